Background: an optimization exercise with open tools, aiming at small area, a short achievable clock period and few clock cycles per item. Do not read the settings as production practice. RTL that was checked went through simulation tests only; none was proved equivalent to the original. Order is by start time. A run may have started before the one above it ended, and the first run may already hold edits. The series may have gaps, and a smaller design here may also do less where the tests do not look. Function not checked in runs 3 to 6 and 25: the RTL went through the layout flow alone. Power is estimated from default activity; no workload was simulated.

**design.v**
```verilog
`timescale 1ns/1ns
`default_nettype none
package conv_pkg;
    typedef logic [19:0] addr_t;
    typedef logic [7:0]  pix_t;
    typedef logic [9:0]  dim_t;
    typedef logic [3:0]  tap_t;
    typedef logic [19:0] acc_t;
    localparam int TAPS = 9;
    typedef struct packed {
        addr_t weight_base;
        addr_t bias_base;
        addr_t data_base;
        addr_t result_base;
        dim_t  rownum;
        dim_t  columnnum;
        dim_t  filternum;
    } conv_cfg_t;
    typedef struct packed {
        logic  en;
        logic  we;
        addr_t addr;
        pix_t  wdata;
    } mem_req_t;
    typedef enum logic [1:0] {
        RD_NONE,
        RD_WEIGHT,
        RD_BIAS,
        RD_DATA
    } rd_kind_e;
    typedef struct packed {
        rd_kind_e kind;
        tap_t     tap;
        logic     pad;
        logic     last;
    } rd_tag_t;
    typedef enum logic [1:0] {
        PH_WEIGHT,
        PH_BIAS,
        PH_DATA,
        PH_STORE
    } phase_e;
    typedef enum logic [2:0] {
        S_IDLE,
        S_LOAD_WEIGHTS,
        S_LOAD_BIAS,
        S_LOAD_WINDOW,
        S_DRAIN,
        S_COMPUTE,
        S_STORE,
        S_NEXT
    } ctrl_state_e;
endpackage
`default_nettype wire
`timescale 1ns/1ns
`default_nettype none
module conv_ctrl
(
    input  logic   clk,
    input  logic   rst,
    input  logic   start,
    input  logic   tap_last,
    input  logic   col_last,
    input  logic   pix_last,
    input  logic   filter_last,
    input  logic   load_done,
    output conv_pkg::phase_e phase,
    output logic   issue,
    output logic   mark_last,
    output logic   adv_tap,
    output logic   adv_pixel,
    output logic   adv_filter,
    output logic   clr_tap,
    output logic   compute,
    output logic   conv_finish
);
    conv_pkg::ctrl_state_e state;
    conv_pkg::ctrl_state_e state_next;
    logic        win_load;
    logic        img_end;
    assign img_end = col_last && pix_last;
    always_comb
    begin
        state_next = state;
        phase      = conv_pkg::PH_WEIGHT;
        issue      = 1'b0;
        mark_last  = 1'b0;
        adv_tap    = 1'b0;
        adv_pixel  = 1'b0;
        adv_filter = 1'b0;
        clr_tap    = 1'b0;
        compute    = 1'b0;
        case (state)
            conv_pkg::S_IDLE:
            begin
                if (start)
                begin
                    clr_tap    = 1'b1;
                    state_next = conv_pkg::S_LOAD_WEIGHTS;
                end
            end
            conv_pkg::S_LOAD_WEIGHTS:
            begin
                issue   = 1'b1;
                phase   = conv_pkg::PH_WEIGHT;
                adv_tap = 1'b1;
                if (tap_last)
                    state_next = conv_pkg::S_LOAD_BIAS;
            end
            conv_pkg::S_LOAD_BIAS:
            begin
                issue      = 1'b1;
                phase      = conv_pkg::PH_BIAS;
                mark_last  = 1'b1;
                state_next = conv_pkg::S_DRAIN;
            end
            conv_pkg::S_LOAD_WINDOW:
            begin
                issue     = 1'b1;
                phase     = conv_pkg::PH_DATA;
                adv_tap   = 1'b1;
                mark_last = tap_last;
                if (tap_last)
                    state_next = conv_pkg::S_DRAIN;
            end
            conv_pkg::S_DRAIN:
            begin
                if (load_done)
                    state_next = win_load ? conv_pkg::S_COMPUTE : conv_pkg::S_LOAD_WINDOW;
            end
            conv_pkg::S_COMPUTE:
            begin
                compute    = 1'b1;
                state_next = conv_pkg::S_STORE;
            end
            conv_pkg::S_STORE:
            begin
                issue      = 1'b1;
                phase      = conv_pkg::PH_STORE;
                state_next = conv_pkg::S_NEXT;
            end
            conv_pkg::S_NEXT:
            begin
                adv_pixel = 1'b1;
                if (img_end)
                begin
                    adv_filter = 1'b1;
                    state_next = filter_last ? conv_pkg::S_IDLE : conv_pkg::S_LOAD_WEIGHTS;
                end
                else
                begin
                    state_next = conv_pkg::S_LOAD_WINDOW;
                end
            end
            default:
            begin
                state_next = conv_pkg::S_IDLE;
            end
        endcase
    end
    always_ff @(posedge clk)
    begin
        if (rst)
        begin
            state       <= conv_pkg::S_IDLE;
            win_load    <= 1'b0;
            conv_finish <= 1'b0;
        end
        else
        begin
            state       <= state_next;
            conv_finish <= (state == conv_pkg::S_NEXT) && img_end && filter_last;
            if (state == conv_pkg::S_LOAD_BIAS)
                win_load <= 1'b0;
            else if (state == conv_pkg::S_LOAD_WINDOW)
                win_load <= 1'b1;
        end
    end
endmodule
`default_nettype wire
`timescale 1ns/1ns
`default_nettype none
module conv_pos_counter
(
    input  logic clk,
    input  logic rst,
    input  logic adv_tap,
    input  logic clr_tap,
    input  logic adv_pixel,
    input  logic adv_filter,
    input  conv_pkg::dim_t cfg_rows,
    input  conv_pkg::dim_t cfg_cols,
    input  conv_pkg::dim_t cfg_filters,
    output conv_pkg::tap_t tap,
    output conv_pkg::dim_t row,
    output conv_pkg::dim_t column,
    output conv_pkg::dim_t filter,
    output logic tap_last,
    output logic col_last,
    output logic pix_last,
    output logic filter_last
);
    assign tap_last    = (tap == conv_pkg::tap_t'(conv_pkg::TAPS - 1));
    assign col_last    = (column == cfg_cols - conv_pkg::dim_t'(1));
    assign pix_last    = (row == cfg_rows - conv_pkg::dim_t'(1));
    assign filter_last = (filter == cfg_filters - conv_pkg::dim_t'(1));
    always_ff @(posedge clk)
    begin
        if (rst)
        begin
            tap    <= '0;
            column <= '0;
            row    <= '0;
            filter <= '0;
        end
        else
        begin
            if (clr_tap)
                tap <= '0;
            else if (adv_tap)
                tap <= tap_last ? conv_pkg::tap_t'(0) : tap + conv_pkg::tap_t'(1);
            if (adv_pixel)
            begin
                column <= col_last ? conv_pkg::dim_t'(0) : column + conv_pkg::dim_t'(1);
                if (col_last)
                    row <= pix_last ? conv_pkg::dim_t'(0) : row + conv_pkg::dim_t'(1);
            end
            if (adv_filter)
                filter <= filter_last ? conv_pkg::dim_t'(0) : filter + conv_pkg::dim_t'(1);
        end
    end
endmodule
`default_nettype wire
`timescale 1ns/1ns
`default_nettype none
module conv_addr_gen
(
    input  logic      clk,
    input  logic      rst,
    input  conv_pkg::conv_cfg_t cfg,
    input  conv_pkg::phase_e    phase,
    input  logic      issue,
    input  logic      mark_last,
    input  conv_pkg::tap_t      tap,
    input  conv_pkg::dim_t      row,
    input  conv_pkg::dim_t      column,
    input  conv_pkg::dim_t      filter,
    input  conv_pkg::pix_t      result,
    output conv_pkg::mem_req_t  mem_req,
    output conv_pkg::rd_tag_t   tag
);
    logic [11:0]        tap_row;
    logic [11:0]        tap_col;
    logic signed [11:0] win_row;
    logic signed [11:0] win_col;
    logic               pad;
    conv_pkg::addr_t              addr_d;
    conv_pkg::rd_kind_e           kind_d;
    logic     en_q;
    logic     we_q;
    conv_pkg::addr_t    addr_q;
    conv_pkg::pix_t     wdata_q;
    conv_pkg::rd_kind_e kind_q;
    conv_pkg::tap_t     tap_q;
    logic     pad_q;
    logic     last_q;
    assign tap_row = 12'(tap / 4'd3);
    assign tap_col = 12'(tap % 4'd3);
    assign win_row = $signed(12'(row) + tap_row - 12'd1);
    assign win_col = $signed(12'(column) + tap_col - 12'd1);
    assign pad = (win_row < 0) || (win_row >= $signed(12'(cfg.rownum)))
              || (win_col < 0) || (win_col >= $signed(12'(cfg.columnnum)));
    always_comb
    begin
        case (phase)
            conv_pkg::PH_WEIGHT:
            begin
                addr_d = cfg.weight_base + conv_pkg::addr_t'(filter) * conv_pkg::addr_t'(conv_pkg::TAPS) + conv_pkg::addr_t'(tap);
                kind_d = conv_pkg::RD_WEIGHT;
            end
            conv_pkg::PH_BIAS:
            begin
                addr_d = cfg.bias_base + conv_pkg::addr_t'(filter);
                kind_d = conv_pkg::RD_BIAS;
            end
            conv_pkg::PH_DATA:
            begin
                addr_d = cfg.data_base
                       + conv_pkg::addr_t'(win_row[9:0]) * conv_pkg::addr_t'(cfg.columnnum)
                       + conv_pkg::addr_t'(win_col[9:0]);
                kind_d = conv_pkg::RD_DATA;
            end
            default:
            begin
                addr_d = cfg.result_base
                       + conv_pkg::addr_t'(filter) * conv_pkg::addr_t'(cfg.rownum) * conv_pkg::addr_t'(cfg.columnnum)
                       + conv_pkg::addr_t'(row) * conv_pkg::addr_t'(cfg.columnnum)
                       + conv_pkg::addr_t'(column);
                kind_d = conv_pkg::RD_NONE;
            end
        endcase
    end
    always_ff @(posedge clk)
    begin
        if (rst)
        begin
            en_q   <= 1'b0;
            we_q   <= 1'b0;
            kind_q <= conv_pkg::RD_NONE;
        end
        else
        begin
            en_q   <= issue && !(phase == conv_pkg::PH_DATA && pad);
            we_q   <= issue && (phase == conv_pkg::PH_STORE);
            kind_q <= issue ? kind_d : conv_pkg::RD_NONE;
        end
    end
    always_ff @(posedge clk)
    begin
        addr_q  <= addr_d;
        wdata_q <= result;
        tap_q   <= tap;
        pad_q   <= (phase == conv_pkg::PH_DATA) && pad;
        last_q  <= mark_last;
    end
    assign mem_req = {en_q, we_q, addr_q, wdata_q};
    assign tag     = {kind_q, tap_q, pad_q, last_q};
endmodule
`default_nettype wire
`timescale 1ns/1ns
`default_nettype none
module conv_window
#(
    parameter int RD_LATENCY = 2
)
(
    input  logic              clk,
    input  logic              rst,
    input  conv_pkg::rd_tag_t           tag,
    input  conv_pkg::pix_t              mem_rdata,
    output conv_pkg::pix_t [conv_pkg::TAPS-1:0]   taps,
    output conv_pkg::pix_t [conv_pkg::TAPS-1:0]   weights,
    output conv_pkg::pix_t              bias,
    output logic              load_done
);
    logic [RD_LATENCY-1:0][$bits(tag)-1:0] pipe;
    conv_pkg::rd_tag_t tag_out;
    conv_pkg::pix_t    din;
    always_ff @(posedge clk)
    begin
        if (rst)
        begin
            for (int i = 0; i < RD_LATENCY; i++)
                pipe[i] <= '0;
        end
        else
        begin
            pipe[0] <= tag;
            for (int i = 1; i < RD_LATENCY; i++)
                pipe[i] <= pipe[i-1];
        end
    end
    assign tag_out   = pipe[RD_LATENCY-1];
    assign load_done = (tag_out.kind != conv_pkg::RD_NONE) && tag_out.last;
    assign din = tag_out.pad ? conv_pkg::pix_t'(0) : mem_rdata;
    always_ff @(posedge clk)
    begin
        case (tag_out.kind)
            conv_pkg::RD_WEIGHT: weights[tag_out.tap] <= din;
            conv_pkg::RD_BIAS:   bias <= din;
            conv_pkg::RD_DATA:   taps[tag_out.tap] <= din;
            default:
            begin
            end
        endcase
    end
endmodule
`default_nettype wire
`timescale 1ns/1ns
`default_nettype none
module conv_mac
#(
    parameter int OUT_SHIFT = 4
)
(
    input  logic            clk,
    input  logic            rst,
    input  logic            compute,
    input  conv_pkg::pix_t [conv_pkg::TAPS-1:0] taps,
    input  conv_pkg::pix_t [conv_pkg::TAPS-1:0] weights,
    input  conv_pkg::pix_t            bias,
    output conv_pkg::pix_t            result
);
    conv_pkg::acc_t sum;
    conv_pkg::acc_t shifted;
    conv_pkg::pix_t sat;
    always_comb
    begin
        sum = conv_pkg::acc_t'($signed(bias));
        for (int i = 0; i < conv_pkg::TAPS; i++)
            sum = sum + conv_pkg::acc_t'($signed(taps[i]) * $signed(weights[i]));
        shifted = sum[$bits(sum)-1] ? conv_pkg::acc_t'(0) : (sum >> OUT_SHIFT);
        sat = (shifted > conv_pkg::acc_t'(127)) ? conv_pkg::pix_t'(127) : conv_pkg::pix_t'(shifted);
    end
    always_ff @(posedge clk)
    begin
        if (rst)
            result <= '0;
        else if (compute)
            result <= sat;
    end
endmodule
`default_nettype wire
`timescale 1ns/1ns
`default_nettype none
module conv_top
#(
    parameter int RD_LATENCY = 2,
    parameter int OUT_SHIFT  = 4
)
(
    input  logic        clk,
    input  logic        rst,
    input  logic        start,
    input  logic [19:0] cfg_weight_base,
    input  logic [19:0] cfg_bias_base,
    input  logic [19:0] cfg_data_base,
    input  logic [19:0] cfg_result_base,
    input  logic [9:0]  cfg_rownum,
    input  logic [9:0]  cfg_columnnum,
    input  logic [9:0]  cfg_filternum,
    input  logic [7:0]  mem_rdata,
    output logic        mem_en,
    output logic        mem_we,
    output logic [19:0] mem_addr,
    output logic [7:0]  mem_wdata,
    output logic        conv_finish
);
    conv_pkg::conv_cfg_t       cfg;
    conv_pkg::mem_req_t        mem_req;
    assign cfg = {cfg_weight_base, cfg_bias_base, cfg_data_base, cfg_result_base,
                  cfg_rownum, cfg_columnnum, cfg_filternum};
    assign mem_en    = mem_req.en;
    assign mem_we    = mem_req.we;
    assign mem_addr  = mem_req.addr;
    assign mem_wdata = mem_req.wdata;
    conv_pkg::conv_cfg_t       cfg_q;
    conv_pkg::phase_e          phase;
    logic            issue;
    logic            mark_last;
    logic            adv_tap;
    logic            adv_pixel;
    logic            adv_filter;
    logic            clr_tap;
    logic            compute;
    logic            tap_last;
    logic            col_last;
    logic            pix_last;
    logic            filter_last;
    logic            load_done;
    conv_pkg::tap_t            tap;
    conv_pkg::dim_t            row;
    conv_pkg::dim_t            column;
    conv_pkg::dim_t            filter;
    conv_pkg::rd_tag_t         tag;
    conv_pkg::pix_t [conv_pkg::TAPS-1:0] taps;
    conv_pkg::pix_t [conv_pkg::TAPS-1:0] weights;
    conv_pkg::pix_t            bias;
    conv_pkg::pix_t            result;
    always_ff @(posedge clk)
    begin
        if (clr_tap)
            cfg_q <= cfg;
    end
    conv_ctrl u_ctrl (
        .clk         (clk),
        .rst         (rst),
        .start       (start),
        .tap_last    (tap_last),
        .col_last    (col_last),
        .pix_last    (pix_last),
        .filter_last (filter_last),
        .load_done   (load_done),
        .phase       (phase),
        .issue       (issue),
        .mark_last   (mark_last),
        .adv_tap     (adv_tap),
        .adv_pixel   (adv_pixel),
        .adv_filter  (adv_filter),
        .clr_tap     (clr_tap),
        .compute     (compute),
        .conv_finish (conv_finish)
    );
    conv_pos_counter u_pos (
        .clk         (clk),
        .rst         (rst),
        .adv_tap     (adv_tap),
        .clr_tap     (clr_tap),
        .adv_pixel   (adv_pixel),
        .adv_filter  (adv_filter),
        .cfg_rows    (cfg_q.rownum),
        .cfg_cols    (cfg_q.columnnum),
        .cfg_filters (cfg_q.filternum),
        .tap         (tap),
        .row         (row),
        .column      (column),
        .filter      (filter),
        .tap_last    (tap_last),
        .col_last    (col_last),
        .pix_last    (pix_last),
        .filter_last (filter_last)
    );
    conv_addr_gen u_addr (
        .clk       (clk),
        .rst       (rst),
        .cfg       (cfg_q),
        .phase     (phase),
        .issue     (issue),
        .mark_last (mark_last),
        .tap       (tap),
        .row       (row),
        .column    (column),
        .filter    (filter),
        .result    (result),
        .mem_req   (mem_req),
        .tag       (tag)
    );
    conv_window #(
        .RD_LATENCY (RD_LATENCY)
    ) u_window (
        .clk       (clk),
        .rst       (rst),
        .tag       (tag),
        .mem_rdata (mem_rdata),
        .taps      (taps),
        .weights   (weights),
        .bias      (bias),
        .load_done (load_done)
    );
    conv_mac #(
        .OUT_SHIFT (OUT_SHIFT)
    ) u_mac (
        .clk     (clk),
        .rst     (rst),
        .compute (compute),
        .taps    (taps),
        .weights (weights),
        .bias    (bias),
        .result  (result)
    );
endmodule
`default_nettype wire
```
**constraint.sdc**
```tcl
create_clock -name core_clock -period 11.5 [get_ports {clk}]
set_input_delay 2.3000 -clock core_clock [delete_from_list [all_inputs] [get_ports {clk}]]
set_output_delay 2.3000 -clock core_clock [all_outputs]
set_load 0.01 [all_outputs]
```
**run.sh**
```bash
#!/bin/bash
# synth_recipe.tcl (not shown) runs the flow's synth.tcl, then flattens the netlist and writes it again
# the make line also repeats each setting of config.mk as NAME=value (left out here)
make -C /OpenROAD-flow-scripts/flow DESIGN_CONFIG=/design/flow/config.mk WORK_HOME=/design/flow/orfs CLKGATE_MAP_FILE= SYNTH_SCRIPT=/design/flow/synth_recipe.tcl finish
```
**config.mk**
```make
export PLATFORM = sky130hd
export DESIGN_NAME = conv_top
export DESIGN_NICKNAME = conv_top
export VERILOG_FILES = /design/flow/design.v
export SDC_FILE = /design/flow/constraint.sdc
export NUM_CORES = 4
export LEC_CHECK = 0
export CAP_MARGIN = 20
export CORE_MARGIN = 2
export CORE_UTILIZATION = 40
export SLEW_MARGIN = 20
```
==> results of run 1 <==
## cell usage in the layout (no fill, tap or decap), types with 12 or more instances in the layout
| cell type | synthesis | final |
|---|---|---|
| nand2b_1 | 88 | 88 |
| inv_1 | 1376 | 1376 |
| buf_4 | 0 | 82 |
| dfxtp_1 | 101 | 99 |
| and2_1 | 499 | 498 |
| nand2_1 | 534 | 534 |
| a21oi_1 | 176 | 176 |
| clkbuf_16 | 0 | 50 |
| nor2b_1 | 52 | 51 |
| nand4_1 | 19 | 19 |
| or3_1 | 14 | 13 |
| mux2i_1 | 12 | 12 |
| xor2_1 | 83 | 82 |
| nor3_1 | 31 | 30 |
| clkdlybuf4s50_1 | 0 | 150 |
| ha_1 | 586 | 585 |
| nand3_1 | 36 | 36 |
| o21a_1 | 19 | 19 |
| o21ai_0 | 156 | 154 |
| fa_1 | 1014 | 1014 |
| edfxtp_1 | 262 | 262 |
| mux2_2 | 79 | 79 |
| and3_1 | 21 | 21 |
| a21o_1 | 62 | 62 |
| xnor2_1 | 260 | 258 |
| nor2_1 | 207 | 205 |
| o21bai_1 | 59 | 58 |
## worst paths after layout
kind | startpoint | endpoint | depth (start not counted)
min | u_mac.result[7]$_SDFFE_PP0N_ | u_addr.wdata_q[7]$_DFF_P_ | 0
min reg2reg | u_mac.result[7]$_SDFFE_PP0N_ | u_addr.wdata_q[7]$_DFF_P_ | 0
max | u_pos.filter[6]$_SDFFE_PP0P_ | u_addr.addr_q[19]$_DFF_P_ | 39
max reg2reg | u_pos.filter[6]$_SDFFE_PP0P_ | u_addr.addr_q[19]$_DFF_P_ | 39
## cell usage after synthesis, types with 5 or more instances
library cell,count
o21ai_0,156
nand2_1,534
edfxtp_1,262
o22ai_1,5
a221oi_1,7
or2_2,9
a22o_1,9
clkbuf_1,150
mux2i_1,12
o21a_1,19
nor3b_1,5
buf_1,9
or3_1,14
a222oi_1,7
and3_1,21
a31oi_1,9
ha_1,586
a21oi_1,176
nand4_1,19
nor3_1,31
o21bai_1,59
and2_1,499
a211oi_1,10
nand3b_1,5
fa_1,1014
xnor2_1,260
nor2_1,207
nor4_1,7
nand3_1,36
nand2b_1,88
o31ai_1,5
dfxtp_1,101
mux2_2,79
inv_1,1376
xor2_1,83
a22oi_1,5
nor2b_1,52
a21o_1,62
## layout make-up
class	count	area (um^2)
repair buffers	236	2140
fillers	14061	81400
inverters	1380	5180
flip-flops and latches	363	9890
diodes	1	2.50
clock inverters	24	288
multi-input cells	4166	43300
well taps	1917	2400
clock buffers	61	1340
## sequential cells by signal (all words and copies together) (netlist names), 2 cells and up
| name | cells |
|---|---|
| u_window.bias | 8 |
| u_addr.wdata_q | 8 |
| u_window.pipe | 16 |
| u_pos.filter | 10 |
| u_addr.addr_q | 20 |
| u_pos.tap | 4 |
| u_window.taps | 72 |
| u_addr.tap_q | 4 |
| u_pos.row | 10 |
| u_pos.column | 10 |
| u_addr.kind_q | 2 |
| u_mac.result | 8 |
| u_window.weights | 72 |
| u_ctrl.state | 3 |
| cfg_q | 110 |
## kinds of logic (layout without fill, tap and decap cells)
family,Yosys count,count (layout),synth area share
AO/OA/AOI/OAI,590,590,0.0635
XOR/XNOR,346,346,0.0522
adder cells (fa/ha/maj),1600,1600,0.469
buffers and inverters,1541,1701,0.0983
flip-flops,363,363,0.168
multiplexers,91,91,0.0172
other,0,1,0
AND/OR/NAND/NOR,1539,1539,0.131
## layer usage
| metal | routed length (um) | track usage |
|---|---|---|
| met4 | 7110 | 0.0862 |
| met5 | 0 | 0 |
| met2 | 75700 | 0.367 |
| met1 | 63900 | 0.269 |
| met3 | 6080 | 0.0224 |
## what timing repair did
action | in CTS | in global routing
hold buffers | 0 | 0
gates resized for setup | 0 | 18
setup buffers | 0 | 13
endpoints found under the setup margin | 0 | 3
## per-stage QoR
step	TNS, ps	instances	hold WS, ps
finish	0	8148	353
global route	-12.4	8147	370
CTS	0	8134	353
detailed placement	0	8049	332
global placement	0	8049	333
floorplan	0	6070	323
## critical path: cells and delay by family, from the launching register on
family | cells | cell delay (ps)
AOI/OAI and AO/OA | 4 | 880
xor gates and xnor gates | 11 | 2210
adders and majority gates | 13 | 6000
buffers and inverters | 6 | 480
DFF | 1 | 350
and+or+nand+nor | 5 | 890
==> impl_metrics.yaml, run 1 <==
global_route:
  grt_start_max_net_pins: 61
  antenna_found_initial: 7
  overflow: 0
  grt_pass1_vias: 43635
  grt_pass1_wl_um: 248000
  grt_usage: 0.211
routing:
  avgViaCountPerCell: 4.96
  vias: 40452
  firstDrtPassIters: 5
  finalWirelength_um: 153000
  ant_nets: 0
  drcViolationCount: 0
  drtIter0Drc: 2144
  wl_per_cell_um: 18.7
synthesis:
  ys_async_sr_fraction: 0
  yosysSeqAreaShare: 0.168
  netlist_area_um2: 58900
  synthTopCellsByArea: "fa_1, edfxtp_1, ha_1"
  synth_edf_count: 262
  ys_ff_latch: 363
  synth_cells: 6070
  ys_types: 80
  synth_warnings: 6
  yosysTopAreaCell: "fa_1"
  avgSynthCellArea_um2: 9.70
  netlist.area_leader.share: 0.345
  synth_nets: 7791
  synth_flop_cell: "edfxtp_1"
sta:
  slew_viol_final: 0
  fmax_mhz: 91.0
  skew_ps: 38.2
  setup_slack_ps: 509
  min_period_ps: 10990
  setup_viol: 0
  max_slew_margin: 0.214
  hold_viol_final: 0
  timing.final.crit_share: 0.956
  worstMarginPinSlew_ps: 1180
flow_run:
  drv_cap: 0
layout:
  drive_gt1_frac: 0.0465
  nNetsFinal: 7914
  postLayoutCoreUtil: 0.442
  area_delta_synth_final_pct: 9.66
  final_area_um2: 64500
place:
  io_buffers: 151
  gp_congestion: 0.884
  post_dp_cell_area_um2: 62700
  dp_slack_ps: 149
  dp_hpwl_um: 125000
worst_setup_path:
  max_stage_delay_ps: 540
  crit_top_cell: "fa_1"
  crit_fanout: 13
  slowest_stage: "fa_1"
  ff2ff_setup_slack_ps: 510
  start_kind: "flop"
  crit_type: "reg -> reg"
  worstPathRequired_ps: 11970
  cp.arrival_ps: 11460
  end_kind: "flop"
die:
  row_count: 140
  core-area_um2: 146000
  die_x_um: 388
  die_y_um: 388
  initial_core_util: 0.403
  ios: 152
  design.die.area_um2: 150000
clock_network:
  clkSinkCount: 363
  cts_max_path_buffers: 3
  clk_pin_slew_ps: 60
  cts_tree: "done"
  root_buffer: "clkbuf_16"
  cts.htree.levels: 2
  clk_latency_ps: 650
  numCtsBuffers: 46
hold_path:
  min_path_type: "reg -> reg"
outcome:
  outcome: "finished clean"
Testbench counts, summed over its fixed seeds: cycles 164,072, results 10,859.
Power of run 1 is left out: the tool's default activity adds up to more than one toggle a clock period on the data nets, which glitch-free logic cannot reach.
==> run 2: changes to the inputs <==
==> design.v (replaced) <==
`timescale 1ns/1ns
`default_nettype none
module conv_top
(
    input  logic        clk,
    input  logic        rst,
    input  logic        start,
    input  logic [19:0] cfg_weight_base,
    input  logic [19:0] cfg_bias_base,
    input  logic [19:0] cfg_data_base,
    input  logic [19:0] cfg_result_base,
    input  logic [9:0]  cfg_rownum,
    input  logic [9:0]  cfg_columnnum,
    input  logic [9:0]  cfg_filternum,
    input  logic [7:0]  mem_rdata,
    output logic        mem_en,
    output logic        mem_we,
    output logic [19:0] mem_addr,
    output logic [7:0]  mem_wdata,
    output logic        conv_finish
);
    localparam logic [1:0] PH_LOAD  = 2'd0;
    localparam logic [1:0] PH_DATA  = 2'd1;
    localparam logic [1:0] PH_DRAIN = 2'd2;
    logic        busy;
    logic [1:0]  phase;
    logic [3:0]  tapcnt;
    logic [19:0] wptr;
    logic [19:0] bptr;
    logic [19:0] rptr;
    logic [19:0] db;
    logic [19:0] cp;           
    logic [9:0]  nrows;
    logic [9:0]  ncols;
    logic [9:0]  rowcnt;       
    logic [9:0]  colcnt;       
    logic [9:0]  filtcnt;      
    logic [1:0]  wrow;         
    logic        rfirst;
    logic        cfirst;
    logic        en_q;
    logic        we_q;
    logic [19:0] addr_q;
    logic [7:0]  wdata_q;
    logic [7:0]  tg0, tg1, tg2, tg3;
    logic        t4_data, t4_first, t4_initrow, t4_emit_a, t4_emit_b, t4_runlast;
    logic        t5_emit_a, t5_emit_b, t5_runlast;
    logic        t6_emit_b, t6_runlast;
    logic        t7_runlast;
    logic        write_due;
    logic        rlast;
    logic        clast;
    logic        flast;
    logic        rd_first;
    logic        rd_last;
    logic [19:0] off;
    logic        off_cin;
    logic [19:0] data_addr;
    logic [7:0]  tag_d;
    assign write_due = t5_emit_a || t6_emit_b;
    assign rlast     = (rowcnt == 10'd1);
    assign clast     = (colcnt == 10'd1);
    assign flast     = (filtcnt == 10'd1);
    assign rd_first  = (wrow == (rfirst ? 2'd1 : 2'd0));
    assign rd_last   = (wrow == (rlast ? 2'd1 : 2'd2));
    always_comb
    begin
        case (wrow)
            2'd0:    begin off = ~{10'd0, ncols}; off_cin = 1'b1; end
            2'd2:    begin off =  {10'd0, ncols}; off_cin = 1'b0; end
            default: begin off = 20'd0;           off_cin = 1'b0; end
        endcase
    end
    assign data_addr = cp + off + {19'd0, off_cin};
    always_comb
    begin
        tag_d = 8'd0;
        if (busy && !write_due)
        begin
            if (phase == PH_LOAD)
                tag_d = {1'b1, 2'd3, 5'd0};
            else if (phase == PH_DATA)
                tag_d = {1'b1, wrow, rd_first, rd_first && cfirst,
                         rd_last && !cfirst, rd_last && clast,
                         rd_last && clast && rlast && flast};
        end
    end
    always_ff @(posedge clk)
    begin
        if (rst)
        begin
            busy    <= 1'b0;
            phase   <= PH_LOAD;
            en_q    <= 1'b0;
            we_q    <= 1'b0;
            tg0     <= 8'd0;
        end
        else
        begin
            tg0  <= tag_d;
            en_q <= 1'b0;
            we_q <= 1'b0;
            if (!busy)
            begin
                if (start)
                begin
                    busy    <= 1'b1;
                    phase   <= PH_LOAD;
                end
            end
            else if (write_due)
            begin
                en_q <= 1'b1;
                we_q <= 1'b1;
            end
            else if (phase == PH_LOAD)
            begin
                en_q <= 1'b1;
                if (tapcnt == 4'd9)
                    phase <= PH_DATA;
            end
            else if (phase == PH_DATA)
            begin
                en_q <= 1'b1;
                if (rd_last && clast && rlast)
                    phase <= flast ? PH_DRAIN : PH_LOAD;
            end
            if (t7_runlast)
                busy <= 1'b0;
        end
    end
    always_ff @(posedge clk)
    begin
        if (!busy)
        begin
            if (start)
            begin
                wptr    <= cfg_weight_base;
                bptr    <= cfg_bias_base;
                db      <= cfg_data_base;
                rptr    <= cfg_result_base;
                nrows   <= cfg_rownum;
                ncols   <= cfg_columnnum;
                filtcnt <= cfg_filternum;
                tapcnt  <= 4'd0;
            end
        end
        else if (write_due)
        begin
            addr_q <= rptr;
            rptr   <= rptr + 20'd1;
        end
        else if (phase == PH_LOAD)
        begin
            if (tapcnt == 4'd9)
            begin
                addr_q <= bptr;
                bptr   <= bptr + 20'd1;
                tapcnt <= 4'd0;
                cp     <= db;
                rowcnt <= nrows;
                colcnt <= ncols;
                rfirst <= 1'b1;
                cfirst <= 1'b1;
                wrow   <= 2'd1;
            end
            else
            begin
                addr_q <= wptr;
                wptr   <= wptr + 20'd1;
                tapcnt <= tapcnt + 4'd1;
            end
        end
        else if (phase == PH_DATA)
        begin
            addr_q <= data_addr;
            if (!rd_last)
                wrow <= wrow + 2'd1;
            else
            begin
                cp     <= cp + 20'd1;
                cfirst <= 1'b0;
                wrow   <= rfirst ? 2'd1 : 2'd0;
                colcnt <= colcnt - 10'd1;
                if (clast)
                begin
                    colcnt <= ncols;
                    cfirst <= 1'b1;
                    rowcnt <= rowcnt - 10'd1;
                    rfirst <= 1'b0;
                    wrow   <= 2'd0;
                    if (rlast)
                        filtcnt <= filtcnt - 10'd1;
                end
            end
        end
    end
    assign mem_en    = en_q;
    assign mem_we    = we_q;
    assign mem_addr  = addr_q;
    assign mem_wdata = wdata_q;
    always_ff @(posedge clk)
    begin
        if (rst)
        begin
            tg1        <= 8'd0;
            tg2        <= 8'd0;
            tg3        <= 8'd0;
            t4_data    <= 1'b0;
            t4_emit_a  <= 1'b0;
            t4_emit_b  <= 1'b0;
            t4_runlast <= 1'b0;
            t5_emit_a  <= 1'b0;
            t5_emit_b  <= 1'b0;
            t5_runlast <= 1'b0;
            t6_emit_b  <= 1'b0;
            t6_runlast <= 1'b0;
            t7_runlast <= 1'b0;
            conv_finish <= 1'b0;
        end
        else
        begin
            tg1        <= tg0;
            tg2        <= tg1;
            tg3        <= tg2;
            t4_data    <= tg3[7] && (tg3[6:5] != 2'd3);
            t4_emit_a  <= tg3[7] && tg3[2];
            t4_emit_b  <= tg3[7] && tg3[1];
            t4_runlast <= tg3[7] && tg3[0];
            t5_emit_a  <= t4_emit_a;
            t5_emit_b  <= t4_emit_b;
            t5_runlast <= t4_runlast;
            t6_emit_b  <= t5_emit_b;
            t6_runlast <= t5_runlast;
            t7_runlast <= t6_runlast;
            conv_finish <= t7_runlast;
        end
    end
    always_ff @(posedge clk)
    begin
        t4_first   <= tg3[4];
        t4_initrow <= tg3[3];
    end
    logic [7:0]         pix;
    logic [9:0][7:0]    wreg;          
    logic signed [7:0]  w_a, w_b, w_d;
    logic signed [15:0] p_a, p_b, p_d;
    logic signed [18:0] acc_a;
    logic signed [17:0] acc_b;
    logic signed [16:0] acc_d;
    logic signed [16:0] bias_x;
    logic [7:0]         out_b;
    logic [7:0]         sat_a;
    logic [7:0]         sat_b;
    always_ff @(posedge clk)
        pix <= mem_rdata;
    always_ff @(posedge clk)
    begin
        if (tg3[7] && tg3[6:5] == 2'd3)
        begin
            for (int k = 0; k < 9; k++)
                wreg[k] <= wreg[k+1];
            wreg[9] <= pix;
        end
    end
    always_comb
    begin
        case (tg3[6:5])
            2'd0:    begin w_d = wreg[0]; w_b = wreg[1]; w_a = wreg[2]; end
            2'd1:    begin w_d = wreg[3]; w_b = wreg[4]; w_a = wreg[5]; end
            default: begin w_d = wreg[6]; w_b = wreg[7]; w_a = wreg[8]; end
        endcase
    end
    always_ff @(posedge clk)
    begin
        p_a <= $signed(pix) * w_a;
        p_b <= $signed(pix) * w_b;
        p_d <= $signed(pix) * w_d;
    end
    assign bias_x = 17'($signed(wreg[9]));
    always_ff @(posedge clk)
    begin
        if (t4_data)
        begin
            acc_a <= (t4_first ? 19'(acc_b) : acc_a) + 19'(p_a);
            acc_b <= (t4_first ? (t4_initrow ? 18'(bias_x) : 18'(acc_d)) : acc_b) + 18'(p_b);
            acc_d <= (t4_first ? bias_x : acc_d) + 17'(p_d);
        end
    end
    assign sat_a = acc_a[18] ? 8'd0 : ((|acc_a[17:11]) ? 8'd127 : {1'b0, acc_a[10:4]});
    assign sat_b = acc_b[17] ? 8'd0 : ((|acc_b[16:11]) ? 8'd127 : {1'b0, acc_b[10:4]});
    always_ff @(posedge clk)
    begin
        if (t5_emit_b)
            out_b <= sat_b;
        wdata_q <= t5_emit_a ? sat_a : out_b;
    end
endmodule
`default_nettype wire
==> impl_metrics.yaml, run 2 <==
outcome:
  outcome: "finished clean"
layout:
  largest_reg_flops: 80
  top_register: "wreg"
  area_delta_synth_final_pct: 15.1
  fill_cells: 6489
  layout_common_cells: "edfxtp_1, inv_1, nor2_1"
  drive_gt1_frac: 0.0561
  nNetsFinal: 3309
  final_cells: 3829
  postLayoutCoreUtil: 0.464
  mostFrequentLayoutCell: "edfxtp_1"
  diodes: 0
synthesis:
  synthAdderAreaFrac: 0.197
  synthTopCellsByCount: "edfxtp_1, inv_1, nor2_1"
  synth_xor_area_frac: 0.0623
  muxShareOfSynthArea: 0.0316
  ys_ff_latch: 432
  avgSynthCellArea_um2: 10.4
  synth_most_common_cell: "edfxtp_1"
  synth_flop_cell: "edfxtp_1"
  synth-compound-area-share: 0.0957
  synthTopCellsByArea: "edfxtp_1, fa_1, dfxtp_1"
  ys_types: 74
  ys_async_sr_fraction: 0
  synth_edf_count: 319
  synth_comb_area_leader: "adder cells"
  synthSimpleGateAreaFrac: 0.139
  synth_cells: 2707
  synth_nets: 3168
  netlist.area_leader.share: 0.341
  netlist_area_um2: 28100
  synth_warnings: 1
  yosysTopAreaCell: "edfxtp_1"
  yosysSeqAreaShare: 0.421
routing:
  firstDrtPassIters: 5
  wl_per_cell_um: 17.4
  finalWirelength_um: 66500
  ant_nets: 0
  vias: 19581
  drtIter0Drc: 1305
  drcViolationCount: 0
  avgViaCountPerCell: 5.11
clock_network:
  clk_latency_ps: 600
  root_buffer: "clkbuf_16"
  numCtsBuffers: 49
  clk_pin_slew_ps: 60
  cts_tree: "done"
  cts.htree.levels: 2
  postCtsResizedCells: 0
  clkSinkCount: 432
  cts_max_path_buffers: 3
  cts_setup_buffers: 0
  holdBufCountCts: 0
sta:
  max_slew_margin: 0.248
  skew_ps: 21.3
  slew_viol_final: 0
  hold_viol_final: 0
  worstMarginPinSlew_ps: 1130
  setup_viol: 0
  setup_slack_ps: 5780
  timing.final.crit_share: 0.498
  fmax_mhz: 175
  setup-tns-final_ps: 0
  min_period_ps: 5720
  rsz0062_at_grt: "no"
worst_setup_path:
  crit_fanout: 26
  crit_top_cell: "fa_1"
  crit_family: "adder cells"
  crit_chain: "buf_4, mux2i_1, nor2_1, a21oi_1, or2_2, fa_1, fa_1, inv_1, fa_1, inv_1, fa_1, inv_1, ha_1, o21ai_0, a21boi_0, o21ai_0, a21oi_1, or4_1, nand3_1"
  end_kind: "flop"
  worstPathRequired_ps: 12030
  slowest_stage: "a21oi_1"
  start_kind: "flop"
  cp.arrival_ps: 6250
  max_stage_delay_ps: 590
  crit_type: "reg -> reg"
  cp.buffers_inverters: 4
global_route:
  grt_start_max_net_pins: 98
  overflow: 0
  grt_usage: 0.184
  grt_pass1_vias: 20211
  grt_pass1_wl_um: 107000
  antenna_found_initial: 0
pwr:
  seqPwrFrac: 0.372
  share_comb_of_total_power: 0.322
  p_sw_frac: 0.323
  power.leakage_uw: 0.0131
  p_per_area_nw_per_um2: 164
  vdd_drop_max_mv: 0.126
  p_total_uw: 5310
  p_sw_uw: 1720
  p_int_uw: 3600
  clkPwrFrac: 0.306
hold_path:
  min_path_type: "reg -> reg"
die:
  initial_core_util: 0.403
  die_y_um: 269
  row_count: 97
  die_x_um: 269
  core-area_um2: 69800
  design.die.area_um2: 72400
  ios: 152
place:
  dp_slack_ps: 5800
  io_buffers: 150
  gp_congestion: 0.869
  place_inst: 3737
  dp_hpwl_um: 50500
flow_run:
  drv_cap: 0
==> run 2: changes by cell type after synthesis, sizes merged, moves of 42 or more <==
cell	previous run	this run
and2	500	58
clkbuf	150	68
edfxtp	262	319
fa	1014	170
ha	586	170
inv	1376	317
mux2	79	31
mux2i	12	54
nand2	534	193
nand2b	88	19
nor2b	52	133
o21bai	59	8
xnor2	260	124
==> run 2: path summary, 6_finish.rpt <==
path         cells past startpoint               from  slack [ps]            endpoint
min reg2reg                      0  tg3[3]$_SDFF_PP0_         330  t4_initrow$_DFF_P_
max                             19  tg3[5]$_SDFF_PP0_        5780     p_b[14]$_DFF_P_
max reg2reg                     19  tg3[5]$_SDFF_PP0_        5780     p_b[14]$_DFF_P_
min                              0  tg3[3]$_SDFF_PP0_         330  t4_initrow$_DFF_P_
==> run 2: worst register-to-register path: stages (launching register included) <==
cell and delay [ps]:
dfxtp_1 320, buf_4 380, mux2i_1 250, nor2_1 50, a21oi_1 590, or2_2 240, fa_1 420, fa_1 590
inv_1 70, fa_1 530, inv_1 50, fa_1 530, inv_1 40, ha_1 310, o21ai_0 130, a21boi_0 160
o21ai_0 240, a21oi_1 140, or4_1 510, nand3_1 100
==> run 2: area by class of cell <==
type	instances	area (um^2)	share of cell area
Clock buffer	68	1460	0.0450
Clock inverter	24	253	0.00781
Inverter	320	1200	0.0371
Multi-Input combinational cell	1876	14800	0.457
Sequential cell	432	11800	0.366
Tap cell	940	1180	0.0363
Timing Repair Buffer	169	1640	0.0508
==> run 2: logic make-up (layout without fill, tap and decap cells) <==
logic type / count (synthesis) / in the layout
and+or+nand+nor: 791 / 791
AOI/OAI and AO/OA: 459 / 459
DFF: 432 / 432
buffers and inverters: 399 / 581
adders and majority gates: 340 / 340
xor gates and xnor gates: 200 / 200
muxes: 85 / 85
other: 1 / 1
==> run 2: per-stage QoR <==
step	instance area, um^2	hold slack, ps
6_report	32400	325
2_1_floorplan	28100	310
3_5_place_dp	30700	313
5_1_grt	32400	333
4_1_cts	32400	327
3_3_place_gp	30700	314
==> run 2: power groups by stage <==
stage	registers (uW)	clock network [uW]	logic, uW
floorplan	1950	0	1300
global placement	2020	0	1670
detailed placement	2010	0	1720
CTS	1980	1670	1730
global route	1990	1730	1940
finish	1980	1630	1710
==> run 2: layer usage <==
| metal | part of all wire | vias to the layer above | track usage |
|---|---|---|---|
| li1 | - | 9456 | - |
| met1 | 0.45 | 9586 | 0.245 |
| met2 | 0.49 | 452 | 0.316 |
| met3 | 0.044 | 87 | 0.0229 |
| met4 | 0.022 | 0 | 0.0478 |
| met5 | 0 | - | 0 |
Testbench counts for the RTL of run 2, summed over its fixed seeds: cycles 42,591, results 10,859.
==> run 3: changes to the inputs <==
--- a/design.v
+++ b/design.v
@@ -44,8 +44,7 @@
     logic [7:0]  wdata_q;
     logic [7:0]  tg0, tg1, tg2, tg3;
-    logic        t4_data, t4_first, t4_initrow, t4_emit_a, t4_emit_b, t4_runlast;
-    logic        t5_emit_a, t5_emit_b, t5_runlast;
-    logic        t6_emit_b, t6_runlast;
-    logic        t7_runlast;
+    logic        t4_emit_a, t4_emit_b, t4_runlast;
+    logic        t5_emit_b, t5_runlast;
+    logic        t6_runlast;
     logic        write_due;
     logic        rlast;
@@ -58,5 +57,5 @@
     logic [19:0] data_addr;
     logic [7:0]  tag_d;
-    assign write_due = t5_emit_a || t6_emit_b;
+    assign write_due = t4_emit_a || t5_emit_b;
     assign rlast     = (rowcnt == 10'd1);
     assign clast     = (colcnt == 10'd1);
@@ -126,5 +125,5 @@
                     phase <= flast ? PH_DRAIN : PH_LOAD;
             end
-            if (t7_runlast)
+            if (t6_runlast)
                 busy <= 1'b0;
         end
@@ -134,15 +133,12 @@
         if (!busy)
         begin
-            if (start)
-            begin
-                wptr    <= cfg_weight_base;
-                bptr    <= cfg_bias_base;
-                db      <= cfg_data_base;
-                rptr    <= cfg_result_base;
-                nrows   <= cfg_rownum;
-                ncols   <= cfg_columnnum;
-                filtcnt <= cfg_filternum;
-                tapcnt  <= 4'd0;
-            end
+            wptr    <= cfg_weight_base;
+            bptr    <= cfg_bias_base;
+            db      <= cfg_data_base;
+            rptr    <= cfg_result_base;
+            nrows   <= cfg_rownum;
+            ncols   <= cfg_columnnum;
+            filtcnt <= cfg_filternum;
+            tapcnt  <= 4'd0;
         end
         else if (write_due)
@@ -204,50 +200,78 @@
         if (rst)
         begin
-            tg1        <= 8'd0;
-            tg2        <= 8'd0;
-            tg3        <= 8'd0;
-            t4_data    <= 1'b0;
-            t4_emit_a  <= 1'b0;
-            t4_emit_b  <= 1'b0;
-            t4_runlast <= 1'b0;
-            t5_emit_a  <= 1'b0;
-            t5_emit_b  <= 1'b0;
-            t5_runlast <= 1'b0;
-            t6_emit_b  <= 1'b0;
-            t6_runlast <= 1'b0;
-            t7_runlast <= 1'b0;
+            tg1         <= 8'd0;
+            tg2         <= 8'd0;
+            tg3         <= 8'd0;
+            t4_emit_a   <= 1'b0;
+            t4_emit_b   <= 1'b0;
+            t4_runlast  <= 1'b0;
+            t5_emit_b   <= 1'b0;
+            t5_runlast  <= 1'b0;
+            t6_runlast  <= 1'b0;
             conv_finish <= 1'b0;
         end
         else
         begin
-            tg1        <= tg0;
-            tg2        <= tg1;
-            tg3        <= tg2;
-            t4_data    <= tg3[7] && (tg3[6:5] != 2'd3);
-            t4_emit_a  <= tg3[7] && tg3[2];
-            t4_emit_b  <= tg3[7] && tg3[1];
-            t4_runlast <= tg3[7] && tg3[0];
-            t5_emit_a  <= t4_emit_a;
-            t5_emit_b  <= t4_emit_b;
-            t5_runlast <= t4_runlast;
-            t6_emit_b  <= t5_emit_b;
-            t6_runlast <= t5_runlast;
-            t7_runlast <= t6_runlast;
-            conv_finish <= t7_runlast;
-        end
-    end
-    always_ff @(posedge clk)
-    begin
-        t4_first   <= tg3[4];
-        t4_initrow <= tg3[3];
-    end
+            tg1         <= tg0;
+            tg2         <= tg1;
+            tg3         <= tg2;
+            t4_emit_a   <= tg3[7] && tg3[2];
+            t4_emit_b   <= tg3[7] && tg3[1];
+            t4_runlast  <= tg3[7] && tg3[0];
+            t5_emit_b   <= t4_emit_b;
+            t5_runlast  <= t4_runlast;
+            t6_runlast  <= t5_runlast;
+            conv_finish <= t6_runlast;
+        end
+    end
+    function automatic logic [18:0] mac(input logic [18:0] acc,
+                                        input logic [7:0]  x,
+                                        input logic [7:0]  w);
+        logic [8:0]  xe;
+        logic [8:0]  mag;
+        logic [3:0][8:0] pp;
+        logic [3:0]  neg;
+        logic        one;
+        logic        two;
+        logic [18:0] r0, r1, r2, r3, rk;
+        logic [18:0] s1, c1, s2, c2, s3, c3, s4, c4;
+        xe = {x, 1'b0};
+        for (int k = 0; k < 4; k++)
+        begin
+            one    = xe[2*k+1] ^ xe[2*k];
+            two    = (xe[2*k+2] && !xe[2*k+1] && !xe[2*k])
+                  || (!xe[2*k+2] && xe[2*k+1] && xe[2*k]);
+            neg[k] = xe[2*k+2];
+            mag    = one ? {w[7], w} : (two ? {w, 1'b0} : 9'd0);
+            pp[k]  = neg[k] ? ~mag : mag;
+        end
+        r0 = {10'd0, ~pp[0][8], pp[0][7:0]};
+        r1 = { 8'd0, ~pp[1][8], pp[1][7:0], 1'b0, neg[0]};
+        r2 = { 6'd0, ~pp[2][8], pp[2][7:0], 1'b0, neg[1], 2'd0};
+        r3 = { 4'd0, ~pp[3][8], pp[3][7:0], 1'b0, neg[2], 4'd0};
+        rk = 19'h7AB00 | {12'd0, neg[3], 6'd0};
+        s1 = acc ^ rk ^ r0;
+        c1 = ((acc & rk) | (acc & r0) | (rk & r0)) << 1;
+        s2 = r1 ^ r2 ^ r3;
+        c2 = ((r1 & r2) | (r1 & r3) | (r2 & r3)) << 1;
+        s3 = s1 ^ c1 ^ s2;
+        c3 = ((s1 & c1) | (s1 & s2) | (c1 & s2)) << 1;
+        s4 = s3 ^ c3 ^ c2;
+        c4 = ((s3 & c3) | (s3 & c2) | (c3 & c2)) << 1;
+        mac = s4 + c4;
+    endfunction
     logic [7:0]         pix;
     logic [9:0][7:0]    wreg;          
-    logic signed [7:0]  w_a, w_b, w_d;
-    logic signed [15:0] p_a, p_b, p_d;
-    logic signed [18:0] acc_a;
-    logic signed [17:0] acc_b;
-    logic signed [16:0] acc_d;
-    logic signed [16:0] bias_x;
+    logic [7:0]         w_a, w_b, w_d;
+    logic               m_data;
+    logic               m_first;
+    logic               m_initrow;
+    logic [7:0]         x;
+    logic [18:0]        src_a, src_b, src_d;
+    logic [18:0]        sum_a, sum_b, sum_d;
+    logic [18:0]        acc_a;
+    logic [17:0]        acc_b;
+    logic [16:0]        acc_d;
+    logic [18:0]        bias_x;
     logic [7:0]         out_b;
     logic [7:0]         sat_a;
@@ -272,19 +296,21 @@
         endcase
     end
+    assign m_data    = tg3[7] && (tg3[6:5] != 2'd3);
+    assign m_first   = m_data && tg3[4];
+    assign m_initrow = tg3[3];
+    assign x         = m_data ? pix : 8'd0;
+    assign bias_x    = {{11{wreg[9][7]}}, wreg[9]};
+    assign src_a = m_first ? {acc_b[17], acc_b} : acc_a;
+    assign src_b = m_first ? (m_initrow ? bias_x : {{2{acc_d[16]}}, acc_d})
+                           : {acc_b[17], acc_b};
+    assign src_d = m_first ? bias_x : {{2{acc_d[16]}}, acc_d};
+    assign sum_a = mac(src_a, x, w_a);
+    assign sum_b = mac(src_b, x, w_b);
+    assign sum_d = mac(src_d, x, w_d);
     always_ff @(posedge clk)
     begin
-        p_a <= $signed(pix) * w_a;
-        p_b <= $signed(pix) * w_b;
-        p_d <= $signed(pix) * w_d;
-    end
-    assign bias_x = 17'($signed(wreg[9]));
-    always_ff @(posedge clk)
-    begin
-        if (t4_data)
-        begin
-            acc_a <= (t4_first ? 19'(acc_b) : acc_a) + 19'(p_a);
-            acc_b <= (t4_first ? (t4_initrow ? 18'(bias_x) : 18'(acc_d)) : acc_b) + 18'(p_b);
-            acc_d <= (t4_first ? bias_x : acc_d) + 17'(p_d);
-        end
+        acc_a <= sum_a;
+        acc_b <= sum_b[17:0];
+        acc_d <= sum_d[16:0];
     end
     assign sat_a = acc_a[18] ? 8'd0 : ((|acc_a[17:11]) ? 8'd127 : {1'b0, acc_a[10:4]});
@@ -292,7 +318,7 @@
     always_ff @(posedge clk)
     begin
-        if (t5_emit_b)
+        if (t4_emit_b)
             out_b <= sat_b;
-        wdata_q <= t5_emit_a ? sat_a : out_b;
+        wdata_q <= t4_emit_a ? sat_a : out_b;
     end
 endmodule
--- a/config.mk
+++ b/config.mk
@@ -6,4 +6,5 @@
 export NUM_CORES = 4
 export LEC_CHECK = 0
+export ABC_CLOCK_PERIOD_IN_PS = 3000
 export CAP_MARGIN = 20
 export CORE_MARGIN = 2
==> impl_metrics.yaml, run 3 <==
outcome:
  outcome: "finished clean"
routing:
  finalWirelength_um: 70700
  vias: 20875
  drtIter0Drc: 1806
  drcViolationCount: 0
  wl_per_cell_um: 18.7
  firstDrtPassIters: 6
  ant_nets: 0
  avgViaCountPerCell: 5.53
worst_setup_path:
  ff2ff_setup_slack_ps: 5180
  cp.arrival_ps: 6800
  worstPathRequired_ps: 11980
  crit_fanout: 26
  cp.buffers_inverters: 2
  path_depth: 19
  crit_top_cell: "fa_1"
  crit_family: "compound AO/OA/AOI/OAI gates"
  worstReg2RegStart: "tg3[5]$_SDFF_PP0_"
  r2r-end: "acc_d[16]$_DFF_P_"
  start_kind: "flop"
  crit_chain: "buf_4, mux2_2, mux2i_2, nor2_1, a221oi_1, a21oi_1, o21ai_0, fa_1, fa_1, inv_1, fa_1, ha_1, and3_1, a221oi_1, a21oi_1, o21a_1, o21ai_0, a31oi_1, xnor2_1"
  slowest_stage: "mux2i_2"
  rr_worst_depth: 19
  max_stage_delay_ps: 770
  end_kind: "flop"
  crit_type: "reg -> reg"
place:
  gp_congestion: 0.884
  dp_slack_ps: 5200
  place_inst: 3685
  dp_hpwl_um: 50200
  io_buffers: 150
clock_network:
  root_buffer: "clkbuf_16"
  clkSinkCount: 378
  cts_tree: "done"
  holdBufCountCts: 0
  cts.htree.levels: 2
  clk_latency_ps: 610
  numCtsBuffers: 46
  clk_pin_slew_ps: 60
  cts_max_path_buffers: 3
  postCtsResizedCells: 0
  cts_setup_buffers: 0
synthesis:
  synth_edf_count: 261
  synthTopCellsByCount: "nand2_1, edfxtp_1, nor2_1"
  synth_warnings: 1
  ys_ff_latch: 378
  yosysSeqAreaShare: 0.387
  synthTopCellsByArea: "edfxtp_1, dfxtp_1, ha_1"
  ys_types: 77
  synth_nets: 3171
  synth_flop_cell: "edfxtp_1"
  netlist.area_leader.share: 0.298
  synth_most_common_cell: "nand2_1"
  ys_async_sr_fraction: 0
  yosysTopAreaCell: "edfxtp_1"
  netlist_area_um2: 26300
  avgSynthCellArea_um2: 9.32
  synth_cells: 2823
layout:
  largest_reg_flops: 80
  mostFrequentLayoutCell: "nand2_1"
  fill_cells: 6317
  area_delta_synth_final_pct: 13.9
  drive_gt1_frac: 0.0636
  layout_common_cells: "nand2_1, edfxtp_1, nor2_1"
  top_register: "wreg"
  final_cells: 3772
  nNetsFinal: 3217
hold_path:
  min_to: "t4_runlast$_SDFF_PP0_"
  worstHoldStart: "tg3[0]$_SDFF_PP0_"
  min_path_type: "reg -> reg"
  whs_path_depth: 1
die:
  design.die.area_um2: 67800
  die_x_um: 260
  die_y_um: 260
  row_count: 94
  initial_core_util: 0.402
  ios: 152
  core-area_um2: 65400
sta:
  min_period_ps: 6320
  max_slew_margin: 0.272
  hold_viol_final: 0
  skew_ps: 50.5
  worstMarginPinSlew_ps: 1090
  rsz0062_at_grt: "no"
  setup_viol: 0
  fmax_mhz: 158
  fin_hold_ws_ps: 425
  setup-tns-final_ps: 0
  setup_slack_ps: 5180
  slew_viol_final: 0
  timing.final.crit_share: 0.549
pwr:
  p_per_area_nw_per_um2: 162
  power.leakage_uw: 0.0116
  p_total_uw: 4870
  vdd_drop_max_mv: 0.128
global_route:
  grt_start_max_net_pins: 98
  antenna_found_initial: 1
  grt_pass1_wl_um: 111000
  overflow: 0
  grt_usage: 0.207
  grt_pass1_vias: 20332
flow_run:
  drv_cap: 0
==> run 3: cell count changes in the layout (fill, tap and decap cells not counted), sizes merged, moves of 47 or more <==
cell | before | now
a21oi | 186 | 233
edfxtp | 319 | 261
fa | 170 | 86
inv | 321 | 188
maj3 | 0 | 50
nand2 | 193 | 302
nor2b | 133 | 42
==> run 3: logic make-up after synthesis <==
| logic type | after synthesis | share of synthesized area |
|---|---|---|
| AO/OA/AOI/OAI | 685 | 0.163 |
| multiplexers | 95 | 0.0382 |
| other | 1 | 0.000143 |
| XOR/XNOR | 187 | 0.0622 |
| buffers and inverters | 380 | 0.0573 |
| AND/OR/NAND/NOR | 820 | 0.140 |
| flip-flops | 378 | 0.387 |
| adder cells (fa/ha/maj) | 277 | 0.152 |
==> run 3: power breakdown <==
group | total (uW) | switching [uW] | internal [uW]
registers | 1760 | 129 | 1630
logic | 1650 | 902 | 747
clock network | 1460 | 613 | 842
==> run 3: worst max-delay path by stage <==
stage / start / slack [ps] / end
after floorplan: tg3[5]$_SDFF_PP0_ / 6400 / acc_d[14]$_DFF_P_
after global placement: tg3[6]$_SDFF_PP0_ / 5380 / acc_d[16]$_DFF_P_
after detailed placement: tg3[5]$_SDFF_PP0_ / 5200 / acc_d[16]$_DFF_P_
after CTS: tg3[5]$_SDFF_PP0_ / 5180 / acc_d[16]$_DFF_P_
after global routing: tg3[6]$_SDFF_PP0_ / 4580 / acc_d[16]$_DFF_P_
final: tg3[5]$_SDFF_PP0_ / 5180 / acc_d[16]$_DFF_P_
==> run 3: worst reg2reg max path, stage by stage (launching register included) <==
cell      delay [ps]
dfxtp_1          320
buf_4            370
mux2_2           410
mux2i_2          770
nor2_1            80
a221oi_1         300
a21oi_1           70
o21ai_0          270
fa_1             510
fa_1             550
inv_1             50
fa_1             480
ha_1             340
and3_1           160
a221oi_1         580
a21oi_1          180
o21a_1           220
o21ai_0          250
a31oi_1          150
xnor2_1          150
==> run 3: per-stage QoR <==
stage                     instance area (um^2)  utilization
after CTS                                30000        0.458
after global routing                     30000        0.458
final                                    30000        0.458
after floorplan                          26300            -
after global placement                   28500        0.435
after detailed placement                 28500        0.435
==> run 3: per-layer routing <==
layer	wire length [um]	global-route usage	vias to the layer above
li1	-	-	10061
met1	30100	0.263	10086
met2	34400	0.357	583
met3	3470	0.0264	145
met4	2700	0.0833	0
met5	0	0	-
==> run 3: layout make-up <==
cell class / count / area [um^2] / area share
multi-input cells: 2065 / 14700 / 0.490
flip-flops and latches: 378 / 10200 / 0.340
repair buffers: 189 / 1790 / 0.0598
clock buffers: 62 / 1250 / 0.0418
well taps: 864 / 1080 / 0.0361
inverters: 189 / 711 / 0.0237
clock inverters: 24 / 253 / 0.00843
diodes: 1 / 2.50 / 0.0000835
==> run 4: changes to the inputs <==
--- a/config.mk
+++ b/config.mk
@@ -6,5 +6,4 @@
 export NUM_CORES = 4
 export LEC_CHECK = 0
-export ABC_CLOCK_PERIOD_IN_PS = 3000
 export CAP_MARGIN = 20
 export CORE_MARGIN = 2
==> impl_metrics.yaml, run 4 <==
clock_network:
  cts_setup_buffers: 0
  root_buffer: "clkbuf_16"
  cts_tree: "done"
  clkSinkCount: 378
  holdBufCountCts: 0
  cts_max_path_buffers: 3
  cts.htree.levels: 2
  clk_pin_slew_ps: 60
  clk_latency_ps: 610
  numCtsBuffers: 46
  postCtsResizedCells: 0
pwr:
  p_per_area_nw_per_um2: 162
  seqPwrFrac: 0.362
  share_comb_of_total_power: 0.339
  power.leakage_uw: 0.0116
  vdd_drop_max_mv: 0.128
  p_int_uw: 3220
  clkPwrFrac: 0.299
  p_sw_uw: 1640
  p_sw_frac: 0.338
hold_path:
  min_path_type: "reg -> reg"
worst_setup_path:
  cp.arrival_ps: 6800
  crit_top_cell: "fa_1"
  max_stage_delay_ps: 770
  end_kind: "flop"
  worstPathRequired_ps: 11980
  cp.buffers_inverters: 2
  start_kind: "flop"
  crit_type: "reg -> reg"
  slowest_stage: "mux2i_2"
  crit_family: "compound AO/OA/AOI/OAI gates"
  crit_chain: "buf_4, mux2_2, mux2i_2, nor2_1, a221oi_1, a21oi_1, o21ai_0, fa_1, fa_1, inv_1, fa_1, ha_1, and3_1, a221oi_1, a21oi_1, o21a_1, o21ai_0, a31oi_1, xnor2_1"
  crit_fanout: 26
layout:
  nNetsFinal: 3217
  area_delta_synth_final_pct: 13.9
  top_register: "wreg"
  postLayoutCoreUtil: 0.458
  largest_reg_flops: 80
  drive_gt1_frac: 0.0636
  final-seq-area_um2: 10200
  fill_cells: 6317
  layout_common_cells: "nand2_1, edfxtp_1, nor2_1"
  mostFrequentLayoutCell: "nand2_1"
  multi_input_area_um2: 14700
synthesis:
  netlist_area_um2: 26300
  ys_ff_latch: 378
  synth_warnings: 1
  synth_flop_cell: "edfxtp_1"
  synthTopCellsByArea: "edfxtp_1, dfxtp_1, ha_1"
  synth_cells: 2823
  synth_nets: 3171
  yosysTopAreaCell: "edfxtp_1"
  synth_most_common_cell: "nand2_1"
  avgSynthCellArea_um2: 9.32
  yosysSeqAreaShare: 0.387
  synthTopCellsByCount: "nand2_1, edfxtp_1, nor2_1"
  netlist.area_leader.share: 0.298
  ys_async_sr_fraction: 0
  ys_types: 77
  synth_edf_count: 261
place:
  io_buffers: 150
  gp_congestion: 0.884
  dp_hpwl_um: 50200
sta:
  rsz0062_at_grt: "no"
  max_slew_margin: 0.272
  fin_hold_ws_ps: 425
  timing.final.crit_share: 0.549
  slew_viol_final: 0
  skew_ps: 50.5
  worstMarginPinSlew_ps: 1090
  hold_viol_final: 0
  fmax_mhz: 158
  setup_viol: 0
  setup-tns-final_ps: 0
  min_period_ps: 6320
die:
  core-area_um2: 65400
  row_count: 94
  die_y_um: 260
  design.die.area_um2: 67800
  initial_core_util: 0.402
  die_x_um: 260
  ios: 152
global_route:
  grt_pass1_wl_um: 111000
  antenna_found_initial: 1
  grt_start_max_net_pins: 98
  overflow: 0
  grt_pass1_vias: 20332
  grt_usage: 0.207
outcome:
  outcome: "finished clean"
routing:
  finalWirelength_um: 70700
  firstDrtPassIters: 6
  wl_per_cell_um: 18.7
  drtIter0Drc: 1806
  drcViolationCount: 0
  avgViaCountPerCell: 5.53
  ant_nets: 0
  vias: 20875
flow_run:
  drv_cap: 0
==> run 4: cell counts in the layout (fill, tap and decap cells not counted) <==
No cell type changed its count.
==> run 4: logic make-up (layout without fill, tap and decap cells) <==
family,after synthesis,count (layout),share of synthesized area
AO/OA/AOI/OAI,685,685,0.163
XOR/XNOR,187,187,0.0622
adder cells (fa/ha/maj),277,277,0.152
buffers and inverters,380,464,0.0573
flip-flops,378,378,0.387
multiplexers,95,95,0.0382
other,1,2,0.000143
AND/OR/NAND/NOR,820,820,0.140
==> run 4: area by class of cell <==
type | instances | area share
repair buffers | 189 | 0.0598
flip-flops and latches | 378 | 0.340
multi-input cells | 2065 | 0.490
clock inverters | 24 | 0.00843
clock buffers | 62 | 0.0418
inverters | 189 | 0.0237
well taps | 864 | 0.0361
diodes | 1 | 0.0000835
==> run 4: path summary, 6_finish.rpt <==
path                                   startpoint                    end  slack [ps]  cells after the start
worst min register to register  tg3[0]$_SDFF_PP0_  t4_runlast$_SDFF_PP0_         430                      1
worst min-delay path            tg3[0]$_SDFF_PP0_  t4_runlast$_SDFF_PP0_         430                      1
worst max-delay path            tg3[5]$_SDFF_PP0_      acc_d[16]$_DFF_P_        5180                     19
worst max register to register  tg3[5]$_SDFF_PP0_      acc_d[16]$_DFF_P_        5180                     19
==> run 4: per-stage QoR <==
step	cells	area, um^2	setup WS, ps	total power, uW
after global placement	3685	28500	5380	3380
after CTS	3771	30000	5180	4910
after global routing	3772	30000	4580	5220
after floorplan	2823	26300	6400	3030
after detailed placement	3685	28500	5200	3430
final	3772	30000	5180	4870
==> run 4: per-layer routing <==
metal / GRT usage / wire length [um] / vias up
met2: 0.357 / 34400 / 583
met3: 0.0264 / 3470 / 145
met5: 0 / 0 / -
li1: - / - / 10061
met1: 0.263 / 30100 / 10086
met4: 0.0833 / 2700 / 0
==> run 4: power groups by stage <==
stage | Sequential, uW | Combinational [uW] | Clock [uW]
global route | 1780 | 1900 | 1540
global placement | 1780 | 1590 | 0
finish | 1760 | 1650 | 1460
detailed placement | 1790 | 1640 | 0
CTS | 1760 | 1660 | 1490
floorplan | 1730 | 1300 | 0
==> run 5: changes to the inputs <==
--- a/design.v
+++ b/design.v
@@ -25,5 +25,5 @@
     logic        busy;
     logic [1:0]  phase;
-    logic [3:0]  tapcnt;
+    logic [3:0]  tapcnt;       
     logic [19:0] wptr;
     logic [19:0] bptr;
@@ -43,8 +43,8 @@
     logic [19:0] addr_q;
     logic [7:0]  wdata_q;
-    logic [7:0]  tg0, tg1, tg2, tg3;
-    logic        t4_emit_a, t4_emit_b, t4_runlast;
-    logic        t5_emit_b, t5_runlast;
-    logic        t6_runlast;
+    logic [6:0]  tg0, tg1, tg2;
+    logic        t3_data, t3_first, t3_initrow, t3_emit_a, t3_emit_b;
+    logic        t4_emit_a, t4_emit_b;
+    logic        t5_emit_b;
     logic        write_due;
     logic        rlast;
@@ -53,8 +53,9 @@
     logic        rd_first;
     logic        rd_last;
+    logic        drained;
     logic [19:0] off;
     logic        off_cin;
     logic [19:0] data_addr;
-    logic [7:0]  tag_d;
+    logic [6:0]  tag_d;
     assign write_due = t4_emit_a || t5_emit_b;
     assign rlast     = (rowcnt == 10'd1);
@@ -63,4 +64,5 @@
     assign rd_first  = (wrow == (rfirst ? 2'd1 : 2'd0));
     assign rd_last   = (wrow == (rlast ? 2'd1 : 2'd2));
+    assign drained   = (phase == PH_DRAIN) && (tapcnt == 4'd6);
     always_comb
     begin
@@ -74,13 +76,12 @@
     always_comb
     begin
-        tag_d = 8'd0;
+        tag_d = 7'd0;
         if (busy && !write_due)
         begin
             if (phase == PH_LOAD)
-                tag_d = {1'b1, 2'd3, 5'd0};
+                tag_d = {1'b1, 2'd3, 4'd0};
             else if (phase == PH_DATA)
                 tag_d = {1'b1, wrow, rd_first, rd_first && cfirst,
-                         rd_last && !cfirst, rd_last && clast,
-                         rd_last && clast && rlast && flast};
+                         rd_last && !cfirst, rd_last && clast};
         end
     end
@@ -89,21 +90,23 @@
         if (rst)
         begin
-            busy    <= 1'b0;
-            phase   <= PH_LOAD;
-            en_q    <= 1'b0;
-            we_q    <= 1'b0;
-            tg0     <= 8'd0;
+            busy        <= 1'b0;
+            phase       <= PH_LOAD;
+            en_q        <= 1'b0;
+            we_q        <= 1'b0;
+            tg0         <= 7'd0;
+            conv_finish <= 1'b0;
         end
         else
         begin
-            tg0  <= tag_d;
-            en_q <= 1'b0;
-            we_q <= 1'b0;
+            tg0         <= tag_d;
+            en_q        <= 1'b0;
+            we_q        <= 1'b0;
+            conv_finish <= busy && drained;
             if (!busy)
             begin
                 if (start)
                 begin
-                    busy    <= 1'b1;
-                    phase   <= PH_LOAD;
+                    busy  <= 1'b1;
+                    phase <= PH_LOAD;
                 end
             end
@@ -125,6 +128,8 @@
                     phase <= flast ? PH_DRAIN : PH_LOAD;
             end
-            if (t6_runlast)
+            else if (drained)
+            begin
                 busy <= 1'b0;
+            end
         end
     end
@@ -146,4 +151,6 @@
             addr_q <= rptr;
             rptr   <= rptr + 20'd1;
+            if (phase == PH_DRAIN)
+                tapcnt <= tapcnt + 4'd1;
         end
         else if (phase == PH_LOAD)
@@ -191,4 +198,8 @@
             end
         end
+        else
+        begin
+            tapcnt <= tapcnt + 4'd1;
+        end
     end
     assign mem_en    = en_q;
@@ -200,49 +211,42 @@
         if (rst)
         begin
-            tg1         <= 8'd0;
-            tg2         <= 8'd0;
-            tg3         <= 8'd0;
-            t4_emit_a   <= 1'b0;
-            t4_emit_b   <= 1'b0;
-            t4_runlast  <= 1'b0;
-            t5_emit_b   <= 1'b0;
-            t5_runlast  <= 1'b0;
-            t6_runlast  <= 1'b0;
-            conv_finish <= 1'b0;
+            tg1       <= 7'd0;
+            tg2       <= 7'd0;
+            t3_data   <= 1'b0;
+            t3_first  <= 1'b0;
+            t3_emit_a <= 1'b0;
+            t3_emit_b <= 1'b0;
+            t4_emit_a <= 1'b0;
+            t4_emit_b <= 1'b0;
+            t5_emit_b <= 1'b0;
         end
         else
         begin
-            tg1         <= tg0;
-            tg2         <= tg1;
-            tg3         <= tg2;
-            t4_emit_a   <= tg3[7] && tg3[2];
-            t4_emit_b   <= tg3[7] && tg3[1];
-            t4_runlast  <= tg3[7] && tg3[0];
-            t5_emit_b   <= t4_emit_b;
-            t5_runlast  <= t4_runlast;
-            t6_runlast  <= t5_runlast;
-            conv_finish <= t6_runlast;
+            tg1       <= tg0;
+            tg2       <= tg1;
+            t3_data   <= tg2[6] && (tg2[5:4] != 2'd3);
+            t3_first  <= tg2[6] && (tg2[5:4] != 2'd3) && tg2[3];
+            t3_emit_a <= tg2[6] && tg2[1];
+            t3_emit_b <= tg2[6] && tg2[0];
+            t4_emit_a <= t3_emit_a;
+            t4_emit_b <= t3_emit_b;
+            t5_emit_b <= t4_emit_b;
         end
     end
+    always_ff @(posedge clk)
+        t3_initrow <= tg2[2];
     function automatic logic [18:0] mac(input logic [18:0] acc,
-                                        input logic [7:0]  x,
+                                        input logic [3:0]  one,
+                                        input logic [3:0]  two,
+                                        input logic [3:0]  neg,
                                         input logic [7:0]  w);
-        logic [8:0]  xe;
-        logic [8:0]  mag;
+        logic [8:0]      mag;
         logic [3:0][8:0] pp;
-        logic [3:0]  neg;
-        logic        one;
-        logic        two;
-        logic [18:0] r0, r1, r2, r3, rk;
-        logic [18:0] s1, c1, s2, c2, s3, c3, s4, c4;
-        xe = {x, 1'b0};
+        logic [18:0]     r0, r1, r2, r3, rk;
+        logic [18:0]     s1, c1, s2, c2, s3, c3, s4, c4;
         for (int k = 0; k < 4; k++)
         begin
-            one    = xe[2*k+1] ^ xe[2*k];
-            two    = (xe[2*k+2] && !xe[2*k+1] && !xe[2*k])
-                  || (!xe[2*k+2] && xe[2*k+1] && xe[2*k]);
-            neg[k] = xe[2*k+2];
-            mag    = one ? {w[7], w} : (two ? {w, 1'b0} : 9'd0);
-            pp[k]  = neg[k] ? ~mag : mag;
+            mag   = one[k] ? {w[7], w} : (two[k] ? {w, 1'b0} : 9'd0);
+            pp[k] = neg[k] ? ~mag : mag;
         end
         r0 = {10'd0, ~pp[0][8], pp[0][7:0]};
@@ -261,11 +265,9 @@
         mac = s4 + c4;
     endfunction
-    logic [7:0]         pix;
     logic [9:0][7:0]    wreg;          
+    logic               in_data;
+    logic [8:0]         xe;
+    logic [3:0]         b_one, b_two, b_neg;
     logic [7:0]         w_a, w_b, w_d;
-    logic               m_data;
-    logic               m_first;
-    logic               m_initrow;
-    logic [7:0]         x;
     logic [18:0]        src_a, src_b, src_d;
     logic [18:0]        sum_a, sum_b, sum_d;
@@ -278,34 +280,37 @@
     logic [7:0]         sat_b;
     always_ff @(posedge clk)
-        pix <= mem_rdata;
-    always_ff @(posedge clk)
     begin
-        if (tg3[7] && tg3[6:5] == 2'd3)
+        if (tg2[6] && tg2[5:4] == 2'd3)
         begin
             for (int k = 0; k < 9; k++)
                 wreg[k] <= wreg[k+1];
-            wreg[9] <= pix;
+            wreg[9] <= mem_rdata;
         end
     end
-    always_comb
+    assign in_data = tg2[6] && (tg2[5:4] != 2'd3);
+    assign xe      = {mem_rdata, 1'b0};
+    always_ff @(posedge clk)
     begin
-        case (tg3[6:5])
-            2'd0:    begin w_d = wreg[0]; w_b = wreg[1]; w_a = wreg[2]; end
-            2'd1:    begin w_d = wreg[3]; w_b = wreg[4]; w_a = wreg[5]; end
-            default: begin w_d = wreg[6]; w_b = wreg[7]; w_a = wreg[8]; end
+        for (int k = 0; k < 4; k++)
+        begin
+            b_one[k] <= in_data && (xe[2*k+1] ^ xe[2*k]);
+            b_two[k] <= in_data && ((xe[2*k+2] && !xe[2*k+1] && !xe[2*k])
+                                 || (!xe[2*k+2] && xe[2*k+1] && xe[2*k]));
+            b_neg[k] <= in_data && xe[2*k+2];
+        end
+        case (tg2[5:4])
+            2'd0:    begin w_d <= wreg[0]; w_b <= wreg[1]; w_a <= wreg[2]; end
+            2'd1:    begin w_d <= wreg[3]; w_b <= wreg[4]; w_a <= wreg[5]; end
+            default: begin w_d <= wreg[6]; w_b <= wreg[7]; w_a <= wreg[8]; end
         endcase
     end
-    assign m_data    = tg3[7] && (tg3[6:5] != 2'd3);
-    assign m_first   = m_data && tg3[4];
-    assign m_initrow = tg3[3];
-    assign x         = m_data ? pix : 8'd0;
-    assign bias_x    = {{11{wreg[9][7]}}, wreg[9]};
-    assign src_a = m_first ? {acc_b[17], acc_b} : acc_a;
-    assign src_b = m_first ? (m_initrow ? bias_x : {{2{acc_d[16]}}, acc_d})
-                           : {acc_b[17], acc_b};
-    assign src_d = m_first ? bias_x : {{2{acc_d[16]}}, acc_d};
-    assign sum_a = mac(src_a, x, w_a);
-    assign sum_b = mac(src_b, x, w_b);
-    assign sum_d = mac(src_d, x, w_d);
+    assign bias_x = {{11{wreg[9][7]}}, wreg[9]};
+    assign src_a = t3_first ? {acc_b[17], acc_b} : acc_a;
+    assign src_b = t3_first ? (t3_initrow ? bias_x : {{2{acc_d[16]}}, acc_d})
+                            : {acc_b[17], acc_b};
+    assign src_d = t3_first ? bias_x : {{2{acc_d[16]}}, acc_d};
+    assign sum_a = mac(src_a, b_one, b_two, b_neg, w_a);
+    assign sum_b = mac(src_b, b_one, b_two, b_neg, w_b);
+    assign sum_d = mac(src_d, b_one, b_two, b_neg, w_d);
     always_ff @(posedge clk)
     begin
==> impl_metrics.yaml, run 5 <==
outcome:
  outcome: "finished clean"
place:
  gp_congestion: 0.882
  io_buffers: 150
  dp_hpwl_um: 43000
clock_network:
  clkSinkCount: 396
  numCtsBuffers: 47
  clk_latency_ps: 590
  cts_max_path_buffers: 3
  postCtsResizedCells: 0
  cts.htree.levels: 2
  clk_pin_slew_ps: 60
  cts_tree: "done"
  holdBufCountCts: 0
  cts_setup_buffers: 0
  root_buffer: "clkbuf_16"
synthesis:
  synth_most_common_cell: "edfxtp_1"
  avgSynthCellArea_um2: 10.1
  synth_edf_count: 261
  yosysSeqAreaShare: 0.436
  netlist_area_um2: 24200
  ys_async_sr_fraction: 0
  synth_cells: 2402
  synthTopCellsByCount: "edfxtp_1, nand2_1, nor2_1"
  ys_ff_latch: 396
  synth_warnings: 1
  netlist.area_leader.share: 0.324
  ys_types: 86
  synth_flop_cell: "edfxtp_1"
  yosysTopAreaCell: "edfxtp_1"
  synth_nets: 2753
  synthTopCellsByArea: "edfxtp_1, dfxtp_1, ha_1"
die:
  initial_core_util: 0.402
  ios: 152
  design.die.area_um2: 62500
  die_y_um: 250
  row_count: 90
  die_x_um: 250
  core-area_um2: 60100
worst_setup_path:
  crit_top_cell: "fa_1"
  worstReg2RegStart: "b_two[3]$_DFF_P_"
  crit_chain: "nor2b_1, a22oi_1, xnor2_1, fa_1, inv_1, fa_1, fa_1, ha_1, a21oi_1, a21boi_1, or2_2, a21oi_1, o21ai_0, or4_1, nand3_1"
  ff2ff_setup_slack_ps: 6130
  r2r-end: "acc_d[15]$_DFF_P_"
  cp.arrival_ps: 5890
  worstPathRequired_ps: 12020
  rr_worst_depth: 15
  crit_fanout: 15
  start_kind: "flop"
  end_kind: "flop"
  max_stage_delay_ps: 890
  crit_type: "reg -> reg"
  slowest_stage: "nor2b_1"
sta:
  hold_viol_final: 0
  setup-tns-final_ps: 0
  rsz0062_at_grt: "no"
  timing.final.crit_share: 0.467
  setup_viol: 0
  skew_ps: 20.4
  slew_viol_final: 0
  min_period_ps: 5370
  fmax_mhz: 186
  max_slew_margin: 0.269
  worstMarginPinSlew_ps: 1100
routing:
  avgViaCountPerCell: 5.21
  firstDrtPassIters: 8
  ant_nets: 0
  drtIter0Drc: 1214
  wl_per_cell_um: 17.8
  vias: 17288
  drcViolationCount: 0
  finalWirelength_um: 59100
hold_path:
  min_to: "t3_initrow$_DFF_P_"
  min_path_type: "reg -> reg"
  worstHoldStart: "tg2[2]$_SDFF_PP0_"
  whs_path_depth: 0
layout:
  nNetsFinal: 2852
  final-seq-area_um2: 10500
  diodes: 0
  fill_cells: 5662
  largest_reg_flops: 80
  layout_common_cells: "edfxtp_1, nand2_1, nor2_1"
  postLayoutCoreUtil: 0.467
  mostFrequentLayoutCell: "edfxtp_1"
  drive_gt1_frac: 0.0610
  top_register: "wreg"
  area_delta_synth_final_pct: 16.0
  multi_input_area_um2: 12500
pwr:
  power.leakage_uw: 0.0108
  p_per_area_nw_per_um2: 182
  vdd_drop_max_mv: 0.119
flow_run:
  drv_cap: 0
global_route:
  overflow: 0
  antenna_found_initial: 0
  grt_start_max_net_pins: 107
  grt_pass1_vias: 17883
  grt_pass1_wl_um: 95900
  grt_usage: 0.191
## run 5: cell types whose count changed after synthesis, moves of 27 or more
cell	delta
a21oi_1	-59
a22oi_1	+59
nor2_1	-69
buf_2	-28
nand2_1	-63
maj3_1	-50
a211oi_1	-34
xnor2_1	+51
nand2b_1	-27
clkbuf_1	-41
a221oi_1	-43
## run 5: logic make-up (layout without fill, tap and decap cells)
family	Yosys count	count (layout)	share of synthesized area
simple gates	627	627	0.117
compound gates	498	498	0.124
flops	396	396	0.436
buf+inv	311	448	0.0496
xor+xnor	261	261	0.0945
fa+ha+maj	230	230	0.146
mux	78	78	0.0335
other cells	1	1	0.000155
## run 5: final cells by class
class	count	area share
multi-input combinational	1695	0.445
sequential	396	0.376
timing repair buffer	174	0.0599
clock buffer	66	0.0496
tap	782	0.0349
inverter	187	0.0250
clock inverter	21	0.0104
## run 5: per-layer routing
layer,GRT usage,up-vias,part of all wire
li1,-,8494,-
met1,0.250,8302,0.44
met2,0.331,402,0.49
met3,0.0224,90,0.041
met4,0.0587,0,0.025
met5,0,-,0
## run 5: report_power, final
part / switching (uW) / total [uW] / internal [uW]
combinational: 878 / 1640 / 758
sequential: 159 / 1870 / 1710
clock: 615 / 1600 / 983
## run 5: worst max-delay path by stage
| stage | startpoint | end | cells past startpoint |
|---|---|---|---|
| 4_1_cts | b_two[3]$_DFF_P_ | acc_d[15]$_DFF_P_ | 15 |
| 2_1_floorplan | b_neg[1]$_DFF_P_ | acc_d[15]$_DFF_P_ | 15 |
| 3_3_place_gp | b_one[2]$_DFF_P_ | acc_d[15]$_DFF_P_ | 16 |
| 3_5_place_dp | b_one[0]$_DFF_P_ | acc_b[16]$_DFF_P_ | 17 |
| 5_1_grt | b_one[0]$_DFF_P_ | acc_b[16]$_DFF_P_ | 17 |
| 6_report | b_two[3]$_DFF_P_ | acc_d[15]$_DFF_P_ | 15 |
## run 5: critical path: cells and delay by family, from the launching register on
family / cells / cell delay [ps]
fa+ha+maj: 4 / 1850
simple gates: 4 / 1710
compound gates: 5 / 920
flops: 1 / 560
xor+xnor: 1 / 210
buf+inv: 1 / 50
## run 5: metrics by stage
step | total power (uW) | cell area (um^2) | hold WS [ps] | instances | setup slack, ps
floorplan | 3100 | 24200 | 310 | 2402 | 6880
detailed placement | 3520 | 26400 | 351 | 3234 | 6190
finish | 5100 | 28100 | 366 | 3321 | 6130
CTS | 5150 | 28100 | 362 | 3321 | 6150
global placement | 3470 | 26400 | 348 | 3234 | 6250
global route | 5450 | 28100 | 368 | 3321 | 5700
==> run 6: changes to the inputs <==
==> flow/run.sh (new file) <==
#!/bin/bash
# The standard layout (standard.sh, unchanged synthesis and steps),
# with the timing repair aiming at a setup slack of SETUP_SLACK_MARGIN ns
# instead of 0, so that it sizes and buffers the paths for a shorter period.
# The clock period and every constraint stay the design's.
set -euo pipefail
export SETUP_SLACK_MARGIN=${SETUP_SLACK_MARGIN:-8}
bash standard.sh > standard.log 2>&1
==> standard.sh (new file) <==
#!/bin/bash
# synth_recipe.tcl (not shown) runs the flow's synth.tcl, then flattens the netlist and writes it again
# the make line also repeats each setting of config.mk as NAME=value (left out here)
make -C /OpenROAD-flow-scripts/flow DESIGN_CONFIG=/design/flow/config.mk WORK_HOME=/design/flow/orfs CLKGATE_MAP_FILE= SYNTH_SCRIPT=/design/flow/synth_recipe.tcl "${@:-finish}"
removed: run.sh
==> impl_metrics.yaml, run 6 <==
synthesis:
  yosysSeqAreaShare: 0.436
  synthSimpleGateAreaFrac: 0.117
  synthTopCellsByCount: "edfxtp_1, nand2_1, nor2_1"
  muxShareOfSynthArea: 0.0335
  synthAdderAreaFrac: 0.146
  synth_cells: 2402
  synth_xor_area_frac: 0.0945
  synth-compound-area-share: 0.124
  netlist.area_leader.share: 0.324
  ys_types: 86
  ys_ff_latch: 396
  ys_async_sr_fraction: 0
  synth_flop_cell: "edfxtp_1"
  synthTopCellsByArea: "edfxtp_1, dfxtp_1, ha_1"
  avgSynthCellArea_um2: 10.1
  synth_most_common_cell: "edfxtp_1"
  netlist_area_um2: 24200
  synth_edf_count: 261
  synth_nets: 2753
  yosysTopAreaCell: "edfxtp_1"
  synth_comb_area_leader: "adder cells"
  synth_warnings: 1
pwr:
  seqPwrFrac: 0.354
  vdd_drop_max_mv: 0.146
  p_per_area_nw_per_um2: 178
  clkPwrFrac: 0.273
  share_comb_of_total_power: 0.373
  p_sw_uw: 1800
  power.leakage_uw: 0.0114
  p_int_uw: 3490
  p_sw_frac: 0.341
place:
  place_inst: 3235
  dp_hpwl_um: 43700
  io_buffers: 150
  gp_congestion: 0.868
  dp_slack_ps: 6340
die:
  die_x_um: 250
  initial_core_util: 0.402
  die_y_um: 250
  ios: 152
  core-area_um2: 60100
  design.die.area_um2: 62500
  row_count: 90
layout:
  final-seq-area_um2: 10600
  nNetsFinal: 2939
  fill_cells: 5544
  top_register: "wreg"
  mostFrequentLayoutCell: "edfxtp_1"
  postLayoutCoreUtil: 0.493
  largest_reg_flops: 80
  area_delta_synth_final_pct: 22.6
  multi_input_area_um2: 13400
  diodes: 0
  drive_gt1_frac: 0.162
  final_cells: 3404
  layout_common_cells: "edfxtp_1, nand2_1, nor2_1"
routing:
  ant_nets: 0
  avgViaCountPerCell: 5.29
  drcViolationCount: 0
  wl_per_cell_um: 18.5
  firstDrtPassIters: 5
  vias: 17996
  finalWirelength_um: 63000
  drtIter0Drc: 1210
sta:
  min_period_ps: 4110
  hold_viol_final: 0
  setup_slack_ps: 7390
  fmax_mhz: 243
  setup_viol: 0
  timing.final.crit_share: 0.358
  max_slew_margin: 0.257
  skew_ps: 24.6
  worstMarginPinSlew_ps: 1110
  rsz0062_at_grt: "yes"
  setup-tns-final_ps: 0
  slew_viol_final: 0
hold_path:
  whs_path_depth: 0
  min_path_type: "reg -> reg"
  min_to: "t3_initrow$_DFF_P_"
  worstHoldStart: "tg2[2]$_SDFF_PP0_"
global_route:
  grt_start_max_net_pins: 72
  overflow: 0
  grt_usage: 0.200
  grt_pass1_wl_um: 99600
  grt_pass1_vias: 18288
  antenna_found_initial: 0
worst_setup_path:
  cp.arrival_ps: 4630
  worstPathRequired_ps: 12020
  ff2ff_setup_slack_ps: 7390
  start_kind: "flop"
  worstReg2RegStart: "w_d[6]$_DFF_P_"
  rr_worst_depth: 14
  crit_fanout: 8
  crit_type: "reg -> reg"
  r2r-end: "acc_d[15]$_DFF_P_"
  end_kind: "flop"
clock_network:
  cts_tree: "done"
  clkSinkCount: 396
  holdBufCountCts: 0
  numCtsBuffers: 44
  cts_max_path_buffers: 3
  clk_pin_slew_ps: 60
  clk_latency_ps: 590
  cts.htree.levels: 2
  root_buffer: "clkbuf_16"
flow_run:
  drv_cap: 0
outcome:
  outcome: "finished clean"
-- run 6: timing repair --
action | 4_1_cts | 5_1_grt
gates cloned | 7 | 0
gates resized for setup | 254 | 34
setup buffers | 66 | 16
pin swaps | 57 | 33
endpoints found under the setup margin | 100 | 54
-- run 6: worst max path at each step --
stage / slack, ps / end / startpoint
3_5_place_dp: 6340 / acc_b[17]$_DFF_P_ / b_one[1]$_DFF_P_
4_1_cts: 7400 / acc_d[15]$_DFF_P_ / b_one[2]$_DFF_P_
3_3_place_gp: 6470 / acc_a[18]$_DFF_P_ / b_one[1]$_DFF_P_
5_1_grt: 7240 / acc_b[17]$_DFF_P_ / b_one[2]$_DFF_P_
2_1_floorplan: 7450 / acc_a[18]$_DFF_P_ / b_two[1]$_DFF_P_
6_report: 7390 / acc_d[15]$_DFF_P_ / w_d[6]$_DFF_P_
-- run 6: cell families (layout without fill, tap and decap cells) --
group / Yosys count / count (layout)
mux: 78 / 78
other cells: 1 / 1
simple gates: 627 / 627
buf+inv: 311 / 531
xor+xnor: 261 / 261
compound gates: 498 / 498
flops: 396 / 396
fa+ha+maj: 230 / 230
-- run 6: cell type report --
cell class | instances | share of cell area
clock inverter | 25 | 0.00755
inverter | 187 | 0.0240
timing repair buffer | 264 | 0.0854
multi-input combinational | 1695 | 0.451
sequential | 396 | 0.357
tap | 782 | 0.0330
clock buffer | 55 | 0.0421
-- run 6: through the flow --
| step | instance area, um^2 | total power [uW] | hold WS [ps] |
|---|---|---|---|
| after global placement | 26800 | 3600 | 328 |
| after detailed placement | 26800 | 3660 | 326 |
| after CTS | 29400 | 5280 | 337 |
| after floorplan | 24700 | 3230 | 310 |
| final | 29700 | 5290 | 334 |
| after global routing | 29700 | 5640 | 353 |
-- run 6: worst max-delay path, cell delays in order (launching register included) --
cell      delay [ps]
dfxtp_1          650
a22oi_2          170
xor2_2           200
fa_1             540
inv_1             50
fa_1             510
fa_1             450
ha_4             270
a21oi_4          160
a21boi_2          80
or2_4            250
a21oi_4          160
o21ai_4           70
or4_1            400
nand3_1           90
-- run 6: power by group through the flow --
stage               clock [uW]  combinational, uW  sequential [uW]
floorplan                    0               1420             1810
global placement             0               1700             1900
detailed placement           0               1760             1900
CTS                       1480               1940             1870
global route              1530               2220             1890
finish                    1440               1970             1870
-- run 6: per-layer routing --
| metal | track usage | vias up | share of wire |
|---|---|---|---|
| met5 | 0 | - | 0 |
| met4 | 0.0821 | 0 | 0.041 |
| met3 | 0.0252 | 138 | 0.042 |
| met2 | 0.333 | 477 | 0.47 |
| met1 | 0.264 | 8702 | 0.45 |
| li1 | - | 8679 | - |
==> run 7: changes to the inputs <==
==> design.v (replaced) <==
`timescale 1ns/1ns
`default_nettype none
module conv_top
(
    input  logic        clk,
    input  logic        rst,
    input  logic        start,
    input  logic [19:0] cfg_weight_base,
    input  logic [19:0] cfg_bias_base,
    input  logic [19:0] cfg_data_base,
    input  logic [19:0] cfg_result_base,
    input  logic [9:0]  cfg_rownum,
    input  logic [9:0]  cfg_columnnum,
    input  logic [9:0]  cfg_filternum,
    input  logic [7:0]  mem_rdata,
    output logic        mem_en,
    output logic        mem_we,
    output logic [19:0] mem_addr,
    output logic [7:0]  mem_wdata,
    output logic        conv_finish
);
    localparam logic [1:0] PH_LOAD  = 2'd0;
    localparam logic [1:0] PH_DATA  = 2'd1;
    localparam logic [1:0] PH_DRAIN = 2'd2;
    logic        busy;
    logic [1:0]  phase;
    logic [3:0]  tapcnt;       
    logic [19:0] wptr;
    logic [19:0] bptr;
    logic [19:0] rptr;
    logic [19:0] db;
    logic [19:0] cp;           
    logic [9:0]  nrows;
    logic [9:0]  ncols;
    logic [9:0]  rowcnt;       
    logic [9:0]  colcnt;       
    logic [9:0]  filtcnt;      
    logic [1:0]  wrow;         
    logic        rfirst;
    logic        cfirst;
    logic        en_q;
    logic        we_q;
    logic [19:0] addr_q;
    logic [7:0]  wdata_q;
    logic [6:0]  tg0, tg1, tg2;
    logic        t3_first, t3_initrow, t3_emit_a, t3_emit_b;
    logic        t4_emit_a, t4_emit_b;
    logic        t5_emit_b;
    logic        write_due;
    logic        rd_data;
    logic        rd_weight;
    logic        rd_bias;
    logic        rlast;
    logic        clast;
    logic        flast;
    logic        rd_first;
    logic        rd_last;
    logic        drained;
    logic [19:0] off;
    logic        off_cin;
    logic [19:0] data_addr;
    logic [19:0] ptr;
    logic [19:0] ptr_inc;
    logic [6:0]  tag_d;
    assign write_due = t4_emit_a || t5_emit_b;
    assign rd_data   = busy && !write_due && (phase == PH_DATA);
    assign rd_weight = busy && !write_due && (phase == PH_LOAD) && (tapcnt != 4'd9);
    assign rd_bias   = busy && !write_due && (phase == PH_LOAD) && (tapcnt == 4'd9);
    assign rlast     = (rowcnt == 10'd1);
    assign clast     = (colcnt == 10'd1);
    assign flast     = (filtcnt == 10'd1);
    assign rd_first  = (wrow == 2'd1);
    assign rd_last   = (wrow == 2'd2) || (wrow == 2'd0 && rlast)
                    || (wrow == 2'd1 && rfirst && rlast);
    assign drained   = (phase == PH_DRAIN) && (tapcnt == 4'd6);
    always_comb
    begin
        case (wrow)
            2'd0:    begin off = ~{10'd0, ncols}; off_cin = 1'b1; end
            2'd2:    begin off =  {10'd0, ncols}; off_cin = 1'b0; end
            default: begin off = 20'd0;           off_cin = !(rfirst && cfirst); end
        endcase
    end
    assign data_addr = cp + off + {19'd0, off_cin};
    assign ptr     = write_due ? rptr : ((tapcnt == 4'd9) ? bptr : wptr);
    assign ptr_inc = ptr + 20'd1;
    always_comb
    begin
        tag_d = 7'd0;
        if (rd_weight || rd_bias)
            tag_d = {1'b1, 2'd3, 4'd0};
        else if (rd_data)
            tag_d = {1'b1, wrow, rd_first, rd_first && cfirst,
                     rd_last && !cfirst, rd_last && clast};
    end
    always_ff @(posedge clk)
    begin
        if (rst)
        begin
            busy        <= 1'b0;
            phase       <= PH_LOAD;
            en_q        <= 1'b0;
            we_q        <= 1'b0;
            tg0         <= 7'd0;
            conv_finish <= 1'b0;
        end
        else
        begin
            tg0         <= tag_d;
            en_q        <= busy && (write_due || phase == PH_LOAD || phase == PH_DATA);
            we_q        <= busy && write_due;
            conv_finish <= busy && drained;
            if (!busy)
            begin
                if (start)
                begin
                    busy  <= 1'b1;
                    phase <= PH_LOAD;
                end
            end
            else if (drained)
                busy <= 1'b0;
            if (rd_bias)
                phase <= PH_DATA;
            if (rd_data && rd_last && clast && rlast)
                phase <= flast ? PH_DRAIN : PH_LOAD;
        end
    end
    always_ff @(posedge clk)
        addr_q <= rd_data ? data_addr : ptr;
    always_ff @(posedge clk)
    begin
        if (!busy)
        begin
            wptr    <= cfg_weight_base;
            bptr    <= cfg_bias_base;
            db      <= cfg_data_base;
            rptr    <= cfg_result_base;
            nrows   <= cfg_rownum;
            ncols   <= cfg_columnnum;
            filtcnt <= cfg_filternum;
            tapcnt  <= 4'd0;
        end
        else
        begin
            if (write_due)
                rptr <= ptr_inc;
            if (rd_weight)
            begin
                wptr   <= ptr_inc;
                tapcnt <= tapcnt + 4'd1;
            end
            if (rd_bias)
            begin
                bptr   <= ptr_inc;
                tapcnt <= 4'd0;
                cp     <= db;
                rowcnt <= nrows;
                colcnt <= ncols;
                rfirst <= 1'b1;
                cfirst <= 1'b1;
                wrow   <= 2'd1;
            end
            if (phase == PH_DRAIN)
                tapcnt <= tapcnt + 4'd1;
            if (rd_data)
            begin
                if (wrow == 2'd1)
                    cp <= data_addr;
                if (!rd_last)
                    wrow <= (wrow == 2'd1 && !rfirst) ? 2'd0 : 2'd2;
                else
                begin
                    wrow   <= 2'd1;
                    cfirst <= 1'b0;
                    colcnt <= colcnt - 10'd1;
                    if (clast)
                    begin
                        colcnt <= ncols;
                        cfirst <= 1'b1;
                        rowcnt <= rowcnt - 10'd1;
                        rfirst <= 1'b0;
                        if (rlast)
                            filtcnt <= filtcnt - 10'd1;
                    end
                end
            end
        end
    end
    assign mem_en    = en_q;
    assign mem_we    = we_q;
    assign mem_addr  = addr_q;
    assign mem_wdata = wdata_q;
    always_ff @(posedge clk)
    begin
        if (rst)
        begin
            tg1       <= 7'd0;
            tg2       <= 7'd0;
            t3_first  <= 1'b0;
            t3_emit_a <= 1'b0;
            t3_emit_b <= 1'b0;
            t4_emit_a <= 1'b0;
            t4_emit_b <= 1'b0;
            t5_emit_b <= 1'b0;
        end
        else
        begin
            tg1       <= tg0;
            tg2       <= tg1;
            t3_first  <= tg2[6] && (tg2[5:4] != 2'd3) && tg2[3];
            t3_emit_a <= tg2[6] && tg2[1];
            t3_emit_b <= tg2[6] && tg2[0];
            t4_emit_a <= t3_emit_a;
            t4_emit_b <= t3_emit_b;
            t5_emit_b <= t4_emit_b;
        end
    end
    always_ff @(posedge clk)
        t3_initrow <= tg2[2];
    function automatic logic [37:0] mac(input logic [18:0] acc_s,
                                        input logic [18:0] acc_c,
                                        input logic [3:0]  one,
                                        input logic [3:0]  two,
                                        input logic [3:0]  neg,
                                        input logic [7:0]  w);
        logic [8:0]      mag;
        logic [3:0][8:0] pp;
        logic [18:0]     r0, r1, r2, r3, rk;
        logic [18:0]     s1, c1, s2, c2, s3, c3, s4, c4, s5, c5;
        for (int k = 0; k < 4; k++)
        begin
            mag   = one[k] ? {w[7], w} : (two[k] ? {w, 1'b0} : 9'd0);
            pp[k] = neg[k] ? ~mag : mag;
        end
        r0 = {10'd0, ~pp[0][8], pp[0][7:0]};
        r1 = { 8'd0, ~pp[1][8], pp[1][7:0], 1'b0, neg[0]};
        r2 = { 6'd0, ~pp[2][8], pp[2][7:0], 1'b0, neg[1], 2'd0};
        r3 = { 4'd0, ~pp[3][8], pp[3][7:0], 1'b0, neg[2], 4'd0};
        rk = 19'h7AB00 | {12'd0, neg[3], 6'd0};
        s1 = r0 ^ r1 ^ r2;
        c1 = ((r0 & r1) | (r0 & r2) | (r1 & r2)) << 1;
        s2 = r3 ^ rk ^ acc_c;
        c2 = ((r3 & rk) | (r3 & acc_c) | (rk & acc_c)) << 1;
        s3 = s1 ^ c1 ^ s2;
        c3 = ((s1 & c1) | (s1 & s2) | (c1 & s2)) << 1;
        s4 = s3 ^ c3 ^ c2;
        c4 = ((s3 & c3) | (s3 & c2) | (c3 & c2)) << 1;
        s5 = s4 ^ c4 ^ acc_s;
        c5 = ((s4 & c4) | (s4 & acc_s) | (c4 & acc_s)) << 1;
        mac = {c5, s5};
    endfunction
    logic [9:0][7:0]    wreg;          
    logic               in_data;
    logic [8:0]         xe;
    logic [3:0]         b_one, b_two, b_neg;
    logic [7:0]         w_a, w_b, w_d;
    logic [18:0]        a_s, a_c, b_s, b_c, d_s, d_c;
    logic [18:0]        src_as, src_ac, src_bs, src_bc, src_ds, src_dc;
    logic [18:0]        bias_x;
    logic [18:0]        a_sum;
    logic [7:0]         sat_a;
    always_ff @(posedge clk)
    begin
        if (tg2[6] && tg2[5:4] == 2'd3)
        begin
            for (int k = 0; k < 9; k++)
                wreg[k] <= wreg[k+1];
            wreg[9] <= mem_rdata;
        end
    end
    assign in_data = tg2[6] && (tg2[5:4] != 2'd3);
    assign xe      = {mem_rdata, 1'b0};
    always_ff @(posedge clk)
    begin
        for (int k = 0; k < 4; k++)
        begin
            b_one[k] <= in_data && (xe[2*k+1] ^ xe[2*k]);
            b_two[k] <= in_data && ((xe[2*k+2] && !xe[2*k+1] && !xe[2*k])
                                 || (!xe[2*k+2] && xe[2*k+1] && xe[2*k]));
            b_neg[k] <= in_data && xe[2*k+2];
        end
        case (tg2[5:4])
            2'd0:    begin w_d <= wreg[0]; w_b <= wreg[1]; w_a <= wreg[2]; end
            2'd1:    begin w_d <= wreg[3]; w_b <= wreg[4]; w_a <= wreg[5]; end
            default: begin w_d <= wreg[6]; w_b <= wreg[7]; w_a <= wreg[8]; end
        endcase
        if (t3_emit_b)
            w_a <= 8'd0;
    end
    assign bias_x = {{11{wreg[9][7]}}, wreg[9]};
    always_comb
    begin
        if (t3_first || t4_emit_b)
        begin
            src_as = b_s;
            src_ac = b_c;
        end
        else
        begin
            src_as = a_s;
            src_ac = a_c;
        end
        if (!t3_first)
        begin
            src_bs = b_s;
            src_bc = b_c;
        end
        else if (t3_initrow)
        begin
            src_bs = bias_x;
            src_bc = 19'd0;
        end
        else
        begin
            src_bs = d_s;
            src_bc = d_c;
        end
        if (t3_first)
        begin
            src_ds = bias_x;
            src_dc = 19'd0;
        end
        else
        begin
            src_ds = d_s;
            src_dc = d_c;
        end
    end
    always_ff @(posedge clk)
    begin
        {a_c, a_s} <= mac(src_as, src_ac, b_one, b_two, b_neg, w_a);
        {b_c, b_s} <= mac(src_bs, src_bc, b_one, b_two, b_neg, w_b);
        {d_c, d_s} <= mac(src_ds, src_dc, b_one, b_two, b_neg, w_d);
    end
    assign a_sum = a_s + a_c;
    assign sat_a = a_sum[18] ? 8'd0 : ((|a_sum[17:11]) ? 8'd127 : {1'b0, a_sum[10:4]});
    always_ff @(posedge clk)
        wdata_q <= sat_a;
endmodule
`default_nettype wire
==> impl_metrics.yaml, run 7 <==
sta:
  skew_ps: 21.2
  timing.final.crit_share: 0.300
  fmax_mhz: 290
  rsz0062_at_grt: "yes"
  hold_viol_final: 0
  worstMarginPinSlew_ps: 1040
  min_period_ps: 3440
  setup-tns-final_ps: 0
  max_slew_margin: 0.307
  slew_viol_final: 0
  setup_viol: 0
  setup_slack_ps: 8060
routing:
  vias: 17112
  avgViaCountPerCell: 5.26
  finalWirelength_um: 59100
  drtIter0Drc: 1099
  wl_per_cell_um: 18.2
  drcViolationCount: 0
  ant_nets: 0
  firstDrtPassIters: 7
pwr:
  p_per_area_nw_per_um2: 177
  p_sw_uw: 1500
  clkPwrFrac: 0.345
  vdd_drop_max_mv: 0.101
  seqPwrFrac: 0.413
  p_total_uw: 5110
  share_comb_of_total_power: 0.242
  power.leakage_uw: 0.0117
  p_int_uw: 3600
  p_sw_frac: 0.295
die:
  die_y_um: 252
  design.die.area_um2: 63600
  die_x_um: 252
  ios: 152
  row_count: 90
  core-area_um2: 60600
  initial_core_util: 0.407
synthesis:
  synth_warnings: 1
  netlist.area_leader.share: 0.285
  netlist_area_um2: 24600
  ys_types: 78
  avgSynthCellArea_um2: 10.6
  synth_cells: 2321
  synth_edf_count: 234
  synth_most_common_cell: "edfxtp_1"
  ys_ff_latch: 446
  synth_nets: 2680
  synth_flop_cell: "edfxtp_1"
  ys_async_sr_fraction: 0
  yosysTopAreaCell: "edfxtp_1"
  synthTopCellsByArea: "edfxtp_1, dfxtp_1, fa_1"
  yosysSeqAreaShare: 0.457
  synthTopCellsByCount: "edfxtp_1, dfxtp_1, inv_1"
outcome:
  outcome: "finished clean"
place:
  dp_hpwl_um: 41300
  dp_slack_ps: 7410
  gp_congestion: 0.855
  io_buffers: 150
clock_network:
  cts_tree: "done"
  cts.htree.levels: 2
  clk_latency_ps: 600
  clk_pin_slew_ps: 60
  numCtsBuffers: 50
  root_buffer: "clkbuf_16"
  cts_max_path_buffers: 3
  clkSinkCount: 446
  holdBufCountCts: 0
layout:
  top_register: "wreg"
  largest_reg_flops: 80
  diodes: 0
  mostFrequentLayoutCell: "edfxtp_1"
  area_delta_synth_final_pct: 17.0
  layout_common_cells: "edfxtp_1, dfxtp_1, inv_1"
  nNetsFinal: 2792
  drive_gt1_frac: 0.101
  fill_cells: 5577
worst_setup_path:
  crit_fanout: 1
  worstReg2RegStart: "b_one[2]$_DFF_P_"
  crit_type: "reg -> out"
  setup.worst_path.start: "wdata_q[5]$_SDFF_PP0_"
  cp.arrival_ps: 1140
  slowest_stage: "dfxtp_1"
  worstPathRequired_ps: 9200
  crit_family: "flip-flops"
  crit_chain: "dlygate4sd2_1"
  max_stage_delay_ps: 290
  ff2ff_setup_slack_ps: 8140
  end_kind: "output port"
  cp.buffers_inverters: 1
  start_kind: "flop"
global_route:
  overflow: 0
  grt_pass1_wl_um: 94700
  antenna_found_initial: 5
  grt_pass1_vias: 17741
  grt_start_max_net_pins: 60
  grt_usage: 0.186
hold_path:
  worstHoldStart: "tg2[2]$_SDFF_PP0_"
  min_path_type: "reg -> reg"
flow_run:
  drv_cap: 0
-- run 7: logic make-up (layout without fill, tap and decap cells) --
family          count (synthesis)  count (layout)  share of synthesized area
fa+ha+maj                     238             238                      0.156
mux                           108             108                     0.0462
compound gates                468             468                      0.120
buf+inv                       335             487                     0.0537
simple gates                  556             557                      0.107
flops                         446             446                      0.457
other cells                     1               1                   0.000152
xor+xnor                      169             169                     0.0601
-- run 7: path summary, 6_finish.rpt --
kind,end,cells after the start
setup / recovery,mem_wdata[5],1
hold / removal,t3_initrow$_DFF_P_,0
setup reg to reg,a_s[5]$_DFF_P_,11
hold reg to reg,t3_initrow$_DFF_P_,0
-- run 7: per-stage QoR --
stage	instances	hold slack [ps]	utilization	area, um^2
6_report	3256	328	0.476	28800
3_3_place_gp	3145	313	0.442	26800
3_5_place_dp	3146	317	0.442	26800
2_1_floorplan	2321	310	-	24600
5_1_grt	3256	358	0.476	28800
4_1_cts	3245	328	0.474	28700
-- run 7: repair_timing --
item,CTS,global route
pin swaps,1,4
setup buffers,5,9
resized for setup,87,42
endpoints found under the hold margin,0,0
cloned,1,1
setup endpoints to repair,149,88
-- run 7: power by group through the flow --
stage	sequential [uW]	clock (uW)	combinational [uW]
2_1_floorplan	2090	0	920
3_3_place_gp	2140	0	1180
3_5_place_dp	2140	0	1260
4_1_cts	2110	1810	1260
5_1_grt	2140	1860	1460
6_report	2110	1760	1240
-- run 7: cell type report --
class | count | area [um^2] | share of cell area
clock buffers | 58 | 1340 | 0.0465
clock inverters | 35 | 482 | 0.0167
inverters | 202 | 764 | 0.0265
multi-input cells | 1541 | 12200 | 0.422
flip-flops and latches | 446 | 11300 | 0.392
well taps | 782 | 978 | 0.0339
repair buffers | 191 | 1820 | 0.0630
repair inverters | 1 | 5.00 | 0.000174
-- run 7: layer usage --
metal | global-route usage | up-vias | wire length [um]
li1 | - | 8283 | -
met1 | 0.242 | 8294 | 26300
met2 | 0.319 | 428 | 28400
met3 | 0.0368 | 97 | 3100
met4 | 0.0478 | 10 | 1240
met5 | 0 | - | 58
Testbench counts for the RTL of run 7, summed over its fixed seeds: cycles 42,564, results 10,859.
==> run 8: changes to the inputs <==
--- a/flow/run.sh
+++ b/flow/run.sh
@@ -5,4 +5,4 @@
 # The clock period and every constraint stay the design's.
 set -euo pipefail
-export SETUP_SLACK_MARGIN=${SETUP_SLACK_MARGIN:-8}
+export SETUP_SLACK_MARGIN=${SETUP_SLACK_MARGIN:-9}
 bash standard.sh > standard.log 2>&1
==> impl_metrics.yaml, run 8 <==
synthesis:
  synth-compound-area-share: 0.120
  avgSynthCellArea_um2: 10.6
  netlist.area_leader.share: 0.285
  netlist_area_um2: 24600
  synth_nets: 2680
  synth_most_common_cell: "edfxtp_1"
  synth_flop_cell: "edfxtp_1"
  synth_cells: 2321
  synth_edf_count: 234
  synthSimpleGateAreaFrac: 0.107
  synth_warnings: 1
  yosysSeqAreaShare: 0.457
  synthTopCellsByArea: "edfxtp_1, dfxtp_1, fa_1"
  ys_ff_latch: 446
  yosysTopAreaCell: "edfxtp_1"
  ys_async_sr_fraction: 0
  synth_xor_area_frac: 0.0601
  synthTopCellsByCount: "edfxtp_1, dfxtp_1, inv_1"
  muxShareOfSynthArea: 0.0462
  ys_types: 78
  synth_comb_area_leader: "adder cells"
  synthAdderAreaFrac: 0.156
worst_setup_path:
  crit_family: "flip-flops"
  crit_chain: "buf_6"
  crit_fanout: 1
  crit_type: "reg -> out"
  cp.buffers_inverters: 1
  max_stage_delay_ps: 360
  cp.arrival_ps: 1110
  start_kind: "flop"
  end_kind: "output port"
  worstPathRequired_ps: 9200
  slowest_stage: "dfxtp_4"
clock_network:
  cts_max_path_buffers: 3
  numCtsBuffers: 51
  root_buffer: "clkbuf_16"
  clk_pin_slew_ps: 60
  cts.htree.levels: 2
  holdBufCountCts: 0
  clkSinkCount: 446
  cts_tree: "done"
  clk_latency_ps: 620
sta:
  fin_hold_ws_ps: 328
  rsz0062_at_grt: "yes"
  max_slew_margin: 0.306
  setup-tns-final_ps: 0
  fmax_mhz: 294
  timing.final.crit_share: 0.296
  worstMarginPinSlew_ps: 1040
  hold_viol_final: 0
  setup_viol: 0
  min_period_ps: 3410
  skew_ps: 31.5
  slew_viol_final: 0
global_route:
  overflow: 0
  grt_pass1_vias: 19183
  grt_pass1_wl_um: 103000
  grt_usage: 0.207
  grt_start_max_net_pins: 81
  antenna_found_initial: 2
routing:
  vias: 18799
  wl_per_cell_um: 19.3
  drcViolationCount: 0
  ant_nets: 0
  avgViaCountPerCell: 5.42
  drtIter0Drc: 1184
  finalWirelength_um: 66900
  firstDrtPassIters: 5
outcome:
  outcome: "finished clean"
place:
  gp_congestion: 0.860
  dp_hpwl_um: 42000
  io_buffers: 150
hold_path:
  min_path_type: "reg -> reg"
layout:
  multi_input_area_um2: 14400
  top_register: "wreg"
  postLayoutCoreUtil: 0.558
  layout_common_cells: "edfxtp_1, nand2_1, dfxtp_1"
  nNetsFinal: 3003
  area_delta_synth_final_pct: 37.2
  fill_cells: 5000
  mostFrequentLayoutCell: "edfxtp_1"
  drive_gt1_frac: 0.355
  final-seq-area_um2: 11400
  largest_reg_flops: 80
pwr:
  p_sw_frac: 0.309
  p_int_uw: 3680
  clkPwrFrac: 0.311
  p_sw_uw: 1640
  p_per_area_nw_per_um2: 157
  vdd_drop_max_mv: 0.102
  seqPwrFrac: 0.402
  share_comb_of_total_power: 0.288
  p_total_uw: 5320
  power.leakage_uw: 0.0134
die:
  row_count: 90
  die_y_um: 252
  die_x_um: 252
  design.die.area_um2: 63600
  ios: 152
  core-area_um2: 60600
  initial_core_util: 0.407
flow_run:
  drv_cap: 0
[run 8: cell types whose count changed in the layout (fill, tap and decap cells not counted), sizes merged, moves of 2 or more]
cell           change
clkdlybuf4s15      -9
clkinv             -2
clkbuf            +12
buf              +219
dlymetal6s2s       +5
bufinv             -8
dlygate4sd2       +26
inv                -4
bufbuf             +7
clkdlybuf4s50     -39
[run 8: cell type report]
class                   instances  share of cell area
clock buffers                  74              0.0453
flip-flops and latches        446               0.336
inverters                     202              0.0304
repair buffers                396               0.126
diodes                          1           0.0000740
multi-input cells            1546               0.427
well taps                     782              0.0289
clock inverters                20             0.00577
repair inverters                1            0.000222
[run 8: metal layers]
layer	global-route usage	routed length, um	up-vias
li1	-	-	8732
met1	0.255	27700	9280
met2	0.360	33100	615
met3	0.0355	3700	168
met4	0.0811	2420	4
met5	0	24	-
[run 8: path summary, 6_finish.rpt]
path / from / to / slack [ps] / cells past startpoint
worst max register to register: b_one[1]$_DFF_P_ / b_s[5]$_DFF_P_ / 8180 / 12
worst max-delay path: addr_q[2]$_DFF_P_ / mem_addr[2] / 8090 / 1
worst min-delay path: tg2[2]$_SDFF_PP0_ / t3_initrow$_DFF_P_ / 330 / 0
worst min register to register: tg2[2]$_SDFF_PP0_ / t3_initrow$_DFF_P_ / 330 / 0
[run 8: cell families after synthesis]
group	count (synthesis)
and+or+nand+nor	556
AOI/OAI and AO/OA	468
DFF	446
buffers and inverters	335
adders and majority gates	238
xor gates and xnor gates	169
muxes	108
other	1
[run 8: repair_timing]
| action | in CTS | in global routing |
|---|---|---|
| hold endpoints to repair | 0 | 0 |
| resized for setup | 553 | 201 |
| gates cloned | 20 | 0 |
| pin swaps | 169 | 126 |
| setup buffers | 162 | 46 |
| setup endpoints to repair | 379 | 247 |
[run 8: stage by stage]
step	instances	instance area [um^2]	setup slack, ps
after floorplan	2321	25900	8350
after global placement	3145	27700	7630
after detailed placement	3145	27700	7600
after CTS	3421	32600	8080
final	3468	33800	8090
after global routing	3467	33800	8070
[run 8: power groups by stage]
stage	clock network (uW)	logic, uW	registers [uW]
final	1650	1530	2140
after global routing	1750	1750	2160
after CTS	1690	1460	2130
after detailed placement	0	1330	2150
after global placement	0	1260	2150
after floorplan	0	979	2090
==> run 9: changes to the inputs <==
==> flow/run.sh (replaced) <==
#!/bin/bash
# The standard layout (standard.sh, unchanged synthesis and steps),
# with the timing repair aiming at a setup slack of SETUP_SLACK_MARGIN ns
# instead of 0, so that it sizes and buffers the paths for a shorter period,
# and the smallest buffer on the ports (timing repair upsizes those that
# need it). The clock period and every constraint stay the design's.
set -euo pipefail
export SETUP_SLACK_MARGIN=${SETUP_SLACK_MARGIN:-8.3}
export BUFFER_PORTS_ARGS="-buffer_cell sky130_fd_sc_hd__buf_1"
bash standard.sh > standard.log 2>&1
==> impl_metrics.yaml, run 9 <==
outcome:
  outcome: "finished clean"
sta:
  min_period_ps: 3370
  fin_hold_ws_ps: 327
  timing.final.crit_share: 0.293
  max_slew_margin: 0.356
  slew_viol_final: 0
  setup-tns-final_ps: 0
  skew_ps: 22.7
  fmax_mhz: 297
  rsz0062_at_grt: "yes"
  hold_viol_final: 0
  worstMarginPinSlew_ps: 967
  setup_viol: 0
layout:
  area_delta_synth_final_pct: 18.5
  fill_cells: 5469
  largest_reg_flops: 80
  drive_gt1_frac: 0.166
  top_register: "wreg"
  mostFrequentLayoutCell: "edfxtp_1"
  nNetsFinal: 2854
  layout_common_cells: "edfxtp_1, inv_1, nand2_1"
  postLayoutCoreUtil: 0.482
clock_network:
  cts_tree: "done"
  cts.htree.levels: 2
  cts_max_path_buffers: 3
  root_buffer: "clkbuf_16"
  clkSinkCount: 446
  clk_latency_ps: 590
  numCtsBuffers: 50
  clk_pin_slew_ps: 60
  holdBufCountCts: 0
place:
  io_buffers: 150
  gp_congestion: 0.850
  dp_hpwl_um: 41400
synthesis:
  synthTopCellsByCount: "edfxtp_1, dfxtp_1, inv_1"
  synth_flop_cell: "edfxtp_1"
  ys_types: 78
  ys_async_sr_fraction: 0
  avgSynthCellArea_um2: 10.6
  synth_nets: 2680
  synth_edf_count: 234
  yosysSeqAreaShare: 0.457
  synth_most_common_cell: "edfxtp_1"
  ys_ff_latch: 446
  yosysTopAreaCell: "edfxtp_1"
  netlist.area_leader.share: 0.285
  synth_warnings: 1
  synth_cells: 2321
  synthTopCellsByArea: "edfxtp_1, dfxtp_1, fa_1"
  netlist_area_um2: 24600
worst_setup_path:
  r2r-end: "a_s[8]$_DFF_P_"
  max_stage_delay_ps: 360
  rr_worst_depth: 11
  worstPathRequired_ps: 9200
  crit_family: "flip-flops"
  setup.worst_path.start: "addr_q[2]$_DFF_P_"
  end_kind: "output port"
  crit_fanout: 1
  worstReg2RegStart: "b_one[2]$_DFF_P_"
  crit_chain: "buf_6"
  slowest_stage: "dfxtp_4"
  cp.buffers_inverters: 1
  cp.arrival_ps: 1070
  start_kind: "flop"
  ff2ff_setup_slack_ps: 8230
  crit_type: "reg -> out"
pwr:
  p_total_uw: 5020
  p_per_area_nw_per_um2: 172
  power.leakage_uw: 0.0118
  vdd_drop_max_mv: 0.133
routing:
  vias: 17769
  ant_nets: 0
  finalWirelength_um: 62000
  firstDrtPassIters: 5
  drcViolationCount: 0
  avgViaCountPerCell: 5.35
  drtIter0Drc: 1245
  wl_per_cell_um: 18.7
hold_path:
  min_to: "t3_initrow$_DFF_P_"
  min_path_type: "reg -> reg"
  whs_path_depth: 0
  worstHoldStart: "tg2[2]$_SDFF_PP0_"
die:
  ios: 152
  die_y_um: 252
  core-area_um2: 60600
  die_x_um: 252
  design.die.area_um2: 63600
  row_count: 90
  initial_core_util: 0.407
global_route:
  grt_usage: 0.193
  grt_start_max_net_pins: 104
  grt_pass1_wl_um: 97800
  grt_pass1_vias: 17944
  overflow: 0
  antenna_found_initial: 4
flow_run:
  drv_cap: 0
[run 9: cell counts after synthesis]
Identical to the previous run, type by type.
[run 9: final cells by class]
class                      instances  area (um^2)  share of cell area
antenna                            3         7.51            0.000257
clock buffer                      64         1400              0.0478
clock inverter                    28          292             0.00998
inverter                         202          772              0.0264
multi-input combinational       1542        12600               0.430
sequential                       446        11300               0.388
tap                              782          978              0.0335
timing repair buffer             252         1860              0.0637
timing repair inverter             1         5.00            0.000171
[run 9: worst max-delay path by stage]
stage,end,slack (ps),cells after the start
2_1_floorplan,b_s[5]$_DFF_P_,8300,12
3_3_place_gp,b_s[5]$_DFF_P_,7050,9
3_5_place_dp,b_s[5]$_DFF_P_,6950,9
4_1_cts,mem_addr[2],8100,1
6_report,mem_addr[2],8130,1
5_1_grt,mem_addr[2],8110,1
[run 9: timing repair]
action / CTS / global route
pin swaps: 22 / 65
setup buffers: 39 / 29
hold endpoints to repair: 0 / 0
gates resized for setup: 132 / 135
setup endpoints to repair: 223 / 162
cloned: 8 / 2
[run 9: power by group]
part           internal, uW  total [uW]  leakage (uW)  switching (uW)
Sequential             1960        2120       0.00404             166
Clock                   975        1650      0.000840             672
Combinational           572        1250       0.00694             677
[run 9: through the flow]
step	area, um^2	std cells	setup WS (ps)
floorplan	24700	2321	8300
global placement	25900	3147	7050
detailed placement	25900	3147	6950
CTS	28500	3286	8100
global route	29200	3317	8110
finish	29200	3320	8130
[run 9: cell families (layout without fill, tap and decap cells)]
kind of cell,Yosys count,count (layout),share of synthesized area
buffers and inverters,335,547,0.0537
other,1,4,0.000152
muxes,108,108,0.0462
xor gates and xnor gates,169,169,0.0601
adders and majority gates,238,238,0.156
DFF,446,446,0.457
AOI/OAI and AO/OA,468,469,0.120
and+or+nand+nor,556,557,0.107
[run 9: routing by layer]
layer | global-route usage | vias up | share of wire
li1 | - | 8424 | -
met1 | 0.255 | 8655 | 0.44
met2 | 0.319 | 556 | 0.47
met3 | 0.0306 | 132 | 0.056
met4 | 0.0695 | 2 | 0.034
met5 | 0 | - | 0.00015
==> run 10: changes to the inputs <==
--- a/flow/run.sh
+++ b/flow/run.sh
@@ -6,5 +6,5 @@
 # need it). The clock period and every constraint stay the design's.
 set -euo pipefail
-export SETUP_SLACK_MARGIN=${SETUP_SLACK_MARGIN:-8.3}
+export SETUP_SLACK_MARGIN=${SETUP_SLACK_MARGIN:-8}
 export BUFFER_PORTS_ARGS="-buffer_cell sky130_fd_sc_hd__buf_1"
 bash standard.sh > standard.log 2>&1
--- a/config.mk
+++ b/config.mk
@@ -9,3 +9,5 @@
 export CORE_MARGIN = 2
 export CORE_UTILIZATION = 40
+export CTS_CLUSTER_DIAMETER = 100
+export CTS_CLUSTER_SIZE = 30
 export SLEW_MARGIN = 20
==> impl_metrics.yaml, run 10 <==
sta:
  setup-tns-final_ps: 0
  max_slew_margin: 0.270
  rsz0062_at_grt: "yes"
  min_period_ps: 3450
  timing.final.crit_share: 0.300
  worstMarginPinSlew_ps: 1090
  setup_slack_ps: 8050
  fmax_mhz: 290
  hold_viol_final: 0
  setup_viol: 0
  skew_ps: 26.2
  slew_viol_final: 0
synthesis:
  synth_nets: 2680
  synthTopCellsByCount: "edfxtp_1, dfxtp_1, inv_1"
  synth_most_common_cell: "edfxtp_1"
  synth_flop_cell: "edfxtp_1"
  netlist_area_um2: 24600
  netlist.area_leader.share: 0.285
  ys_async_sr_fraction: 0
  muxShareOfSynthArea: 0.0462
  ys_ff_latch: 446
  yosysSeqAreaShare: 0.457
  synthTopCellsByArea: "edfxtp_1, dfxtp_1, fa_1"
  synthAdderAreaFrac: 0.156
  ys_types: 78
  synth-compound-area-share: 0.120
  yosysTopAreaCell: "edfxtp_1"
  synth_edf_count: 234
  avgSynthCellArea_um2: 10.6
  synth_comb_area_leader: "adder cells"
  synthSimpleGateAreaFrac: 0.107
  synth_cells: 2321
  synth_xor_area_frac: 0.0601
  synth_warnings: 1
routing:
  drcViolationCount: 0
  finalWirelength_um: 57700
  avgViaCountPerCell: 5.28
  vias: 16934
  wl_per_cell_um: 18.0
  firstDrtPassIters: 5
  ant_nets: 0
  drtIter0Drc: 1106
clock_network:
  clk_pin_slew_ps: 110
  clkSinkCount: 446
  cts_tree: "done"
  cts.htree.levels: 1
  root_buffer: "clkbuf_16"
  numCtsBuffers: 23
  cts_max_path_buffers: 3
  clk_latency_ps: 590
  holdBufCountCts: 0
die:
  initial_core_util: 0.407
  ios: 152
  die_y_um: 252
  core-area_um2: 60600
  row_count: 90
  design.die.area_um2: 63600
  die_x_um: 252
place:
  post_dp_cell_area_um2: 25800
  gp_congestion: 0.871
  place_inst: 3146
  dp_slack_ps: 7470
  io_buffers: 150
  dp_hpwl_um: 40700
layout:
  area_delta_synth_final_pct: 9.62
  layout_common_cells: "edfxtp_1, dfxtp_1, inv_1"
  top_register: "wreg"
  final_area_um2: 27000
  final-seq-area_um2: 11300
  final_cells: 3207
  fill_cells: 5747
  diodes: 0
  drive_gt1_frac: 0.0746
  nNetsFinal: 2768
  multi_input_area_um2: 12200
  largest_reg_flops: 80
  mostFrequentLayoutCell: "edfxtp_1"
worst_setup_path:
  max_stage_delay_ps: 400
  cp.buffers_inverters: 1
  crit_family: "flip-flops"
  start_kind: "flop"
  end_kind: "output port"
  cp.arrival_ps: 1150
  rr_worst_depth: 11
  crit_type: "reg -> out"
  slowest_stage: "dfxtp_1"
  crit_chain: "buf_1"
  crit_fanout: 1
  path_depth: 1
  worstPathRequired_ps: 9200
global_route:
  grt_pass1_vias: 17799
  grt_usage: 0.181
  antenna_found_initial: 5
  grt_pass1_wl_um: 93000
  overflow: 0
  grt_start_max_net_pins: 81
pwr:
  power.leakage_uw: 0.0108
  p_total_uw: 4320
  p_per_area_nw_per_um2: 160
  vdd_drop_max_mv: 0.124
outcome:
  outcome: "finished clean"
flow_run:
  drv_cap: 0
hold_path:
  whs_path_depth: 0
  min_path_type: "reg -> reg"
==> run 10: where the power goes <==
group / switching [uW] / internal (uW)
Clock: 588 / 437
Combinational: 657 / 535
Sequential: 151 / 1950
Total: 1400 / 2920
==> run 10: repair_timing <==
action                                  4_1_cts  5_1_grt
resized for setup                            14       25
endpoints found under the setup margin      117       64
pin swaps                                     1        4
setup buffers                                 5       11
gates cloned                                  1        1
==> run 10: metal layers <==
layer,global-route usage,part of all wire,up-vias
met5,0,0.0010,-
met4,0.0490,0.023,10
met3,0.0263,0.046,95
met2,0.311,0.48,385
met1,0.237,0.45,8252
li1,-,-,8192
==> run 10: kinds of logic (layout without fill, tap and decap cells) <==
group / Yosys count / in the layout
other: 1 / 1
AND/OR/NAND/NOR: 556 / 557
adder cells (fa/ha/maj): 238 / 238
AO/OA/AOI/OAI: 468 / 468
buffers and inverters: 335 / 438
multiplexers: 108 / 108
flip-flops: 446 / 446
XOR/XNOR: 169 / 169
==> run 10: path summary, 6_finish.rpt <==
| path | from | endpoint | slack (ps) |
|---|---|---|---|
| setup / recovery | addr_q[2]$_DFF_P_ | mem_addr[2] | 8050 |
| hold / removal | tg2[2]$_SDFF_PP0_ | t3_initrow$_DFF_P_ | 340 |
| setup reg to reg | b_one[2]$_DFF_P_ | b_s[5]$_DFF_P_ | 8140 |
| hold reg to reg | tg2[2]$_SDFF_PP0_ | t3_initrow$_DFF_P_ | 340 |
==> run 10: layout make-up <==
class	instances	area share
clock buffer	27	0.0224
clock inverter	14	0.00801
inverter	202	0.0284
multi-input combinational	1541	0.451
sequential	446	0.418
tap	782	0.0362
timing repair buffer	194	0.0365
timing repair inverter	1	0.000185
==> run 10: metrics by stage <==
stage,utilization,hold slack [ps]
2_1_floorplan,-,310
3_3_place_gp,0.426,312
3_5_place_dp,0.426,316
4_1_cts,0.442,344
5_1_grt,0.446,356
6_report,0.446,344
==> run 11: changes to the inputs <==
--- a/config.mk
+++ b/config.mk
@@ -9,5 +9,5 @@
 export CORE_MARGIN = 2
 export CORE_UTILIZATION = 40
-export CTS_CLUSTER_DIAMETER = 100
-export CTS_CLUSTER_SIZE = 30
+export CTS_CLUSTER_DIAMETER = 80
+export CTS_CLUSTER_SIZE = 24
 export SLEW_MARGIN = 20
==> impl_metrics.yaml, run 11 <==
layout:
  nNetsFinal: 2778
  area_delta_synth_final_pct: 10.5
  final_cells: 3224
  top_register: "wreg"
  final_area_um2: 27200
  largest_reg_flops: 80
  diodes: 0
  mostFrequentLayoutCell: "edfxtp_1"
  drive_gt1_frac: 0.0803
  layout_common_cells: "edfxtp_1, dfxtp_1, inv_1"
place:
  post_dp_cell_area_um2: 25800
  gp_congestion: 0.871
  io_buffers: 150
  place_inst: 3146
  dp_hpwl_um: 40700
worst_setup_path:
  crit_family: "flip-flops"
  path_depth: 1
  end_kind: "output port"
  ff2ff_setup_slack_ps: 8130
  worstPathRequired_ps: 9200
  cp.arrival_ps: 1140
  crit_chain: "buf_1"
  crit_type: "reg -> out"
  cp.buffers_inverters: 1
  crit_fanout: 1
  max_stage_delay_ps: 370
  slowest_stage: "dfxtp_2"
  start_kind: "flop"
  rr_worst_depth: 11
global_route:
  grt_usage: 0.181
  grt_start_max_net_pins: 81
  antenna_found_initial: 5
  grt_pass1_wl_um: 93400
  overflow: 0
  grt_pass1_vias: 17887
hold_path:
  min_path_type: "reg -> reg"
  whs_path_depth: 0
routing:
  finalWirelength_um: 58300
  firstDrtPassIters: 5
  vias: 17174
  ant_nets: 0
  drtIter0Drc: 1098
  drcViolationCount: 0
  wl_per_cell_um: 18.1
  avgViaCountPerCell: 5.33
clock_network:
  root_buffer: "clkbuf_16"
  cts_tree: "done"
  clkSinkCount: 446
  clk_latency_ps: 620
  cts.htree.levels: 1
  clk_pin_slew_ps: 100
  cts_max_path_buffers: 3
  holdBufCountCts: 0
  numCtsBuffers: 29
die:
  die_y_um: 252
  ios: 152
  core-area_um2: 60600
  design.die.area_um2: 63600
  row_count: 90
  initial_core_util: 0.407
  die_x_um: 252
sta:
  hold_viol_final: 0
  skew_ps: 32.9
  min_period_ps: 3440
  fmax_mhz: 290
  max_slew_margin: 0.270
  rsz0062_at_grt: "no"
  setup-tns-final_ps: 0
  slew_viol_final: 0
  timing.final.crit_share: 0.299
  worstMarginPinSlew_ps: 1090
  setup_viol: 0
synthesis:
  yosysSeqAreaShare: 0.457
  netlist.area_leader.share: 0.285
  ys_ff_latch: 446
  synthTopCellsByArea: "edfxtp_1, dfxtp_1, fa_1"
  synth_most_common_cell: "edfxtp_1"
  ys_types: 78
  synthTopCellsByCount: "edfxtp_1, dfxtp_1, inv_1"
  synth_flop_cell: "edfxtp_1"
  yosysTopAreaCell: "edfxtp_1"
  synth_nets: 2680
  synth_edf_count: 234
  netlist_area_um2: 24600
  synth_cells: 2321
  ys_async_sr_fraction: 0
  synth_warnings: 1
  avgSynthCellArea_um2: 10.6
outcome:
  outcome: "finished clean"
flow_run:
  drv_cap: 0
pwr:
  vdd_drop_max_mv: 0.124
  p_per_area_nw_per_um2: 162
  power.leakage_uw: 0.0109
[run 11: where the power goes]
part,internal [uW],switching (uW)
combinational,535,658
clock,505,619
sequential,1950,152
[run 11: final timing paths]
path | end | start
max | mem_addr[2] | addr_q[2]$_DFF_P_
min | t3_initrow$_DFF_P_ | tg2[2]$_SDFF_PP0_
max reg2reg | b_s[8]$_DFF_P_ | b_one[1]$_DFF_P_
min reg2reg | t3_initrow$_DFF_P_ | tg2[2]$_SDFF_PP0_
[run 11: timing repair]
action,CTS,global route
setup buffers,5,13
setup endpoints to repair,118,72
gates resized for setup,15,29
pin swaps,1,5
gates cloned,1,3
[run 11: layout make-up]
class | instances | area [um^2]
Fill cell | 5740 | 33300
Sequential cell | 446 | 11300
Clock buffer | 37 | 756
Timing Repair inverter | 1 | 5.00
Clock inverter | 17 | 221
Multi-Input combinational cell | 1541 | 12200
Inverter | 202 | 767
Tap cell | 782 | 978
Timing Repair Buffer | 198 | 1050
[run 11: kinds of logic (layout without fill, tap and decap cells)]
group                    after synthesis  after routing  synth area share
multiplexers                         108            108            0.0462
flip-flops                           446            446             0.457
other                                  1              1          0.000152
AND/OR/NAND/NOR                      556            557             0.107
buffers and inverters                335            455            0.0537
AO/OA/AOI/OAI                        468            468             0.120
adder cells (fa/ha/maj)              238            238             0.156
XOR/XNOR                             169            169            0.0601
[run 11: stage by stage]
step / hold slack (ps) / setup slack (ps) / utilization / total power [uW]
6_report: 337 / 8060 / 0.450 / 4420
5_1_grt: 353 / 7980 / 0.450 / 4760
4_1_cts: 338 / 7980 / 0.444 / 4480
3_5_place_dp: 316 / 7470 / 0.426 / 3340
3_3_place_gp: 312 / 7500 / 0.426 / 3270
2_1_floorplan: 310 / 8010 / - / 3010
[run 11: per-layer routing]
metal  part of all wire  GRT usage  vias up  wire length [um]
li1                   -          -     8232                 -
met1               0.44      0.237     8396             25800
met2               0.48      0.316      420             28000
met3              0.051     0.0263      116              2960
met4              0.026     0.0445       10              1490
met5            0.00094          0        -                55
==> run 12: changes to the inputs <==
--- a/flow/run.sh
+++ b/flow/run.sh
@@ -6,5 +6,5 @@
 # need it). The clock period and every constraint stay the design's.
 set -euo pipefail
-export SETUP_SLACK_MARGIN=${SETUP_SLACK_MARGIN:-8}
+export SETUP_SLACK_MARGIN=${SETUP_SLACK_MARGIN:-7.7}
 export BUFFER_PORTS_ARGS="-buffer_cell sky130_fd_sc_hd__buf_1"
 bash standard.sh > standard.log 2>&1
==> impl_metrics.yaml, run 12 <==
outcome:
  outcome: "finished clean"
pwr:
  vdd_drop_max_mv: 0.137
  power.leakage_uw: 0.0108
  p_per_area_nw_per_um2: 164
synthesis:
  netlist.area_leader.share: 0.285
  synth_most_common_cell: "edfxtp_1"
  synth_nets: 2680
  synth_warnings: 1
  netlist_area_um2: 24600
  synthTopCellsByArea: "edfxtp_1, dfxtp_1, fa_1"
  ys_types: 78
  yosysSeqAreaShare: 0.457
  synthTopCellsByCount: "edfxtp_1, dfxtp_1, inv_1"
  avgSynthCellArea_um2: 10.6
  yosysTopAreaCell: "edfxtp_1"
  synth_cells: 2321
  synth_edf_count: 234
  ys_async_sr_fraction: 0
  ys_ff_latch: 446
  synth_flop_cell: "edfxtp_1"
routing:
  ant_nets: 0
  firstDrtPassIters: 5
  avgViaCountPerCell: 5.32
  vias: 17073
  wl_per_cell_um: 18.0
  finalWirelength_um: 57700
  drtIter0Drc: 1056
  drcViolationCount: 0
flow_run:
  drv_cap: 0
die:
  core-area_um2: 60600
  ios: 152
  design.die.area_um2: 63600
  die_x_um: 252
  row_count: 90
  initial_core_util: 0.407
  die_y_um: 252
sta:
  min_period_ps: 3620
  hold_viol_final: 0
  worstMarginPinSlew_ps: 1020
  timing.final.crit_share: 0.315
  rsz0062_at_grt: "no"
  setup-tns-final_ps: 0
  slew_viol_final: 0
  setup_viol: 0
  skew_ps: 27.2
  fmax_mhz: 276
  max_slew_margin: 0.322
worst_setup_path:
  slowest_stage: "fa_1"
  cp.arrival_ps: 4100
  cp.buffers_inverters: 3
  crit_chain: "nor2b_4, buf_4, a22oi_1, xnor2_1, fa_1, inv_1, fa_1, fa_1, inv_1, fa_1"
  start_kind: "flop"
  crit_fanout: 12
  max_stage_delay_ps: 570
  end_kind: "flop"
  crit_top_cell: "fa_1"
  worstReg2RegStart: "b_two[2]$_DFF_P_"
  setup.worst_path.start: "b_two[2]$_DFF_P_"
  worstPathRequired_ps: 11970
  crit_family: "adder cells"
  crit_type: "reg -> reg"
hold_path:
  worstHoldStart: "tg2[2]$_SDFF_PP0_"
  min_path_type: "reg -> reg"
layout:
  top_register: "wreg"
  area_delta_synth_final_pct: 9.30
  drive_gt1_frac: 0.0684
  mostFrequentLayoutCell: "edfxtp_1"
  largest_reg_flops: 80
  nNetsFinal: 2765
  diodes: 0
  postLayoutCoreUtil: 0.445
  final_cells: 3210
  layout_common_cells: "edfxtp_1, dfxtp_1, inv_1"
place:
  io_buffers: 150
  place_inst: 3145
  gp_congestion: 0.852
  dp_hpwl_um: 40900
clock_network:
  cts_tree: "done"
  clk_latency_ps: 610
  root_buffer: "clkbuf_16"
  clk_pin_slew_ps: 90
  clkSinkCount: 446
  cts_max_path_buffers: 3
  cts.htree.levels: 1
  numCtsBuffers: 28
  holdBufCountCts: 0
global_route:
  grt_start_max_net_pins: 59
  antenna_found_initial: 4
  grt_pass1_wl_um: 92900
  grt_usage: 0.181
  grt_pass1_vias: 17249
  overflow: 0
## run 12: cell counts after synthesis
No cell type changed its count.
## run 12: through the flow
step                      worst slack, ps  power (uW)  cell area, um^2  hold slack, ps
after global placement               7050        3270            25800             313
after detailed placement             6990        3350            25800             314
final                                7880        4420            26900             334
after CTS                            7750        4470            26800             335
after floorplan                      7880        3010            24600             310
after global routing                 7740        4760            26900             339
## run 12: cells by family after synthesis
| logic type | after synthesis | synth area share |
|---|---|---|
| compound gates | 468 | 0.120 |
| xor+xnor | 169 | 0.0601 |
| fa+ha+maj | 238 | 0.156 |
| buf+inv | 335 | 0.0537 |
| flops | 446 | 0.457 |
| mux | 108 | 0.0462 |
| other cells | 1 | 0.000152 |
| simple gates | 556 | 0.107 |
## run 12: worst paths after layout
path	end	cells after the start	slack, ps
worst max-delay path	d_s[8]$_DFF_P_	10	7880
worst min-delay path	t3_initrow$_DFF_P_	0	330
worst max register to register	d_s[8]$_DFF_P_	10	7880
worst min register to register	t3_initrow$_DFF_P_	0	330
## run 12: layer usage
| metal | part of all wire | GRT usage |
|---|---|---|
| met1 | 0.45 | 0.244 |
| met2 | 0.47 | 0.306 |
| met3 | 0.047 | 0.0281 |
| met4 | 0.023 | 0.0472 |
| met5 | 0.00045 | 0 |
## run 12: report_power, final
group | switching [uW] | total (uW) | internal (uW)
registers | 156 | 2110 | 1950
logic | 658 | 1190 | 534
clock network | 613 | 1120 | 502
total | 1430 | 4420 | 2990
## run 12: layout make-up
class | count | area (um^2)
clock inverters | 16 | 184
flip-flops and latches | 446 | 11300
clock buffers | 36 | 762
inverters | 202 | 763
well taps | 782 | 978
multi-input cells | 1541 | 12100
repair buffers | 187 | 872
fillers | 5699 | 33600
## run 12: what timing repair did
item	CTS	global route
setup buffers	3	7
cloned	1	0
gates resized for setup	5	6
setup endpoints to repair	63	39
pin swaps	0	1
==> run 13: changes to the inputs <==
--- a/flow/run.sh
+++ b/flow/run.sh
@@ -6,5 +6,5 @@
 # need it). The clock period and every constraint stay the design's.
 set -euo pipefail
-export SETUP_SLACK_MARGIN=${SETUP_SLACK_MARGIN:-7.7}
+export SETUP_SLACK_MARGIN=${SETUP_SLACK_MARGIN:-8}
 export BUFFER_PORTS_ARGS="-buffer_cell sky130_fd_sc_hd__buf_1"
 bash standard.sh > standard.log 2>&1
--- a/config.mk
+++ b/config.mk
@@ -8,5 +8,5 @@
 export CAP_MARGIN = 20
 export CORE_MARGIN = 2
-export CORE_UTILIZATION = 40
+export CORE_UTILIZATION = 60
 export CTS_CLUSTER_DIAMETER = 80
 export CTS_CLUSTER_SIZE = 24
==> impl_metrics.yaml, run 13 <==
sta:
  hold_viol_final: 0
  skew_ps: 21.5
  setup_slack_ps: 8060
  timing.final.crit_share: 0.299
  min_period_ps: 3440
  worstMarginPinSlew_ps: 1060
  rsz0062_at_grt: "no"
  setup-tns-final_ps: 0
  setup_viol: 0
  fmax_mhz: 291
  slew_viol_final: 0
  max_slew_margin: 0.289
synthesis:
  netlist_area_um2: 24600
  synthTopCellsByArea: "edfxtp_1, dfxtp_1, fa_1"
  synth_warnings: 1
  synth_flop_cell: "edfxtp_1"
  ys_types: 78
  synth_most_common_cell: "edfxtp_1"
  netlist.area_leader.share: 0.285
  ys_async_sr_fraction: 0
  yosysSeqAreaShare: 0.457
  yosysTopAreaCell: "edfxtp_1"
  synth_nets: 2680
  synthTopCellsByCount: "edfxtp_1, dfxtp_1, inv_1"
  ys_ff_latch: 446
  avgSynthCellArea_um2: 10.6
  synth_cells: 2321
  synth_edf_count: 234
clock_network:
  clkSinkCount: 446
  holdBufCountCts: 0
  clk_pin_slew_ps: 80
  numCtsBuffers: 28
  cts.htree.levels: 1
  root_buffer: "clkbuf_16"
  cts_max_path_buffers: 3
  clk_latency_ps: 600
  cts_tree: "done"
global_route:
  grt_pass1_wl_um: 89500
  grt_usage: 0.266
  overflow: 0
  top_usage_layer: "met2"
  grt_start_max_net_pins: 90
  grt_use_met2: 0.473
  grt_pass1_vias: 17247
  antenna_found_initial: 0
  grt_use_met1: 0.346
  grtUsageMet3: 0.0251
routing:
  wl_per_cell_um: 18.9
  finalWirelength_um: 56000
  drtIter0Drc: 1103
  ant_nets: 0
  vias: 17110
  avgViaCountPerCell: 5.77
  drcViolationCount: 0
  firstDrtPassIters: 5
pwr:
  vdd_drop_max_mv: 0.164
  power.leakage_uw: 0.0109
  p_per_area_nw_per_um2: 165
worst_setup_path:
  crit_type: "reg -> out"
  cp.arrival_ps: 1140
  slowest_stage: "dfxtp_1"
  crit_chain: "buf_1"
  worstPathRequired_ps: 9200
  cp.buffers_inverters: 1
  start_kind: "flop"
  max_stage_delay_ps: 380
  crit_fanout: 1
  end_kind: "output port"
  crit_family: "flip-flops"
die:
  die_y_um: 207
  core-area_um2: 40600
  ios: 152
  row_count: 74
  initial_core_util: 0.606
  design.die.area_um2: 42700
  die_x_um: 207
layout:
  area_delta_synth_final_pct: 8.62
  nNetsFinal: 2772
  layout_common_cells: "edfxtp_1, dfxtp_1, inv_1"
  largest_reg_flops: 80
  multi_input_area_um2: 12200
  drive_gt1_frac: 0.0739
  mostFrequentLayoutCell: "edfxtp_1"
  final-seq-area_um2: 11300
  fill_cells: 3272
  diodes: 0
  top_register: "wreg"
  final_cells: 2967
place:
  io_buffers: 150
  dp_hpwl_um: 39700
  dp_slack_ps: 7610
  place_inst: 2897
  gp_congestion: 0.851
outcome:
  outcome: "finished clean"
flow_run:
  drv_cap: 0
hold_path:
  min_path_type: "reg -> reg"
[run 13: final timing paths]
check                      from            endpoint  slack (ps)  cells after the start
max          addr_q[15]$_DFF_P_        mem_addr[15]        8060                      1
max reg2reg    b_one[0]$_DFF_P_      a_s[5]$_DFF_P_        8140                     11
min reg2reg   tg2[2]$_SDFF_PP0_  t3_initrow$_DFF_P_         330                      0
min           tg2[2]$_SDFF_PP0_  t3_initrow$_DFF_P_         330                      0
[run 13: logic make-up after synthesis]
group	count (synthesis)	share of synthesized area
adder cells (fa/ha/maj)	238	0.156
buffers and inverters	335	0.0537
other	1	0.000152
AO/OA/AOI/OAI	468	0.120
XOR/XNOR	169	0.0601
flip-flops	446	0.457
AND/OR/NAND/NOR	556	0.107
multiplexers	108	0.0462
[run 13: through the flow]
step,power [uW],hold slack [ps],cell area [um^2],utilization
3_5_place_dp,3350,316,25500,0.628
2_1_floorplan,3010,310,24600,-
3_3_place_gp,3270,313,25500,0.628
5_1_grt,4730,337,26800,0.659
6_report,4410,333,26800,0.659
4_1_cts,4460,335,26600,0.655
[run 13: per-layer routing]
metal / wire [um] / vias up
met5: 0 / -
met4: 1570 / 0
met3: 2160 / 87
met2: 28100 / 421
met1: 24200 / 8389
li1: - / 8213
[run 13: timing repair]
item                                   4_1_cts  5_1_grt
setup buffers                                9        8
cloned                                       1        0
setup endpoints to repair                   75       68
gates resized for setup                     12       21
endpoints found under the hold margin        0        0
pin swaps                                    2        4
[run 13: power breakdown]
group | switching [uW] | internal (uW)
registers | 158 | 1950
clock network | 602 | 506
logic | 656 | 534
total | 1420 | 2990
[run 13: cell type report]
type,instances,share of cell area
flip-flops and latches,446,0.422
well taps,532,0.0249
multi-input cells,1541,0.455
clock inverters,16,0.00879
inverters,202,0.0283
repair buffers,194,0.0347
clock buffers,36,0.0273
==> run 14: changes to the inputs <==
--- a/config.mk
+++ b/config.mk
@@ -11,3 +11,4 @@
 export CTS_CLUSTER_DIAMETER = 80
 export CTS_CLUSTER_SIZE = 24
+export PLACE_DENSITY = 0.8
 export SLEW_MARGIN = 20
==> impl_metrics.yaml, run 14 <==
sta:
  setup_viol: 0
  min_period_ps: 3450
  fmax_mhz: 290
  worstMarginPinSlew_ps: 1090
  max_slew_margin: 0.272
  setup_slack_ps: 8050
  skew_ps: 30.4
  fin_hold_ws_ps: 335
  setup-tns-final_ps: 0
  timing.final.crit_share: 0.300
  rsz0062_at_grt: "yes"
  hold_viol_final: 0
  slew_viol_final: 0
worst_setup_path:
  crit_fanout: 1
  slowest_stage: "dfxtp_1"
  crit_chain: "buf_1"
  cp.arrival_ps: 1150
  ff2ff_setup_slack_ps: 8110
  worstPathRequired_ps: 9200
  max_stage_delay_ps: 390
  cp.buffers_inverters: 1
  crit_family: "flip-flops"
  crit_type: "reg -> out"
  start_kind: "flop"
  end_kind: "output port"
routing:
  drtIter0Drc: 1685
  wl_per_cell_um: 19.0
  vias: 17459
  drcViolationCount: 0
  ant_nets: 0
  avgViaCountPerCell: 5.88
  firstDrtPassIters: 5
  finalWirelength_um: 56200
synthesis:
  ys_async_sr_fraction: 0
  netlist_area_um2: 24600
  avgSynthCellArea_um2: 10.6
  muxShareOfSynthArea: 0.0462
  synth_cells: 2321
  synth_most_common_cell: "edfxtp_1"
  yosysTopAreaCell: "edfxtp_1"
  synth_edf_count: 234
  synth_nets: 2680
  synth_xor_area_frac: 0.0601
  ys_ff_latch: 446
  synthTopCellsByArea: "edfxtp_1, dfxtp_1, fa_1"
  ys_types: 78
  synthAdderAreaFrac: 0.156
  synth-compound-area-share: 0.120
  yosysSeqAreaShare: 0.457
  synthTopCellsByCount: "edfxtp_1, dfxtp_1, inv_1"
  synthSimpleGateAreaFrac: 0.107
  netlist.area_leader.share: 0.285
  synth_warnings: 1
  synth_flop_cell: "edfxtp_1"
  synth_comb_area_leader: "adder cells"
die:
  die_y_um: 207
  design.die.area_um2: 42700
  die_x_um: 207
  row_count: 74
  core-area_um2: 40600
  initial_core_util: 0.606
  ios: 152
clock_network:
  clk_latency_ps: 590
  cts.htree.levels: 1
  numCtsBuffers: 27
  cts_tree: "done"
  root_buffer: "clkbuf_16"
  clk_pin_slew_ps: 90
  clkSinkCount: 446
  cts_max_path_buffers: 3
  holdBufCountCts: 0
layout:
  layout_common_cells: "edfxtp_1, dfxtp_1, inv_1"
  nNetsFinal: 2772
  drive_gt1_frac: 0.0744
  mostFrequentLayoutCell: "edfxtp_1"
  largest_reg_flops: 80
  area_delta_synth_final_pct: 8.44
  top_register: "wreg"
  postLayoutCoreUtil: 0.657
  final_cells: 2967
  final-seq-area_um2: 11300
  multi_input_area_um2: 12200
  fill_cells: 3052
global_route:
  grt_start_max_net_pins: 118
  grt_usage: 0.265
  antenna_found_initial: 1
  grt_pass1_wl_um: 89900
  grt_pass1_vias: 17624
  overflow: 0
outcome:
  outcome: "finished clean"
place:
  gp_congestion: 0.883
  dp_slack_ps: 7500
  place_inst: 2897
  dp_hpwl_um: 39400
  io_buffers: 150
hold_path:
  min_path_type: "reg -> reg"
pwr:
  power.leakage_uw: 0.0108
  p_per_area_nw_per_um2: 164
  vdd_drop_max_mv: 0.153
flow_run:
  drv_cap: 0
run 14: cell counts after synthesis:
Identical to the previous run, type by type.
run 14: kinds of logic after synthesis:
group	after synthesis
mux	108
compound gates	468
xor+xnor	169
buf+inv	335
simple gates	556
fa+ha+maj	238
other cells	1
flops	446
run 14: layout make-up:
| cell class | count | share of cell area |
|---|---|---|
| multi-input cells | 1541 | 0.456 |
| flip-flops and latches | 446 | 0.422 |
| repair buffers | 194 | 0.0352 |
| inverters | 202 | 0.0285 |
| clock buffers | 35 | 0.0264 |
| well taps | 532 | 0.0249 |
| clock inverters | 15 | 0.00684 |
| repair inverters | 1 | 0.000187 |
| diodes | 1 | 0.0000936 |
run 14: layer usage:
metal,global-route usage,part of all wire,vias to the layer above
met5,0,0,-
met4,0.0923,0.036,0
met3,0.0380,0.064,122
met2,0.466,0.50,682
met1,0.336,0.40,8441
li1,-,-,8214
run 14: path summary, 6_finish.rpt:
kind                                         start  cells after the start                  to
worst max-delay path             addr_q[2]$_DFF_P_                      1         mem_addr[2]
worst min-delay path             tg2[2]$_SDFF_PP0_                      0  t3_initrow$_DFF_P_
worst max register to register  t3_initrow$_DFF_P_                      9      b_s[9]$_DFF_P_
worst min register to register   tg2[2]$_SDFF_PP0_                      0  t3_initrow$_DFF_P_
run 14: what timing repair did:
item,CTS,global route
gates cloned,1,1
hold endpoints to repair,0,0
gates resized for setup,12,21
pin swaps,1,3
setup buffers,2,14
setup endpoints to repair,96,74
run 14: power breakdown:
part	switching, uW	internal [uW]
sequential	157	1950
clock	575	485
combinational	682	542
total	1410	2980
run 14: metrics by stage:
step | area (um^2) | power, uW
after floorplan | 24600 | 3010
after global placement | 25500 | 3260
after detailed placement | 25500 | 3350
after CTS | 26500 | 4420
after global routing | 26700 | 4690
final | 26700 | 4390
==> run 15: changes to the inputs <==
--- a/config.mk
+++ b/config.mk
@@ -6,4 +6,5 @@
 export NUM_CORES = 4
 export LEC_CHECK = 0
+export ABC_AREA = 1
 export CAP_MARGIN = 20
 export CORE_MARGIN = 2
@@ -11,4 +12,3 @@
 export CTS_CLUSTER_DIAMETER = 80
 export CTS_CLUSTER_SIZE = 24
-export PLACE_DENSITY = 0.8
 export SLEW_MARGIN = 20
==> impl_metrics.yaml, run 15 <==
die:
  die_y_um: 211
  ios: 152
  row_count: 75
  design.die.area_um2: 44700
  die_x_um: 211
  core-area_um2: 42200
  initial_core_util: 0.611
clock_network:
  clk_pin_slew_ps: 100
  root_buffer: "clkbuf_16"
  cts_max_path_buffers: 3
  clkSinkCount: 446
  numCtsBuffers: 29
  cts.htree.levels: 1
  clk_latency_ps: 620
  holdBufCountCts: 0
  cts_tree: "done"
worst_setup_path:
  crit_type: "reg -> out"
  rr_worst_depth: 11
  setup.worst_path.start: "en_q$_SDFF_PP0_"
  crit_fanout: 1
  start_kind: "flop"
  cp.arrival_ps: 1160
  worstReg2RegStart: "b_one[2]$_DFF_P_"
  slowest_stage: "dfxtp_1"
  max_stage_delay_ps: 380
  crit_chain: "buf_1"
  crit_family: "flip-flops"
  cp.buffers_inverters: 1
  end_kind: "output port"
  ff2ff_setup_slack_ps: 8090
  r2r-end: "d_s[9]$_DFF_P_"
  worstPathRequired_ps: 9200
synthesis:
  synth_xor_area_frac: 0.0519
  yosysSeqAreaShare: 0.437
  synth_warnings: 1
  netlist_area_um2: 25800
  synth_comb_area_leader: "simple AND/OR/NAND/NOR gates"
  yosysTopAreaCell: "edfxtp_1"
  synthSimpleGateAreaFrac: 0.175
  synth_cells: 2973
  synth_nets: 3332
  synth_flop_cell: "edfxtp_1"
  synthAdderAreaFrac: 0.149
  ys_ff_latch: 446
  synth_most_common_cell: "nand2_1"
  avgSynthCellArea_um2: 8.68
  synth-compound-area-share: 0.0967
  synthTopCellsByArea: "edfxtp_1, dfxtp_1, nand2_1"
  ys_types: 48
  muxShareOfSynthArea: 0.00364
  netlist.area_leader.share: 0.272
  synthTopCellsByCount: "nand2_1, inv_1, o21ai_0"
  synth_edf_count: 234
  ys_async_sr_fraction: 0
sta:
  slew_viol_final: 0
  rsz0062_at_grt: "yes"
  worstMarginPinSlew_ps: 1040
  skew_ps: 25.9
  fmax_mhz: 289
  min_period_ps: 3460
  setup_viol: 0
  max_slew_margin: 0.303
  hold_viol_final: 0
  setup-tns-final_ps: 0
  timing.final.crit_share: 0.301
routing:
  ant_nets: 0
  drcViolationCount: 0
  avgViaCountPerCell: 5.51
  maxUsedRoutingLayer: "met4"
  wl_met1_um: 26900
  wl_met2_um: 30800
  drtIter0Drc: 1626
  firstDrtPassIters: 5
  wl_met3_um: 4050
  wl_per_cell_um: 17.8
  finalWirelength_um: 65000
  vias: 20150
pwr:
  power.leakage_uw: 0.0130
  p_per_area_nw_per_um2: 169
  vdd_drop_max_mv: 0.137
layout:
  nNetsFinal: 3457
  largest_reg_flops: 80
  area_delta_synth_final_pct: 8.90
  drive_gt1_frac: 0.0631
  diodes: 0
  top_register: "wreg"
  layout_common_cells: "nand2_1, inv_1, o21ai_0"
  postLayoutCoreUtil: 0.665
  final_cells: 3660
  fill_cells: 3589
  mostFrequentLayoutCell: "nand2_1"
global_route:
  grt_pass1_wl_um: 102000
  antenna_found_initial: 0
  grt_pass1_vias: 19630
  grt_usage: 0.291
  overflow: 0
  grt_start_max_net_pins: 111
flow_run:
  drv_cap: 0
place:
  place_inst: 3575
  io_buffers: 150
  gp_congestion: 0.961
  dp_hpwl_um: 46700
hold_path:
  min_path_type: "reg -> reg"
  worstHoldStart: "tg2[2]$_SDFF_PP0_"
  min_to: "t3_initrow$_DFF_P_"
  whs_path_depth: 0
outcome:
  outcome: "finished clean"
[run 15: cell count changes after synthesis, moves of 39 or more]
cell / previous run / this run
nand2_1: 189 / 691
inv_1: 200 / 463
o21ai_0: 130 / 330
nand3_1: 23 / 128
xnor2_1: 103 / 24
xor2_1: 66 / 129
mux2i_1: 63 / 6
a21oi_1: 126 / 71
a22oi_1: 71 / 18
mux2_2: 45 / 3
nor2b_1: 39 / 0
[run 15: what timing repair did]
| action | in CTS | in global routing |
|---|---|---|
| endpoints found under the setup margin | 124 | 82 |
| gates resized for setup | 32 | 35 |
| setup buffers | 4 | 11 |
| cloned | 12 | 4 |
| hold endpoints to repair | 0 | 0 |
| pin swaps | 0 | 1 |
[run 15: through the flow]
stage	total power, uW	cell area [um^2]	setup slack [ps]	hold WS (ps)
2_1_floorplan	3210	25800	8070	310
3_3_place_gp	3560	26800	7340	314
3_5_place_dp	3650	26800	7250	314
4_1_cts	4780	27900	7910	326
5_1_grt	5100	28100	7980	321
6_report	4740	28100	8040	314
[run 15: area by class of cell]
type	count	area, um^2	share of cell area
clock buffers	37	766	0.0273
clock inverters	17	216	0.00770
inverters	473	1830	0.0651
multi-input cells	1947	12400	0.440
flip-flops and latches	446	11300	0.402
well taps	539	674	0.0240
repair buffers	186	846	0.0301
repair inverters	15	108	0.00383
[run 15: routing by layer]
| layer | global-route usage | vias to the layer above |
|---|---|---|
| met4 | 0.125 | 0 |
| met1 | 0.376 | 9515 |
| met3 | 0.0381 | 168 |
| met5 | 0 | - |
| li1 | - | 9762 |
| met2 | 0.494 | 705 |
[run 15: how the worst max path moves through the flow]
stage	cells after the start	end
2_1_floorplan	10	b_s[5]$_DFF_P_
5_1_grt	11	d_s[7]$_DFF_P_
4_1_cts	11	filtcnt[9]$_DFFE_PP_
3_3_place_gp	11	filtcnt[5]$_DFFE_PP_
6_report	1	mem_en
3_5_place_dp	11	filtcnt[7]$_DFFE_PP_
[run 15: kinds of logic (layout without fill, tap and decap cells)]
kind of cell               Yosys count  count (layout)
buffers and inverters              581             728
and+or+nand+nor                   1074            1075
adders and majority gates          238             238
AOI/OAI and AO/OA                  471             471
other                                1               1
DFF                                446             446
muxes                                9               9
xor gates and xnor gates           153             153
[run 15: power breakdown]
group	switching [uW]	total (uW)	leakage (uW)	internal, uW
registers	131	2100	0.00403	1970
logic	931	1510	0.00844	579
clock network	622	1130	0.000478	512
==> run 16: changes to the inputs <==
--- a/design.v
+++ b/design.v
@@ -43,5 +43,7 @@
     logic [19:0] addr_q;
     logic [7:0]  wdata_q;
-    logic [6:0]  tg0, tg1, tg2;
+    logic        tv0, tv1, tv2;
+    logic [2:0]  tp0, tp1, tp2;
+    logic [1:0]  te0, te1, te2;
     logic        t3_first, t3_initrow, t3_emit_a, t3_emit_b;
     logic        t4_emit_a, t4_emit_b;
@@ -62,5 +64,5 @@
     logic [19:0] ptr;
     logic [19:0] ptr_inc;
-    logic [6:0]  tag_d;
+    logic [5:0]  tag_d;
     assign write_due = t4_emit_a || t5_emit_b;
     assign rd_data   = busy && !write_due && (phase == PH_DATA);
@@ -87,9 +89,9 @@
     always_comb
     begin
-        tag_d = 7'd0;
+        tag_d = 6'd0;
         if (rd_weight || rd_bias)
-            tag_d = {1'b1, 2'd3, 4'd0};
+            tag_d = {1'b1, 2'd3, 3'd0};
         else if (rd_data)
-            tag_d = {1'b1, wrow, rd_first, rd_first && cfirst,
+            tag_d = {1'b1, wrow, rd_first && cfirst,
                      rd_last && !cfirst, rd_last && clast};
     end
@@ -102,10 +104,12 @@
             en_q        <= 1'b0;
             we_q        <= 1'b0;
-            tg0         <= 7'd0;
+            tv0         <= 1'b0;
+            te0         <= 2'd0;
             conv_finish <= 1'b0;
         end
         else
         begin
-            tg0         <= tag_d;
+            tv0         <= tag_d[5];
+            te0         <= tag_d[1:0];
             en_q        <= busy && (write_due || phase == PH_LOAD || phase == PH_DATA);
             we_q        <= busy && write_due;
@@ -196,6 +200,8 @@
         if (rst)
         begin
-            tg1       <= 7'd0;
-            tg2       <= 7'd0;
+            tv1       <= 1'b0;
+            te1       <= 2'd0;
+            tv2       <= 1'b0;
+            te2       <= 2'd0;
             t3_first  <= 1'b0;
             t3_emit_a <= 1'b0;
@@ -207,9 +213,11 @@
         else
         begin
-            tg1       <= tg0;
-            tg2       <= tg1;
-            t3_first  <= tg2[6] && (tg2[5:4] != 2'd3) && tg2[3];
-            t3_emit_a <= tg2[6] && tg2[1];
-            t3_emit_b <= tg2[6] && tg2[0];
+            tv1       <= tv0;
+            te1       <= te0;
+            tv2       <= tv1;
+            te2       <= te1;
+            t3_first  <= tv2 && (tp2[2:1] == 2'd1);
+            t3_emit_a <= tv2 && te2[1];
+            t3_emit_b <= tv2 && te2[0];
             t4_emit_a <= t3_emit_a;
             t4_emit_b <= t3_emit_b;
@@ -218,5 +226,10 @@
     end
     always_ff @(posedge clk)
-        t3_initrow <= tg2[2];
+    begin
+        tp0        <= tag_d[4:2];
+        tp1        <= tp0;
+        tp2        <= tp1;
+        t3_initrow <= tp2[0];
+    end
     function automatic logic [37:0] mac(input logic [18:0] acc_s,
                                         input logic [18:0] acc_c,
@@ -263,5 +276,5 @@
     always_ff @(posedge clk)
     begin
-        if (tg2[6] && tg2[5:4] == 2'd3)
+        if (tv2 && tp2[2:1] == 2'd3)
         begin
             for (int k = 0; k < 9; k++)
@@ -270,5 +283,5 @@
         end
     end
-    assign in_data = tg2[6] && (tg2[5:4] != 2'd3);
+    assign in_data = tv2 && (tp2[2:1] != 2'd3);
     assign xe      = {mem_rdata, 1'b0};
     always_ff @(posedge clk)
@@ -281,5 +294,5 @@
             b_neg[k] <= in_data && xe[2*k+2];
         end
-        case (tg2[5:4])
+        case (tp2[2:1])
             2'd0:    begin w_d <= wreg[0]; w_b <= wreg[1]; w_a <= wreg[2]; end
             2'd1:    begin w_d <= wreg[3]; w_b <= wreg[4]; w_a <= wreg[5]; end
--- a/config.mk
+++ b/config.mk
@@ -6,5 +6,4 @@
 export NUM_CORES = 4
 export LEC_CHECK = 0
-export ABC_AREA = 1
 export CAP_MARGIN = 20
 export CORE_MARGIN = 2
==> impl_metrics.yaml, run 16 <==
outcome:
  outcome: "finished clean"
sta:
  hold_viol_final: 0
  fin_hold_ws_ps: 334
  fmax_mhz: 290
  setup_viol: 0
  skew_ps: 30.0
  max_slew_margin: 0.318
  setup-tns-final_ps: 0
  rsz0062_at_grt: "yes"
  min_period_ps: 3450
  slew_viol_final: 0
  timing.final.crit_share: 0.300
  worstMarginPinSlew_ps: 1020
synthesis:
  synth_flop_cell: "edfxtp_1"
  netlist.area_leader.share: 0.289
  ys_types: 77
  synthTopCellsByArea: "edfxtp_1, dfxtp_1, fa_1"
  avgSynthCellArea_um2: 10.8
  ys_async_sr_fraction: 0
  synth_nets: 2609
  yosysTopAreaCell: "edfxtp_1"
  synth_warnings: 1
  synthTopCellsByCount: "edfxtp_1, dfxtp_1, nand2_1"
  synth_cells: 2250
  netlist_area_um2: 24300
  ys_ff_latch: 443
  yosysSeqAreaShare: 0.461
  synth_edf_count: 234
  synth_most_common_cell: "edfxtp_1"
routing:
  finalWirelength_um: 53800
  vias: 16235
  ant_nets: 0
  drcViolationCount: 0
  drtIter0Drc: 1037
  avgViaCountPerCell: 5.63
  wl_per_cell_um: 18.7
  firstDrtPassIters: 5
worst_setup_path:
  slowest_stage: "dfxtp_1"
  end_kind: "output port"
  start_kind: "flop"
  max_stage_delay_ps: 390
  cp.buffers_inverters: 1
  crit_type: "reg -> out"
  crit_chain: "buf_1"
  crit_fanout: 1
  worstPathRequired_ps: 9200
  crit_family: "flip-flops"
  cp.arrival_ps: 1150
pwr:
  p_sw_frac: 0.325
  seqPwrFrac: 0.482
  share_comb_of_total_power: 0.279
  p_per_area_nw_per_um2: 167
  p_sw_uw: 1430
  clkPwrFrac: 0.239
  vdd_drop_max_mv: 0.130
  p_int_uw: 2980
  p_total_uw: 4410
  power.leakage_uw: 0.0109
layout:
  final-seq-area_um2: 11200
  top_register: "wreg"
  nNetsFinal: 2697
  area_delta_synth_final_pct: 8.41
  mostFrequentLayoutCell: "edfxtp_1"
  drive_gt1_frac: 0.0763
  layout_common_cells: "edfxtp_1, dfxtp_1, nand2_1"
  fill_cells: 3227
  largest_reg_flops: 80
  multi_input_area_um2: 11900
  diodes: 0
  final_cells: 2883
die:
  die_y_um: 205
  core-area_um2: 39800
  initial_core_util: 0.610
  ios: 152
  design.die.area_um2: 42100
  row_count: 73
  die_x_um: 205
global_route:
  antenna_found_initial: 1
  grt_pass1_wl_um: 86000
  grt_start_max_net_pins: 87
  grt_usage: 0.259
  overflow: 0
  grt_pass1_vias: 16413
clock_network:
  numCtsBuffers: 26
  cts_tree: "done"
  clk_latency_ps: 600
  clkSinkCount: 443
  cts_max_path_buffers: 3
  holdBufCountCts: 0
  clk_pin_slew_ps: 100
  cts.htree.levels: 1
  root_buffer: "clkbuf_16"
place:
  place_inst: 2821
  io_buffers: 150
  gp_congestion: 0.813
  dp_hpwl_um: 38800
hold_path:
  min_path_type: "reg -> reg"
flow_run:
  drv_cap: 0
[run 16: cell count changes after synthesis, sizes merged, moves of 40 or more]
| cell | previous run | this run |
|---|---|---|
| xor2 | 129 | 76 |
| o21ai | 336 | 137 |
| a21oi | 71 | 139 |
| mux2i | 6 | 73 |
| xnor2 | 24 | 113 |
| a22oi | 18 | 71 |
| nor2 | 174 | 134 |
| inv | 471 | 190 |
| nand2 | 698 | 205 |
| nand3 | 139 | 15 |
| mux2 | 3 | 54 |
[run 16: worst paths after layout]
path	startpoint	to	slack, ps	cells after the start
setup / recovery	addr_q[0]$_DFF_P_	mem_addr[0]	8050	1
hold / removal	tp0[2]$_SDFF_PP1_	tp1[2]$_DFF_P_	330	0
setup reg to reg	b_one[2]$_DFF_P_	b_s[5]$_DFF_P_	8140	11
hold reg to reg	tp0[2]$_SDFF_PP1_	tp1[2]$_DFF_P_	330	0
[run 16: power groups by stage]
| stage | logic, uW | registers, uW | clock network (uW) |
|---|---|---|---|
| after floorplan | 951 | 2090 | 0 |
| after CTS | 1250 | 2130 | 1080 |
| after global placement | 1160 | 2160 | 0 |
| after global routing | 1440 | 2160 | 1130 |
| after detailed placement | 1240 | 2160 | 0 |
| final | 1230 | 2130 | 1060 |
[run 16: cell families (layout without fill, tap and decap cells)]
group                    Yosys count  after routing  share of synthesized area
multiplexers                     127            127                     0.0551
XOR/XNOR                         189            189                     0.0700
adder cells (fa/ha/maj)          238            238                      0.158
AO/OA/AOI/OAI                    439            439                      0.108
AND/OR/NAND/NOR                  492            492                     0.0947
flip-flops                       443            443                      0.461
buffers and inverters            321            429                     0.0520
other                              1              1                   0.000154
[run 16: per-stage QoR]
stage	area (um^2)	worst slack, ps	util
floorplan	24300	8010	-
global placement	25200	7050	0.633
detailed placement	25200	7000	0.633
CTS	26200	7980	0.658
global route	26300	7910	0.662
finish	26300	8050	0.662
[run 16: worst reg2reg max path: stages (launching register included)]
cell and delay (ps):
dfxtp_1 350, buf_8 240, nor2b_4 110, buf_6 170, a22oi_1 230, xnor2_1 130
fa_1 570, fa_1 430, fa_1 490, inv_1 50, fa_1 480, inv_1 40
[run 16: layout make-up]
class,count,share of cell area
tap,525,0.0249
clock inverter,10,0.00484
timing repair buffer,190,0.0353
sequential,443,0.426
multi-input combinational,1486,0.452
clock buffer,38,0.0292
inverter,191,0.0274
[run 16: what timing repair did]
action / in CTS / in global routing
setup buffers: 7 / 7
endpoints found under the setup margin: 121 / 75
pin swaps: 0 / 6
resized for setup: 14 / 21
[run 16: routing by layer]
| layer | part of all wire | vias to the layer above | wire length (um) | track usage |
|---|---|---|---|---|
| met5 | 0.00020 | - | 11 | 0 |
| met4 | 0.022 | 2 | 1190 | 0.0609 |
| met3 | 0.037 | 82 | 1990 | 0.0268 |
| met2 | 0.50 | 328 | 27100 | 0.460 |
| met1 | 0.44 | 7944 | 23600 | 0.343 |
| li1 | - | 7879 | - | - |
Testbench counts for the RTL of run 16, summed over its fixed seeds: cycles 42,564, results 10,859.
==> run 17: changes to the inputs <==
--- a/flow/run.sh
+++ b/flow/run.sh
@@ -8,3 +8,4 @@
 export SETUP_SLACK_MARGIN=${SETUP_SLACK_MARGIN:-8}
 export BUFFER_PORTS_ARGS="-buffer_cell sky130_fd_sc_hd__buf_1"
+export CTS_ARGS="-sink_clustering_enable -sink_clustering_size 24 -sink_clustering_max_diameter 80 -distance_between_buffers 400 -repair_clock_nets"
 bash standard.sh > standard.log 2>&1
==> impl_metrics.yaml, run 17 <==
global_route:
  grt_pass1_wl_um: 86000
  grt_pass1_vias: 16413
  grt_start_max_net_pins: 87
  grt_usage: 0.259
  antenna_found_initial: 1
  overflow: 0
layout:
  largest_reg_flops: 80
  mostFrequentLayoutCell: "edfxtp_1"
  drive_gt1_frac: 0.0763
  nNetsFinal: 2697
  final_area_um2: 26300
  layout_common_cells: "edfxtp_1, dfxtp_1, nand2_1"
  area_delta_synth_final_pct: 8.41
  top_register: "wreg"
  diodes: 0
  final_cells: 2883
die:
  ios: 152
  core-area_um2: 39800
  design.die.area_um2: 42100
  die_x_um: 205
  die_y_um: 205
  initial_core_util: 0.610
  row_count: 73
synthesis:
  synthTopCellsByArea: "edfxtp_1, dfxtp_1, fa_1"
  ys_types: 77
  synthTopCellsByCount: "edfxtp_1, dfxtp_1, nand2_1"
  avgSynthCellArea_um2: 10.8
  synth_flop_cell: "edfxtp_1"
  ys_async_sr_fraction: 0
  synth_warnings: 1
  synth_cells: 2250
  netlist_area_um2: 24300
  yosysSeqAreaShare: 0.461
  ys_ff_latch: 443
  synth_nets: 2609
  synth_most_common_cell: "edfxtp_1"
  netlist.area_leader.share: 0.289
  synth_edf_count: 234
  yosysTopAreaCell: "edfxtp_1"
sta:
  worstMarginPinSlew_ps: 1020
  timing.final.crit_share: 0.300
  setup_viol: 0
  max_slew_margin: 0.318
  skew_ps: 30.0
  setup-tns-final_ps: 0
  hold_viol_final: 0
  slew_viol_final: 0
  fmax_mhz: 290
  setup_slack_ps: 8050
  min_period_ps: 3450
  rsz0062_at_grt: "yes"
routing:
  drcViolationCount: 0
  wl_per_cell_um: 18.7
  firstDrtPassIters: 5
  drtIter0Drc: 1037
  avgViaCountPerCell: 5.63
  vias: 16235
  finalWirelength_um: 53800
  ant_nets: 0
outcome:
  outcome: "finished clean"
hold_path:
  worstHoldStart: "tp0[2]$_SDFF_PP1_"
  whs_path_depth: 0
  min_to: "tp1[2]$_DFF_P_"
  min_path_type: "reg -> reg"
worst_setup_path:
  crit_family: "flip-flops"
  crit_type: "reg -> out"
  worstPathRequired_ps: 9200
  ff2ff_setup_slack_ps: 8140
  crit_fanout: 1
  crit_chain: "buf_1"
  cp.arrival_ps: 1150
  rr_worst_depth: 11
  max_stage_delay_ps: 390
  worstReg2RegStart: "b_one[2]$_DFF_P_"
  r2r-end: "b_s[5]$_DFF_P_"
  cp.buffers_inverters: 1
  start_kind: "flop"
  slowest_stage: "dfxtp_1"
  end_kind: "output port"
pwr:
  seqPwrFrac: 0.482
  p_int_uw: 2980
  share_comb_of_total_power: 0.279
  vdd_drop_max_mv: 0.130
  p_per_area_nw_per_um2: 167
  clkPwrFrac: 0.239
  p_sw_uw: 1430
  p_total_uw: 4410
  p_sw_frac: 0.325
  power.leakage_uw: 0.0109
clock_network:
  clk_pin_slew_ps: 100
  root_buffer: "clkbuf_16"
  holdBufCountCts: 0
  cts_max_path_buffers: 3
  cts_tree: "done"
  cts.htree.levels: 1
  clkSinkCount: 443
  clk_latency_ps: 600
  numCtsBuffers: 26
place:
  place_inst: 2821
  dp_slack_ps: 7000
  dp_hpwl_um: 38800
  gp_congestion: 0.813
  post_dp_cell_area_um2: 25200
  io_buffers: 150
flow_run:
  drv_cap: 0
run 17: cell counts after synthesis:
No cell type changed its count.
run 17: layout make-up:
type	instances	area [um^2]
Tap cell	525	657
Fill cell	3227	13500
Clock buffer	38	768
Timing Repair Buffer	190	930
Multi-Input combinational cell	1486	11900
Clock inverter	10	128
Sequential cell	443	11200
Inverter	191	722
run 17: power groups by stage:
stage	registers [uW]	logic, uW	clock network [uW]
finish	2130	1230	1060
global route	2160	1440	1130
CTS	2130	1250	1080
detailed placement	2160	1240	0
floorplan	2090	951	0
global placement	2160	1160	0
run 17: repair_timing:
action | in CTS | in global routing
pin swaps | 0 | 6
gates resized for setup | 14 | 21
setup endpoints to repair | 121 | 75
setup buffers | 7 | 7
run 17: stage by stage:
step	hold WS (ps)	utilization
6_report	334	0.662
5_1_grt	339	0.662
4_1_cts	337	0.658
3_5_place_dp	314	0.633
3_3_place_gp	312	0.633
2_1_floorplan	310	-
run 17: cells by family (layout without fill, tap and decap cells):
kind of cell               count (synthesis)  in the layout  share of synthesized area
and+or+nand+nor                          492            492                     0.0947
DFF                                      443            443                      0.461
AOI/OAI and AO/OA                        439            439                      0.108
buffers and inverters                    321            429                     0.0520
adders and majority gates                238            238                      0.158
xor gates and xnor gates                 189            189                     0.0700
muxes                                    127            127                     0.0551
other                                      1              1                   0.000154
run 17: per-layer routing:
layer,vias to the layer above,part of all wire,track usage
met5,-,0.00020,0
met4,2,0.022,0.0609
li1,7879,-,-
met1,7944,0.44,0.343
met2,328,0.50,0.460
met3,82,0.037,0.0268
run 17: worst max-delay path by stage:
stage | end | depth (start not counted) | from | slack [ps]
6_report | mem_addr[0] | 1 | addr_q[0]$_DFF_P_ | 8050
5_1_grt | cp[12]$_DFFE_PP_ | 13 | wrow[1]$_SDFFCE_PP0P_ | 7910
4_1_cts | b_s[5]$_DFF_P_ | 11 | b_one[2]$_DFF_P_ | 7980
3_5_place_dp | b_s[5]$_DFF_P_ | 9 | t3_first$_SDFF_PP0_ | 7000
3_3_place_gp | b_s[5]$_DFF_P_ | 9 | t3_first$_SDFF_PP0_ | 7050
2_1_floorplan | b_s[5]$_DFF_P_ | 9 | b_neg[2]$_DFF_P_ | 8010
==> run 18: changes to the inputs <==
--- a/flow/run.sh
+++ b/flow/run.sh
@@ -8,4 +8,4 @@
 export SETUP_SLACK_MARGIN=${SETUP_SLACK_MARGIN:-8}
 export BUFFER_PORTS_ARGS="-buffer_cell sky130_fd_sc_hd__buf_1"
-export CTS_ARGS="-sink_clustering_enable -sink_clustering_size 24 -sink_clustering_max_diameter 80 -distance_between_buffers 400 -repair_clock_nets"
+export CTS_ARGS="-sink_clustering_enable -sink_clustering_size 24 -sink_clustering_max_diameter 80 -sink_clustering_levels 1 -repair_clock_nets"
 bash standard.sh > standard.log 2>&1
==> impl_metrics.yaml, run 18 <==
sta:
  hold_viol_final: 0
  skew_ps: 30.0
  setup_viol: 0
  fmax_mhz: 290
  worstMarginPinSlew_ps: 1020
  min_period_ps: 3450
  setup-tns-final_ps: 0
  timing.final.crit_share: 0.300
  rsz0062_at_grt: "yes"
  max_slew_margin: 0.318
  slew_viol_final: 0
synthesis:
  synth_most_common_cell: "edfxtp_1"
  synth_warnings: 1
  synthTopCellsByCount: "edfxtp_1, dfxtp_1, nand2_1"
  yosysTopAreaCell: "edfxtp_1"
  yosysSeqAreaShare: 0.461
  avgSynthCellArea_um2: 10.8
  synth_cells: 2250
  synth_flop_cell: "edfxtp_1"
  ys_types: 77
  ys_async_sr_fraction: 0
  ys_ff_latch: 443
  synth_nets: 2609
  synthTopCellsByArea: "edfxtp_1, dfxtp_1, fa_1"
  netlist.area_leader.share: 0.289
  netlist_area_um2: 24300
  synth_edf_count: 234
clock_network:
  holdBufCountCts: 0
  clkSinkCount: 443
  clk_pin_slew_ps: 100
  cts.htree.levels: 1
  clk_latency_ps: 600
  numCtsBuffers: 26
  cts_max_path_buffers: 3
  root_buffer: "clkbuf_16"
  cts_tree: "done"
layout:
  mostFrequentLayoutCell: "edfxtp_1"
  drive_gt1_frac: 0.0763
  final_area_um2: 26300
  nNetsFinal: 2697
  postLayoutCoreUtil: 0.662
  largest_reg_flops: 80
  top_register: "wreg"
  area_delta_synth_final_pct: 8.41
  diodes: 0
  layout_common_cells: "edfxtp_1, dfxtp_1, nand2_1"
routing:
  drtIter0Drc: 1037
  avgViaCountPerCell: 5.63
  finalWirelength_um: 53800
  drcViolationCount: 0
  firstDrtPassIters: 5
  wl_per_cell_um: 18.7
  ant_nets: 0
  vias: 16235
die:
  row_count: 73
  initial_core_util: 0.610
  die_x_um: 205
  die_y_um: 205
  design.die.area_um2: 42100
  core-area_um2: 39800
  ios: 152
hold_path:
  min_to: "tp1[2]$_DFF_P_"
  worstHoldStart: "tp0[2]$_SDFF_PP1_"
  min_path_type: "reg -> reg"
  whs_path_depth: 0
worst_setup_path:
  max_stage_delay_ps: 390
  crit_type: "reg -> out"
  rr_worst_depth: 11
  r2r-end: "b_s[5]$_DFF_P_"
  ff2ff_setup_slack_ps: 8140
  crit_family: "flip-flops"
  end_kind: "output port"
  slowest_stage: "dfxtp_1"
  cp.buffers_inverters: 1
  worstReg2RegStart: "b_one[2]$_DFF_P_"
  crit_fanout: 1
  crit_chain: "buf_1"
  worstPathRequired_ps: 9200
  setup.worst_path.start: "addr_q[0]$_DFF_P_"
  start_kind: "flop"
  cp.arrival_ps: 1150
pwr:
  vdd_drop_max_mv: 0.130
  p_total_uw: 4410
  p_per_area_nw_per_um2: 167
  power.leakage_uw: 0.0109
global_route:
  overflow: 0
  grt_pass1_vias: 16413
  grt_start_max_net_pins: 87
  grt_pass1_wl_um: 86000
  grt_usage: 0.259
  antenna_found_initial: 1
place:
  dp_hpwl_um: 38800
  post_dp_cell_area_um2: 25200
  io_buffers: 150
  gp_congestion: 0.813
outcome:
  outcome: "finished clean"
flow_run:
  drv_cap: 0
run 18: cell counts in the layout (fill, tap and decap cells not counted):
Identical to the previous run, type by type.
run 18: layer usage:
metal,global-route usage,up-vias,routed length (um)
li1,-,7879,-
met1,0.343,7944,23600
met2,0.460,328,27100
met3,0.0268,82,1990
met4,0.0609,2,1190
met5,0,-,11
run 18: report_power, final:
group | switching (uW) | leakage, uW | internal (uW)
registers | 173 | 0.00400 | 1950
logic | 692 | 0.00648 | 537
clock network | 569 | 0.000433 | 487
run 18: worst max-delay path by stage:
stage                            end  slack [ps]  cells after the start
global route        cp[12]$_DFFE_PP_        7910                     13
finish                   mem_addr[0]        8050                      1
detailed placement    b_s[5]$_DFF_P_        7000                      9
CTS                   b_s[5]$_DFF_P_        7980                     11
floorplan             b_s[5]$_DFF_P_        8010                      9
global placement      b_s[5]$_DFF_P_        7050                      9
run 18: area by class of cell:
type / instances / area, um^2
multi-input cells: 1486 / 11900
well taps: 525 / 657
fillers: 3227 / 13500
flip-flops and latches: 443 / 11200
repair buffers: 190 / 930
clock buffers: 38 / 768
clock inverters: 10 / 128
inverters: 191 / 722
run 18: cells by family (layout without fill, tap and decap cells):
kind of cell / after synthesis / in the layout / share of synthesized area
AO/OA/AOI/OAI: 439 / 439 / 0.108
XOR/XNOR: 189 / 189 / 0.0700
adder cells (fa/ha/maj): 238 / 238 / 0.158
buffers and inverters: 321 / 429 / 0.0520
flip-flops: 443 / 443 / 0.461
multiplexers: 127 / 127 / 0.0551
other: 1 / 1 / 0.000154
AND/OR/NAND/NOR: 492 / 492 / 0.0947
run 18: what timing repair did:
item	4_1_cts	5_1_grt
resized for setup	14	21
pin swaps	0	6
setup buffers	7	7
endpoints found under the setup margin	121	75
run 18: metrics by stage:
step                      instances  worst slack, ps  hold slack (ps)
after floorplan                2250             8010              310
after global placement         2821             7050              312
after detailed placement       2821             7000              314
after CTS                      2876             7980              337
after global routing           2883             7910              339
final                          2883             8050              334
==> run 19: changes to the inputs <==
--- a/flow/run.sh
+++ b/flow/run.sh
@@ -6,6 +6,5 @@
 # need it). The clock period and every constraint stay the design's.
 set -euo pipefail
-export SETUP_SLACK_MARGIN=${SETUP_SLACK_MARGIN:-8}
+export SETUP_SLACK_MARGIN=${SETUP_SLACK_MARGIN:-8.15}
 export BUFFER_PORTS_ARGS="-buffer_cell sky130_fd_sc_hd__buf_1"
-export CTS_ARGS="-sink_clustering_enable -sink_clustering_size 24 -sink_clustering_max_diameter 80 -sink_clustering_levels 1 -repair_clock_nets"
 bash standard.sh > standard.log 2>&1
==> impl_metrics.yaml, run 19 <==
routing:
  finalWirelength_um: 55300
  wl_per_cell_um: 18.9
  ant_nets: 0
  avgViaCountPerCell: 5.66
  drcViolationCount: 0
  firstDrtPassIters: 5
  drtIter0Drc: 1014
  vias: 16564
die:
  row_count: 73
  die_x_um: 205
  initial_core_util: 0.610
  ios: 152
  core-area_um2: 39800
  die_y_um: 205
  design.die.area_um2: 42100
global_route:
  top_usage_layer: "met2"
  grt_use_met1: 0.339
  grt_start_max_net_pins: 88
  grtUsageMet3: 0.0318
  grt_usage: 0.260
  grt_pass1_vias: 16856
  grt_pass1_wl_um: 86600
  antenna_found_initial: 1
  grt_use_met2: 0.465
  overflow: 0
layout:
  final_cells: 2925
  final-seq-area_um2: 11300
  fill_cells: 3131
  mostFrequentLayoutCell: "edfxtp_1"
  top_register: "wreg"
  area_delta_synth_final_pct: 11.3
  layout_common_cells: "edfxtp_1, nand2_1, inv_1"
  multi_input_area_um2: 11900
  largest_reg_flops: 80
  nNetsFinal: 2737
  drive_gt1_frac: 0.120
sta:
  setup_viol: 0
  fmax_mhz: 296
  hold_viol_final: 0
  timing.final.crit_share: 0.294
  worstMarginPinSlew_ps: 1120
  setup-tns-final_ps: 0
  max_slew_margin: 0.253
  slew_viol_final: 0
  skew_ps: 22.2
  rsz0062_at_grt: "yes"
  min_period_ps: 3380
worst_setup_path:
  worstPathRequired_ps: 9200
  slowest_stage: "dfxtp_2"
  worstReg2RegStart: "b_one[0]$_DFF_P_"
  crit_chain: "buf_6"
  cp.buffers_inverters: 1
  start_kind: "flop"
  end_kind: "output port"
  ff2ff_setup_slack_ps: 8200
  rr_worst_depth: 12
  crit_family: "flip-flops"
  crit_fanout: 1
  cp.arrival_ps: 1080
  max_stage_delay_ps: 380
  crit_type: "reg -> out"
  r2r-end: "a_s[5]$_DFF_P_"
place:
  gp_congestion: 0.872
  dp_hpwl_um: 38600
  place_inst: 2824
  io_buffers: 150
synthesis:
  ys_ff_latch: 443
  avgSynthCellArea_um2: 10.8
  synth_edf_count: 234
  yosysSeqAreaShare: 0.461
  synth_flop_cell: "edfxtp_1"
  synth_warnings: 1
  netlist.area_leader.share: 0.289
  ys_async_sr_fraction: 0
  synthTopCellsByCount: "edfxtp_1, dfxtp_1, nand2_1"
  yosysTopAreaCell: "edfxtp_1"
  synth_most_common_cell: "edfxtp_1"
  synth_cells: 2250
  netlist_area_um2: 24300
  synth_nets: 2609
  ys_types: 77
  synthTopCellsByArea: "edfxtp_1, dfxtp_1, fa_1"
hold_path:
  whs_path_depth: 0
  min_path_type: "reg -> reg"
  min_to: "tp1[2]$_DFF_P_"
  worstHoldStart: "tp0[2]$_SDFF_PP1_"
pwr:
  power.leakage_uw: 0.0113
  p_per_area_nw_per_um2: 164
  seqPwrFrac: 0.480
  vdd_drop_max_mv: 0.132
  share_comb_of_total_power: 0.284
  p_sw_uw: 1450
  clkPwrFrac: 0.236
  p_int_uw: 2990
  p_sw_frac: 0.327
clock_network:
  clk_pin_slew_ps: 100
  clkSinkCount: 443
  numCtsBuffers: 27
  cts_tree: "done"
  holdBufCountCts: 0
  cts_max_path_buffers: 3
  cts.htree.levels: 1
  clk_latency_ps: 590
  root_buffer: "clkbuf_16"
outcome:
  outcome: "finished clean"
flow_run:
  drv_cap: 0
## run 19: through the flow
step           setup slack (ps)   util  hold slack (ps)  power, uW  instance area, um^2
3_5_place_dp               7770  0.634              313       3400                25200
3_3_place_gp               7880  0.633              310       3320                25200
4_1_cts                    8090  0.663              336       4470                26400
5_1_grt                    8090  0.679              344       4760                27000
2_1_floorplan              8160      -              310       3040                24300
6_report                   8120  0.679              334       4440                27000
## run 19: kinds of logic after synthesis
| logic type | count (synthesis) | share of synthesized area |
|---|---|---|
| adders and majority gates | 238 | 0.158 |
| DFF | 443 | 0.461 |
| buffers and inverters | 321 | 0.0520 |
| muxes | 127 | 0.0551 |
| and+or+nand+nor | 492 | 0.0947 |
| xor gates and xnor gates | 189 | 0.0700 |
| other | 1 | 0.000154 |
| AOI/OAI and AO/OA | 439 | 0.108 |
## run 19: worst max path at each step
stage / from / endpoint / slack [ps] / cells after the start
after detailed placement: wrow[1]$_SDFFCE_PP0P_ / cp[18]$_DFFE_PP_ / 7770 / 9
after CTS: addr_q[1]$_DFF_P_ / mem_addr[1] / 8090 / 1
after global placement: busy$_SDFF_PP0_ / colcnt[9]$_DFFE_PP_ / 7880 / 8
after global routing: addr_q[4]$_DFF_P_ / mem_addr[4] / 8090 / 1
after floorplan: b_two[2]$_DFF_P_ / b_s[5]$_DFF_P_ / 8160 / 11
final: addr_q[4]$_DFF_P_ / mem_addr[4] / 8120 / 1
## run 19: layer usage
layer / vias to the layer above / part of all wire
met4: 0 / 0.022
met5: - / 0
met2: 388 / 0.50
met1: 8131 / 0.43
met3: 81 / 0.046
li1: 7964 / -
## run 19: what timing repair did
action,CTS,global route
setup buffers,6,37
pin swaps,0,17
gates resized for setup,93,58
cloned,0,7
endpoints found under the setup margin,128,102
## run 19: final cells by class
type                            instances  share of cell area
Multi-Input combinational cell       1486               0.442
Sequential cell                       443               0.417
Timing Repair Buffer                  228              0.0579
Inverter                              191              0.0266
Clock buffer                           35              0.0261
Tap cell                              525              0.0243
Clock inverter                         15             0.00638
Timing Repair inverter                  1            0.000185
Antenna cell                            1           0.0000925
## run 19: power groups by stage
stage / Clock, uW / Sequential [uW] / Combinational, uW
after global routing: 1120 / 2160 / 1480
after CTS: 1080 / 2130 / 1260
after global placement: 0 / 2160 / 1170
after detailed placement: 0 / 2160 / 1240
final: 1050 / 2130 / 1260
after floorplan: 0 / 2090 / 951
==> run 20: changes to the inputs <==
--- a/flow/run.sh
+++ b/flow/run.sh
@@ -6,5 +6,6 @@
 # need it). The clock period and every constraint stay the design's.
 set -euo pipefail
-export SETUP_SLACK_MARGIN=${SETUP_SLACK_MARGIN:-8.15}
+export SETUP_SLACK_MARGIN=${SETUP_SLACK_MARGIN:-8}
 export BUFFER_PORTS_ARGS="-buffer_cell sky130_fd_sc_hd__buf_1"
+export CTS_ARGS="-sink_clustering_enable -dont_use_dummy_load -repair_clock_nets"
 bash standard.sh > standard.log 2>&1
==> impl_metrics.yaml, run 20 <==
pwr:
  vdd_drop_max_mv: 0.119
  seqPwrFrac: 0.459
  share_comb_of_total_power: 0.265
  p_int_uw: 3210
  clkPwrFrac: 0.276
  p_per_area_nw_per_um2: 174
  p_sw_uw: 1440
  p_total_uw: 4650
  power.leakage_uw: 0.0111
  p_sw_frac: 0.309
global_route:
  grt_pass1_vias: 16647
  overflow: 0
  grt_start_max_net_pins: 87
  antenna_found_initial: 1
  grt_pass1_wl_um: 87200
  grt_usage: 0.265
worst_setup_path:
  r2r-end: "a_s[8]$_DFF_P_"
  crit_fanout: 1
  start_kind: "flop"
  crit_chain: "buf_1"
  rr_worst_depth: 10
  slowest_stage: "dfxtp_1"
  crit_family: "flip-flops"
  worstPathRequired_ps: 9200
  cp.buffers_inverters: 1
  ff2ff_setup_slack_ps: 8130
  end_kind: "output port"
  crit_type: "reg -> out"
  setup.worst_path.start: "addr_q[0]$_DFF_P_"
  cp.arrival_ps: 1110
  max_stage_delay_ps: 380
  worstReg2RegStart: "b_two[1]$_DFF_P_"
synthesis:
  ys_async_sr_fraction: 0
  netlist_area_um2: 24300
  yosysSeqAreaShare: 0.461
  synth_most_common_cell: "edfxtp_1"
  netlist.area_leader.share: 0.289
  yosysTopAreaCell: "edfxtp_1"
  synth_cells: 2250
  avgSynthCellArea_um2: 10.8
  synthTopCellsByArea: "edfxtp_1, dfxtp_1, fa_1"
  ys_ff_latch: 443
  ys_types: 77
  synth_edf_count: 234
  synth_warnings: 1
  synthTopCellsByCount: "edfxtp_1, dfxtp_1, nand2_1"
  synth_flop_cell: "edfxtp_1"
  synth_nets: 2609
clock_network:
  root_buffer: "clkbuf_16"
  cts.htree.levels: 2
  clk_pin_slew_ps: 60
  clk_latency_ps: 580
  clkSinkCount: 443
  cts_tree: "done"
  numCtsBuffers: 47
  cts_max_path_buffers: 3
place:
  dp_hpwl_um: 38800
  io_buffers: 150
  gp_congestion: 0.813
flow_run:
  drv_cap: 0
die:
  initial_core_util: 0.610
  die_y_um: 205
  design.die.area_um2: 42100
  core-area_um2: 39800
  ios: 152
  row_count: 73
  die_x_um: 205
routing:
  drtIter0Drc: 1000
  drcViolationCount: 0
  wl_met2_um: 27300
  wl_met3_um: 2610
  wl_met1_um: 23300
  maxUsedRoutingLayer: "met5"
  ant_nets: 0
  vias: 16343
  finalWirelength_um: 54600
  firstDrtPassIters: 5
  avgViaCountPerCell: 5.67
  wl_per_cell_um: 18.9
hold_path:
  worstHoldStart: "tp0[1]$_SDFF_PP1_"
  whs_path_depth: 0
  min_path_type: "reg -> reg"
  min_to: "tp1[1]$_DFF_P_"
sta:
  skew_ps: 41.0
  slew_viol_final: 0
  fmax_mhz: 293
  max_slew_margin: 0.310
  min_period_ps: 3410
  setup-tns-final_ps: 0
  worstMarginPinSlew_ps: 1030
  timing.final.crit_share: 0.296
  setup_viol: 0
  hold_viol_final: 0
  rsz0062_at_grt: "no"
layout:
  postLayoutCoreUtil: 0.669
  multi_input_area_um2: 11900
  final-seq-area_um2: 11200
  diodes: 0
  fill_cells: 3209
  drive_gt1_frac: 0.0801
  largest_reg_flops: 80
  mostFrequentLayoutCell: "edfxtp_1"
  nNetsFinal: 2720
  top_register: "wreg"
  area_delta_synth_final_pct: 9.62
  layout_common_cells: "edfxtp_1, dfxtp_1, nand2_1"
outcome:
  outcome: "finished clean"
run 20: cell count changes in the layout (fill, tap and decap cells not counted), moves of 4 or more:
cell / delta
clkbuf_16: +14
clkbuf_1: -8
dfxtp_2: -27
buf_2: -7
dfxtp_1: +31
buf_6: -24
dfxtp_4: -4
buf_1: +30
buf_4: -24
inv_6: -4
run 20: cell type report:
cell class | count | area share
clock buffers | 47 | 0.0441
flip-flops and latches | 443 | 0.421
well taps | 525 | 0.0247
repair buffers | 192 | 0.0356
multi-input cells | 1486 | 0.447
inverters | 191 | 0.0271
run 20: what timing repair did:
item                                    4_1_cts  5_1_grt
hold buffers                                  0        0
resized for setup                            15       20
pin swaps                                     0        5
endpoints found under the setup margin      125       70
setup buffers                                 8        8
run 20: power by group through the flow:
stage / Clock, uW / Combinational, uW / Sequential (uW)
2_1_floorplan: 0 / 951 / 2090
3_3_place_gp: 0 / 1160 / 2160
3_5_place_dp: 0 / 1240 / 2160
4_1_cts: 1310 / 1250 / 2130
5_1_grt: 1370 / 1440 / 2160
6_report: 1280 / 1230 / 2130
run 20: kinds of logic (layout without fill, tap and decap cells):
| logic type | Yosys count | in the layout | synth area share |
|---|---|---|---|
| xor+xnor | 189 | 189 | 0.0700 |
| fa+ha+maj | 238 | 238 | 0.158 |
| other cells | 1 | 1 | 0.000154 |
| compound gates | 439 | 439 | 0.108 |
| buf+inv | 321 | 430 | 0.0520 |
| simple gates | 492 | 492 | 0.0947 |
| mux | 127 | 127 | 0.0551 |
| flops | 443 | 443 | 0.461 |
run 20: worst max-delay path by stage:
| stage | endpoint | depth (start not counted) |
|---|---|---|
| final | mem_addr[0] | 1 |
| after global routing | cp[16]$_DFFE_PP_ | 13 |
| after CTS | a_s[7]$_DFF_P_ | 10 |
| after detailed placement | b_s[5]$_DFF_P_ | 9 |
| after global placement | b_s[5]$_DFF_P_ | 9 |
| after floorplan | b_s[5]$_DFF_P_ | 9 |
run 20: metrics by stage:
stage / cells / setup WS (ps) / hold slack (ps) / area, um^2
after global routing: 2884 / 8000 / 329 / 26600
after CTS: 2876 / 8010 / 328 / 26500
after global placement: 2821 / 7050 / 312 / 25200
after floorplan: 2250 / 8010 / 310 / 24300
after detailed placement: 2821 / 7000 / 314 / 25200
final: 2884 / 8090 / 326 / 26600
run 20: metal layers:
layer,vias up,global-route usage
met5,-,0
met4,2,0.0763
met3,101,0.0412
met2,399,0.464
met1,7935,0.342
li1,7906,-
==> run 21: changes to the inputs <==
--- a/flow/run.sh
+++ b/flow/run.sh
@@ -8,4 +8,4 @@
 export SETUP_SLACK_MARGIN=${SETUP_SLACK_MARGIN:-8}
 export BUFFER_PORTS_ARGS="-buffer_cell sky130_fd_sc_hd__buf_1"
-export CTS_ARGS="-sink_clustering_enable -dont_use_dummy_load -repair_clock_nets"
+export CTS_ARGS="-sink_clustering_enable -sink_clustering_size 32 -sink_clustering_max_diameter 70 -dont_use_dummy_load -repair_clock_nets"
 bash standard.sh > standard.log 2>&1
==> impl_metrics.yaml, run 21 <==
die:
  die_y_um: 205
  ios: 152
  core-area_um2: 39800
  row_count: 73
  die_x_um: 205
  design.die.area_um2: 42100
  initial_core_util: 0.610
sta:
  fmax_mhz: 290
  hold_viol_final: 0
  slew_viol_final: 0
  skew_ps: 71.3
  min_period_ps: 3450
  max_slew_margin: 0.320
  setup-tns-final_ps: 0
  setup_viol: 0
  setup_slack_ps: 8050
  worstMarginPinSlew_ps: 1020
  timing.final.crit_share: 0.300
  rsz0062_at_grt: "no"
worst_setup_path:
  crit_family: "flip-flops"
  start_kind: "flop"
  end_kind: "output port"
  cp.buffers_inverters: 1
  worstReg2RegStart: "b_one[2]$_DFF_P_"
  crit_chain: "buf_1"
  rr_worst_depth: 11
  max_stage_delay_ps: 390
  r2r-end: "a_s[7]$_DFF_P_"
  crit_fanout: 1
  ff2ff_setup_slack_ps: 8120
  cp.arrival_ps: 1150
  slowest_stage: "dfxtp_1"
  crit_type: "reg -> out"
  worstPathRequired_ps: 9200
synthesis:
  synthTopCellsByArea: "edfxtp_1, dfxtp_1, fa_1"
  synth_warnings: 1
  avgSynthCellArea_um2: 10.8
  synthTopCellsByCount: "edfxtp_1, dfxtp_1, nand2_1"
  yosysTopAreaCell: "edfxtp_1"
  ys_ff_latch: 443
  synth_most_common_cell: "edfxtp_1"
  synth_cells: 2250
  synth_edf_count: 234
  synth_nets: 2609
  netlist_area_um2: 24300
  ys_types: 77
  yosysSeqAreaShare: 0.461
  ys_async_sr_fraction: 0
  synth_flop_cell: "edfxtp_1"
  netlist.area_leader.share: 0.289
layout:
  layout_common_cells: "edfxtp_1, dfxtp_1, nand2_1"
  postLayoutCoreUtil: 0.658
  largest_reg_flops: 80
  top_register: "wreg"
  drive_gt1_frac: 0.0735
  area_delta_synth_final_pct: 7.88
  mostFrequentLayoutCell: "edfxtp_1"
  diodes: 0
  final_area_um2: 26200
  nNetsFinal: 2701
routing:
  ant_nets: 0
  finalWirelength_um: 54100
  drcViolationCount: 0
  avgViaCountPerCell: 5.67
  vias: 16254
  firstDrtPassIters: 8
  drtIter0Drc: 1032
  wl_per_cell_um: 18.9
global_route:
  grt_start_max_net_pins: 87
  antenna_found_initial: 1
  grt_pass1_vias: 16484
  grt_pass1_wl_um: 86700
  grt_usage: 0.261
  overflow: 0
clock_network:
  holdBufCountCts: 0
  cts_max_path_buffers: 3
  cts.htree.levels: 1
  cts_tree: "done"
  root_buffer: "clkbuf_16"
  clk_pin_slew_ps: 100
  clk_latency_ps: 610
  clkSinkCount: 443
  numCtsBuffers: 30
pwr:
  p_per_area_nw_per_um2: 165
  vdd_drop_max_mv: 0.130
  p_total_uw: 4330
  power.leakage_uw: 0.0108
place:
  gp_congestion: 0.813
  io_buffers: 150
  dp_hpwl_um: 38800
  dp_slack_ps: 7000
  post_dp_cell_area_um2: 25200
hold_path:
  worstHoldStart: "tp0[2]$_SDFF_PP1_"
  min_path_type: "reg -> reg"
  min_to: "tp1[2]$_DFF_P_"
  whs_path_depth: 0
outcome:
  outcome: "finished clean"
flow_run:
  drv_cap: 0
[run 21: routing by layer]
metal  global-route usage  part of all wire
met1                0.345              0.43
met3               0.0285             0.042
met4               0.0640             0.020
met5                    0           0.00026
met2                0.461              0.50
[run 21: final cells by class]
| type | instances | area [um^2] |
|---|---|---|
| sequential | 443 | 11200 |
| timing repair buffer | 190 | 942 |
| multi-input combinational | 1486 | 11900 |
| fill | 3247 | 13600 |
| tap | 525 | 657 |
| clock buffer | 30 | 751 |
| inverter | 191 | 722 |
[run 21: kinds of logic after synthesis]
group                    share of synthesized area
AND/OR/NAND/NOR                             0.0947
flip-flops                                   0.461
AO/OA/AOI/OAI                                0.108
buffers and inverters                       0.0520
adder cells (fa/ha/maj)                      0.158
XOR/XNOR                                    0.0700
multiplexers                                0.0551
other                                     0.000154
[run 21: worst max-delay path by stage]
stage                        start              to  slack [ps]  depth (start not counted)
2_1_floorplan     b_neg[2]$_DFF_P_  b_s[5]$_DFF_P_        8010                          9
3_3_place_gp   t3_first$_SDFF_PP0_  b_s[5]$_DFF_P_        7050                          9
3_5_place_dp   t3_first$_SDFF_PP0_  b_s[5]$_DFF_P_        7000                          9
4_1_cts           b_one[2]$_DFF_P_  a_s[8]$_DFF_P_        8020                         11
5_1_grt          addr_q[0]$_DFF_P_     mem_addr[0]        8000                          1
6_report         addr_q[5]$_DFF_P_     mem_addr[5]        8050                          1
[run 21: report_power, final]
group | switching, uW | total (uW) | leakage [uW] | internal [uW]
registers | 173 | 2130 | 0.00400 | 1960
logic | 696 | 1240 | 0.00648 | 542
clock network | 510 | 968 | 0.000370 | 458
[run 21: metrics by stage]
stage | cells | hold slack, ps
final | 2865 | 331
after global routing | 2865 | 335
after CTS | 2859 | 333
after detailed placement | 2821 | 314
after global placement | 2821 | 312
after floorplan | 2250 | 310
[run 21: what timing repair did]
item                                    in CTS  in global routing
setup buffers                                8                  6
endpoints found under the setup margin     126                 67
gates resized for setup                     17                 24
pin swaps                                    0                  2
==> run 22: changes to the inputs <==
--- a/flow/run.sh
+++ b/flow/run.sh
@@ -8,4 +8,4 @@
 export SETUP_SLACK_MARGIN=${SETUP_SLACK_MARGIN:-8}
 export BUFFER_PORTS_ARGS="-buffer_cell sky130_fd_sc_hd__buf_1"
-export CTS_ARGS="-sink_clustering_enable -sink_clustering_size 32 -sink_clustering_max_diameter 70 -dont_use_dummy_load -repair_clock_nets"
+export CTS_ARGS="-sink_clustering_enable -sink_clustering_size 24 -sink_clustering_max_diameter 80 -dont_use_dummy_load -repair_clock_nets"
 bash standard.sh > standard.log 2>&1
==> impl_metrics.yaml, run 22 <==
synthesis:
  synth_cells: 2250
  ys_async_sr_fraction: 0
  ys_types: 77
  synth_flop_cell: "edfxtp_1"
  synthTopCellsByCount: "edfxtp_1, dfxtp_1, nand2_1"
  ys_ff_latch: 443
  netlist_area_um2: 24300
  synth_edf_count: 234
  yosysTopAreaCell: "edfxtp_1"
  yosysSeqAreaShare: 0.461
  synth_warnings: 1
  synthTopCellsByArea: "edfxtp_1, dfxtp_1, fa_1"
  avgSynthCellArea_um2: 10.8
  netlist.area_leader.share: 0.289
  synth_most_common_cell: "edfxtp_1"
  synth_nets: 2609
worst_setup_path:
  crit_type: "reg -> out"
  slowest_stage: "dfxtp_1"
  worstPathRequired_ps: 9200
  ff2ff_setup_slack_ps: 8130
  cp.arrival_ps: 1150
  max_stage_delay_ps: 400
  crit_family: "flip-flops"
  start_kind: "flop"
  cp.buffers_inverters: 1
  end_kind: "output port"
  crit_chain: "buf_1"
  crit_fanout: 1
die:
  row_count: 73
  die_y_um: 205
  initial_core_util: 0.610
  core-area_um2: 39800
  die_x_um: 205
  design.die.area_um2: 42100
  ios: 152
sta:
  max_slew_margin: 0.324
  rsz0062_at_grt: "yes"
  fin_hold_ws_ps: 334
  min_period_ps: 3450
  skew_ps: 63.0
  worstMarginPinSlew_ps: 1010
  hold_viol_final: 0
  setup_viol: 0
  setup-tns-final_ps: 0
  fmax_mhz: 289
  timing.final.crit_share: 0.300
  slew_viol_final: 0
pwr:
  vdd_drop_max_mv: 0.0997
  p_total_uw: 4260
  p_per_area_nw_per_um2: 163
  power.leakage_uw: 0.0108
global_route:
  grt_pass1_vias: 16487
  grt_pass1_wl_um: 85900
  grt_usage: 0.259
  grt_start_max_net_pins: 87
  antenna_found_initial: 1
  overflow: 0
routing:
  ant_nets: 0
  avgViaCountPerCell: 5.65
  drcViolationCount: 0
  drtIter0Drc: 1024
  firstDrtPassIters: 5
  finalWirelength_um: 53900
  vias: 16161
  wl_per_cell_um: 18.8
clock_network:
  clk_pin_slew_ps: 90
  cts.htree.levels: 1
  clkSinkCount: 443
  cts_max_path_buffers: 3
  root_buffer: "clkbuf_16"
  numCtsBuffers: 26
  clk_latency_ps: 600
  cts_tree: "done"
place:
  io_buffers: 150
  dp_hpwl_um: 38800
  place_inst: 2821
  gp_congestion: 0.813
layout:
  nNetsFinal: 2698
  mostFrequentLayoutCell: "edfxtp_1"
  top_register: "wreg"
  largest_reg_flops: 80
  drive_gt1_frac: 0.0710
  area_delta_synth_final_pct: 7.39
  postLayoutCoreUtil: 0.655
  layout_common_cells: "edfxtp_1, dfxtp_1, nand2_1"
  final_cells: 2862
  diodes: 0
outcome:
  outcome: "finished clean"
flow_run:
  drv_cap: 0
hold_path:
  min_path_type: "reg -> reg"
==> run 22: worst reg2reg max path: cells and delay by family (launching register included) <==
family | cells | cell delay (ps)
buf+inv | 4 | 540
flops | 1 | 480
compound gates | 5 | 1240
xor+xnor | 2 | 380
simple gates | 1 | 130
fa+ha+maj | 1 | 290
==> run 22: timing repair <==
item,4_1_cts,5_1_grt
pin swaps,0,3
setup buffers,7,8
resized for setup,14,18
cloned,0,0
hold buffers,0,0
setup endpoints to repair,123,67
==> run 22: worst paths after layout <==
kind,from,end,depth (start not counted)
setup / recovery,addr_q[0]$_DFF_P_,mem_addr[0],1
hold / removal,tp0[2]$_SDFF_PP1_,tp1[2]$_DFF_P_,0
setup reg to reg,wrow[1]$_SDFFCE_PP0P_,cp[18]$_DFFE_PP_,13
hold reg to reg,tp0[2]$_SDFF_PP1_,tp1[2]$_DFF_P_,0
==> run 22: area by class of cell <==
class / instances / area [um^2]
Timing Repair Buffer: 191 / 937
Multi-Input combinational cell: 1486 / 11900
Tap cell: 525 / 657
Inverter: 191 / 722
Fill cell: 3264 / 13700
Sequential cell: 443 / 11200
Clock buffer: 26 / 651
==> run 22: power breakdown <==
group	switching, uW	total (uW)	internal [uW]
clock	505	905	400
sequential	173	2130	1950
combinational	689	1230	537
==> run 22: per-layer routing <==
layer  up-vias  GRT usage  wire length [um]
li1       7853          -                 -
met1      7882      0.338             23500
met2       336      0.458             27000
met3        88     0.0283              2100
met4         2     0.0691              1370
met5         -          0                14
==> run 22: kinds of logic after synthesis <==
logic type | share of synthesized area
and+or+nand+nor | 0.0947
DFF | 0.461
AOI/OAI and AO/OA | 0.108
buffers and inverters | 0.0520
adders and majority gates | 0.158
xor gates and xnor gates | 0.0700
muxes | 0.0551
other | 0.000154
==> run 22: through the flow <==
| stage | worst slack, ps | area [um^2] |
|---|---|---|
| floorplan | 8010 | 24300 |
| global placement | 7050 | 25200 |
| detailed placement | 7000 | 25200 |
| CTS | 7990 | 26000 |
| global route | 7990 | 26100 |
| finish | 8050 | 26100 |
==> run 23: changes to the inputs <==
--- a/config.mk
+++ b/config.mk
@@ -8,6 +8,7 @@
 export CAP_MARGIN = 20
 export CORE_MARGIN = 2
-export CORE_UTILIZATION = 60
+export CORE_UTILIZATION = 75
 export CTS_CLUSTER_DIAMETER = 80
 export CTS_CLUSTER_SIZE = 24
+export PLACE_DENSITY = 0.85
 export SLEW_MARGIN = 20
==> impl_metrics.yaml, run 23 <==
clock_network:
  holdBufCountCts: 0
  cts.htree.levels: 1
  cts_tree: "done"
  root_buffer: "clkbuf_16"
  cts_max_path_buffers: 3
  clkSinkCount: 443
  clk_pin_slew_ps: 90
  clk_latency_ps: 560
  numCtsBuffers: 23
global_route:
  top_usage_layer: "met2"
  grt_start_max_net_pins: 90
  grt_use_met1: 0.408
  antenna_found_initial: 3
  grtUsageMet3: 0.0491
  grt_pass1_wl_um: 87000
  grt_usage: 0.326
  grt_use_met2: 0.565
  grt_pass1_vias: 17420
  overflow: 0
sta:
  hold_viol_final: 0
  setup_viol: 0
  max_slew_margin: 0.299
  rsz0062_at_grt: "yes"
  min_period_ps: 3400
  setup-tns-final_ps: 0
  skew_ps: 41.4
  timing.final.crit_share: 0.296
  slew_viol_final: 0
  fmax_mhz: 294
  worstMarginPinSlew_ps: 1050
worst_setup_path:
  cp.buffers_inverters: 1
  crit_fanout: 1
  crit_family: "flip-flops"
  r2r-end: "a_s[8]$_DFF_P_"
  worstPathRequired_ps: 9200
  max_stage_delay_ps: 370
  crit_type: "reg -> out"
  slowest_stage: "dfxtp_1"
  rr_worst_depth: 11
  ff2ff_setup_slack_ps: 8110
  cp-endpoint: "mem_addr[2]"
  crit_chain: "buf_1"
  setup.worst_path.start: "addr_q[2]$_DFF_P_"
  start_kind: "flop"
  worstReg2RegStart: "b_one[2]$_DFF_P_"
  path_depth: 1
  end_kind: "output port"
  cp.arrival_ps: 1100
synthesis:
  synth_nets: 2609
  netlist.area_leader.share: 0.289
  synth_warnings: 1
  ys_async_sr_fraction: 0
  synth_edf_count: 234
  synthTopCellsByCount: "edfxtp_1, dfxtp_1, nand2_1"
  ys_types: 77
  avgSynthCellArea_um2: 10.8
  netlist_area_um2: 24300
  ys_ff_latch: 443
  yosysSeqAreaShare: 0.461
  synth_most_common_cell: "edfxtp_1"
  synth_cells: 2250
  synth_flop_cell: "edfxtp_1"
  synthTopCellsByArea: "edfxtp_1, dfxtp_1, fa_1"
  yosysTopAreaCell: "edfxtp_1"
die:
  ios: 152
  initial_core_util: 0.766
  die_y_um: 184
  die_x_um: 184
  row_count: 65
  core-area_um2: 31700
  design.die.area_um2: 33900
pwr:
  p_per_area_nw_per_um2: 163
  power.leakage_uw: 0.0107
  vdd_drop_max_mv: 0.117
  p_total_uw: 4220
outcome:
  outcome: "finished clean"
place:
  io_buffers: 150
  gp_congestion: 0.902
  dp_hpwl_um: 38800
routing:
  finalWirelength_um: 54100
  firstDrtPassIters: 6
  avgViaCountPerCell: 6.15
  vias: 16846
  ant_nets: 0
  drcViolationCount: 0
  drtIter0Drc: 1356
  wl_per_cell_um: 19.8
layout:
  mostFrequentLayoutCell: "edfxtp_1"
  area_delta_synth_final_pct: 6.28
  fill_cells: 1838
  largest_reg_flops: 80
  final-seq-area_um2: 11200
  drive_gt1_frac: 0.0682
  nNetsFinal: 2693
  layout_common_cells: "edfxtp_1, dfxtp_1, nand2_1"
  multi_input_area_um2: 11900
  top_register: "wreg"
hold_path:
  whs_path_depth: 0
  worstHoldStart: "tp2[0]$_DFF_P_"
  min_path_type: "reg -> reg"
flow_run:
  drv_cap: 0
==> run 23: through the flow <==
step / hold slack [ps] / setup slack, ps / cell area [um^2] / cells / utilization
floorplan: 310 / 8010 / 24300 / 2250 / -
global placement: 311 / 7560 / 25000 / 2698 / 0.789
detailed placement: 312 / 7390 / 25000 / 2698 / 0.789
CTS: 332 / 7960 / 25700 / 2727 / 0.810
global route: 342 / 7930 / 25800 / 2734 / 0.814
finish: 333 / 8100 / 25800 / 2737 / 0.814
==> run 23: what timing repair did <==
| action | 4_1_cts | 5_1_grt |
|---|---|---|
| gates cloned | 0 | 1 |
| setup buffers | 6 | 6 |
| pin swaps | 1 | 5 |
| endpoints found under the hold margin | 0 | 0 |
| resized for setup | 9 | 21 |
| setup endpoints to repair | 88 | 46 |
==> run 23: layout make-up <==
cell class	count	share of cell area
flip-flops and latches	443	0.434
repair inverters	1	0.000194
inverters	191	0.0280
diodes	3	0.000291
well taps	402	0.0195
clock buffers	23	0.0223
multi-input cells	1486	0.460
repair buffers	188	0.0352
==> run 23: worst register-to-register path, delay by kind of cell (launching register included) <==
kind	cells	cell delay, ps
adder cells (fa/ha/maj)	4	1950
buffers and inverters	4	490
flip-flops	1	340
XOR/XNOR	1	190
AND/OR/NAND/NOR	1	160
AO/OA/AOI/OAI	1	110
==> run 23: worst min path at each step <==
stage / end / slack (ps)
global placement: tp2[0]$_DFF_P_ / 310
detailed placement: t3_initrow$_DFF_P_ / 310
floorplan: t3_initrow$_DFF_P_ / 310
global route: tp2[1]$_DFF_P_ / 340
finish: t3_initrow$_DFF_P_ / 330
CTS: tp2[2]$_DFF_P_ / 330
==> run 23: where the power goes <==
part	total, uW	switching (uW)	internal, uW
Sequential	2130	176	1950
Clock	833	475	358
Combinational	1260	712	548
==> run 23: kinds of logic after synthesis <==
group / Yosys count / share of synthesized area
mux: 127 / 0.0551
flops: 443 / 0.461
buf+inv: 321 / 0.0520
fa+ha+maj: 238 / 0.158
xor+xnor: 189 / 0.0700
compound gates: 439 / 0.108
other cells: 1 / 0.000154
simple gates: 492 / 0.0947
==> run 23: routing by layer <==
metal / routed length (um) / up-vias
met5: 0 / -
met4: 2200 / 0
met3: 4020 / 162
met2: 26800 / 749
met1: 21100 / 8083
li1: - / 7852
==> run 24: changes to the inputs <==
--- a/flow/run.sh
+++ b/flow/run.sh
@@ -8,4 +8,4 @@
 export SETUP_SLACK_MARGIN=${SETUP_SLACK_MARGIN:-8}
 export BUFFER_PORTS_ARGS="-buffer_cell sky130_fd_sc_hd__buf_1"
-export CTS_ARGS="-sink_clustering_enable -sink_clustering_size 24 -sink_clustering_max_diameter 80 -dont_use_dummy_load -repair_clock_nets"
+export CTS_ARGS="-sink_clustering_enable -sink_clustering_size 32 -sink_clustering_max_diameter 70 -dont_use_dummy_load -repair_clock_nets"
 bash standard.sh > standard.log 2>&1
==> impl_metrics.yaml, run 24 <==
pwr:
  p_int_uw: 2870
  clkPwrFrac: 0.199
  p_sw_uw: 1370
  share_comb_of_total_power: 0.298
  vdd_drop_max_mv: 0.143
  power.leakage_uw: 0.0108
  p_per_area_nw_per_um2: 164
  seqPwrFrac: 0.502
  p_sw_frac: 0.322
worst_setup_path:
  crit_type: "reg -> out"
  worstReg2RegStart: "b_one[2]$_DFF_P_"
  crit_fanout: 1
  cp.arrival_ps: 1140
  crit_chain: "buf_1"
  start_kind: "flop"
  setup.worst_path.start: "addr_q[0]$_DFF_P_"
  crit_family: "flip-flops"
  worstPathRequired_ps: 9200
  max_stage_delay_ps: 390
  end_kind: "output port"
  slowest_stage: "dfxtp_1"
  cp.buffers_inverters: 1
sta:
  slew_viol_final: 0
  fin_hold_ws_ps: 335
  timing.final.crit_share: 0.299
  setup-tns-final_ps: 0
  skew_ps: 81.2
  setup_viol: 0
  worstMarginPinSlew_ps: 1010
  hold_viol_final: 0
  setup_slack_ps: 8060
  min_period_ps: 3440
  max_slew_margin: 0.325
  fmax_mhz: 291
  rsz0062_at_grt: "yes"
clock_network:
  clk_pin_slew_ps: 100
  clk_latency_ps: 580
  cts_max_path_buffers: 3
  root_buffer: "clkbuf_16"
  cts.htree.levels: 1
  cts_tree: "done"
  holdBufCountCts: 0
  clkSinkCount: 443
  numCtsBuffers: 24
global_route:
  overflow: 0
  grt_pass1_wl_um: 87400
  grt_pass1_vias: 17474
  grt_usage: 0.328
  antenna_found_initial: 3
  grt_start_max_net_pins: 90
synthesis:
  avgSynthCellArea_um2: 10.8
  synth_warnings: 1
  netlist.area_leader.share: 0.289
  ys_types: 77
  ys_async_sr_fraction: 0
  synth_cells: 2250
  yosysTopAreaCell: "edfxtp_1"
  netlist_area_um2: 24300
  synth_most_common_cell: "edfxtp_1"
  synth_flop_cell: "edfxtp_1"
  synth_nets: 2609
  synth_edf_count: 234
  yosysSeqAreaShare: 0.461
  ys_ff_latch: 443
  synthTopCellsByArea: "edfxtp_1, dfxtp_1, fa_1"
  synthTopCellsByCount: "edfxtp_1, dfxtp_1, nand2_1"
die:
  initial_core_util: 0.766
  die_x_um: 184
  design.die.area_um2: 33900
  ios: 152
  core-area_um2: 31700
  die_y_um: 184
  row_count: 65
outcome:
  outcome: "finished clean"
routing:
  ant_nets: 0
  wl_per_cell_um: 19.9
  drtIter0Drc: 1399
  avgViaCountPerCell: 6.21
  drcViolationCount: 0
  vias: 17021
  firstDrtPassIters: 6
  finalWirelength_um: 54600
layout:
  layout_common_cells: "edfxtp_1, dfxtp_1, nand2_1"
  mostFrequentLayoutCell: "edfxtp_1"
  top_register: "wreg"
  area_delta_synth_final_pct: 6.53
  largest_reg_flops: 80
  drive_gt1_frac: 0.0702
  nNetsFinal: 2696
  fill_cells: 1829
hold_path:
  min_path_type: "reg -> reg"
  worstHoldStart: "tp1[2]$_DFF_P_"
place:
  io_buffers: 150
  dp_slack_ps: 7390
  dp_hpwl_um: 38800
  gp_congestion: 0.902
flow_run:
  drv_cap: 0
run 24: cell counts after synthesis:
Identical to the previous run, type by type.
run 24: final cells by class:
cell class                      count  area [um^2]  share of cell area
Clock buffer                       24          601              0.0232
Multi-Input combinational cell   1486        11900               0.460
Inverter                          191          723              0.0279
Tap cell                          402          503              0.0194
Timing Repair inverter              1         5.00            0.000193
Sequential cell                   443        11200               0.433
Timing Repair Buffer              190          927              0.0358
Antenna cell                        3         7.51            0.000290
run 24: stage by stage:
step,instance area [um^2],utilization,power [uW],instances
3_5_place_dp,25000,0.789,3420,2698
4_1_cts,25700,0.812,4250,2731
2_1_floorplan,24300,-,3040,2250
6_report,25900,0.816,4240,2740
5_1_grt,25900,0.816,4520,2737
3_3_place_gp,25000,0.789,3280,2698
run 24: per-layer routing:
| metal | track usage | wire length, um | vias up |
|---|---|---|---|
| met1 | 0.409 | 21200 | 8212 |
| met4 | 0.151 | 2440 | 0 |
| met3 | 0.0493 | 3860 | 174 |
| li1 | - | - | 7865 |
| met5 | 0 | 0 | - |
| met2 | 0.568 | 27100 | 770 |
run 24: worst paths after layout:
path / to / slack (ps) / depth (start not counted)
max: mem_addr[0] / 8060 / 1
min reg2reg: tp2[2]$_DFF_P_ / 340 / 0
max reg2reg: d_s[8]$_DFF_P_ / 8120 / 11
min: tp2[2]$_DFF_P_ / 340 / 0
run 24: cells by family (layout without fill, tap and decap cells):
| kind of cell | after synthesis | count (layout) | share of synthesized area |
|---|---|---|---|
| multiplexers | 127 | 127 | 0.0551 |
| XOR/XNOR | 189 | 189 | 0.0700 |
| buffers and inverters | 321 | 406 | 0.0520 |
| flip-flops | 443 | 443 | 0.461 |
| AND/OR/NAND/NOR | 492 | 492 | 0.0947 |
| adder cells (fa/ha/maj) | 238 | 238 | 0.158 |
| other | 1 | 4 | 0.000154 |
| AO/OA/AOI/OAI | 439 | 439 | 0.108 |
run 24: repair_timing:
| action | in CTS | in global routing |
|---|---|---|
| cloned | 0 | 1 |
| setup buffers | 9 | 5 |
| endpoints found under the setup margin | 87 | 46 |
| gates resized for setup | 8 | 27 |
| pin swaps | 0 | 7 |
run 24: power by group through the flow:
stage               logic [uW]  clock network (uW)  registers (uW)
detailed placement        1260                   0            2160
global route              1460                 900            2160
CTS                       1270                 854            2130
finish                    1270                 845            2130
floorplan                  951                   0            2090
global placement          1140                   0            2150
==> run 25: changes to the inputs <==
--- a/design.v
+++ b/design.v
@@ -268,4 +268,5 @@
     logic [8:0]         xe;
     logic [3:0]         b_one, b_two, b_neg;
+    logic [2:0]         row_sel, row_sel_a;
     logic [7:0]         w_a, w_b, w_d;
     logic [18:0]        a_s, a_c, b_s, b_c, d_s, d_c;
@@ -294,11 +295,21 @@
             b_neg[k] <= in_data && xe[2*k+2];
         end
-        case (tp2[2:1])
-            2'd0:    begin w_d <= wreg[0]; w_b <= wreg[1]; w_a <= wreg[2]; end
-            2'd1:    begin w_d <= wreg[3]; w_b <= wreg[4]; w_a <= wreg[5]; end
-            default: begin w_d <= wreg[6]; w_b <= wreg[7]; w_a <= wreg[8]; end
-        endcase
-        if (t3_emit_b)
-            w_a <= 8'd0;
+        for (int k = 0; k < 3; k++)
+        begin
+            row_sel[k]   <= (tp2[2:1] == 2'(k));
+            row_sel_a[k] <= (tp2[2:1] == 2'(k)) && !t3_emit_b;
+        end
+    end
+    always_comb
+    begin
+        w_d = 8'd0;
+        w_b = 8'd0;
+        w_a = 8'd0;
+        for (int k = 0; k < 3; k++)
+        begin
+            w_d = w_d | ({8{row_sel[k]}}   & wreg[3*k]);
+            w_b = w_b | ({8{row_sel[k]}}   & wreg[3*k+1]);
+            w_a = w_a | ({8{row_sel_a[k]}} & wreg[3*k+2]);
+        end
     end
     assign bias_x = {{11{wreg[9][7]}}, wreg[9]};
==> impl_metrics.yaml, run 25 <==
outcome:
  outcome: "finished clean"
layout:
  postLayoutCoreUtil: 0.814
  area_delta_synth_final_pct: 7.63
  layout_common_cells: "edfxtp_1, nand2_1, inv_1"
  final_area_um2: 25500
  final-seq-area_um2: 10900
  multi_input_area_um2: 11900
  fill_cells: 1816
  mostFrequentLayoutCell: "edfxtp_1"
  largest_reg_flops: 80
  nNetsFinal: 2674
  top_register: "wreg"
  drive_gt1_frac: 0.0895
clock_network:
  clk_pin_slew_ps: 110
  clk_latency_ps: 580
  root_buffer: "clkbuf_16"
  cts_tree: "done"
  cts.htree.levels: 1
  numCtsBuffers: 25
  holdBufCountCts: 0
  cts_max_path_buffers: 3
  clkSinkCount: 425
routing:
  firstDrtPassIters: 6
  finalWirelength_um: 55600
  ant_nets: 0
  avgViaCountPerCell: 6.30
  wl_per_cell_um: 20.5
  drtIter0Drc: 2031
  vias: 17106
  drcViolationCount: 0
pwr:
  p_per_area_nw_per_um2: 161
  share_comb_of_total_power: 0.296
  p_sw_uw: 1300
  vdd_drop_max_mv: 0.124
  seqPwrFrac: 0.497
  power.leakage_uw: 0.0105
  clkPwrFrac: 0.207
  p_int_uw: 2810
  p_sw_frac: 0.317
global_route:
  grt_start_max_net_pins: 104
  overflow: 0
  grt_pass1_vias: 17019
  grt_pass1_wl_um: 88000
  grt_usage: 0.335
  antenna_found_initial: 1
worst_setup_path:
  crit_fanout: 16
  cp.arrival_ps: 3930
  slowest_stage: "fa_1"
  worstPathRequired_ps: 11890
  crit_top_cell: "fa_1"
  end_kind: "flop"
  crit_type: "reg -> reg"
  crit_family: "adder cells"
  max_stage_delay_ps: 520
  cp.buffers_inverters: 0
  start_kind: "flop"
  ff2ff_setup_slack_ps: 7960
  crit_chain: "a22oi_1, nand2_2, a22oi_1, xnor2_1, fa_1, fa_1, fa_1, fa_1"
synthesis:
  synthTopCellsByCount: "edfxtp_1, nand2_1, inv_1"
  ys_async_sr_fraction: 0
  ys_types: 80
  ys_ff_latch: 425
  netlist_area_um2: 23700
  synth_flop_cell: "edfxtp_1"
  synth_warnings: 1
  synth_cells: 2199
  avgSynthCellArea_um2: 10.8
  synth_nets: 2558
  synth_most_common_cell: "edfxtp_1"
  netlist.area_leader.share: 0.296
  yosysTopAreaCell: "edfxtp_1"
  yosysSeqAreaShare: 0.457
  synth_edf_count: 234
  synthTopCellsByArea: "edfxtp_1, dfxtp_1, fa_1"
sta:
  worstMarginPinSlew_ps: 1070
  timing.final.crit_share: 0.308
  rsz0062_at_grt: "yes"
  skew_ps: 87.6
  hold_viol_final: 0
  setup_viol: 0
  setup_slack_ps: 7960
  max_slew_margin: 0.282
  min_period_ps: 3540
  setup-tns-final_ps: 0
  fmax_mhz: 282
  fin_hold_ws_ps: 318
  slew_viol_final: 0
die:
  die_x_um: 182
  row_count: 65
  die_y_um: 182
  initial_core_util: 0.756
  core-area_um2: 31400
  design.die.area_um2: 33100
  ios: 152
place:
  dp_slack_ps: 7490
  gp_congestion: 0.953
  dp_hpwl_um: 39300
  post_dp_cell_area_um2: 24500
  io_buffers: 150
hold_path:
  min_path_type: "reg -> reg"
flow_run:
  drv_cap: 0
run 25: through the flow:
step,total power (uW),cells
5_1_grt,4380,2716
6_report,4110,2717
3_5_place_dp,3260,2666
4_1_cts,4100,2697
3_3_place_gp,3160,2666
2_1_floorplan,2910,2199
run 25: metal layers:
layer | share of wire | track usage
met1 | 0.38 | 0.433
met3 | 0.087 | 0.0501
met4 | 0.045 | 0.135
met5 | 0 | 0
met2 | 0.49 | 0.575
run 25: layout make-up:
cell class	instances	area share
Antenna cell	2	0.000196
Clock buffer	25	0.0245
Inverter	196	0.0288
Multi-Input combinational cell	1471	0.464
Sequential cell	425	0.426
Tap cell	402	0.0197
Timing Repair Buffer	196	0.0366
run 25: cells by family after synthesis:
kind of cell | Yosys count | share of synthesized area
mux | 96 | 0.0446
flops | 425 | 0.457
fa+ha+maj | 238 | 0.162
compound gates | 449 | 0.121
simple gates | 510 | 0.0990
buf+inv | 303 | 0.0504
xor+xnor | 177 | 0.0656
other cells | 1 | 0.000158
run 25: worst paths after layout:
kind | depth (start not counted) | start | to
worst max register to register | 8 | row_sel[0]$_DFF_P_ | d_s[5]$_DFF_P_
worst min register to register | 0 | tp0[0]$_SDFF_PP0_ | tp1[0]$_DFF_P_
worst min-delay path | 0 | tp0[0]$_SDFF_PP0_ | tp1[0]$_DFF_P_
worst max-delay path | 8 | row_sel[0]$_DFF_P_ | d_s[5]$_DFF_P_
run 25: power groups by stage:
stage | Clock (uW) | Combinational [uW] | Sequential, uW
CTS | 857 | 1210 | 2040
global route | 903 | 1410 | 2060
detailed placement | 0 | 1190 | 2070
global placement | 0 | 1100 | 2050
floorplan | 0 | 899 | 2010
finish | 852 | 1210 | 2040
run 25: timing repair:
item | CTS | global route
pin swaps | 1 | 12
resized for setup | 32 | 41
endpoints found under the setup margin | 75 | 88
setup buffers | 6 | 18
gates cloned | 0 | 0
==> run 26: changes to the inputs <==
--- a/design.v
+++ b/design.v
@@ -268,5 +268,4 @@
     logic [8:0]         xe;
     logic [3:0]         b_one, b_two, b_neg;
-    logic [2:0]         row_sel, row_sel_a;
     logic [7:0]         w_a, w_b, w_d;
     logic [18:0]        a_s, a_c, b_s, b_c, d_s, d_c;
@@ -295,21 +294,11 @@
             b_neg[k] <= in_data && xe[2*k+2];
         end
-        for (int k = 0; k < 3; k++)
-        begin
-            row_sel[k]   <= (tp2[2:1] == 2'(k));
-            row_sel_a[k] <= (tp2[2:1] == 2'(k)) && !t3_emit_b;
-        end
-    end
-    always_comb
-    begin
-        w_d = 8'd0;
-        w_b = 8'd0;
-        w_a = 8'd0;
-        for (int k = 0; k < 3; k++)
-        begin
-            w_d = w_d | ({8{row_sel[k]}}   & wreg[3*k]);
-            w_b = w_b | ({8{row_sel[k]}}   & wreg[3*k+1]);
-            w_a = w_a | ({8{row_sel_a[k]}} & wreg[3*k+2]);
-        end
+        case (tp2[2:1])
+            2'd0:    begin w_d <= wreg[0]; w_b <= wreg[1]; w_a <= wreg[2]; end
+            2'd1:    begin w_d <= wreg[3]; w_b <= wreg[4]; w_a <= wreg[5]; end
+            default: begin w_d <= wreg[6]; w_b <= wreg[7]; w_a <= wreg[8]; end
+        endcase
+        if (t3_emit_b)
+            w_a <= 8'd0;
     end
     assign bias_x = {{11{wreg[9][7]}}, wreg[9]};
--- a/config.mk
+++ b/config.mk
@@ -6,9 +6,9 @@
 export NUM_CORES = 4
 export LEC_CHECK = 0
-export CAP_MARGIN = 20
+export CAP_MARGIN = 5
 export CORE_MARGIN = 2
 export CORE_UTILIZATION = 75
-export CTS_CLUSTER_DIAMETER = 80
-export CTS_CLUSTER_SIZE = 24
+export CTS_CLUSTER_DIAMETER = 70
+export CTS_CLUSTER_SIZE = 32
 export PLACE_DENSITY = 0.85
-export SLEW_MARGIN = 20
+export SLEW_MARGIN = 5
==> impl_metrics.yaml, run 26 <==
outcome:
  outcome: "finished clean"
worst_setup_path:
  worstReg2RegStart: "b_one[2]$_DFF_P_"
  start_kind: "flop"
  worstPathRequired_ps: 9200
  crit_chain: "buf_1"
  slowest_stage: "dfxtp_1"
  max_stage_delay_ps: 390
  crit_family: "flip-flops"
  crit_type: "reg -> out"
  crit_fanout: 1
  end_kind: "output port"
  rr_worst_depth: 11
  cp.arrival_ps: 1140
  r2r-end: "d_s[8]$_DFF_P_"
  cp.buffers_inverters: 1
  ff2ff_setup_slack_ps: 8120
synthesis:
  synthAdderAreaFrac: 0.158
  synthSimpleGateAreaFrac: 0.0947
  yosysSeqAreaShare: 0.461
  yosysTopAreaCell: "edfxtp_1"
  synthTopCellsByArea: "edfxtp_1, dfxtp_1, fa_1"
  ys_types: 77
  synth-compound-area-share: 0.108
  synth_comb_area_leader: "adder cells"
  synth_flop_cell: "edfxtp_1"
  netlist.area_leader.share: 0.289
  synth_cells: 2250
  muxShareOfSynthArea: 0.0551
  avgSynthCellArea_um2: 10.8
  ys_ff_latch: 443
  synth_most_common_cell: "edfxtp_1"
  synthTopCellsByCount: "edfxtp_1, dfxtp_1, nand2_1"
  netlist_area_um2: 24300
  synth_nets: 2609
  synth_xor_area_frac: 0.0700
  synth_warnings: 1
  synth_edf_count: 234
  ys_async_sr_fraction: 0
global_route:
  grt_usage: 0.328
  antenna_found_initial: 3
  grt_start_max_net_pins: 90
  grt_pass1_wl_um: 87400
  overflow: 0
  grt_pass1_vias: 17474
clock_network:
  root_buffer: "clkbuf_16"
  clk_pin_slew_ps: 100
  cts_tree: "done"
  clkSinkCount: 443
  clk_latency_ps: 580
  cts.htree.levels: 1
  cts_max_path_buffers: 3
  holdBufCountCts: 0
  numCtsBuffers: 24
layout:
  layout_common_cells: "edfxtp_1, dfxtp_1, nand2_1"
  largest_reg_flops: 80
  final_cells: 2740
  drive_gt1_frac: 0.0702
  nNetsFinal: 2696
  area_delta_synth_final_pct: 6.53
  top_register: "wreg"
  mostFrequentLayoutCell: "edfxtp_1"
hold_path:
  min_path_type: "reg -> reg"
  min_to: "tp2[2]$_DFF_P_"
  whs_path_depth: 0
  worstHoldStart: "tp1[2]$_DFF_P_"
pwr:
  power.leakage_uw: 0.0108
  p_per_area_nw_per_um2: 164
  vdd_drop_max_mv: 0.143
sta:
  hold_viol_final: 0
  setup-tns-final_ps: 0
  fmax_mhz: 291
  max_slew_margin: 0.325
  timing.final.crit_share: 0.299
  min_period_ps: 3440
  fin_hold_ws_ps: 335
  worstMarginPinSlew_ps: 1010
  setup_slack_ps: 8060
  skew_ps: 81.2
  setup_viol: 0
  rsz0062_at_grt: "yes"
  slew_viol_final: 0
routing:
  drcViolationCount: 0
  avgViaCountPerCell: 6.21
  drtIter0Drc: 1399
  vias: 17021
  ant_nets: 0
  wl_per_cell_um: 19.9
  firstDrtPassIters: 6
  finalWirelength_um: 54600
place:
  place_inst: 2698
  dp_slack_ps: 7390
  gp_congestion: 0.902
  io_buffers: 150
  dp_hpwl_um: 38800
die:
  die_x_um: 184
  core-area_um2: 31700
  design.die.area_um2: 33900
  ios: 152
  initial_core_util: 0.766
  die_y_um: 184
  row_count: 65
flow_run:
  drv_cap: 0
## run 26: cell types whose count changed in the layout (fill, tap and decap cells not counted), moves of 11 or more
cell,previous run,this run
and3_1,19,37
a22oi_1,102,71
nand2_2,22,3
dfxtp_1,179,205
xor2_1,59,76
a21oi_1,99,136
mux2i_1,41,73
buf_4,42,31
## run 26: logic make-up after synthesis
logic type | count (synthesis)
buffers and inverters | 321
adder cells (fa/ha/maj) | 238
AND/OR/NAND/NOR | 492
AO/OA/AOI/OAI | 439
other | 1
multiplexers | 127
flip-flops | 443
XOR/XNOR | 189
## run 26: final cells by class
type,count,area (um^2)
Multi-Input combinational cell,1486,11900
Sequential cell,443,11200
Fill cell,1829,5830
Timing Repair Buffer,190,927
Inverter,191,723
Clock buffer,24,601
Tap cell,402,503
Antenna cell,3,7.51
Timing Repair inverter,1,5.00
## run 26: where the power goes
| group | internal [uW] | switching (uW) |
|---|---|---|
| registers | 1960 | 176 |
| logic | 548 | 718 |
| clock network | 372 | 474 |
| total | 2870 | 1370 |
## run 26: worst max-delay path by stage
stage	from	endpoint	cells past startpoint
6_report	addr_q[0]$_DFF_P_	mem_addr[0]	1
5_1_grt	wrow[1]$_SDFFCE_PP0P_	cp[12]$_DFFE_PP_	13
4_1_cts	wrow[1]$_SDFFCE_PP0P_	cp[12]$_DFFE_PP_	13
3_5_place_dp	b_one[1]$_DFF_P_	a_s[5]$_DFF_P_	10
3_3_place_gp	b_one[1]$_DFF_P_	a_s[5]$_DFF_P_	10
2_1_floorplan	b_neg[2]$_DFF_P_	b_s[5]$_DFF_P_	9
## run 26: timing repair
| action | CTS | global route |
|---|---|---|
| setup endpoints to repair | 87 | 46 |
| gates resized for setup | 8 | 27 |
| gates cloned | 0 | 1 |
| setup buffers | 9 | 5 |
| pin swaps | 0 | 7 |
## run 26: routing by layer
metal / vias up / GRT usage / part of all wire
met5: - / 0 / 0
met4: 0 / 0.151 / 0.045
met3: 174 / 0.0493 / 0.071
met2: 770 / 0.568 / 0.50
met1: 8212 / 0.409 / 0.39
li1: 7865 / - / -
## run 26: metrics by stage
stage,cell area (um^2),power [uW],util
floorplan,24300,3040,-
global placement,25000,3280,0.789
detailed placement,25000,3420,0.789
CTS,25700,4250,0.812
global route,25900,4520,0.816
finish,25900,4240,0.816
Testbench counts for the RTL of run 26, summed over its fixed seeds: cycles 42,564, results 10,859.
==> run 27: changes to the inputs <==
--- a/flow/run.sh
+++ b/flow/run.sh
@@ -6,5 +6,5 @@
 # need it). The clock period and every constraint stay the design's.
 set -euo pipefail
-export SETUP_SLACK_MARGIN=${SETUP_SLACK_MARGIN:-8}
+export SETUP_SLACK_MARGIN=${SETUP_SLACK_MARGIN:-8.08}
 export BUFFER_PORTS_ARGS="-buffer_cell sky130_fd_sc_hd__buf_1"
 export CTS_ARGS="-sink_clustering_enable -sink_clustering_size 32 -sink_clustering_max_diameter 70 -dont_use_dummy_load -repair_clock_nets"
--- a/config.mk
+++ b/config.mk
@@ -6,9 +6,9 @@
 export NUM_CORES = 4
 export LEC_CHECK = 0
-export CAP_MARGIN = 5
+export CAP_MARGIN = 20
 export CORE_MARGIN = 2
 export CORE_UTILIZATION = 75
-export CTS_CLUSTER_DIAMETER = 70
-export CTS_CLUSTER_SIZE = 32
+export CTS_CLUSTER_DIAMETER = 80
+export CTS_CLUSTER_SIZE = 24
 export PLACE_DENSITY = 0.85
-export SLEW_MARGIN = 5
+export SLEW_MARGIN = 20
==> impl_metrics.yaml, run 27 <==
worst_setup_path:
  end_kind: "output port"
  ff2ff_setup_slack_ps: 8150
  slowest_stage: "dfxtp_1"
  max_stage_delay_ps: 380
  start_kind: "flop"
  cp.arrival_ps: 1110
  cp.buffers_inverters: 1
  crit_type: "reg -> out"
  crit_fanout: 1
  worstPathRequired_ps: 9200
  crit_family: "flip-flops"
  crit_chain: "buf_2"
routing:
  drtIter0Drc: 1442
  vias: 16937
  avgViaCountPerCell: 6.15
  ant_nets: 0
  finalWirelength_um: 54000
  drcViolationCount: 0
  wl_per_cell_um: 19.6
  firstDrtPassIters: 6
die:
  die_x_um: 184
  design.die.area_um2: 33900
  ios: 152
  row_count: 65
  die_y_um: 184
  core-area_um2: 31700
  initial_core_util: 0.766
clock_network:
  root_buffer: "clkbuf_16"
  holdBufCountCts: 0
  numCtsBuffers: 26
  clk_pin_slew_ps: 110
  clk_latency_ps: 590
  clkSinkCount: 443
  cts_tree: "done"
  cts_max_path_buffers: 3
  cts.htree.levels: 1
synthesis:
  synthAdderAreaFrac: 0.158
  synth_nets: 2609
  synthTopCellsByCount: "edfxtp_1, dfxtp_1, nand2_1"
  yosysTopAreaCell: "edfxtp_1"
  synth_cells: 2250
  synth_comb_area_leader: "adder cells"
  synth-compound-area-share: 0.108
  muxShareOfSynthArea: 0.0551
  ys_ff_latch: 443
  netlist_area_um2: 24300
  synth_flop_cell: "edfxtp_1"
  synth_warnings: 1
  synthTopCellsByArea: "edfxtp_1, dfxtp_1, fa_1"
  avgSynthCellArea_um2: 10.8
  synth_most_common_cell: "edfxtp_1"
  ys_types: 77
  synthSimpleGateAreaFrac: 0.0947
  synth_edf_count: 234
  netlist.area_leader.share: 0.289
  yosysSeqAreaShare: 0.461
  ys_async_sr_fraction: 0
  synth_xor_area_frac: 0.0700
layout:
  diodes: 0
  nNetsFinal: 2714
  mostFrequentLayoutCell: "edfxtp_1"
  area_delta_synth_final_pct: 7.77
  drive_gt1_frac: 0.0858
  largest_reg_flops: 80
  layout_common_cells: "edfxtp_1, nand2_1, dfxtp_1"
  fill_cells: 1805
  postLayoutCoreUtil: 0.826
  top_register: "wreg"
global_route:
  grt_pass1_wl_um: 86100
  grt_usage: 0.321
  grt_pass1_vias: 17238
  overflow: 0
  antenna_found_initial: 3
  grt_start_max_net_pins: 92
sta:
  max_slew_margin: 0.285
  worstMarginPinSlew_ps: 1070
  setup-tns-final_ps: 0
  slew_viol_final: 0
  min_period_ps: 3410
  skew_ps: 65.9
  hold_viol_final: 0
  rsz0062_at_grt: "yes"
  setup_viol: 0
  timing.final.crit_share: 0.296
  fmax_mhz: 294
pwr:
  vdd_drop_max_mv: 0.157
  p_per_area_nw_per_um2: 163
  power.leakage_uw: 0.0109
place:
  io_buffers: 150
  dp_hpwl_um: 37500
  gp_congestion: 0.889
hold_path:
  min_path_type: "reg -> reg"
outcome:
  outcome: "finished clean"
flow_run:
  drv_cap: 0
==> run 27: cell counts after synthesis <==
Identical to the previous run, type by type.
==> run 27: metal layers <==
layer  wire length [um]  global-route usage
met5                 40                   0
met4               2060               0.107
met3               3890              0.0422
met2              26800               0.562
met1              21300               0.417
==> run 27: layout make-up <==
| cell class | count | area [um^2] | share of cell area |
|---|---|---|---|
| clock buffers | 26 | 651 | 0.0248 |
| inverters | 191 | 726 | 0.0277 |
| multi-input cells | 1486 | 11900 | 0.455 |
| flip-flops and latches | 443 | 11200 | 0.429 |
| well taps | 402 | 503 | 0.0192 |
| repair buffers | 206 | 1150 | 0.0440 |
| repair inverters | 1 | 5.00 | 0.000191 |
==> run 27: cells by family (layout without fill, tap and decap cells) <==
logic type / Yosys count / count (layout)
XOR/XNOR: 189 / 189
flip-flops: 443 / 443
AND/OR/NAND/NOR: 492 / 492
AO/OA/AOI/OAI: 439 / 439
other: 1 / 1
buffers and inverters: 321 / 424
multiplexers: 127 / 127
adder cells (fa/ha/maj): 238 / 238
==> run 27: report_power, final <==
part           internal, uW  leakage (uW)  switching, uW
sequential             1960       0.00400            173
clock                   401      0.000320            487
combinational           542       0.00661            705
==> run 27: final timing paths <==
check / startpoint / to / cells after the start
worst max-delay path: addr_q[10]$_DFF_P_ / mem_addr[10] / 1
worst min-delay path: tp1[1]$_DFF_P_ / tp2[1]$_DFF_P_ / 0
worst max register to register: b_one[0]$_DFF_P_ / b_s[7]$_DFF_P_ / 11
worst min register to register: tp1[1]$_DFF_P_ / tp2[1]$_DFF_P_ / 0
==> run 27: through the flow <==
| step | std cells | hold WS (ps) | power, uW | instance area (um^2) | setup WS, ps |
|---|---|---|---|---|---|
| 2_1_floorplan | 2250 | 310 | 3040 | 24300 | 8080 |
| 3_3_place_gp | 2698 | 311 | 3280 | 25000 | 7110 |
| 6_report | 2755 | 337 | 4260 | 26200 | 8090 |
| 4_1_cts | 2738 | 338 | 4270 | 25900 | 8080 |
| 5_1_grt | 2755 | 344 | 4550 | 26200 | 8060 |
| 3_5_place_dp | 2698 | 312 | 3400 | 25000 | 6960 |
==> run 27: what timing repair did <==
| item | 4_1_cts | 5_1_grt |
|---|---|---|
| endpoints found under the setup margin | 112 | 71 |
| setup buffers | 14 | 13 |
| pin swaps | 3 | 6 |
| gates resized for setup | 26 | 42 |
| cloned | 0 | 4 |
==> run 28: changes to the inputs <==
--- a/flow/run.sh
+++ b/flow/run.sh
@@ -6,5 +6,5 @@
 # need it). The clock period and every constraint stay the design's.
 set -euo pipefail
-export SETUP_SLACK_MARGIN=${SETUP_SLACK_MARGIN:-8.08}
+export SETUP_SLACK_MARGIN=${SETUP_SLACK_MARGIN:-8}
 export BUFFER_PORTS_ARGS="-buffer_cell sky130_fd_sc_hd__buf_1"
 export CTS_ARGS="-sink_clustering_enable -sink_clustering_size 32 -sink_clustering_max_diameter 70 -dont_use_dummy_load -repair_clock_nets"
--- a/config.mk
+++ b/config.mk
@@ -9,6 +9,8 @@
 export CORE_MARGIN = 2
 export CORE_UTILIZATION = 75
-export CTS_CLUSTER_DIAMETER = 80
-export CTS_CLUSTER_SIZE = 24
+export CTS_CLUSTER_DIAMETER = 70
+export CTS_CLUSTER_SIZE = 32
+export GPL_ROUTABILITY_DRIVEN = 0
+export GPL_TIMING_DRIVEN = 1
 export PLACE_DENSITY = 0.85
 export SLEW_MARGIN = 20
==> impl_metrics.yaml, run 28 <==
die:
  core-area_um2: 31700
  design.die.area_um2: 33900
  initial_core_util: 0.766
  ios: 152
  row_count: 65
  die_y_um: 184
  die_x_um: 184
place:
  dp_hpwl_um: 38300
  post_dp_cell_area_um2: 25100
  io_buffers: 150
  place_inst: 2700
routing:
  ant_nets: 0
  firstDrtPassIters: 6
  drtIter0Drc: 1379
  avgViaCountPerCell: 6.17
  vias: 16909
  drcViolationCount: 0
  finalWirelength_um: 53900
  wl_per_cell_um: 19.7
synthesis:
  netlist_area_um2: 24300
  synthTopCellsByArea: "edfxtp_1, dfxtp_1, fa_1"
  synth_edf_count: 234
  ys_types: 77
  synth_warnings: 1
  synthTopCellsByCount: "edfxtp_1, dfxtp_1, nand2_1"
  ys_async_sr_fraction: 0
  ys_ff_latch: 443
  avgSynthCellArea_um2: 10.8
  synth_flop_cell: "edfxtp_1"
  synth_cells: 2250
  yosysSeqAreaShare: 0.461
  yosysTopAreaCell: "edfxtp_1"
  synth_most_common_cell: "edfxtp_1"
  netlist.area_leader.share: 0.289
  synth_nets: 2609
sta:
  hold_viol_final: 0
  rsz0062_at_grt: "yes"
  setup_viol: 0
  setup-tns-final_ps: 0
  min_period_ps: 3460
  worstMarginPinSlew_ps: 1040
  skew_ps: 71.9
  max_slew_margin: 0.307
  fmax_mhz: 289
  slew_viol_final: 0
  timing.final.crit_share: 0.301
global_route:
  overflow: 0
  antenna_found_initial: 3
  grt_usage: 0.323
  grt_start_max_net_pins: 91
  grt_pass1_wl_um: 86500
  grt_pass1_vias: 17043
worst_setup_path:
  start_kind: "flop"
  end_kind: "output port"
  ff2ff_setup_slack_ps: 8070
  crit_type: "reg -> out"
  cp.arrival_ps: 1160
  worstPathRequired_ps: 9200
  crit_chain: "buf_1"
  cp.buffers_inverters: 1
  crit_fanout: 1
  slowest_stage: "dfxtp_1"
  max_stage_delay_ps: 410
  crit_family: "flip-flops"
clock_network:
  clk_pin_slew_ps: 110
  clk_latency_ps: 580
  holdBufCountCts: 0
  cts.htree.levels: 1
  clkSinkCount: 443
  cts_tree: "done"
  root_buffer: "clkbuf_16"
  numCtsBuffers: 25
  cts_max_path_buffers: 3
layout:
  largest_reg_flops: 80
  drive_gt1_frac: 0.0702
  final_cells: 2740
  nNetsFinal: 2696
  final_area_um2: 25900
  area_delta_synth_final_pct: 6.57
  mostFrequentLayoutCell: "edfxtp_1"
  top_register: "wreg"
  layout_common_cells: "edfxtp_1, dfxtp_1, nand2_1"
pwr:
  seqPwrFrac: 0.502
  power.leakage_uw: 0.0108
  p_per_area_nw_per_um2: 165
  p_sw_uw: 1370
  vdd_drop_max_mv: 0.144
  share_comb_of_total_power: 0.295
  p_total_uw: 4260
  p_int_uw: 2890
  p_sw_frac: 0.322
  clkPwrFrac: 0.203
outcome:
  outcome: "finished clean"
hold_path:
  min_path_type: "reg -> reg"
flow_run:
  drv_cap: 0
==> run 28: power by group through the flow <==
stage	sequential [uW]	clock, uW	combinational [uW]
global route	2160	926	1460
CTS	2130	873	1270
global placement	2150	0	1140
detailed placement	2160	0	1250
finish	2140	865	1260
floorplan	2090	0	951
==> run 28: cell families (layout without fill, tap and decap cells) <==
logic type / count (synthesis) / in the layout / synth area share
other cells: 1 / 4 / 0.000154
simple gates: 492 / 492 / 0.0947
compound gates: 439 / 439 / 0.108
flops: 443 / 443 / 0.461
xor+xnor: 189 / 189 / 0.0700
fa+ha+maj: 238 / 238 / 0.158
mux: 127 / 127 / 0.0551
buf+inv: 321 / 406 / 0.0520
==> run 28: stage by stage <==
stage / utilization / hold slack [ps] / setup WS (ps)
floorplan: - / 310 / 8010
global placement: 0.790 / 310 / 7820
detailed placement: 0.790 / 312 / 7790
CTS: 0.811 / 338 / 8000
global route: 0.816 / 344 / 7870
finish: 0.817 / 338 / 8040
==> run 28: layout make-up <==
type | instances | area [um^2]
Sequential cell | 443 | 11200
Antenna cell | 3 | 7.51
Timing Repair Buffer | 189 | 915
Timing Repair inverter | 1 | 5.00
Inverter | 191 | 723
Multi-Input combinational cell | 1486 | 11900
Tap cell | 402 | 503
Clock buffer | 25 | 626
Fill cell | 1878 | 5820
==> run 28: timing repair <==
item,4_1_cts,5_1_grt
gates cloned,0,1
endpoints found under the setup margin,43,54
setup buffers,5,6
gates resized for setup,8,31
endpoints found under the hold margin,0,0
pin swaps,0,5
==> run 28: routing by layer <==
layer | global-route usage | vias up | wire (um)
met5 | 0 | - | 0
met4 | 0.107 | 0 | 1810
met3 | 0.0495 | 134 | 3830
met2 | 0.576 | 710 | 27100
met1 | 0.405 | 8215 | 21200
li1 | - | 7850 | -
==> run 28: worst paths after layout <==
| kind | startpoint | endpoint | cells past startpoint |
|---|---|---|---|
| worst max register to register | wrow[1]$_SDFFCE_PP0P_ | cp[18]$_DFFE_PP_ | 11 |
| worst min register to register | tp0[1]$_SDFF_PP1_ | tp1[1]$_DFF_P_ | 0 |
| worst min-delay path | tp0[1]$_SDFF_PP1_ | tp1[1]$_DFF_P_ | 0 |
| worst max-delay path | addr_q[0]$_DFF_P_ | mem_addr[0] | 1 |
==> run 28: worst register-to-register path: cells and delay by family, from the launching register on <==
kind / cells / cell delay (ps)
compound gates: 6 / 1570
flops: 1 / 520
buf+inv: 2 / 440
simple gates: 1 / 110
fa+ha+maj: 1 / 320
xor+xnor: 1 / 200
==> run 29: changes to the inputs <==
--- a/config.mk
+++ b/config.mk
@@ -11,6 +11,5 @@
 export CTS_CLUSTER_DIAMETER = 70
 export CTS_CLUSTER_SIZE = 32
-export GPL_ROUTABILITY_DRIVEN = 0
-export GPL_TIMING_DRIVEN = 1
 export PLACE_DENSITY = 0.85
 export SLEW_MARGIN = 20
+export TNS_END_PERCENT = 20
==> impl_metrics.yaml, run 29 <==
outcome:
  outcome: "finished clean"
pwr:
  power.leakage_uw: 0.0109
  vdd_drop_max_mv: 0.134
  p_int_uw: 2890
  p_sw_frac: 0.322
  seqPwrFrac: 0.499
  p_per_area_nw_per_um2: 163
  p_sw_uw: 1370
  clkPwrFrac: 0.204
  share_comb_of_total_power: 0.297
sta:
  hold_viol_final: 0
  slew_viol_final: 0
  fmax_mhz: 288
  min_period_ps: 3480
  timing.final.crit_share: 0.302
  worstMarginPinSlew_ps: 1040
  setup_viol: 0
  skew_ps: 53.9
  setup-tns-final_ps: 0
  rsz0062_at_grt: "yes"
  max_slew_margin: 0.305
worst_setup_path:
  crit_family: "compound AO/OA/AOI/OAI gates"
  crit_type: "reg -> reg"
  end_kind: "flop"
  max_stage_delay_ps: 480
  worstPathRequired_ps: 11820
  crit_fanout: 6
  crit_chain: "buf_4, buf_4, xor2_1, nor2_1, ha_1, nor2b_1, o21ai_0, a21boi_1, o21ai_1, nor2b_1, o21ai_2, a31oi_1, xor2_1, a21oi_1"
  cp.arrival_ps: 3800
  cp.buffers_inverters: 2
  slowest_stage: "edfxtp_1"
  start_kind: "flop"
die:
  core-area_um2: 31700
  die_x_um: 184
  die_y_um: 184
  row_count: 65
  initial_core_util: 0.766
  design.die.area_um2: 33900
  ios: 152
synthesis:
  synthTopCellsByCount: "edfxtp_1, dfxtp_1, nand2_1"
  synth_nets: 2609
  ys_async_sr_fraction: 0
  yosysTopAreaCell: "edfxtp_1"
  synth_warnings: 1
  ys_ff_latch: 443
  netlist_area_um2: 24300
  avgSynthCellArea_um2: 10.8
  synth_cells: 2250
  netlist.area_leader.share: 0.289
  synth_most_common_cell: "edfxtp_1"
  ys_types: 77
  synth_edf_count: 234
  synth_flop_cell: "edfxtp_1"
  synthTopCellsByArea: "edfxtp_1, dfxtp_1, fa_1"
  yosysSeqAreaShare: 0.461
global_route:
  grtUsageMet3: 0.0418
  grt_start_max_net_pins: 95
  grt_usage: 0.316
  antenna_found_initial: 5
  overflow: 0
  grt_use_met2: 0.551
  grt_pass1_wl_um: 84500
  grt_pass1_vias: 16957
  grt_use_met1: 0.403
  top_usage_layer: "met2"
routing:
  finalWirelength_um: 54200
  ant_nets: 0
  avgViaCountPerCell: 6.19
  wl_per_cell_um: 19.7
  vias: 17029
  drtIter0Drc: 1530
  drcViolationCount: 0
  firstDrtPassIters: 6
layout:
  top_register: "wreg"
  final_cells: 2753
  largest_reg_flops: 80
  drive_gt1_frac: 0.0771
  nNetsFinal: 2709
  layout_common_cells: "edfxtp_1, dfxtp_1, nand2_1"
  mostFrequentLayoutCell: "edfxtp_1"
  area_delta_synth_final_pct: 7.27
clock_network:
  clkSinkCount: 443
  cts_max_path_buffers: 3
  cts.htree.levels: 1
  root_buffer: "clkbuf_16"
  clk_latency_ps: 580
  holdBufCountCts: 0
  clk_pin_slew_ps: 110
  cts_tree: "done"
  numCtsBuffers: 25
place:
  io_buffers: 150
  gp_congestion: 0.890
  place_inst: 2698
  dp_hpwl_um: 38000
hold_path:
  min_path_type: "reg -> reg"
flow_run:
  drv_cap: 0
==> run 29: cell types whose count changed in the layout (fill, tap and decap cells not counted), sizes merged <==
cell / before / now
clkinv: 0 / 1
clkinvlp: 2 / 0
buf: 187 / 200
clkbuf: 27 / 28
==> run 29: cells by family (layout without fill, tap and decap cells) <==
kind of cell,after synthesis,count (layout),synth area share
AOI/OAI and AO/OA,439,439,0.108
xor gates and xnor gates,189,189,0.0700
adders and majority gates,238,238,0.158
buffers and inverters,321,419,0.0520
DFF,443,443,0.461
muxes,127,127,0.0551
other,1,4,0.000154
and+or+nand+nor,492,492,0.0947
==> run 29: power by group through the flow <==
| stage | Clock [uW] | Combinational, uW | Sequential [uW] |
|---|---|---|---|
| 3_3_place_gp | 0 | 1140 | 2140 |
| 3_5_place_dp | 0 | 1250 | 2160 |
| 2_1_floorplan | 0 | 951 | 2090 |
| 4_1_cts | 873 | 1270 | 2120 |
| 6_report | 870 | 1260 | 2130 |
| 5_1_grt | 927 | 1460 | 2150 |
==> run 29: routing by layer <==
metal | wire length [um] | part of all wire
met2 | 26900 | 0.50
met1 | 21200 | 0.39
met4 | 2190 | 0.040
met3 | 3950 | 0.073
met5 | 27 | 0.00050
==> run 29: cell type report <==
cell class / count / area, um^2
flip-flops and latches: 443 / 11200
repair buffers: 203 / 1060
fillers: 1785 / 5650
inverters: 191 / 722
multi-input cells: 1486 / 11900
diodes: 3 / 7.51
well taps: 402 / 503
clock buffers: 25 / 626
==> run 29: repair_timing <==
action                     in CTS  in global routing
cloned                          0                  1
setup buffers                   5                 21
gates resized for setup         8                 42
setup endpoints to repair     106                 68
pin swaps                       0                 11
==> run 29: per-stage QoR <==
step           utilization  setup slack [ps]  cell area, um^2  hold WS (ps)  power, uW
2_1_floorplan            -              7970            24300           310       3040
3_3_place_gp         0.789              7130            25000           311       3280
3_5_place_dp         0.790              7010            25000           312       3400
4_1_cts              0.811              7770            25700           339       4260
5_1_grt              0.822              7870            26100           348       4540
6_report             0.822              8020            26100           339       4260
==> run 29: path summary, 6_finish.rpt <==
path                         start          endpoint  slack [ps]  depth (start not counted)
min reg2reg         tp1[1]$_DFF_P_    tp2[1]$_DFF_P_         340                          0
max          wrow[1]$_SDFFCE_PP0P_  cp[12]$_DFFE_PP_        8020                         14
max reg2reg  wrow[1]$_SDFFCE_PP0P_  cp[12]$_DFFE_PP_        8020                         14
min                 tp1[1]$_DFF_P_    tp2[1]$_DFF_P_         340                          0

-- afterwards: timing with drivers on the ports --
How much do the figures lean on ideal ports? The routed layouts below were timed once more, with nothing changed but the port constraints. Step 1: set_driving_cell puts a clkbuf_16 on clk and a buf_2 on each other input, an assumption about the parent block. Step 2 also shifts input and output timing later by t, the mid clock arrival at the registers, as if the neighbouring blocks saw the same clock. Three values: ideal ports, drivers, drivers and shift; two values: the first two.
| run | t (ns) | slack for setup (ns) | worst hold slack (ns) | worst slew at a driven data input, ns |
|---|---|---|---|---|
| run 1 | 0.708 | 0.509 / 0.509 / 0.509 | 0.353 / 0.353 / 0.353 | 0.09 |
| run 2 | 0.649 | 5.776 / 5.776 / 5.776 | 0.325 / 0.325 / 0.325 | 0.09 |
| run 3 | 0.645 | 5.183 / 5.183 / 5.183 | 0.425 / 0.425 / 0.425 | 0.07 |
| run 4 | 0.645 | 5.183 / 5.183 / 5.183 | 0.425 / 0.425 / 0.425 | 0.07 |
| run 5 | 0.639 | 6.129 / 6.129 / 6.129 | 0.366 / 0.366 / 0.366 | 0.04 |
| run 6 | 0.639 | 7.387 / 7.387 / 7.387 | 0.334 / 0.334 / 0.334 | 0.05 |
| run 7 | 0.645 | 8.055 / 7.997 / 7.705 | 0.328 / 0.328 / 0.328 | 0.10 |
| run 8 | 0.663 | 8.093 / 8.038 / 8.182 | 0.328 / 0.328 / 0.328 | 0.10 |
| run 9 | 0.638 | 8.131 / 8.076 / 8.024 | 0.327 / 0.327 / 0.327 | 0.11 |
| run 10 | 0.629 | 8.048 / 7.993 / 7.989 | 0.344 / 0.344 / 0.344 | 0.11 |
| run 11 | 0.659 | 8.056 / 8.000 / 7.987 | 0.337 / 0.337 / 0.337 | 0.10 |
| run 12 | 0.661 | 7.878 / 7.878 / 7.878 | 0.334 / 0.334 / 0.334 | 0.12 |
| run 13 | 0.647 | 8.062 / 8.007 / 7.789 | 0.333 / 0.333 / 0.333 | 0.07 |
| run 14 | 0.631 | 8.053 / 8.002 / 7.837 | 0.335 / 0.335 / 0.335 | 0.07 |
| run 15 | 0.659 | 8.041 / 7.988 / 8.087 | 0.314 / 0.314 / 0.314 | 0.06 |
| run 16 | 0.640 | 8.052 / 7.993 / 8.139 | 0.334 / 0.334 / 0.334 | 0.08 |
| run 17 | 0.640 | 8.052 / 7.993 / 8.139 | 0.334 / 0.334 / 0.334 | 0.08 |
| run 18 | 0.640 | 8.052 / 7.993 / 8.139 | 0.334 / 0.334 / 0.334 | 0.08 |
| run 19 | 0.638 | 8.121 / 8.062 / 8.200 | 0.334 / 0.334 / 0.334 | 0.08 |
| run 20 | 0.619 | 8.091 / 8.035 / 8.130 | 0.326 / 0.326 / 0.326 | 0.07 |
| run 21 | 0.633 | 8.053 / 7.993 / 8.118 | 0.331 / 0.331 / 0.331 | 0.07 |
| run 22 | 0.623 | 8.046 / 7.991 / 8.134 | 0.334 / 0.334 / 0.334 | 0.07 |
| run 23 | 0.591 | 8.101 / 8.046 / 8.107 | 0.333 / 0.333 / 0.333 | 0.09 |
| run 24 | 0.594 | 8.064 / 8.010 / 8.123 | 0.335 / 0.335 / 0.335 | 0.08 |
| run 25 | 0.589 | 7.957 / 7.957 / 7.957 | 0.318 / 0.318 / 0.318 | 0.13 |
| run 26 | 0.594 | 8.064 / 8.010 / 8.123 | 0.335 / 0.335 / 0.335 | 0.08 |
| run 27 | 0.608 | 8.094 / 8.039 / 8.053 | 0.337 / 0.337 / 0.337 | 0.09 |
| run 28 | 0.601 | 8.039 / 7.988 / 8.074 | 0.338 / 0.338 / 0.338 | 0.09 |
| run 29 | 0.605 | 8.024 / 8.024 / 7.984 | 0.339 / 0.339 / 0.339 | 0.10 |
After both steps setup and hold are still met in every run listed. The setup slack of run 7, which loses most, moves by -0.058 ns with the drivers and by -0.350 ns with both steps.
